This design comes from an exercise in tuning for small area, a short achievable clock period and few clock cycles per item on the open sky130 flow, not from production work.
RTL that was checked went through simulation tests only; none was proved equivalent to the original.
Runs are listed by start time; runs that overlapped did not see each other's results, and the first one shown may already differ from the original design.
Not every run is shown, and edits may drop behaviour that the tests do not exercise.
The RTL of runs 2, 3, 7 and 9 was laid out without a check of its function.
No activity file was given, so power comes from the tool's default toggle rates.

==> design/flow/design.v <==
`default_nettype none
package sparcPkg;
    typedef logic [31:0] instWord_t;                   
    typedef logic [31:0] dataWord_t;                   
    typedef logic [3:0]  aluOp_t;                      
    typedef logic [1:0]  memSize_t;                    
    typedef logic [2:0]  creditCnt_t;                  
    localparam aluOp_t AluAdd   = 4'b0000;
    localparam aluOp_t AluAddx  = 4'b0001;             
    localparam aluOp_t AluSub   = 4'b0010;
    localparam aluOp_t AluSubx  = 4'b0011;             
    localparam aluOp_t AluAnd   = 4'b0100;
    localparam aluOp_t AluOr    = 4'b0101;
    localparam aluOp_t AluXor   = 4'b0110;
    localparam aluOp_t AluXnor  = 4'b0111;
    localparam aluOp_t AluAndn  = 4'b1000;
    localparam aluOp_t AluOrn   = 4'b1001;
    localparam aluOp_t AluSll   = 4'b1010;
    localparam aluOp_t AluSrl   = 4'b1011;
    localparam aluOp_t AluSra   = 4'b1100;
    localparam aluOp_t AluPassB = 4'b1110;             
    localparam logic [1:0] OpArith  = 2'b10;
    localparam logic [1:0] OpMem    = 2'b11;
    localparam logic [2:0] OpSethi2 = 3'b100;          
    localparam memSize_t SizeByte = 2'd0;
    localparam memSize_t SizeHalf = 2'd1;
    localparam memSize_t SizeWord = 2'd2;
    localparam int         QueueDepth = 2;             
    localparam creditCnt_t OutCredits = 3'd4;          
    typedef struct packed {
        logic n;
        logic z;
        logic v;
        logic c;
    } iccFlags_t;
    typedef struct packed {
        logic     isMem;
        logic     isStore;
        memSize_t size;
        logic     signExt;                             
    } memCtrl_t;
    typedef struct packed {
        instWord_t inst;
        dataWord_t operandA;
        dataWord_t operandB;
    } issueSlot_t;
    typedef struct packed {
        aluOp_t    aluOp;
        logic      setsCc;
        memCtrl_t  memCtrl;
        dataWord_t operandA;
        dataWord_t operandB;
    } decodedInst_t;
    typedef struct packed {
        dataWord_t data;
        iccFlags_t icc;                                
        memCtrl_t  memCtrl;
    } result_t;
endpackage
`default_nettype wire
`timescale 1ns/1ps
`default_nettype none
module sparcAlu (
    input  wire logic [31:0] a,
    input  wire logic [31:0] b,
    input  wire logic        arith,
    input  wire logic        logicOp,
    input  wire logic        shift,
    input  wire logic        passB,
    input  wire logic        invB,
    input  wire logic        useCarry,
    input  wire logic [1:0]  logicSel,
    input  wire logic [1:0]  shiftSel,
    input  wire logic        carryIn,
    output logic [31:0]      y,
    output logic [3:0]       flags             
);
    logic [31:0] bx;
    logic        cin;
    logic [32:0] sum;
    logic [31:0] lres;
    logic [31:0] sres;
    logic        zAdd;
    logic        zLog;
    logic        v;
    logic        c;
    assign bx  = invB ? ~b : b;
    assign cin = (invB && arith) ^ (useCarry && carryIn);
    assign sum = {1'b0, a} + {1'b0, bx} + {32'd0, cin};
    assign zAdd = (((a ^ bx) ^ {(a[30:0] | bx[30:0]), cin}) == 32'd0);
    always_comb begin
        case (logicSel)
            2'b01:   lres = a & bx;
            2'b10:   lres = a | bx;
            default: lres = a ^ bx;
        endcase
    end
    assign zLog = (lres == 32'd0);
    always_comb begin
        case (shiftSel)
            2'b01:   sres = a << b[4:0];
            2'b10:   sres = a >> b[4:0];
            default: sres = $signed(a) >>> b[4:0];
        endcase
    end
    always_comb begin
        if (logicOp)    y = lres;
        else if (shift) y = sres;
        else if (passB) y = b;
        else            y = sum[31:0];
    end
    assign v = arith && (a[31] == bx[31]) && (a[31] != sum[31]);
    assign c = arith && (sum[32] ^ invB);        
    assign flags = {y[31], logicOp ? zLog : zAdd, v, c};
endmodule
`default_nettype wire
`timescale 1ns/1ps
`default_nettype none
module instQueue (
    input  wire logic        Clk,
    input  wire logic        rstN,
    input  wire logic        push,
    input  wire logic [40:0] din,
    input  wire logic        pop,
    output logic             headValid,
    output logic [40:0]      head
);
    logic [40:0] slot0;
    logic [40:0] slot1;
    logic        wrPtr;
    logic        rdPtr;
    logic        full0;
    logic        full1;
    always_ff @(posedge Clk) begin
        if (push && !wrPtr) slot0 <= din;
        if (push &&  wrPtr) slot1 <= din;
    end
    always_ff @(posedge Clk or negedge rstN) begin
        if (!rstN) begin
            wrPtr <= 1'b0;
            rdPtr <= 1'b0;
            full0 <= 1'b0;
            full1 <= 1'b0;
        end else begin
            if (push) wrPtr <= ~wrPtr;
            if (pop)  rdPtr <= ~rdPtr;
            if ((push && !wrPtr) || (pop && !rdPtr)) full0 <= push && !wrPtr;
            if ((push &&  wrPtr) || (pop &&  rdPtr)) full1 <= push && wrPtr;
        end
    end
    assign headValid = rdPtr ? full1 : full0;
    assign head      = rdPtr ? slot1 : slot0;
endmodule
`default_nettype wire
`timescale 1ns/1ps
`default_nettype none
module decodeStage (
    input  wire logic [31:0]     inst,
    output logic                 arith,        
    output logic                 logicOp,      
    output logic                 shift,        
    output logic                 passB,        
    output logic                 invB,         
    output logic                 useCarry,     
    output logic [1:0]           logicSel,     
    output logic [1:0]           shiftSel,     
    output logic                 setsCc,
    output logic [4:0]           memCtrl
);
    logic [1:0] op;
    logic [5:0] op3;
    logic       grp;
    assign op  = inst[31:30];
    assign op3 = inst[24:19];
    always_comb begin
        case (op3[3:0])
            4'b0000, 4'b1000, 4'b0100, 4'b1100,
            4'b0001, 4'b0101, 4'b0010, 4'b0110,
            4'b0011, 4'b0111: grp = (op == 2'b10) && !op3[5];
            default:          grp = 1'b0;
        endcase
    end
    assign logicSel = op3[1:0];
    assign arith    = grp && (op3[1:0] == 2'b00);
    assign logicOp  = grp && (op3[1:0] != 2'b00);
    assign invB     = grp && op3[2];
    assign useCarry = grp && op3[3];
    assign setsCc   = grp && op3[4];
    assign shift    = (op == 2'b10) && (op3[5:2] == 4'b1001) && (op3[1:0] != 2'b00);
    assign shiftSel = op3[1:0];
    assign passB    = (op == 2'b00) && (inst[24:22] == 3'b100);
    always_comb begin
        memCtrl = 5'b00000;
        if (op == 2'b11) begin
            case (op3)
                6'b001001: memCtrl = 5'b10001;  
                6'b001010: memCtrl = 5'b10011;  
                6'b000000: memCtrl = 5'b10100;  
                6'b000001: memCtrl = 5'b10000;  
                6'b000010: memCtrl = 5'b10010;  
                6'b000011: memCtrl = 5'b10100;  
                6'b001101: memCtrl = 5'b10000;  
                6'b001111: memCtrl = 5'b10100;  
                6'b000101: memCtrl = 5'b11000;  
                6'b000110: memCtrl = 5'b11010;  
                6'b000100: memCtrl = 5'b11100;  
                6'b000111: memCtrl = 5'b11100;  
                default:   memCtrl = 5'b00000;
            endcase
        end
    end
endmodule
`default_nettype wire
`timescale 1ns/1ps
`default_nettype none
module executeStage (
    input  wire logic        Clk,
    input  wire logic        rstN,
    input  wire logic        instValid,
    input  wire logic [31:0] instIn,
    input  wire logic [31:0] operandA,
    input  wire logic [31:0] operandB,
    output logic [40:0]      result
);
    logic        arith, logicOp, shift, passB, invB, useCarry, setsCc;
    logic [1:0]  logicSel, shiftSel;
    logic [4:0]  memCtrl;
    logic [31:0] y;
    logic [3:0]  flags;
    logic [3:0]  iccReg;
    logic [3:0]  iccNext;
    decodeStage u_decode (
        .inst(instIn), .arith, .logicOp, .shift, .passB, .invB, .useCarry,
        .logicSel, .shiftSel, .setsCc, .memCtrl
    );
    sparcAlu u_alu (
        .a(operandA), .b(operandB), .arith, .logicOp, .shift, .passB, .invB, .useCarry,
        .logicSel, .shiftSel, .carryIn(iccReg[0]), .y, .flags
    );
    assign iccNext = setsCc ? flags : iccReg;
    assign result  = {y, iccNext, memCtrl};
    always_ff @(posedge Clk or negedge rstN) begin
        if (!rstN) begin
            iccReg <= 4'd0;
        end else if (instValid) begin
            iccReg <= iccNext;
        end
    end
endmodule
`default_nettype wire
`timescale 1ns/1ps
`default_nettype none
module sparcPipe (
    input  wire logic                Clk,
    input  wire logic                rstN,
    input  wire logic                instValid,
    input  wire sparcPkg::instWord_t instIn,
    input  wire sparcPkg::dataWord_t operandA,
    input  wire sparcPkg::dataWord_t operandB,
    input  wire logic                resCredit,
    output logic                     instCredit,
    output logic                     resValid,
    output sparcPkg::result_t        resOut
);
    logic [40:0]          result;
    logic                 headValid;
    sparcPkg::creditCnt_t creditCnt;
    executeStage u_execute (
        .Clk, .rstN, .instValid, .instIn, .operandA, .operandB, .result
    );
    instQueue u_queue (
        .Clk, .rstN, .push(instValid), .din(result), .pop(resValid),
        .headValid, .head(resOut)
    );
    assign resValid   = headValid && (creditCnt != '0);
    assign instCredit = resValid;
    always_ff @(posedge Clk or negedge rstN) begin
        if (!rstN) begin
            creditCnt <= sparcPkg::OutCredits;
        end else begin
            creditCnt <= creditCnt - sparcPkg::creditCnt_t'(resValid)
                         + sparcPkg::creditCnt_t'(resCredit);
        end
    end
endmodule
`default_nettype wire
==> design/flow/run.sh <==
#!/bin/bash
# synth_recipe.tcl (not shown) runs the flow's synth.tcl, then flattens the netlist and writes it again
# the make line also repeats each setting of config.mk as NAME=value (left out here)
make -C /OpenROAD-flow-scripts/flow DESIGN_CONFIG=/design/flow/config.mk WORK_HOME=/design/flow/orfs CLKGATE_MAP_FILE= SYNTH_SCRIPT=/design/flow/synth_recipe.tcl finish
==> design/flow/config.mk <==
export PLATFORM = sky130hd
export DESIGN_NAME = sparcPipe
export DESIGN_NICKNAME = sparcPipe
export VERILOG_FILES = /design/flow/design.v
export SDC_FILE = /design/flow/constraint.sdc
export NUM_CORES = 4
export LEC_CHECK = 0
export CAP_MARGIN = 35
export CORE_MARGIN = 2
export CORE_UTILIZATION = 40
export SLEW_MARGIN = 20
==> design/flow/constraint.sdc <==
create_clock -name core_clock -period 5.5 [get_ports {Clk}]
set_input_delay 1.1000 -clock core_clock [delete_from_list [all_inputs] [get_ports {Clk}]]
set_output_delay 1.1000 -clock core_clock [all_outputs]
set_load 0.01 [all_outputs]
==> results of run 1 <==
[Yosys cell counts (18+ instances only)]
library cell | instances | area, um2
mux2_2 | 96 | 1080
xor2_1 | 45 | 394
clkbuf_1 | 39 | 146
nor2_1 | 130 | 488
edfxtp_1 | 82 | 2460
mux2i_1 | 59 | 591
buf_2 | 55 | 275
o21ai_0 | 119 | 596
o211ai_1 | 18 | 135
xnor2_1 | 50 | 438
nand2_1 | 171 | 642
inv_1 | 83 | 312
ha_1 | 71 | 888
nor3_1 | 18 | 90.1
o22ai_1 | 21 | 131
nand4_1 | 21 | 131
a21oi_1 | 111 | 556
a21o_1 | 22 | 165
mux4_2 | 37 | 833
[cell type report]
class,count,area (um2)
multi-input cells,1220,9100
repair buffers,345,2940
clock buffers,10,229
fillers,3031,15500
clock inverters,6,93.8
flip-flops and latches,93,2740
well taps,402,503
inverters,86,323
[placed cells by master, fill, tap and decap left out, types with 9 or more instances in the layout]
master / count
o21ai_1: 12
o211ai_1: 18
dfrtp_1: 9
a31oi_1: 15
o221ai_1: 15
nand4_1: 21
clkbuf_16: 9
clkdlybuf4s50_1: 114
o21ai_0: 118
xnor2_1: 50
nor2_1: 129
a21oi_1: 110
nand2_1: 171
nor4_1: 13
o22ai_1: 21
a211oi_1: 14
nand3_1: 12
a21o_1: 22
inv_1: 83
buf_4: 221
a221oi_1: 11
mux2_2: 96
ha_1: 70
edfxtp_1: 82
mux2i_1: 59
mux4_2: 37
nor3_1: 18
xor2_1: 45
o31ai_1: 14
[flip-flops by register name (all words and copies together) (netlist names)]
name	count
u_execute.iccReg	4
u_queue.slot0	41
u_queue.wrPtr	1
u_queue.full0	1
u_queue.rdPtr	1
u_queue.full1	1
creditCnt	3
u_queue.slot1	41
[final timing paths]
| check | startpoint | end | slack, ns |
|---|---|---|---|
| worst max-delay path | instIn[19] | u_queue.slot1[35] | 0.19 |
| worst max register to register | u_execute.iccReg[0] | u_queue.slot1[35] | 1.59 |
| worst min-delay path | u_queue.full1 | u_queue.rdPtr | 0.49 |
| worst min register to register | u_queue.full1 | u_queue.rdPtr | 0.49 |
| max in group asynchronous | rstN | u_queue.rdPtr | 3.96 |
| min in group asynchronous | rstN | creditCnt[1] | 1.13 |
[what timing repair did]
| item | 4_1_cts | 5_1_grt |
|---|---|---|
| resized for setup | 0 | 11 |
| setup buffers | 0 | 1 |
| setup endpoints to repair | 0 | 31 |
[power by group]
part | internal, mW | total (mW) | leakage, nW | switching, mW
combinational | 1.08 | 2.29 | 5.54 | 1.21
sequential | 1.01 | 1.09 | 0.909 | 0.0799
clock | 0.402 | 0.663 | 0.154 | 0.261
[critical path, delay by kind of cell]
kind / cells / cell delay (ns)
AO/OA/AOI/OAI: 8 / 1.70
AND/OR/NAND/NOR: 2 / 0.31
adder cells (fa/ha/maj): 3 / 1.03
XOR/XNOR: 2 / 0.30
buffers and inverters: 4 / 0.95
[cell families (layout without fill, tap and decap cells)]
group	Yosys count	after routing	synth area share (%)
AND/OR/NAND/NOR	414	414	14.3
multiplexers	193	193	19.8
XOR/XNOR	95	95	6.51
adder cells (fa/ha/maj)	74	74	7.42
AO/OA/AOI/OAI	444	444	22.6
buffers and inverters	213	447	7.82
flip-flops	93	93	21.4
[per-stage QoR]
stage | cells | utilization, % | hold slack [ns] | setup slack (ns)
final | 2162 | 50.6 | 0.493 | 0.190
after global routing | 2162 | 50.6 | 0.516 | 0.0340
after CTS | 2160 | 50.4 | 0.479 | 0.0269
after detailed placement | 2144 | 49.4 | 0.461 | -0.293
after global placement | 2142 | 49.2 | 0.454 | -0.292
after floorplan | 1526 | - | 0.443 | 0.325
[routing by layer]
metal  wire (um)  share of wire [%]  up-vias
li1            -                  -     6051
met5          20              0.037        -
met4        2330                4.3        2
met3        4680                8.6      104
met2       23800                 44      729
met1       23400                 43     6303
==> metrics.csv, run 1 <==
stage,metric,value,unit
cells_and_area,post_route_cells_drive_above_1_share,23.9,%
sta,setup_viol,0,
clock_tree,tritoncts,done,
place,gp_routability_congestion,1.04,
die,die_y,183,um
logic_synthesis,synth_area_per_cell,8.37,um2
run_status,status,"complete, no violations",
cells_and_area,area_delta_synth_final,24.6,%
die,start_util,40.6,%
cells_and_area,design_area,15900,um2
place,place_area,15500,um2
clock_tree,cts.path.max_buffers,2,
clock_tree,clk_latency,0.34,ns
sta,fin_skew,0.00906,ns
worst_setup_path,cp-end-kind,flip-flop,
clock_tree,root_buffer,clkbuf_16,
die,io_pins,143,
hold_path,worstHoldPathCells,1,
die,core_region_area,31500,um2
sta,setup_tns,0,ns
global_route,grt.total_usage,32.1,%
cells_and_area,nets,1929,
worst_setup_path,critPathKind,in -> reg,
logic_synthesis,synthesis.instances,1526,
worst_setup_path,critPathMaxStageDelay,0.55,ns
sta,fmax,188,MHz
logic_synthesis,synth_seq_cells,93,
die,die_w,183,um
logic_synthesis,yosys_most_used_dff,edfxtp_1,
clock_tree,htree_levels,3,
hold_path,hold_class,reg -> reg,
routing,first_iter_violations,1595,
clock_tree,numCtsBuffers,9,
logic_synthesis,ys_seq_area_share,21.4,%
logic_synthesis,syn_area,12800,um2
global_route,busiest_layer,met2,
routing,drtAntennaViolNets,0,
sta,fin_crit_sh,96.6,%
routing,dr.pass1.iters,6,
global_route,grtUsageMet3,3.61,%
place,hpwl,43.0,mm
sta,worstMarginPinSlew,0.928,ns
global_route,antenna_found_initial,1,
sta,min_period,5.31,ns
logic_synthesis,synth_edf_count,82,
worst_setup_path,worstPathArrival,5.40,ns
worst_setup_path,crit_path_top_delay_cell,clkdlybuf4s50_1,
clock_tree,cts.clk_slew.worst_paths,0.07,ns
routing,drcViolationCount,0,
worst_setup_path,cp-start-kind,primary input,
clock_tree,cts_sinks,93,
global_route,met1_usage,45.1,%
sta,finalHoldViolCount,0,
logic_synthesis,async_flop_share,11.8,%
routing,wl_per_cell,25.1,um
sta,drv_slew,0,
worst_setup_path,crit_path_max_fanout,4,
global_route,overflow,0,
clock_tree,hold_buffers,0,
global_route,grt_pass1_vias,12646,
power,power_density,254,nW/um2
cells_and_area,diodes,0,
routing,via_count,13189,
logic_synthesis,syn_nets,1700,
logic_synthesis,netlist-cell-type-count,91,
worst_setup_path,path_cells,clkdlybuf4s50_1 > inv_1 > buf_4 > ha_2 > o21bai_1 > and2_1 > nand2_2 > xnor2_1 > fa_1 > fa_1 > a211o_1 > a211oi_4 > buf_4 > a2bb2oi_4 > a21oi_1 > o21ai_1 > o21ai_0 > xor2_1 > a211o_1,
logic_synthesis,synth_warnings,5,
global_route,grt_max_degree,78,
sta,slew_headroom,38.1,%
sta,rsz0062_at_grt,no,
place,portBuffers,118,
worst_setup_path,critPathRequiredTime,5.59,ns
worst_setup_path,reg2reg_depth,14,
global_route,grt_pass1_wl,80.9,mm
power,p_leak,6.61,nW
routing,vias_per_cell,6.10,
die,die_area,33400,um2
global_route,gr-usage-met2,50.3,%
die,rows,65,
power,ir_drop,0.189,mV
run,drv_cap,0,
routing,routed_wl,54.2,mm
power,p_total,4.04,mW
Testbench counts, summed over its fixed seeds: cycles 3,208, items 3,200.
==> run 2, diff against run 1 <==
==> design/flow/design.v (replaced) <==
`default_nettype none
package sparcPkg;
    typedef logic [31:0] instWord_t;                   
    typedef logic [31:0] dataWord_t;                   
    typedef logic [3:0]  aluOp_t;                      
    typedef logic [1:0]  memSize_t;                    
    typedef logic [2:0]  creditCnt_t;                  
    localparam aluOp_t AluAdd   = 4'b0000;
    localparam aluOp_t AluAddx  = 4'b0001;             
    localparam aluOp_t AluSub   = 4'b0010;
    localparam aluOp_t AluSubx  = 4'b0011;             
    localparam aluOp_t AluAnd   = 4'b0100;
    localparam aluOp_t AluOr    = 4'b0101;
    localparam aluOp_t AluXor   = 4'b0110;
    localparam aluOp_t AluXnor  = 4'b0111;
    localparam aluOp_t AluAndn  = 4'b1000;
    localparam aluOp_t AluOrn   = 4'b1001;
    localparam aluOp_t AluSll   = 4'b1010;
    localparam aluOp_t AluSrl   = 4'b1011;
    localparam aluOp_t AluSra   = 4'b1100;
    localparam aluOp_t AluPassB = 4'b1110;             
    localparam logic [1:0] OpArith  = 2'b10;
    localparam logic [1:0] OpMem    = 2'b11;
    localparam logic [2:0] OpSethi2 = 3'b100;          
    localparam memSize_t SizeByte = 2'd0;
    localparam memSize_t SizeHalf = 2'd1;
    localparam memSize_t SizeWord = 2'd2;
    localparam int         QueueDepth = 2;             
    localparam creditCnt_t OutCredits = 3'd4;          
    typedef struct packed {
        logic n;
        logic z;
        logic v;
        logic c;
    } iccFlags_t;
    typedef struct packed {
        logic     isMem;
        logic     isStore;
        memSize_t size;
        logic     signExt;                             
    } memCtrl_t;
    typedef struct packed {
        instWord_t inst;
        dataWord_t operandA;
        dataWord_t operandB;
    } issueSlot_t;
    typedef struct packed {
        aluOp_t    aluOp;
        logic      setsCc;
        memCtrl_t  memCtrl;
        dataWord_t operandA;
        dataWord_t operandB;
    } decodedInst_t;
    typedef struct packed {
        dataWord_t data;
        iccFlags_t icc;                                
        memCtrl_t  memCtrl;
    } result_t;
endpackage
`default_nettype wire
`timescale 1ns/1ps
`default_nettype none
module sparcAlu (
    input  wire logic [31:0] a,
    input  wire logic [31:0] b,
    input  wire logic        arith,
    input  wire logic        logicOp,
    input  wire logic        shift,
    input  wire logic        passB,
    input  wire logic        invB,
    input  wire logic        useCarry,
    input  wire logic [1:0]  sel,
    input  wire logic        carryIn,
    output logic [31:0]      y,
    output logic [3:0]       flags             
);
    logic [31:0] bx;
    logic [31:0] p;
    logic [31:0] g;
    logic        cin;
    logic [31:0] gp [0:5];                     
    logic [31:0] pp [0:5];                     
    logic [31:0] carry;                        
    logic        cout;
    logic [31:0] sum;
    logic [31:0] lres;
    logic [31:0] sIn;
    logic [31:0] sOut;
    logic        fill;
    logic        zAdd;
    logic        zLog;
    logic        v;
    logic        c;
    assign bx  = invB ? ~b : b;
    assign p   = a ^ bx;
    assign g   = a & bx;
    assign cin = (invB && arith) ^ (useCarry && carryIn);
    always_comb begin
        gp[0] = {g[31:1], g[0] | (p[0] & cin)};
        pp[0] = p;
        for (int l = 0; l < 5; l++) begin
            for (int i = 0; i < 32; i++) begin
                if (i >= (1 << l)) begin
                    gp[l+1][i] = gp[l][i] | (pp[l][i] & gp[l][i - (1 << l)]);
                    pp[l+1][i] = pp[l][i] & pp[l][i - (1 << l)];
                end else begin
                    gp[l+1][i] = gp[l][i];
                    pp[l+1][i] = pp[l][i];
                end
            end
        end
    end
    assign carry = {gp[5][30:0], cin};
    assign cout  = gp[5][31];
    assign sum   = p ^ carry;
    assign zAdd = ((p ^ {(a[30:0] | bx[30:0]), cin}) == 32'd0);
    always_comb begin
        case (sel)
            2'b01:   lres = g;
            2'b10:   lres = a | bx;
            default: lres = p;
        endcase
    end
    assign zLog = (lres == 32'd0);
    always_comb begin
        for (int i = 0; i < 32; i++) sIn[i] = (sel == 2'b01) ? a[31 - i] : a[i];
    end
    assign fill = (sel == 2'b11) && a[31];
    assign sOut = 32'({{32{fill}}, sIn} >> b[4:0]);
    always_comb begin
        if (logicOp)    y = lres;
        else if (passB) y = b;
        else if (shift) begin
            for (int i = 0; i < 32; i++) y[i] = (sel == 2'b01) ? sOut[31 - i] : sOut[i];
        end
        else            y = sum;
    end
    assign v = arith && (a[31] == bx[31]) && (a[31] != sum[31]);
    assign c = arith && (cout ^ invB);         
    assign flags = {y[31], logicOp ? zLog : zAdd, v, c};
endmodule
`default_nettype wire
`timescale 1ns/1ps
`default_nettype none
module instQueue (
    input  wire logic        Clk,
    input  wire logic        rstN,
    input  wire logic        instValid,
    input  wire logic [31:0] instIn,
    input  wire logic [31:0] operandA,
    input  wire logic [31:0] operandB,
    input  wire logic        take,         
    output logic             slotValid,
    output logic [31:0]      a,
    output logic [31:0]      b,
    output logic             arith,
    output logic             logicOp,
    output logic             shift,
    output logic             passB,
    output logic             invB,
    output logic             useCarry,
    output logic [1:0]       sel,
    output logic             setsCc,
    output logic [4:0]       memCtrl
);
    logic       dArith, dLogic, dShift, dPassB, dInvB, dUseCarry, dSetsCc;
    logic [1:0] dSel;
    logic [4:0] dMem;
    decodeStage u_decode (
        .inst(instIn), .arith(dArith), .logicOp(dLogic), .shift(dShift), .passB(dPassB),
        .invB(dInvB), .useCarry(dUseCarry), .sel(dSel), .setsCc(dSetsCc), .memCtrl(dMem)
    );
    always_ff @(posedge Clk) begin
        if (instValid) begin
            a        <= operandA;
            b        <= operandB;
            arith    <= dArith;
            logicOp  <= dLogic;
            shift    <= dShift;
            passB    <= dPassB;
            invB     <= dInvB;
            useCarry <= dUseCarry;
            sel      <= dSel;
            setsCc   <= dSetsCc;
            memCtrl  <= dMem;
        end
    end
    always_ff @(posedge Clk or negedge rstN) begin
        if (!rstN) begin
            slotValid <= 1'b0;
        end else if (instValid || take) begin
            slotValid <= instValid;
        end
    end
endmodule
`default_nettype wire
`timescale 1ns/1ps
`default_nettype none
module decodeStage (
    input  wire logic [31:0] inst,
    output logic             arith,        
    output logic             logicOp,      
    output logic             shift,        
    output logic             passB,        
    output logic             invB,         
    output logic             useCarry,     
    output logic [1:0]       sel,          
    output logic             setsCc,
    output logic [4:0]       memCtrl
);
    logic [1:0] op;
    logic [5:0] op3;
    logic       grp;
    assign op  = inst[31:30];
    assign op3 = inst[24:19];
    assign grp      = (op == 2'b10) && !op3[5] && (!op3[3] || (op3[1:0] == 2'b00));
    assign sel      = op3[1:0];
    assign arith    = grp && (op3[1:0] == 2'b00);
    assign logicOp  = grp && (op3[1:0] != 2'b00);
    assign invB     = grp && op3[2];
    assign useCarry = grp && op3[3];
    assign setsCc   = grp && op3[4];
    assign shift    = (op == 2'b10) && (op3[5:2] == 4'b1001) && (op3[1:0] != 2'b00);
    assign passB    = (op == 2'b00) && (inst[24:22] == 3'b100);
    always_comb begin
        memCtrl = 5'b00000;
        if (op == 2'b11) begin
            case (op3)
                6'b001001: memCtrl = 5'b10001;  
                6'b001010: memCtrl = 5'b10011;  
                6'b000000: memCtrl = 5'b10100;  
                6'b000001: memCtrl = 5'b10000;  
                6'b000010: memCtrl = 5'b10010;  
                6'b000011: memCtrl = 5'b10100;  
                6'b001101: memCtrl = 5'b10000;  
                6'b001111: memCtrl = 5'b10100;  
                6'b000101: memCtrl = 5'b11000;  
                6'b000110: memCtrl = 5'b11010;  
                6'b000100: memCtrl = 5'b11100;  
                6'b000111: memCtrl = 5'b11100;  
                default:   memCtrl = 5'b00000;
            endcase
        end
    end
endmodule
`default_nettype wire
`timescale 1ns/1ps
`default_nettype none
module executeStage (
    input  wire logic        Clk,
    input  wire logic        rstN,
    input  wire logic        take,
    input  wire logic        deliver,
    input  wire logic [31:0] a,
    input  wire logic [31:0] b,
    input  wire logic        arith,
    input  wire logic        logicOp,
    input  wire logic        shift,
    input  wire logic        passB,
    input  wire logic        invB,
    input  wire logic        useCarry,
    input  wire logic [1:0]  sel,
    input  wire logic        setsCc,
    input  wire logic [4:0]  memCtrl,
    output logic             resFull,
    output logic [40:0]      resOut
);
    logic [31:0] y;
    logic [3:0]  flags;
    logic [3:0]  iccReg;
    logic [3:0]  iccNext;
    sparcAlu u_alu (
        .a, .b, .arith, .logicOp, .shift, .passB, .invB, .useCarry, .sel,
        .carryIn(iccReg[0]), .y, .flags
    );
    assign iccNext = setsCc ? flags : iccReg;
    always_ff @(posedge Clk or negedge rstN) begin
        if (!rstN) begin
            iccReg  <= 4'd0;
            resFull <= 1'b0;
        end else begin
            if (take) iccReg <= iccNext;
            if (take || deliver) resFull <= take;
        end
    end
    always_ff @(posedge Clk) begin
        if (take) resOut <= {y, iccNext, memCtrl};
    end
endmodule
`default_nettype wire
`timescale 1ns/1ps
`default_nettype none
module sparcPipe (
    input  wire logic                Clk,
    input  wire logic                rstN,
    input  wire logic                instValid,
    input  wire sparcPkg::instWord_t instIn,
    input  wire sparcPkg::dataWord_t operandA,
    input  wire sparcPkg::dataWord_t operandB,
    input  wire logic                resCredit,
    output logic                     instCredit,
    output logic                     resValid,
    output sparcPkg::result_t        resOut
);
    logic                 slotValid;
    logic [31:0]          a, b;
    logic                 arith, logicOp, shift, passB, invB, useCarry, setsCc;
    logic [1:0]           sel;
    logic [4:0]           memCtrl;
    logic                 resFull;
    logic                 take;
    sparcPkg::creditCnt_t creditCnt;    
    logic [2:0]           ahead;        
    logic [1:0]           owed;         
    instQueue u_queue (
        .Clk, .rstN, .instValid, .instIn, .operandA, .operandB, .take,
        .slotValid, .a, .b, .arith, .logicOp, .shift, .passB, .invB, .useCarry, .sel, .setsCc,
        .memCtrl
    );
    executeStage u_execute (
        .Clk, .rstN, .take, .deliver(resValid), .a, .b, .arith, .logicOp, .shift, .passB, .invB,
        .useCarry, .sel, .setsCc, .memCtrl, .resFull, .resOut
    );
    assign resValid   = resFull && (creditCnt != '0);
    assign take       = slotValid && (!resFull || resValid);
    assign instCredit = (owed != 2'd0) && ({1'b0, ahead} < {1'b0, creditCnt});
    always_ff @(posedge Clk or negedge rstN) begin
        if (!rstN) begin
            creditCnt <= sparcPkg::OutCredits;
            ahead     <= 3'd0;
            owed      <= 2'd0;
        end else begin
            creditCnt <= creditCnt - sparcPkg::creditCnt_t'(resValid)
                         + sparcPkg::creditCnt_t'(resCredit);
            ahead     <= ahead + 3'(instCredit) - 3'(resValid);
            owed      <= owed + 2'(instValid) - 2'(instCredit);
        end
    end
endmodule
`default_nettype wire
--- a/design/flow/config.mk
+++ b/design/flow/config.mk
@@ -6,6 +6,7 @@
 export NUM_CORES = 4
 export LEC_CHECK = 0
-export CAP_MARGIN = 35
+export ABC_AREA = 1
+export CAP_MARGIN = 20
 export CORE_MARGIN = 2
-export CORE_UTILIZATION = 40
+export CORE_UTILIZATION = 60
 export SLEW_MARGIN = 20
==> run 2 against run 1 <==
  * Hold slack got worse by 0.068 ns
  * Core utilization grew 20 points
  * Final area shrank 14%
  * Non-clock buffer count decreased by 208
  * Combinational power is 9.6% lower
  * Highest routed layer is now met4
  * Routed wire length down 17%
  * Cell count down 6.7%
  * Register-to-register slack lost 0.17 ns
  * Flip-flop and latch count increased by 40
  * Clock skew increased by 0.0059 ns
  * First-iteration DRC count rose by 44%
==> metrics.csv, run 2 <==
stage,metric,value,unit
run_status,status,"complete, no violations",
routing,vias_per_cell,6.37,
clock_tree,cts_sinks,133,
routing,drtAntennaViolNets,0,
sta,rsz0062_at_grt,no,
die,die_area,20900,um2
place,gp_routability_congestion,1.11,
place,portBuffers,118,
clock_tree,numCtsBuffers,17,
logic_synthesis,synth_warnings,7,
power,p_leak,6.07,nW
worst_setup_path,path_cells,buf_4 > xnor2_1 > inv_1 > fa_1 > fa_1 > nand2_1 > o21ai_1 > nand2_1 > nand2_1 > nand3_1 > nand3_1 > nand2_1 > nand2_1 > nand2_1 > nand3_1 > nand3_1 > nand2_1 > o21ai_0,
worst_setup_path,critPathKind,reg -> reg,
cells_and_area,largest_register_ffs,41,
cells_and_area,diodes,0,
sta,setup_viol,0,
cells_and_area,nets,1922,
die,rows,51,
global_route,overflow,0,
sta,finalHoldViolCount,0,
die,start_util,61.0,%
routing,wl_per_cell,22.4,um
routing,first_iter_violations,2303,
worst_setup_path,critPathRequiredTime,5.66,ns
logic_synthesis,synth_seq_cells,133,
clock_tree,cts.path.max_buffers,2,
cells_and_area,finish.utilization,70.5,%
sta,fmax,245,MHz
die,die_w,144,um
cells_and_area,fillers,1580,
logic_synthesis,synth_edf_count,119,
routing,drcViolationCount,0,
clock_tree,postCtsSetupBuffers,0,
logic_synthesis,yosysTopAreaCell,edfxtp_1,
die,core_region_area,19400,um2
global_route,grtUsageMet3,14.0,%
global_route,busiest_layer,met2,
place,hpwl,34.3,mm
sta,min_period,4.08,ns
logic_synthesis,yosys_most_used_dff,edfxtp_1,
power,power_density,343,nW/um2
global_route,antenna_found_initial,1,
cells_and_area,multi_input_area,6850,um2
worst_setup_path,cp-end-kind,flip-flop,
logic_synthesis,ys_seq_area_share,33.2,%
power,ir_drop,0.370,mV
logic_synthesis,syn_area,11800,um2
cells_and_area,top_register,u_execute.resOut,
sta,fin_crit_sh,74.2,%
global_route,met1_usage,59.1,%
routing,dr.pass1.iters,7,
run,drv_cap,0,
routing,via_count,12864,
worst_setup_path,crit_path_max_fanout,35,
die,io_pins,143,
clock_tree,hold_buffers,0,
sta,setup_tns,0,ns
clock_tree,cts_resized,0,
logic_synthesis,synthTopCellsByCount,"nand2_1 (402), nand3_1 (310), inv_1 (172)",
clock_tree,clk_latency,0.44,ns
logic_synthesis,synth_top_area_share,30.2,%
cells_and_area,area_delta_synth_final,15.5,%
sta,fin_skew,0.0150,ns
worst_setup_path,cp-start-kind,flip-flop,
logic_synthesis,synthTopCellsByArea,"edfxtp_1 (30%), nand3_1 (13%), nand2_1 (13%)",
cells_and_area,layout_commonest_cell,nand2_1,
global_route,grt_pass1_vias,11657,
sta,drv_slew,0,
clock_tree,root_buffer,clkbuf_16,
logic_synthesis,netlist-cell-type-count,45,
clock_tree,tritoncts,done,
worst_setup_path,critPathMaxStageDelay,0.54,ns
clock_tree,htree_levels,4,
logic_synthesis,async_flop_share,10.5,%
sta,worstMarginPinSlew,1.13,ns
global_route,grt.total_usage,43.7,%
worst_setup_path,crit_path_top_delay_cell,buf_4,
logic_synthesis,yosysMostFrequentCell,nand2_1,
logic_synthesis,synthesis.instances,1678,
power,p_total,4.68,mW
die,die_y,144,um
global_route,grt_max_degree,71,
global_route,grt_pass1_wl,66.9,mm
hold_path,hold_class,reg -> reg,
cells_and_area,reg_top3,"u_execute.resOut (41), u_queue.a (32), u_queue.b (32)",
global_route,gr-usage-met2,62.8,%
logic_synthesis,synth_area_per_cell,7.06,um2
cells_and_area,post_route_cells_drive_above_1_share,4.05,%
worst_setup_path,worstPathArrival,4.24,ns
cells_and_area,most-common-layout-cells,"nand2_1 (402), nand3_1 (310), inv_1 (171)",
routing,routed_wl,45.1,mm
logic_synthesis,syn_nets,1860,
clock_tree,cts.clk_slew.worst_paths,0.07,ns
worst_setup_path,crit_top_cell,nand2_1,
sta,slew_headroom,24.7,%
cells_and_area,seq_area,3930,um2
## run 2: changes by cell type in the layout (fill, tap and decap cells not counted), sizes merged, moves of 37 or more
cell,before,now
xor2,45,5
buf,230,20
edfxtp,82,119
mux2i,59,0
mux4,38,0
nand2,174,402
inv,86,178
a21oi,112,69
mux2,96,0
nand3,12,310
## run 2: where the power goes
| part | switching [mW] | internal, mW | total, mW |
|---|---|---|---|
| sequential | 0.133 | 1.31 | 1.44 |
| combinational | 1.32 | 0.759 | 2.07 |
| clock | 0.494 | 0.672 | 1.17 |
## run 2: worst paths after layout
check	from	end	slack, ns	cells after the start
hold / removal	u_queue.memCtrl[4]	u_execute.resOut[4]	0.42	0
setup reg to reg	u_queue.invB	u_execute.resOut[37]	1.42	18
min in group asynchronous	rstN	u_execute.resFull	1.06	1
hold reg to reg	u_queue.memCtrl[4]	u_execute.resOut[4]	0.42	0
max in group asynchronous	rstN	u_execute.iccReg[1]	4.01	1
setup / recovery	u_queue.invB	u_execute.resOut[37]	1.42	18
## run 2: cells by family after synthesis
family,after synthesis,share of synthesized area [%]
flip-flops,133,33.2
adder cells (fa/ha/maj),82,8.92
buffers and inverters,269,8.99
AND/OR/NAND/NOR,884,32.4
XOR/XNOR,49,3.63
AO/OA/AOI/OAI,261,13.0
## run 2: critical path: cells and delay by family (launching register included)
family                   cells  cell delay (ns)
AO/OA/AOI/OAI                2             0.36
adder cells (fa/ha/maj)      2             0.89
AND/OR/NAND/NOR             11             1.34
XOR/XNOR                     1             0.23
buffers and inverters        2             0.66
flip-flops                   1             0.32
## run 2: layout make-up
type | instances | share of cell area [%]
clock buffer | 18 | 3.14
multi-input combinational | 1276 | 50.1
tap | 265 | 2.43
clock inverter | 14 | 1.11
inverter | 175 | 4.81
sequential | 133 | 28.7
timing repair buffer | 137 | 9.67
## run 2: stage by stage
| stage | hold WS (ns) | cell area [um2] | worst slack [ns] | std cells |
|---|---|---|---|---|
| floorplan | 0.400 | 11800 | 2.06 | 1678 |
| global placement | 0.403 | 13100 | 1.74 | 1986 |
| detailed placement | 0.414 | 13100 | 1.62 | 1986 |
| CTS | 0.429 | 13700 | 1.20 | 2018 |
| global route | 0.432 | 13700 | 1.24 | 2018 |
| finish | 0.425 | 13700 | 1.42 | 2018 |
## run 2: routing by layer
| layer | wire length, um | part of all wire, % |
|---|---|---|
| met5 | 0 | 0 |
| met4 | 2800 | 6.2 |
| met3 | 6600 | 15 |
| met2 | 18300 | 41 |
| met1 | 17400 | 39 |
==> run 3, diff against run 2 <==
--- a/design/flow/config.mk
+++ b/design/flow/config.mk
@@ -9,4 +9,5 @@
 export CAP_MARGIN = 20
 export CORE_MARGIN = 2
-export CORE_UTILIZATION = 60
+export CORE_UTILIZATION = 45
+export SETUP_SLACK_MARGIN = 1.0
 export SLEW_MARGIN = 20
==> run 3 against run 2 <==
  * Still clean
  * Total power increased by 1.2%
  * Clock power is 6% higher
  * Final area up 1.2%
  * Core utilization down 17 points
  * Critical path depth stayed put
  * Synthesized area stayed put
  * Via count is 3.9% lower
  * Worst setup slack worse by 0.064 ns
  * Non-clock buffer count increased by 7
  * First-iteration DRC count decreased by 19%
  * Hold slack improved by 0.0022 ns
  * Clock skew grew 0.0066 ns
  * Largest cell class unchanged
  * Largest power group unchanged
==> metrics.csv, run 3 <==
stage,metric,value,unit
global_route,grt.total_usage,33.9,%
die,die_w,166,um
logic_synthesis,netlist-cell-type-count,45,
clock_tree,postCtsSetupBuffers,0,
routing,vias_per_cell,5.90,
cells_and_area,most-common-layout-cells,"nand2_1 (402), nand3_1 (310), inv_1 (171)",
routing,first_iter_violations,1862,
cells_and_area,post_route_cells_drive_above_1_share,4.49,%
logic_synthesis,ys_seq_area_share,33.2,%
worst_setup_path,critPathTopFamily,compound AO/OA/AOI/OAI gates,
die,rows,59,
logic_synthesis,async_flop_share,10.5,%
worst_setup_path,reg2reg_slack,1.36,ns
routing,dr.pass1.iters,7,
worst_setup_path,cp-start-kind,flip-flop,
sta,setup_tns,0,ns
routing,drtAntennaViolNets,0,
worst_setup_path,path_cells,buf_4 > xnor2_1 > ha_1 > inv_1 > o21ai_0 > a21oi_1 > nand2_1 > nand2_1 > nand2_1 > inv_1 > o21bai_1 > nand2_1 > nand2_1 > nand2_1 > nand3_1 > nand3_1 > nand2_1 > o21ai_0,
die,io_pins,143,
clock_tree,cts_sinks,133,
die,start_util,45.7,%
sta,slew_headroom,28.8,%
clock_tree,numCtsBuffers,17,
routing,wl_met1,20.9,mm
logic_synthesis,synth_top_area_share,30.2,%
logic_synthesis,synthesis.instances,1678,
logic_synthesis,syn_area,11800,um2
global_route,overflow,0,
die,die_area,27600,um2
cells_and_area,nets,1929,
power,power_density,342,nW/um2
clock_tree,cts_resized,0,
sta,holdWs,0.427,ns
worst_setup_path,critPathRequiredTime,5.59,ns
logic_synthesis,yosys_most_used_dff,edfxtp_1,
routing,drcViolationCount,0,
clock_tree,clk_latency,0.44,ns
routing,wl_met2,18.8,mm
power,ir_drop,0.398,mV
sta,min_period,4.14,ns
sta,setup_viol,0,
clock_tree,htree_levels,4,
worst_setup_path,crit_top_cell,nand2_1,
clock_tree,tritoncts,done,
die,core_region_area,25900,um2
clock_tree,hold_buffers,0,
logic_synthesis,synth_edf_count,119,
worst_setup_path,worstPathArrival,4.24,ns
routing,topRoutingLayerUsed,met5,
cells_and_area,area_delta_synth_final,16.8,%
sta,finalHoldViolCount,0,
cells_and_area,reg_top3,"u_execute.resOut (41), u_queue.a (32), u_queue.b (32)",
logic_synthesis,yosysMostFrequentCell,nand2_1,
routing,routed_wl,47.2,mm
logic_synthesis,synth_area_per_cell,7.06,um2
power,p_total,4.74,mW
place,portBuffers,118,
logic_synthesis,synth_warnings,7,
power,p_leak,6.11,nW
worst_setup_path,crit_path_top_delay_cell,edfxtp_1,
global_route,antenna_found_initial,2,
worst_setup_path,critPathMaxStageDelay,0.73,ns
worst_setup_path,critPathKind,reg -> reg,
sta,rsz0062_at_grt,no,
sta,fin_skew,0.0215,ns
cells_and_area,top_register,u_execute.resOut,
worst_setup_path,crit_buf_inv,3,
cells_and_area,diodes,0,
logic_synthesis,synthTopCellsByCount,"nand2_1 (402), nand3_1 (310), inv_1 (172)",
logic_synthesis,syn_nets,1860,
logic_synthesis,synthTopCellsByArea,"edfxtp_1 (30%), nand3_1 (13%), nand2_1 (13%)",
sta,worstMarginPinSlew,1.07,ns
logic_synthesis,synth_seq_cells,133,
routing,route.met3.wl,5.31,mm
worst_setup_path,crit_path_max_fanout,10,
sta,fmax,241,MHz
place,hpwl,36.7,mm
sta,fin_crit_sh,75.3,%
routing,wl_per_cell,22.5,um
logic_synthesis,yosysTopAreaCell,edfxtp_1,
place,gp_routability_congestion,1.04,
global_route,grt_max_degree,64,
cells_and_area,layout_commonest_cell,nand2_1,
routing,via_count,12363,
run_status,status,"complete, no violations",
die,die_y,166,um
global_route,grt_pass1_vias,11238,
clock_tree,root_buffer,clkbuf_16,
global_route,grt_pass1_wl,70.4,mm
clock_tree,cts.path.max_buffers,2,
worst_setup_path,cp-end-kind,flip-flop,
cells_and_area,finish.utilization,53.4,%
cells_and_area,largest_register_ffs,41,
run,drv_cap,0,
clock_tree,cts.clk_slew.worst_paths,0.07,ns
sta,drv_slew,0,
hold_path,hold_class,reg -> reg,
-- run 3: cell families after synthesis --
kind of cell    synth area share (%)
fa+ha+maj                       8.92
simple gates                    32.4
buf+inv                         8.99
compound gates                  13.0
flops                           33.2
xor+xnor                        3.63
-- run 3: area by class of cell --
cell class / instances / area [um2]
fill: 2572 / 12100
multi-input combinational: 1276 / 6850
sequential: 133 / 3930
timing repair buffer: 144 / 1370
inverter: 175 / 657
clock buffer: 17 / 425
tap: 335 / 419
clock inverter: 15 / 181
-- run 3: path summary, 6_finish.rpt --
check | start | to | cells after the start
max | u_queue.invB | u_execute.resOut[38] | 18
min | u_queue.memCtrl[0] | u_execute.resOut[0] | 0
max reg2reg | u_queue.invB | u_execute.resOut[38] | 18
min reg2reg | u_queue.memCtrl[0] | u_execute.resOut[0] | 0
max in group asynchronous | rstN | u_execute.iccReg[0] | 1
min in group asynchronous | rstN | u_execute.resFull | 1
-- run 3: per-stage QoR --
step / worst slack (ns) / area (um2) / std cells
final: 1.36 / 13800 / 2095
after global routing: 1.13 / 13800 / 2095
after CTS: 1.49 / 13800 / 2095
after detailed placement: 1.55 / 13200 / 2063
after global placement: 1.53 / 13200 / 2063
after floorplan: 2.06 / 11800 / 1678
-- run 3: routing by layer --
metal | vias to the layer above | GRT usage [%]
li1 | 5834 | -
met1 | 5750 | 49.8
met2 | 689 | 46.9
met3 | 88 | 7.55
met4 | 2 | 16.2
met5 | - | 0
-- run 3: worst register-to-register path: cells and delay by family, from the launching register on --
kind,cells,cell delay [ns]
adder cells (fa/ha/maj),1,0.41
XOR/XNOR,1,0.13
buffers and inverters,3,0.53
AND/OR/NAND/NOR,9,0.94
AO/OA/AOI/OAI,4,1.07
flip-flops,1,0.73
-- run 3: power by group --
part	leakage, nW	internal (mW)	total (mW)	switching [mW]
Clock	0.294	0.690	1.24	0.548
Combinational	4.49	0.757	2.06	1.30
Sequential	1.33	1.31	1.44	0.133
==> run 4, diff against run 3 <==
--- a/design/flow/design.v
+++ b/design/flow/design.v
@@ -62,38 +62,27 @@
 `default_nettype none
 module sparcAlu (
-    input  wire logic [31:0] a,
-    input  wire logic [31:0] b,
+    input  wire logic [31:0] p,
+    input  wire logic [31:0] g,
     input  wire logic        arith,
-    input  wire logic        logicOp,
-    input  wire logic        shift,
-    input  wire logic        passB,
-    input  wire logic        invB,
+    input  wire logic        sub,
     input  wire logic        useCarry,
-    input  wire logic [1:0]  sel,
+    input  wire logic        shift,
+    input  wire logic        sll,
+    input  wire logic        sra,
     input  wire logic        carryIn,
     output logic [31:0]      y,
     output logic [3:0]       flags             
 );
-    logic [31:0] bx;
-    logic [31:0] p;
-    logic [31:0] g;
     logic        cin;
     logic [31:0] gp [0:5];                     
     logic [31:0] pp [0:5];                     
-    logic [31:0] carry;                        
     logic        cout;
     logic [31:0] sum;
-    logic [31:0] lres;
-    logic [31:0] sIn;
     logic [31:0] sOut;
-    logic        fill;
-    logic        zAdd;
-    logic        zLog;
+    logic [31:0] sRes;
+    logic        z;
     logic        v;
     logic        c;
-    assign bx  = invB ? ~b : b;
-    assign p   = a ^ bx;
-    assign g   = a & bx;
-    assign cin = (invB && arith) ^ (useCarry && carryIn);
+    assign cin = sub ^ (useCarry && carryIn);
     always_comb begin
         gp[0] = {g[31:1], g[0] | (p[0] & cin)};
@@ -111,32 +100,15 @@
         end
     end
-    assign carry = {gp[5][30:0], cin};
-    assign cout  = gp[5][31];
-    assign sum   = p ^ carry;
-    assign zAdd = ((p ^ {(a[30:0] | bx[30:0]), cin}) == 32'd0);
-    always_comb begin
-        case (sel)
-            2'b01:   lres = g;
-            2'b10:   lres = a | bx;
-            default: lres = p;
-        endcase
-    end
-    assign zLog = (lres == 32'd0);
+    assign cout = gp[5][31];
+    assign sum  = p ^ {gp[5][30:0], cin};
+    assign z = ((p ^ {(p[30:0] | g[30:0]), cin}) == 32'd0);
+    assign sOut = 32'({{32{sra && p[31]}}, p} >> g[4:0]);
     always_comb begin
-        for (int i = 0; i < 32; i++) sIn[i] = (sel == 2'b01) ? a[31 - i] : a[i];
+        for (int i = 0; i < 32; i++) sRes[i] = sll ? sOut[31 - i] : sOut[i];
     end
-    assign fill = (sel == 2'b11) && a[31];
-    assign sOut = 32'({{32{fill}}, sIn} >> b[4:0]);
-    always_comb begin
-        if (logicOp)    y = lres;
-        else if (passB) y = b;
-        else if (shift) begin
-            for (int i = 0; i < 32; i++) y[i] = (sel == 2'b01) ? sOut[31 - i] : sOut[i];
-        end
-        else            y = sum;
-    end
-    assign v = arith && (a[31] == bx[31]) && (a[31] != sum[31]);
-    assign c = arith && (cout ^ invB);         
-    assign flags = {y[31], logicOp ? zLog : zAdd, v, c};
+    assign y = shift ? sRes : sum;
+    assign v = arith && !p[31] && (g[31] != sum[31]);
+    assign c = arith && (cout ^ sub);          
+    assign flags = {sum[31], z, v, c};
 endmodule
 `default_nettype wire
@@ -152,35 +124,55 @@
     input  wire logic        take,         
     output logic             slotValid,
-    output logic [31:0]      a,
-    output logic [31:0]      b,
+    output logic [31:0]      p,
+    output logic [31:0]      g,
     output logic             arith,
-    output logic             logicOp,
-    output logic             shift,
-    output logic             passB,
-    output logic             invB,
+    output logic             sub,
     output logic             useCarry,
-    output logic [1:0]       sel,
     output logic             setsCc,
+    output logic             shift,
+    output logic             sll,
+    output logic             sra,
     output logic [4:0]       memCtrl
 );
-    logic       dArith, dLogic, dShift, dPassB, dInvB, dUseCarry, dSetsCc;
-    logic [1:0] dSel;
-    logic [4:0] dMem;
+    logic        dArith, dLogic, dShift, dPassB, dInvB, dUseCarry, dSetsCc;
+    logic [1:0]  dSel;
+    logic [4:0]  dMem;
+    logic [31:0] aM;
+    logic [31:0] bx;
+    logic [31:0] pa;
+    logic [31:0] ga;
+    logic [31:0] aRev;
+    logic        selP;
+    logic        selG;
+    logic        keepG;
+    logic [31:0] pIn;
+    logic [31:0] gIn;
     decodeStage u_decode (
         .inst(instIn), .arith(dArith), .logicOp(dLogic), .shift(dShift), .passB(dPassB),
         .invB(dInvB), .useCarry(dUseCarry), .sel(dSel), .setsCc(dSetsCc), .memCtrl(dMem)
     );
+    assign aM = dPassB ? '0 : operandA;
+    assign bx = (dShift ? '0 : operandB) ^ {32{dInvB}};
+    assign pa = aM ^ bx;
+    assign ga = aM & bx;
+    always_comb begin
+        for (int i = 0; i < 32; i++) aRev[i] = operandA[31 - i];
+    end
+    assign selP   = !dLogic || dSel[1];               
+    assign selG   = dLogic && dSel[0] && !dSel[1] || dLogic && (dSel == 2'b10);
+    assign keepG  = !dLogic && !dShift;
+    assign pIn    = (dShift && dSel == 2'b01) ? aRev : ((pa & {32{selP}}) | (ga & {32{selG}}));
+    assign gIn    = {ga[31:5] & {27{keepG}}, dShift ? operandB[4:0] : (ga[4:0] & {5{keepG}})};
     always_ff @(posedge Clk) begin
         if (instValid) begin
-            a        <= operandA;
-            b        <= operandB;
+            p        <= pIn;
+            g        <= gIn;
             arith    <= dArith;
-            logicOp  <= dLogic;
-            shift    <= dShift;
-            passB    <= dPassB;
-            invB     <= dInvB;
+            sub      <= dArith && dInvB;
             useCarry <= dUseCarry;
-            sel      <= dSel;
             setsCc   <= dSetsCc;
+            shift    <= dShift;
+            sll      <= dShift && (dSel == 2'b01);
+            sra      <= dShift && (dSel == 2'b11);
             memCtrl  <= dMem;
         end
@@ -251,17 +243,14 @@
     input  wire logic        rstN,
     input  wire logic        take,
-    input  wire logic        deliver,
-    input  wire logic [31:0] a,
-    input  wire logic [31:0] b,
+    input  wire logic [31:0] p,
+    input  wire logic [31:0] g,
     input  wire logic        arith,
-    input  wire logic        logicOp,
-    input  wire logic        shift,
-    input  wire logic        passB,
-    input  wire logic        invB,
+    input  wire logic        sub,
     input  wire logic        useCarry,
-    input  wire logic [1:0]  sel,
     input  wire logic        setsCc,
+    input  wire logic        shift,
+    input  wire logic        sll,
+    input  wire logic        sra,
     input  wire logic [4:0]  memCtrl,
-    output logic             resFull,
     output logic [40:0]      resOut
 );
@@ -271,5 +260,5 @@
     logic [3:0]  iccNext;
     sparcAlu u_alu (
-        .a, .b, .arith, .logicOp, .shift, .passB, .invB, .useCarry, .sel,
+        .p, .g, .arith, .sub, .useCarry, .shift, .sll, .sra,
         .carryIn(iccReg[0]), .y, .flags
     );
@@ -277,9 +266,7 @@
     always_ff @(posedge Clk or negedge rstN) begin
         if (!rstN) begin
-            iccReg  <= 4'd0;
-            resFull <= 1'b0;
-        end else begin
-            if (take) iccReg <= iccNext;
-            if (take || deliver) resFull <= take;
+            iccReg <= 4'd0;
+        end else if (take) begin
+            iccReg <= iccNext;
         end
     end
@@ -304,7 +291,6 @@
 );
     logic                 slotValid;
-    logic [31:0]          a, b;
-    logic                 arith, logicOp, shift, passB, invB, useCarry, setsCc;
-    logic [1:0]           sel;
+    logic [31:0]          p, g;
+    logic                 arith, sub, useCarry, setsCc, shift, sll, sra;
     logic [4:0]           memCtrl;
     logic                 resFull;
@@ -313,26 +299,37 @@
     logic [2:0]           ahead;        
     logic [1:0]           owed;         
+    logic                 resFullNext;
+    sparcPkg::creditCnt_t creditNext;
+    logic [2:0]           aheadNext;
+    logic [1:0]           owedNext;
     instQueue u_queue (
         .Clk, .rstN, .instValid, .instIn, .operandA, .operandB, .take,
-        .slotValid, .a, .b, .arith, .logicOp, .shift, .passB, .invB, .useCarry, .sel, .setsCc,
-        .memCtrl
+        .slotValid, .p, .g, .arith, .sub, .useCarry, .setsCc, .shift, .sll, .sra, .memCtrl
     );
     executeStage u_execute (
-        .Clk, .rstN, .take, .deliver(resValid), .a, .b, .arith, .logicOp, .shift, .passB, .invB,
-        .useCarry, .sel, .setsCc, .memCtrl, .resFull, .resOut
+        .Clk, .rstN, .take, .p, .g, .arith, .sub, .useCarry, .setsCc, .shift, .sll, .sra,
+        .memCtrl, .resOut
     );
-    assign resValid   = resFull && (creditCnt != '0);
-    assign take       = slotValid && (!resFull || resValid);
-    assign instCredit = (owed != 2'd0) && ({1'b0, ahead} < {1'b0, creditCnt});
+    assign take        = slotValid && (!resFull || resValid);
+    assign resFullNext = take || (resFull && !resValid);
+    assign creditNext  = creditCnt - sparcPkg::creditCnt_t'(resValid)
+                         + sparcPkg::creditCnt_t'(resCredit);
+    assign aheadNext   = ahead + 3'(instCredit) - 3'(resValid);
+    assign owedNext    = owed + 2'(instValid) - 2'(instCredit);
     always_ff @(posedge Clk or negedge rstN) begin
         if (!rstN) begin
-            creditCnt <= sparcPkg::OutCredits;
-            ahead     <= 3'd0;
-            owed      <= 2'd0;
+            resFull    <= 1'b0;
+            creditCnt  <= sparcPkg::OutCredits;
+            ahead      <= 3'd0;
+            owed       <= 2'd0;
+            resValid   <= 1'b0;
+            instCredit <= 1'b0;
         end else begin
-            creditCnt <= creditCnt - sparcPkg::creditCnt_t'(resValid)
-                         + sparcPkg::creditCnt_t'(resCredit);
-            ahead     <= ahead + 3'(instCredit) - 3'(resValid);
-            owed      <= owed + 2'(instValid) - 2'(instCredit);
+            resFull    <= resFullNext;
+            creditCnt  <= creditNext;
+            ahead      <= aheadNext;
+            owed       <= owedNext;
+            resValid   <= resFullNext && (creditNext != '0);
+            instCredit <= (owedNext != 2'd0) && ({1'b0, aheadNext} < {1'b0, creditNext});
         end
     end
--- a/design/flow/config.mk
+++ b/design/flow/config.mk
@@ -10,4 +10,4 @@
 export CORE_MARGIN = 2
 export CORE_UTILIZATION = 45
-export SETUP_SLACK_MARGIN = 1.0
+export SETUP_SLACK_MARGIN = 2.0
 export SLEW_MARGIN = 20
==> run 4 against run 3 <==
  * Fmax up 25%
  * Largest power group unchanged
  * Hold slack better by 0.0018 ns
  * Cell count up 2.0%
  * First-iteration DRC count down 48%
  * Core utilization up 0.41 points
  * Non-clock buffer count down 6
  * Final area down 1.5%
  * Synthesized cell count up 2.9%
  * Still clean
  * Global-route usage down 3.8 points
  * Critical endpoint is now u_queue.p[17]
==> metrics.csv, run 4 <==
stage,metric,value,unit
logic_synthesis,yosysMostFrequentCell,nand2_1,
global_route,grt_pass1_wl,62.1,mm
logic_synthesis,synth_top_area_share,30.1,%
place,portBuffers,118,
cells_and_area,fin_cells,2136,
global_route,grt.total_usage,30.2,%
logic_synthesis,synth_warnings,7,
cells_and_area,diodes,0,
clock_tree,cts.path.max_buffers,2,
run,drv_cap,0,
die,die_y,165,um
logic_synthesis,synth_edf_count,117,
die,die_w,165,um
clock_tree,numCtsBuffers,17,
sta,setup_viol,0,
worst_setup_path,reg2reg_depth,15,
power,power_density,324,nW/um2
place,gp_routability_congestion,0.997,
logic_synthesis,yosys_most_used_dff,edfxtp_1,
cells_and_area,area_delta_synth_final,16.6,%
power,ir_drop,0.357,mV
cells_and_area,most-common-layout-cells,"nand2_1 (481), nand3_1 (272), inv_1 (204)",
worst_setup_path,cp-start-kind,primary input,
cells_and_area,largest_register_ffs,41,
logic_synthesis,async_flop_share,12.0,%
cells_and_area,top_register,u_execute.resOut,
place,hpwl,31.0,mm
worst_setup_path,crit_path_top_delay_cell,clkdlybuf4s50_1,
logic_synthesis,synth_area_per_cell,6.77,um2
sta,fin_skew,0.00970,ns
routing,route.met3.wl,2.46,mm
routing,wl_per_cell,19.0,um
logic_synthesis,synth_seq_cells,133,
routing,wl_met2,18.3,mm
sta,min_period,3.33,ns
power,p_leak,6.32,nW
clock_tree,clk_latency,0.42,ns
logic_synthesis,synthTopCellsByCount,"nand2_1 (482), nand3_1 (272), inv_1 (204)",
worst_setup_path,critPathMaxStageDelay,0.50,ns
place,place_area,12900,um2
cells_and_area,fillers,2646,
sta,worstMarginPinSlew,1.05,ns
die,io_pins,143,
clock_tree,tritoncts,done,
routing,dr.pass1.iters,6,
logic_synthesis,syn_area,11700,um2
sta,finalHoldViolCount,0,
clock_tree,cts_sinks,133,
global_route,grt_pass1_vias,11010,
worst_setup_path,critPathKind,in -> reg,
clock_tree,root_buffer,clkbuf_16,
logic_synthesis,syn_nets,1875,
logic_synthesis,synthesis.instances,1727,
global_route,overflow,0,
logic_synthesis,synthTopCellsByArea,"edfxtp_1 (30%), nand2_1 (15%), nand3_1 (12%)",
cells_and_area,post_route_cells_drive_above_1_share,5.98,%
cells_and_area,multi_input_area,6540,um2
routing,first_iter_violations,965,
worst_setup_path,cp-end-kind,flip-flop,
die,rows,58,
cells_and_area,seq_area,3920,um2
sta,fmax,301,MHz
sta,slew_headroom,29.6,%
routing,drtAntennaViolNets,0,
logic_synthesis,netlist-cell-type-count,46,
run_status,status,"complete, no violations",
sta,drv_slew,0,
routing,wl_met1,17.8,mm
hold_path,hold_class,reg -> reg,
routing,vias_per_cell,5.58,
hold_path,worstHoldPathCells,0,
logic_synthesis,yosysTopAreaCell,edfxtp_1,
cells_and_area,design_area,13600,um2
worst_setup_path,crit_path_max_fanout,36,
sta,fin_crit_sh,60.5,%
global_route,antenna_found_initial,0,
clock_tree,cts.clk_slew.worst_paths,0.07,ns
routing,via_count,11915,
worst_setup_path,worstPathArrival,3.49,ns
cells_and_area,reg_top3,"u_execute.resOut (41), u_queue.g (32), u_queue.p (32)",
routing,drcViolationCount,0,
sta,setup_tns,0,ns
logic_synthesis,ys_seq_area_share,33.5,%
place,place_inst,2099,
worst_setup_path,path_cells,clkdlybuf4s50_1 > buf_12 > inv_1 > ha_1 > o21ai_4 > or2_4 > buf_12 > xor2_1 > ha_1 > o21ai_0 > a31oi_1,
clock_tree,htree_levels,4,
global_route,grt_max_degree,66,
die,die_area,27300,um2
routing,topRoutingLayerUsed,met4,
routing,routed_wl,40.7,mm
worst_setup_path,critPathRequiredTime,5.66,ns
cells_and_area,nets,1941,
die,core_region_area,25300,um2
die,start_util,46.1,%
sta,rsz0062_at_grt,no,
cells_and_area,layout_commonest_cell,nand2_1,
## run 4: changes by cell type after synthesis, sizes merged, moves of 13 or more
cell	before	now
xor2	5	43
nor2	118	158
a21oi	69	54
clkbuf	43	30
a31oi	4	34
nand2	402	499
o211ai	18	5
xnor2	44	5
inv	174	212
ha	78	46
o221ai	23	0
nand3	310	272
## run 4: critical path, delay by kind of cell
family                   cells  cell delay [ns]
XOR/XNOR                     1             0.23
adder cells (fa/ha/maj)      2             0.53
AND/OR/NAND/NOR              1             0.21
AO/OA/AOI/OAI                3             0.45
buffers and inverters        4             0.94
## run 4: where the power goes
| part | switching, mW | internal, mW | total [mW] |
|---|---|---|---|
| clock | 0.534 | 0.608 | 1.14 |
| sequential | 0.170 | 1.38 | 1.55 |
| combinational | 1.05 | 0.672 | 1.72 |
## run 4: what timing repair did
item                                   4_1_cts  5_1_grt
hold buffers                                 0        0
resized for setup                            4       11
endpoints found under the hold margin        0        0
setup buffers                                0        3
setup endpoints to repair                   65       38
pin swaps                                    1        2
cloned                                       1        1
## run 4: logic make-up after synthesis
kind of cell,count (synthesis),synth area share (%)
AO/OA/AOI/OAI,226,11.2
adder cells (fa/ha/maj),48,5.27
buffers and inverters,306,11.2
AND/OR/NAND/NOR,966,35.2
XOR/XNOR,48,3.60
flip-flops,133,33.5
## run 4: final timing paths
check	start	slack, ns	endpoint
setup / recovery	instIn[20]	2.18	u_queue.p[17]
hold / removal	u_queue.memCtrl[3]	0.43	u_execute.resOut[3]
setup reg to reg	u_queue.g[0]	2.40	u_execute.resOut[39]
hold reg to reg	u_queue.memCtrl[3]	0.43	u_execute.resOut[3]
max in group asynchronous	rstN	3.91	u_execute.iccReg[1]
min in group asynchronous	rstN	1.11	ahead[0]
## run 4: metal layers
metal	vias up	GRT usage (%)
met1	5478	40.8
met4	0	15.2
met3	94	3.05
met5	-	0
met2	519	48.0
li1	5824	-
## run 4: cell type report
| type | instances | area share, % |
|---|---|---|
| multi-input cells | 1290 | 48.0 |
| repair buffers | 138 | 9.99 |
| well taps | 330 | 3.03 |
| inverters | 213 | 5.91 |
| clock inverters | 15 | 1.19 |
| flip-flops and latches | 133 | 28.7 |
| clock buffers | 17 | 3.12 |
## run 4: per-stage QoR
step / setup WS (ns) / utilization [%] / power, mW / hold slack (ns)
floorplan: 2.36 / - / 2.60 / 0.400
global placement: 1.14 / 51.0 / 3.24 / 0.404
detailed placement: 1.03 / 51.0 / 3.26 / 0.413
CTS: 1.99 / 53.4 / 4.41 / 0.433
global route: 2.04 / 53.8 / 4.69 / 0.444
finish: 2.18 / 53.8 / 4.41 / 0.429
Testbench counts for the RTL of run 4, summed over its fixed seeds: cycles 3,216, items 3,200.
==> run 5, diff against run 4 <==
--- a/design/flow/config.mk
+++ b/design/flow/config.mk
@@ -10,4 +10,4 @@
 export CORE_MARGIN = 2
 export CORE_UTILIZATION = 45
-export SETUP_SLACK_MARGIN = 2.0
+export SETUP_SLACK_MARGIN = 2.6
 export SLEW_MARGIN = 20
==> run 5 against run 4 <==
  * Die area stayed put
  * First-iteration DRC count is 14% higher
  * Still clean on timing, DRC and antenna
  * Routed wire length is 1.3% higher
  * Count of clock-buffer cells in the layout stayed put
  * Hold slack worse by 0.0070 ns
  * Flip-flop and latch count stayed put
  * Sequential power hardly changed
  * Cell count is 0.14% higher
  * Clock skew is 0.0011 ns higher
==> metrics.csv, run 5 <==
stage,metric,value,unit
run_status,status,"complete, no violations",
worst_setup_path,critPathRequiredTime,5.66,ns
logic_synthesis,syn_nets,1875,
die,io_pins,143,
routing,routed_wl,41.2,mm
logic_synthesis,synthTopCellsByArea,"edfxtp_1 (30%), nand2_1 (15%), nand3_1 (12%)",
logic_synthesis,netlist-cell-type-count,46,
routing,drtAntennaViolNets,0,
clock_tree,cts_sinks,133,
sta,fmax,349,MHz
cells_and_area,most-common-layout-cells,"nand2_1 (478), nand3_1 (270), inv_1 (201)",
clock_tree,cts.clk_slew.worst_paths,0.07,ns
logic_synthesis,yosys_most_used_dff,edfxtp_1,
sta,fin_crit_sh,52.1,%
routing,first_iter_violations,1099,
clock_tree,hold_buffers,0,
logic_synthesis,synth_seq_cells,133,
cells_and_area,design_area,13800,um2
sta,drv_slew,0,
routing,wl_per_cell,19.3,um
worst_setup_path,cp-start-kind,flip-flop,
logic_synthesis,yosysMostFrequentCell,nand2_1,
power,ir_drop,0.216,mV
cells_and_area,area_delta_synth_final,18.2,%
cells_and_area,post_route_cells_drive_above_1_share,6.91,%
worst_setup_path,critPathKind,reg -> reg,
routing,drcViolationCount,0,
worst_setup_path,crit_path_max_fanout,4,
logic_synthesis,synthTopCellsByCount,"nand2_1 (482), nand3_1 (272), inv_1 (204)",
worst_setup_path,crit_path_top_delay_cell,edfxtp_1,
clock_tree,htree_levels,4,
logic_synthesis,ys_seq_area_share,33.5,%
sta,min_period,2.87,ns
sta,finalHoldViolCount,0,
clock_tree,cts.path.max_buffers,2,
sta,worstMarginPinSlew,1.06,ns
worst_setup_path,worstPathArrival,3.03,ns
sta,rsz0062_at_grt,no,
sta,setup_tns,0,ns
power,power_density,324,nW/um2
run,drv_cap,0,
place,hpwl,31.5,mm
power,p_leak,6.43,nW
hold_path,hold_class,reg -> reg,
sta,fin_skew,0.0108,ns
clock_tree,root_buffer,clkbuf_16,
cells_and_area,diodes,0,
logic_synthesis,synth_top_area_share,30.1,%
die,die_area,27300,um2
worst_setup_path,crit_top_cell,nand2_4,
cells_and_area,layout_commonest_cell,nand2_1,
power,p_total,4.48,mW
logic_synthesis,synth_warnings,7,
logic_synthesis,syn_area,11700,um2
routing,vias_per_cell,5.58,
die,core_region_area,25300,um2
die,die_w,165,um
global_route,antenna_found_initial,0,
routing,via_count,11939,
global_route,grt_max_degree,59,
place,portBuffers,118,
logic_synthesis,synth_area_per_cell,6.77,um2
routing,dr.pass1.iters,6,
place,place_area,13000,um2
die,rows,58,
sta,slew_headroom,29.2,%
worst_setup_path,path_cells,ha_1 > inv_1 > nand2_4 > ha_1 > inv_1 > nand2_4 > nand2_2 > nand2_4 > a21oi_4 > o21ai_1 > xnor2_1 > o21ai_1,
logic_synthesis,synth_edf_count,117,
clock_tree,numCtsBuffers,17,
global_route,grt.total_usage,30.6,%
global_route,overflow,0,
die,die_y,165,um
worst_setup_path,critPathMaxStageDelay,0.59,ns
place,gp_routability_congestion,1.01,
clock_tree,tritoncts,done,
cells_and_area,top_register,u_execute.resOut,
clock_tree,clk_latency,0.43,ns
logic_synthesis,synthesis.instances,1727,
global_route,grt_pass1_vias,11182,
cells_and_area,largest_register_ffs,41,
global_route,grt_pass1_wl,63.0,mm
cells_and_area,nets,1944,
logic_synthesis,async_flop_share,12.0,%
cells_and_area,reg_top3,"u_execute.resOut (41), u_queue.g (32), u_queue.p (32)",
die,start_util,46.1,%
worst_setup_path,cp-end-kind,flip-flop,
logic_synthesis,yosysTopAreaCell,edfxtp_1,
sta,setup_viol,0,
[run 5: report_power, final]
group          switching [mW]  internal [mW]  leakage, nW  total (mW)
Sequential              0.171           1.38         1.33        1.55
Combinational            1.06          0.684         4.81        1.75
Clock                   0.527          0.653        0.297        1.18
Total                    1.76           2.71         6.43        4.48
[run 5: final timing paths]
check | depth (start not counted) | end | slack, ns | start
hold / removal | 0 | u_execute.resOut[4] | 0.42 | u_queue.memCtrl[4]
hold reg to reg | 0 | u_execute.resOut[4] | 0.42 | u_queue.memCtrl[4]
setup / recovery | 12 | u_execute.resOut[23] | 2.63 | u_queue.p[0]
setup reg to reg | 12 | u_execute.resOut[23] | 2.63 | u_queue.p[0]
min in group asynchronous | 1 | resValid | 1.11 | rstN
max in group asynchronous | 1 | owed[0] | 3.93 | rstN
[run 5: layer usage]
metal  global-route usage, %  wire length, um  up-vias
met5                       0                0        -
met4                    14.9             2070        0
met3                    3.65             2700      101
met2                    49.5            18700      541
met1                    40.7            17800     5475
li1                        -                -     5822
[run 5: worst max-delay path, delay by kind of cell, from the launching register on]
| family | cells | cell delay, ns |
|---|---|---|
| and+or+nand+nor | 4 | 0.40 |
| buffers and inverters | 2 | 0.18 |
| DFF | 1 | 0.59 |
| AOI/OAI and AO/OA | 3 | 0.54 |
| adders and majority gates | 2 | 0.47 |
| xor gates and xnor gates | 1 | 0.41 |
[run 5: cells by family (layout without fill, tap and decap cells)]
logic type / after synthesis / after routing / synth area share, %
simple gates: 966 / 966 / 35.2
buf+inv: 306 / 388 / 11.2
compound gates: 226 / 226 / 11.2
flops: 133 / 133 / 33.5
fa+ha+maj: 48 / 48 / 5.27
xor+xnor: 48 / 48 / 3.60
[run 5: layout make-up]
class,count,area (um2)
Multi-Input combinational cell,1288,6600
Sequential cell,133,3920
Clock inverter,15,178
Inverter,213,805
Timing Repair Buffer,143,1480
Fill cell,2529,11500
Tap cell,330,413
Clock buffer,17,425
[run 5: timing repair]
| action | in CTS | in global routing |
|---|---|---|
| setup buffers | 1 | 1 |
| cloned | 1 | 1 |
| endpoints found under the setup margin | 69 | 43 |
| pin swaps | 1 | 9 |
| resized for setup | 30 | 20 |
[run 5: through the flow]
step | worst slack (ns) | hold WS, ns | utilization [%] | instances
2_1_floorplan | 2.57 | 0.400 | - | 1727
3_3_place_gp | 1.49 | 0.404 | 51.1 | 2103
3_5_place_dp | 1.47 | 0.405 | 51.1 | 2103
4_1_cts | 2.60 | 0.423 | 54.1 | 2137
5_1_grt | 2.57 | 0.433 | 54.5 | 2139
6_report | 2.63 | 0.422 | 54.5 | 2139
==> run 6, diff against run 5 <==
==> design/flow/flow/run.sh (new file) <==
#!/bin/bash
# The standard layout (standard.sh), with the port buffers made buf_2 cells instead of the
# default choice. Every port is still buffered. The make output goes to standard_flow.log;
# each ORFS step keeps its own log under orfs/logs/.
set -euo pipefail
export BUFFER_PORTS_ARGS="-buffer_cell sky130_fd_sc_hd__buf_2"
bash standard.sh > standard_flow.log 2>&1
==> design/flow/standard.sh (new file) <==
#!/bin/bash
# synth_recipe.tcl (not shown) runs the flow's synth.tcl, then flattens the netlist and writes it again
# the make line also repeats each setting of config.mk as NAME=value (left out here)
make -C /OpenROAD-flow-scripts/flow DESIGN_CONFIG=/design/flow/config.mk WORK_HOME=/design/flow/orfs CLKGATE_MAP_FILE= SYNTH_SCRIPT=/design/flow/synth_recipe.tcl "${@:-finish}"
removed: design/flow/run.sh
==> run 6 against run 5 <==
  * Largest cell class unchanged
  * Routed wire length is 3.0% lower
  * Clock skew increased by 0.0050 ns
  * Clock power about the same
  * Synthesized cell count unchanged
  * Core utilization decreased by 3.0 points
  * Highest routed layer unchanged
  * Non-clock buffer count down 1
  * Largest power group unchanged
  * Hold slack better by 0.0027 ns
==> metrics.csv, run 6 <==
stage,metric,value,unit
place,portBuffers,118,
worst_setup_path,crit_buf_inv,3,
logic_synthesis,synth_edf_count,117,
clock_tree,cts.clk_slew.worst_paths,0.07,ns
die,die_w,165,um
routing,drtAntennaViolNets,0,
cells_and_area,reg_top3,"u_execute.resOut (41), u_queue.g (32), u_queue.p (32)",
power,ir_drop,0.265,mV
global_route,overflow,0,
cells_and_area,most-common-layout-cells,"nand2_1 (478), nand3_1 (272), inv_1 (202)",
logic_synthesis,ys_seq_area_share,33.5,%
cells_and_area,diodes,0,
run,drv_cap,0,
sta,finalHoldViolCount,0,
die,rows,58,
die,die_y,165,um
place,place_area,12300,um2
logic_synthesis,synth_area_per_cell,6.77,um2
die,start_util,46.1,%
cells_and_area,area_delta_synth_final,11.6,%
sta,fin_skew,0.0159,ns
sta,min_period,2.80,ns
sta,drv_slew,0,
worst_setup_path,critPathKind,reg -> reg,
worst_setup_path,path_cells,clkbuf_8 > inv_2 > nand2_4 > ha_1 > inv_1 > nand2_2 > nand2_2 > nand2_2 > nand2_1 > nand2_2 > nand2_2 > nand2_2 > o21ai_0 > a21oi_1 > a21oi_1,
sta,fmax,358,MHz
power,power_density,328,nW/um2
clock_tree,hold_buffers,0,
logic_synthesis,syn_area,11700,um2
routing,drcViolationCount,0,
worst_setup_path,cp-end-kind,flip-flop,
worst_setup_path,crit_path_top_delay_cell,a21oi_1,
logic_synthesis,syn_nets,1875,
cells_and_area,finish.utilization,51.5,%
sta,slew_headroom,30.6,%
routing,routed_wl,39.9,mm
worst_setup_path,critPathTopFamily,simple AND/OR/NAND/NOR gates,
worst_setup_path,cp-start-kind,flip-flop,
cells_and_area,post_route_cells_drive_above_1_share,12.9,%
sta,worstMarginPinSlew,1.04,ns
hold_path,hold_class,reg -> reg,
routing,wl_per_cell,18.7,um
global_route,antenna_found_initial,0,
place,hpwl,30.7,mm
cells_and_area,nets,1944,
cells_and_area,top_register,u_execute.resOut,
routing,vias_per_cell,5.46,
global_route,grt.total_usage,29.9,%
cells_and_area,design_area,13000,um2
logic_synthesis,async_flop_share,12.0,%
logic_synthesis,synth_seq_cells,133,
logic_synthesis,yosysTopAreaCell,edfxtp_1,
hold_path,hp-start,u_queue.memCtrl[0],
worst_setup_path,critPathMaxStageDelay,0.41,ns
logic_synthesis,yosys_most_used_dff,edfxtp_1,
clock_tree,htree_levels,4,
global_route,grt_pass1_vias,10914,
sta,fin_crit_sh,50.8,%
clock_tree,cts_sinks,133,
clock_tree,root_buffer,clkbuf_16,
sta,setup_viol,0,
logic_synthesis,synthTopCellsByCount,"nand2_1 (482), nand3_1 (272), inv_1 (204)",
clock_tree,tritoncts,done,
sta,rsz0062_at_grt,yes,
sta,setup_tns,0,ns
worst_setup_path,critPathRequiredTime,5.64,ns
worst_setup_path,r2r-start,u_queue.g[0],
clock_tree,cts.path.max_buffers,2,
place,gp_routability_congestion,1.01,
routing,first_iter_violations,1063,
worst_setup_path,critPathLaunch,u_queue.g[0],
routing,dr.pass1.iters,5,
cells_and_area,layout_commonest_cell,nand2_1,
logic_synthesis,synthesis.instances,1727,
logic_synthesis,synthTopCellsByArea,"edfxtp_1 (30%), nand2_1 (15%), nand3_1 (12%)",
worst_setup_path,worstPathArrival,2.94,ns
logic_synthesis,synth_top_area_share,30.1,%
die,core_region_area,25300,um2
global_route,grt_pass1_wl,61.6,mm
power,p_leak,6.32,nW
die,io_pins,143,
cells_and_area,largest_register_ffs,41,
global_route,grt_max_degree,66,
logic_synthesis,synth_warnings,7,
clock_tree,numCtsBuffers,17,
logic_synthesis,yosysMostFrequentCell,nand2_1,
die,die_area,27300,um2
worst_setup_path,crit_path_max_fanout,59,
clock_tree,clk_latency,0.42,ns
routing,via_count,11688,
run_status,status,"complete, no violations",
worst_setup_path,crit_top_cell,nand2_2,
logic_synthesis,netlist-cell-type-count,46,
[run 6: cell types whose count changed in the layout (fill, tap and decap cells not counted), sizes merged]
| cell | change |
|---|---|
| clkinvlp | +3 |
| dlygate4sd2 | -1 |
| clkbuf | -1 |
| dlymetal6s2s | -3 |
| inv | -3 |
| or2 | +1 |
| clkdlybuf4s50 | -112 |
| buf | +117 |
| bufbuf | -1 |
[run 6: stage by stage]
step	setup slack (ns)	instances	power (mW)	hold WS (ns)
3_3_place_gp	1.47	2098	3.10	0.403
4_1_cts	2.64	2137	4.30	0.426
5_1_grt	2.58	2139	4.58	0.445
6_report	2.70	2139	4.28	0.425
3_5_place_dp	1.44	2098	3.14	0.409
2_1_floorplan	2.57	1727	2.60	0.400
[run 6: kinds of logic after synthesis]
kind of cell / Yosys count / synth area share (%)
flip-flops: 133 / 33.5
buffers and inverters: 306 / 11.2
adder cells (fa/ha/maj): 48 / 5.27
AO/OA/AOI/OAI: 226 / 11.2
XOR/XNOR: 48 / 3.60
AND/OR/NAND/NOR: 966 / 35.2
[run 6: final cells by class]
type	count	area, um2
inverter	213	802
timing repair buffer	142	793
clock buffer	17	425
clock inverter	15	161
sequential	133	3920
fill	2603	12300
multi-input combinational	1289	6540
tap	330	413
[run 6: repair_timing]
item	in CTS	in global routing
setup buffers	6	2
gates cloned	1	0
resized for setup	7	10
pin swaps	1	1
setup endpoints to repair	69	35
[run 6: path summary, 6_finish.rpt]
check	cells past startpoint	slack, ns	end
worst max-delay path	15	2.70	u_execute.resOut[25]
worst min-delay path	0	0.42	u_execute.resOut[0]
worst max register to register	15	2.70	u_execute.resOut[25]
worst min register to register	0	0.42	u_execute.resOut[0]
max in group asynchronous	1	4.61	creditCnt[2]
min in group asynchronous	1	0.58	instCredit
[run 6: routing by layer]
| layer | track usage, % | vias to the layer above | routed length (um) |
|---|---|---|---|
| met4 | 14.9 | 0 | 2000 |
| met3 | 3.42 | 79 | 2590 |
| met2 | 47.1 | 479 | 17900 |
| met1 | 40.6 | 5306 | 17500 |
| li1 | - | 5824 | - |
| met5 | 0 | - | 0 |
[run 6: power by group]
part	leakage [nW]	total (mW)	internal [mW]	switching [mW]
logic	4.71	1.59	0.553	1.04
registers	1.33	1.54	1.38	0.166
clock network	0.280	1.15	0.644	0.505
==> run 7, diff against run 6 <==
--- a/design/flow/design.v
+++ b/design/flow/design.v
@@ -64,4 +64,5 @@
     input  wire logic [31:0] p,
     input  wire logic [31:0] g,
+    input  wire logic [4:0]  shamt,
     input  wire logic        arith,
     input  wire logic        sub,
@@ -103,5 +104,5 @@
     assign sum  = p ^ {gp[5][30:0], cin};
     assign z = ((p ^ {(p[30:0] | g[30:0]), cin}) == 32'd0);
-    assign sOut = 32'({{32{sra && p[31]}}, p} >> g[4:0]);
+    assign sOut = 32'({{32{sra && p[31]}}, p} >> shamt);
     always_comb begin
         for (int i = 0; i < 32; i++) sRes[i] = sll ? sOut[31 - i] : sOut[i];
@@ -126,4 +127,5 @@
     output logic [31:0]      p,
     output logic [31:0]      g,
+    output logic [4:0]       shamt,
     output logic             arith,
     output logic             sub,
@@ -163,9 +165,10 @@
     assign keepG  = !dLogic && !dShift;
     assign pIn    = (dShift && dSel == 2'b01) ? aRev : ((pa & {32{selP}}) | (ga & {32{selG}}));
-    assign gIn    = {ga[31:5] & {27{keepG}}, dShift ? operandB[4:0] : (ga[4:0] & {5{keepG}})};
+    assign gIn    = ga & {32{keepG}};
     always_ff @(posedge Clk) begin
         if (instValid) begin
             p        <= pIn;
             g        <= gIn;
+            shamt    <= operandB[4:0];
             arith    <= dArith;
             sub      <= dArith && dInvB;
@@ -245,4 +248,5 @@
     input  wire logic [31:0] p,
     input  wire logic [31:0] g,
+    input  wire logic [4:0]  shamt,
     input  wire logic        arith,
     input  wire logic        sub,
@@ -260,5 +264,5 @@
     logic [3:0]  iccNext;
     sparcAlu u_alu (
-        .p, .g, .arith, .sub, .useCarry, .shift, .sll, .sra,
+        .p, .g, .shamt, .arith, .sub, .useCarry, .shift, .sll, .sra,
         .carryIn(iccReg[0]), .y, .flags
     );
@@ -292,4 +296,5 @@
     logic                 slotValid;
     logic [31:0]          p, g;
+    logic [4:0]           shamt;
     logic                 arith, sub, useCarry, setsCc, shift, sll, sra;
     logic [4:0]           memCtrl;
@@ -305,8 +310,8 @@
     instQueue u_queue (
         .Clk, .rstN, .instValid, .instIn, .operandA, .operandB, .take,
-        .slotValid, .p, .g, .arith, .sub, .useCarry, .setsCc, .shift, .sll, .sra, .memCtrl
+        .slotValid, .p, .g, .shamt, .arith, .sub, .useCarry, .setsCc, .shift, .sll, .sra, .memCtrl
     );
     executeStage u_execute (
-        .Clk, .rstN, .take, .p, .g, .arith, .sub, .useCarry, .setsCc, .shift, .sll, .sra,
+        .Clk, .rstN, .take, .p, .g, .shamt, .arith, .sub, .useCarry, .setsCc, .shift, .sll, .sra,
         .memCtrl, .resOut
     );
==> run 7 against run 6 <==
  * Via count up 0.36%
  * Register-to-register slack better by 0.06 ns
  * Synthesized cell count down 2.4%
  * Clock power up 4%
  * Combinational power about the same
  * Cell count down 2.0%
  * Clock skew up 0.0092 ns
  * Flip-flop and latch count up 5
  * Critical endpoint is now u_queue.p[17]
  * Largest cell class unchanged
==> metrics.csv, run 7 <==
stage,metric,value,unit
run_status,status,"complete, no violations",
global_route,overflow,0,
worst_setup_path,worstPathArrival,3.05,ns
place,place_inst,2055,
clock_tree,cts.clk_slew.worst_paths,0.08,ns
cells_and_area,reg_top3,"u_execute.resOut (41), u_queue.g (32), u_queue.p (32)",
sta,setup_viol,0,
sta,drv_slew,0,
clock_tree,clk_latency,0.45,ns
power,p_leak,6.20,nW
logic_synthesis,yosys_most_used_dff,edfxtp_1,
clock_tree,numCtsBuffers,17,
logic_synthesis,ys_seq_area_share,34.5,%
routing,drcViolationCount,0,
routing,routed_wl,40.0,mm
clock_tree,root_buffer,clkbuf_16,
place,gp_routability_congestion,1.02,
die,die_y,166,um
sta,worstMarginPinSlew,1.06,ns
sta,fmax,354,MHz
place,portBuffers,118,
logic_synthesis,syn_area,11800,um2
routing,via_count,11730,
cells_and_area,area_delta_synth_final,11.9,%
clock_tree,tritoncts,done,
logic_synthesis,syn_nets,1833,
worst_setup_path,cp-end-kind,flip-flop,
worst_setup_path,cp-start-kind,primary input,
cells_and_area,finish.utilization,51.0,%
cells_and_area,diodes,0,
sta,slew_headroom,29.3,%
routing,drtAntennaViolNets,0,
logic_synthesis,synthTopCellsByArea,"edfxtp_1 (31%), nand3_1 (14%), nand2_1 (13%)",
die,die_w,166,um
hold_path,hold_class,reg -> reg,
power,ir_drop,0.221,mV
run,drv_cap,0,
worst_setup_path,crit_path_max_fanout,18,
routing,vias_per_cell,5.60,
hold_path,worstHoldPathCells,0,
logic_synthesis,synth_edf_count,122,
sta,finalWorstSetupSlack,2.68,ns
clock_tree,cts_sinks,138,
cells_and_area,post_route_cells_drive_above_1_share,13.7,%
logic_synthesis,synthTopCellsByCount,"nand2_1 (392), nand3_1 (332), inv_1 (204)",
routing,first_iter_violations,1239,
logic_synthesis,synth_warnings,7,
cells_and_area,top_register,u_execute.resOut,
sta,fin_skew,0.0251,ns
sta,holdWs,0.422,ns
logic_synthesis,synthesis.instances,1685,
logic_synthesis,synth_area_per_cell,6.99,um2
routing,dr.pass1.iters,6,
cells_and_area,fin_cells,2096,
cells_and_area,nets,1896,
worst_setup_path,reg2reg_depth,18,
clock_tree,cts.path.max_buffers,2,
logic_synthesis,synth_seq_cells,138,
global_route,grt_pass1_wl,60.9,mm
sta,min_period,2.82,ns
global_route,grt_pass1_vias,10676,
sta,fin_crit_sh,51.4,%
place,hpwl,29.7,mm
cells_and_area,most-common-layout-cells,"nand2_1 (390), nand3_1 (332), inv_1 (201)",
die,core_region_area,25800,um2
worst_setup_path,critPathRequiredTime,5.72,ns
die,io_pins,143,
logic_synthesis,synth_top_area_share,31.1,%
sta,setup_tns,0,ns
clock_tree,htree_levels,4,
logic_synthesis,netlist-cell-type-count,49,
power,power_density,330,nW/um2
die,start_util,45.6,%
logic_synthesis,async_flop_share,11.6,%
logic_synthesis,yosysTopAreaCell,edfxtp_1,
logic_synthesis,yosysMostFrequentCell,nand2_1,
global_route,grt.total_usage,28.5,%
cells_and_area,layout_commonest_cell,nand2_1,
global_route,grt_max_degree,66,
sta,finalHoldViolCount,0,
cells_and_area,largest_register_ffs,41,
place,place_ws,1.34,ns
global_route,antenna_found_initial,0,
sta,rsz0062_at_grt,no,
worst_setup_path,critPathKind,in -> reg,
routing,wl_per_cell,19.1,um
die,rows,59,
die,die_area,27500,um2
[run 7: cell types whose count changed after synthesis, sizes merged, moves of 4 or more]
cell | previous run | this run
a21oi | 54 | 37
edfxtp | 117 | 122
inv | 212 | 208
nand2 | 499 | 415
nand3 | 272 | 334
o21ai | 112 | 104
o21bai | 9 | 13
xor2 | 43 | 48
[run 7: cell families (layout without fill, tap and decap cells)]
group / after synthesis / count (layout) / share of synthesized area [%]
fa+ha+maj: 48 / 48 / 5.23
flops: 138 / 138 / 34.5
simple gates: 936 / 938 / 34.9
compound gates: 207 / 207 / 10.5
buf+inv: 304 / 378 / 11.0
xor+xnor: 52 / 52 / 3.87
[run 7: worst paths after layout]
| check | startpoint | to | slack, ns |
|---|---|---|---|
| worst max-delay path | instIn[23] | u_queue.p[17] | 2.68 |
| worst min-delay path | u_queue.memCtrl[2] | u_execute.resOut[2] | 0.42 |
| worst max register to register | u_execute.iccReg[0] | u_execute.resOut[21] | 2.76 |
| worst min register to register | u_queue.memCtrl[2] | u_execute.resOut[2] | 0.42 |
| max in group asynchronous | rstN | creditCnt[2] | 4.62 |
| min in group asynchronous | rstN | ahead[1] | 0.57 |
[run 7: worst max-delay path, cell delays in order]
cell	delay, ns
buf_2	0.10
inv_1	0.06
nand2_1	0.05
nor2_1	0.50
nand2_4	0.30
nand2_1	0.15
xor2_1	0.16
ha_1	0.22
nand3_1	0.09
a31oi_1	0.29
[run 7: repair_timing]
item / 4_1_cts / 5_1_grt
resized for setup: 6 / 11
setup endpoints to repair: 97 / 82
gates cloned: 1 / 2
setup buffers: 1 / 5
pin swaps: 1 / 3
hold buffers: 0 / 0
[run 7: metal layers]
metal	vias up	GRT usage (%)	part of all wire (%)
li1	5742	-	-
met1	5377	39.7	44
met2	520	44.3	45
met3	91	3.12	6.6
met4	0	13.7	4.6
met5	-	0	0
[run 7: cell type report]
class,instances,area (um2)
Clock buffer,17,425
Clock inverter,15,189
Fill cell,2654,12700
Inverter,209,792
Multi-Input combinational cell,1245,6500
Sequential cell,138,4070
Tap cell,335,419
Timing Repair Buffer,136,774
Timing Repair inverter,1,7.51
[run 7: power breakdown]
part           internal, mW  switching (mW)  total [mW]
Combinational         0.543            1.01        1.56
Sequential             1.42           0.171        1.59
Clock                 0.622           0.575        1.20
[run 7: through the flow]
stage / instance area [um2] / power, mW
after floorplan: 11800 / 2.62
after global placement: 12400 / 3.10
after detailed placement: 12400 / 3.13
after CTS: 13100 / 4.33
after global routing: 13200 / 4.62
final: 13200 / 4.34
==> run 8, diff against run 7 <==
==> design/flow/design.v: back to that of run 4 <==
--- a/design/flow/config.mk
+++ b/design/flow/config.mk
@@ -12,2 +12,3 @@
 export SETUP_SLACK_MARGIN = 2.6
 export SLEW_MARGIN = 20
+export TNS_END_PERCENT = 5
==> run 8 against run 7 <==
  * Final area shrank 1.2%
  * Critical path depth grew 4
  * Core utilization grew 0.41 points
  * Synthesized cell count grew 2.5%
  * Critical path type is now reg -> reg
  * Combinational power is essentially flat
  * Register-to-register slack lost 0.05 ns
  * Largest power group is now combinational cells
  * Still clean on timing, DRC and antenna
  * Hold slack gained 0.0026 ns
  * First-iteration DRC count shrank 16%
==> metrics.csv, run 8 <==
stage,metric,value,unit
die,die_w,165,um
clock_tree,cts_sinks,133,
die,core_region_area,25300,um2
logic_synthesis,synthesis.instances,1727,
clock_tree,htree_levels,4,
sta,fin_skew,0.0154,ns
die,die_area,27300,um2
clock_tree,numCtsBuffers,17,
routing,drcViolationCount,0,
logic_synthesis,syn_nets,1875,
worst_setup_path,crit_path_max_fanout,4,
die,die_y,165,um
power,power_density,329,nW/um2
global_route,antenna_found_initial,0,
sta,worstMarginPinSlew,1.03,ns
routing,routed_wl,39.9,mm
die,rows,58,
cells_and_area,nets,1942,
sta,setup_tns,0,ns
worst_setup_path,cp-start-kind,flip-flop,
cells_and_area,reg_top3,"u_execute.resOut (41), u_queue.g (32), u_queue.p (32)",
run,drv_cap,0,
worst_setup_path,critPathRequiredTime,5.65,ns
global_route,grt_pass1_vias,10914,
worst_setup_path,crit_path_top_delay_cell,edfxtp_1,
logic_synthesis,ys_seq_area_share,33.5,%
cells_and_area,diodes,0,
global_route,grt.total_usage,29.9,%
cells_and_area,layout_commonest_cell,nand2_1,
logic_synthesis,netlist-cell-type-count,46,
global_route,grt_max_degree,66,
cells_and_area,most-common-layout-cells,"nand2_1 (480), nand3_1 (272), inv_1 (202)",
routing,dr.pass1.iters,5,
clock_tree,tritoncts,done,
routing,via_count,11683,
routing,drtAntennaViolNets,0,
clock_tree,hold_buffers,0,
cells_and_area,fillers,2603,
clock_tree,cts.path.max_buffers,2,
cells_and_area,fin_cells,2137,
cells_and_area,area_delta_synth_final,11.4,%
global_route,overflow,0,
routing,vias_per_cell,5.47,
routing,wl_per_cell,18.7,um
worst_setup_path,worstPathArrival,2.94,ns
run_status,status,"complete, no violations",
cells_and_area,top_register,u_execute.resOut,
logic_synthesis,synthTopCellsByArea,"edfxtp_1 (30%), nand2_1 (15%), nand3_1 (12%)",
cells_and_area,post_route_cells_drive_above_1_share,12.6,%
sta,drv_slew,0,
place,place_inst,2098,
sta,fmax,358,MHz
worst_setup_path,crit_buf_inv,2,
power,ir_drop,0.265,mV
clock_tree,clk_latency,0.42,ns
logic_synthesis,synth_top_area_share,30.1,%
sta,finalHoldViolCount,0,
sta,finalWorstSetupSlack,2.71,ns
place,gp_routability_congestion,1.01,
place,place_ws,1.44,ns
logic_synthesis,synth_warnings,7,
die,start_util,46.1,%
power,p_leak,6.31,nW
logic_synthesis,syn_area,11700,um2
routing,first_iter_violations,1044,
cells_and_area,finish.utilization,51.4,%
place,portBuffers,118,
logic_synthesis,synth_seq_cells,133,
sta,min_period,2.79,ns
logic_synthesis,synthTopCellsByCount,"nand2_1 (482), nand3_1 (272), inv_1 (204)",
cells_and_area,largest_register_ffs,41,
worst_setup_path,critPathKind,reg -> reg,
worst_setup_path,path_cells,ha_1 > inv_1 > nand2_4 > ha_1 > inv_1 > nand2_2 > nand2_2 > nand2_2 > nand2_1 > nand2_2 > nand2_2 > nand2_2 > a21oi_1 > a21oi_1,
logic_synthesis,yosys_most_used_dff,edfxtp_1,
logic_synthesis,synth_area_per_cell,6.77,um2
worst_setup_path,crit_top_cell,nand2_2,
clock_tree,cts.clk_slew.worst_paths,0.07,ns
sta,slew_headroom,30.9,%
die,io_pins,143,
worst_setup_path,critPathTopFamily,simple AND/OR/NAND/NOR gates,
worst_setup_path,critPathMaxStageDelay,0.61,ns
logic_synthesis,synth_edf_count,117,
logic_synthesis,yosysMostFrequentCell,nand2_1,
sta,fin_crit_sh,50.8,%
hold_path,hold_class,reg -> reg,
worst_setup_path,cp-end-kind,flip-flop,
place,hpwl,30.7,mm
clock_tree,root_buffer,clkbuf_16,
sta,rsz0062_at_grt,yes,
global_route,grt_pass1_wl,61.6,mm
sta,setup_viol,0,
logic_synthesis,async_flop_share,12.0,%
logic_synthesis,yosysTopAreaCell,edfxtp_1,
## run 8: metal layers
metal,GRT usage (%),part of all wire (%)
met1,40.6,44
met2,47.1,45
met3,3.42,6.4
met4,14.9,5.0
met5,0,0
## run 8: final cells by class
class                   count  area (um2)  share of cell area, %
clock buffers              17         425                   3.27
clock inverters            15         161                   1.24
inverters                 213         802                   6.16
multi-input cells        1289        6520                   50.1
flip-flops and latches    133        3920                   30.1
well taps                 330         413                   3.17
repair buffers            140         774                   5.95
## run 8: logic make-up after synthesis
logic type | synth area share (%)
simple gates | 35.2
buf+inv | 11.2
compound gates | 11.2
flops | 33.5
xor+xnor | 3.60
fa+ha+maj | 5.27
## run 8: repair_timing
item	in CTS	in global routing
endpoints found under the setup margin	69	35
hold endpoints to repair	0	0
pin swaps	1	0
gates resized for setup	7	6
setup buffers	6	0
gates cloned	1	0
## run 8: worst paths after layout
| path | slack, ns | end | startpoint | depth (start not counted) |
|---|---|---|---|---|
| setup reg to reg | 2.71 | u_execute.resOut[25] | u_queue.p[0] | 14 |
| setup / recovery | 2.71 | u_execute.resOut[25] | u_queue.p[0] | 14 |
| max in group asynchronous | 4.60 | creditCnt[2] | rstN | 1 |
| hold / removal | 0.42 | u_execute.resOut[0] | u_queue.memCtrl[0] | 0 |
| min in group asynchronous | 0.58 | instCredit | rstN | 1 |
| hold reg to reg | 0.42 | u_execute.resOut[0] | u_queue.memCtrl[0] | 0 |
## run 8: report_power, final
| part | leakage, nW | internal, mW | switching, mW |
|---|---|---|---|
| Combinational | 4.70 | 0.550 | 1.04 |
| Clock | 0.280 | 0.644 | 0.504 |
| Sequential | 1.33 | 1.38 | 0.168 |
## run 8: metrics by stage
step                area [um2]  total power [mW]  hold slack [ns]
global placement         12300              3.10            0.403
detailed placement       12300              3.14            0.409
floorplan                11700              2.60            0.400
global route             13000              4.58            0.445
CTS                      13000              4.30            0.426
finish                   13000              4.28            0.425
Testbench counts for the RTL of run 8, summed over its fixed seeds: cycles 3,216, items 3,200.
==> run 9, diff against run 8 <==
--- a/design/flow/design.v
+++ b/design/flow/design.v
@@ -64,4 +64,5 @@
     input  wire logic [31:0] p,
     input  wire logic [31:0] g,
+    input  wire logic [4:0]  shamt,
     input  wire logic        arith,
     input  wire logic        sub,
@@ -75,6 +76,6 @@
 );
     logic        cin;
-    logic [31:0] gp [0:5];                     
-    logic [31:0] pp [0:5];                     
+    logic [31:0] gp [0:6];                     
+    logic [31:0] pp [0:6];                     
     logic        cout;
     logic [31:0] sum;
@@ -88,7 +89,16 @@
         gp[0] = {g[31:1], g[0] | (p[0] & cin)};
         pp[0] = p;
-        for (int l = 0; l < 5; l++) begin
+        for (int i = 0; i < 32; i++) begin
+            if (i % 2 == 1) begin
+                gp[1][i] = gp[0][i] | (pp[0][i] & gp[0][i - 1]);
+                pp[1][i] = pp[0][i] & pp[0][i - 1];
+            end else begin
+                gp[1][i] = gp[0][i];
+                pp[1][i] = pp[0][i];
+            end
+        end
+        for (int l = 1; l < 5; l++) begin
             for (int i = 0; i < 32; i++) begin
-                if (i >= (1 << l)) begin
+                if (i % 2 == 1 && i >= (1 << l)) begin
                     gp[l+1][i] = gp[l][i] | (pp[l][i] & gp[l][i - (1 << l)]);
                     pp[l+1][i] = pp[l][i] & pp[l][i - (1 << l)];
@@ -99,9 +109,18 @@
             end
         end
+        for (int i = 0; i < 32; i++) begin
+            if (i % 2 == 0 && i >= 2) begin
+                gp[6][i] = gp[5][i] | (pp[5][i] & gp[5][i - 1]);
+                pp[6][i] = pp[5][i] & pp[5][i - 1];
+            end else begin
+                gp[6][i] = gp[5][i];
+                pp[6][i] = pp[5][i];
+            end
+        end
     end
-    assign cout = gp[5][31];
-    assign sum  = p ^ {gp[5][30:0], cin};
+    assign cout = gp[6][31];
+    assign sum  = p ^ {gp[6][30:0], cin};
     assign z = ((p ^ {(p[30:0] | g[30:0]), cin}) == 32'd0);
-    assign sOut = 32'({{32{sra && p[31]}}, p} >> g[4:0]);
+    assign sOut = 32'({{32{sra && p[31]}}, p} >> shamt);
     always_comb begin
         for (int i = 0; i < 32; i++) sRes[i] = sll ? sOut[31 - i] : sOut[i];
@@ -126,4 +145,5 @@
     output logic [31:0]      p,
     output logic [31:0]      g,
+    output logic [4:0]       shamt,
     output logic             arith,
     output logic             sub,
@@ -163,9 +183,10 @@
     assign keepG  = !dLogic && !dShift;
     assign pIn    = (dShift && dSel == 2'b01) ? aRev : ((pa & {32{selP}}) | (ga & {32{selG}}));
-    assign gIn    = {ga[31:5] & {27{keepG}}, dShift ? operandB[4:0] : (ga[4:0] & {5{keepG}})};
+    assign gIn    = ga & {32{keepG}};
     always_ff @(posedge Clk) begin
         if (instValid) begin
             p        <= pIn;
             g        <= gIn;
+            shamt    <= operandB[4:0];
             arith    <= dArith;
             sub      <= dArith && dInvB;
@@ -245,4 +266,5 @@
     input  wire logic [31:0] p,
     input  wire logic [31:0] g,
+    input  wire logic [4:0]  shamt,
     input  wire logic        arith,
     input  wire logic        sub,
@@ -260,5 +282,5 @@
     logic [3:0]  iccNext;
     sparcAlu u_alu (
-        .p, .g, .arith, .sub, .useCarry, .shift, .sll, .sra,
+        .p, .g, .shamt, .arith, .sub, .useCarry, .shift, .sll, .sra,
         .carryIn(iccReg[0]), .y, .flags
     );
@@ -292,4 +314,5 @@
     logic                 slotValid;
     logic [31:0]          p, g;
+    logic [4:0]           shamt;
     logic                 arith, sub, useCarry, setsCc, shift, sll, sra;
     logic [4:0]           memCtrl;
@@ -305,8 +328,8 @@
     instQueue u_queue (
         .Clk, .rstN, .instValid, .instIn, .operandA, .operandB, .take,
-        .slotValid, .p, .g, .arith, .sub, .useCarry, .setsCc, .shift, .sll, .sra, .memCtrl
+        .slotValid, .p, .g, .shamt, .arith, .sub, .useCarry, .setsCc, .shift, .sll, .sra, .memCtrl
     );
     executeStage u_execute (
-        .Clk, .rstN, .take, .p, .g, .arith, .sub, .useCarry, .setsCc, .shift, .sll, .sra,
+        .Clk, .rstN, .take, .p, .g, .shamt, .arith, .sub, .useCarry, .setsCc, .shift, .sll, .sra,
         .memCtrl, .resOut
     );
--- a/design/flow/config.mk
+++ b/design/flow/config.mk
@@ -12,3 +12,2 @@
 export SETUP_SLACK_MARGIN = 2.6
 export SLEW_MARGIN = 20
-export TNS_END_PERCENT = 5
==> run 9 against run 8 <==
  * Routed wire length fell by 11%
  * Sequential share of layout area rose by 1.2 points
  * Sequential power rose by 3%
  * Critical path depth rose by 10
  * Synthesized cell count fell by 14%
  * Final area barely moved
  * Critical endpoint is now u_execute.resOut[8]
  * Flip-flop and latch count rose by 5
  * Still clean on timing, DRC and antenna
  * First-iteration DRC count rose by 0.57%
  * Highest routed layer unchanged
  * Hold slack got worse by 0.0043 ns
==> metrics.csv, run 9 <==
stage,metric,value,unit
hold_path,worstHoldPathCells,0,
cells_and_area,post_route_cells_drive_above_1_share,19.9,%
logic_synthesis,synth_comb_area_leader,simple AND/OR/NAND/NOR gates,
place,gp_routability_congestion,1.01,
global_route,overflow,0,
logic_synthesis,async_flop_share,11.6,%
global_route,grt_pass1_vias,9920,
hold_path,hp-start,u_queue.memCtrl[4],
logic_synthesis,synthesis.instances,1481,
worst_setup_path,crit_top_cell,nand2_2,
clock_tree,cts.path.max_buffers,2,
global_route,grtUsageMet3,3.02,%
global_route,gr-usage-met2,43.6,%
clock_tree,numCtsBuffers,17,
worst_setup_path,r2r-start,u_execute.iccReg[0],
clock_tree,cts_sinks,138,
global_route,antenna_found_initial,0,
routing,wl_per_cell,18.4,um
cells_and_area,nets,1756,
power,p_total,4.32,mW
sta,fin_skew,0.00902,ns
cells_and_area,top_register,u_execute.resOut,
worst_setup_path,critPathTopFamily,simple AND/OR/NAND/NOR gates,
routing,via_count,10676,
logic_synthesis,synthTopCellsByArea,"edfxtp_1 (34%), nand3_1 (13%), nand2_1 (12%)",
clock_tree,tritoncts,done,
sta,finalWorstSetupSlack,2.34,ns
logic_synthesis,synth_area_per_cell,7.32,um2
worst_setup_path,crit_buf_inv,4,
worst_setup_path,critPathRequiredTime,5.68,ns
worst_setup_path,cp-end-kind,flip-flop,
logic_synthesis,synthTopCellsByCount,"nand2_1 (337), nand3_1 (275), inv_1 (157)",
place,hpwl,25.3,mm
logic_synthesis,synth_fa_ha_area_share,7.41,%
cells_and_area,most-common-layout-cells,"nand2_1 (303), nand3_1 (270), inv_1 (154)",
cells_and_area,largest_register_ffs,41,
cells_and_area,area_delta_synth_final,20.0,%
die,die_w,159,um
place,portBuffers,118,
hold_path,min_to,u_execute.resOut[4],
sta,fin_crit_sh,57.5,%
logic_synthesis,yosysMostFrequentCell,nand2_1,
clock_tree,root_buffer,clkbuf_16,
logic_synthesis,synth_warnings,7,
global_route,busiest_layer,met2,
worst_setup_path,reg2reg_depth,24,
logic_synthesis,synth_edf_count,122,
place,place_area,11500,um2
sta,setup_tns,0,ns
logic_synthesis,yosys_most_used_dff,edfxtp_1,
sta,rsz0062_at_grt,yes,
cells_and_area,diodes,0,
logic_synthesis,synth_top_area_share,33.8,%
worst_setup_path,worstPathArrival,3.34,ns
clock_tree,cts.clk_slew.worst_paths,0.07,ns
die,die_area,25300,um2
logic_synthesis,syn_nets,1644,
worst_setup_path,cp-start-kind,flip-flop,
logic_synthesis,ys_seq_area_share,37.5,%
logic_synthesis,syn_area,10800,um2
cells_and_area,reg_top3,"u_execute.resOut (41), u_queue.g (32), u_queue.p (32)",
routing,routed_wl,35.3,mm
worst_setup_path,crit_path_max_fanout,2,
die,start_util,46.0,%
sta,slew_headroom,32.0,%
routing,dr.pass1.iters,7,
global_route,grt_max_degree,66,
place,place_ws,1.36,ns
cells_and_area,design_area,13000,um2
sta,drv_slew,0,
cells_and_area,finish.utilization,55.3,%
die,core_region_area,23500,um2
global_route,grt.total_usage,27.5,%
hold_path,hold_class,reg -> reg,
routing,first_iter_violations,1050,
worst_setup_path,crit_path_top_delay_cell,dfrtp_1,
sta,min_period,3.16,ns
routing,drcViolationCount,0,
worst_setup_path,critPathKind,reg -> reg,
logic_synthesis,synthSimpleGateAreaFrac,31.3,%
logic_synthesis,synth-xor-area-share,3.72,%
run,drv_cap,0,
clock_tree,htree_levels,4,
logic_synthesis,synthMuxAreaShare,0,%
die,die_y,159,um
die,rows,56,
logic_synthesis,synth_seq_cells,138,
global_route,grt_pass1_wl,54.5,mm
power,p_leak,6.02,nW
routing,vias_per_cell,5.55,
run_status,status,"complete, no violations",
logic_synthesis,netlist-cell-type-count,42,
power,power_density,332,nW/um2
sta,worstMarginPinSlew,1.02,ns
power,ir_drop,0.165,mV
worst_setup_path,path_cells,nand2_1 > xor2_1 > inv_1 > ha_2 > or2_4 > ha_4 > inv_2 > nand2_4 > nand2_2 > nand2_2 > nand2_2 > nand2_4 > a21oi_2 > inv_2 > nand4_1 > nand3_2 > nand2_1 > nand2_2 > ha_4 > nor2_4 > xor2_2 > nand2_1 > o21ai_2 > buf_4,
worst_setup_path,reg2reg_slack,2.34,ns
worst_setup_path,r2r_end,u_execute.resOut[8],
sta,fmax,316,MHz
worst_setup_path,critPathMaxStageDelay,0.40,ns
clock_tree,clk_latency,0.42,ns
global_route,met1_usage,37.8,%
logic_synthesis,yosysTopAreaCell,edfxtp_1,
routing,drtAntennaViolNets,0,
die,io_pins,143,
sta,finalHoldViolCount,0,
sta,setup_viol,0,
logic_synthesis,synth_compound_area_share,10.2,%
cells_and_area,layout_commonest_cell,nand2_1,
==> run 9: worst reg2reg max path, stage by stage (launching register included) <==
cell	delay [ns]
dfrtp_1	0.40
nand2_1	0.08
xor2_1	0.15
inv_1	0.08
ha_2	0.16
or2_4	0.23
ha_4	0.16
inv_2	0.06
nand2_4	0.05
nand2_2	0.07
nand2_2	0.05
nand2_2	0.08
nand2_4	0.07
a21oi_2	0.13
inv_2	0.07
nand4_1	0.09
nand3_2	0.11
nand2_1	0.10
nand2_2	0.06
ha_4	0.17
nor2_4	0.15
xor2_2	0.11
nand2_1	0.10
o21ai_2	0.06
buf_4	0.13
==> run 9: final cells by class <==
class | instances | area (um2)
Inverter | 165 | 622
Sequential cell | 138 | 4070
Multi-Input combinational cell | 1098 | 6260
Tap cell | 319 | 399
Clock buffer | 24 | 534
Timing Repair Buffer | 173 | 1050
Clock inverter | 8 | 70.1
Fill cell | 2271 | 10500
==> run 9: repair_timing <==
action                                  4_1_cts  5_1_grt
gates cloned                                  2        0
pin swaps                                    27       42
endpoints found under the setup margin       88       50
gates resized for setup                      79       67
setup buffers                                26       15
hold buffers                                  0        0
==> run 9: cell families (layout without fill, tap and decap cells) <==
kind of cell             count (synthesis)  count (layout)
AND/OR/NAND/NOR                        793             795
buffers and inverters                  247             370
flip-flops                             138             138
adder cells (fa/ha/maj)                 63              63
XOR/XNOR                                46              46
AO/OA/AOI/OAI                          194             194
==> run 9: where the power goes <==
group          switching (mW)  total (mW)  internal (mW)
Combinational           0.965        1.58          0.617
Clock                   0.469        1.16          0.690
Sequential              0.159        1.58           1.42
Total                    1.59        4.32           2.73
==> run 9: metrics by stage <==
step	std cells	hold WS [ns]
finish	1925	0.420
global placement	1849	0.402
global route	1925	0.442
floorplan	1481	0.400
CTS	1909	0.422
detailed placement	1849	0.406
==> run 9: worst max-delay path by stage <==
| stage | start | to | slack [ns] | cells after the start |
|---|---|---|---|---|
| CTS | u_execute.iccReg[0] | u_execute.iccReg[3] | 2.31 | 25 |
| global route | u_queue.useCarry | u_execute.iccReg[3] | 2.19 | 25 |
| finish | u_execute.iccReg[0] | u_execute.resOut[8] | 2.34 | 24 |
| detailed placement | instIn[20] | u_queue.p[3] | 1.36 | 9 |
| global placement | instIn[20] | u_queue.p[17] | 1.44 | 10 |
| floorplan | instIn[20] | u_queue.p[31] | 2.61 | 11 |
==> run 9: per-layer routing <==
layer	share of wire, %	routed length (um)
met2	46	16100
met3	6.9	2440
met4	4.4	1550
met5	0	0
met1	43	15200
==> run 10, diff against run 9 <==
==> design/flow/design.v: back to that of run 4 <==
--- a/design/flow/config.mk
+++ b/design/flow/config.mk
@@ -10,4 +10,7 @@
 export CORE_MARGIN = 2
 export CORE_UTILIZATION = 45
+export CTS_BUF_LIST = sky130_fd_sc_hd__clkbuf_8
+export CTS_CLUSTER_SIZE = 30
 export SETUP_SLACK_MARGIN = 2.6
 export SLEW_MARGIN = 20
+export TNS_END_PERCENT = 5
==> run 10 against run 9 <==
  * Worst setup slack better by 0.29 ns
  * Register-to-register slack better by 0.29 ns
  * Fmax is 10% higher
  * Core utilization is 4.7 points lower
  * Final area is 1.5% lower
  * Synthesized area is 7.8% higher
  * Total power is 8.2% lower
  * Count of clock-buffer cells in the layout is 7 lower
  * Sequential power is 3% lower
==> metrics.csv, run 10 <==
stage,metric,value,unit
worst_setup_path,crit_path_top_delay_cell,edfxtp_1,
cells_and_area,nets,1941,
sta,fin_skew,0.0159,ns
power,swShare,42.1,%
global_route,grt_pass1_wl,61.6,mm
logic_synthesis,synth_top_area_share,30.1,%
power,power_density,310,nW/um2
sta,fmax,349,MHz
clock_tree,cts.path.max_buffers,2,
worst_setup_path,path_cells,ha_1 > inv_1 > nand2_4 > ha_1 > inv_1 > nand2_2 > nand2_1 > nand2_2 > nand2_1 > nand2_2 > inv_1 > o21ai_2 > or2_2 > nand3_1 > nand2_1,
worst_setup_path,crit_buf_inv,3,
cells_and_area,top_register,u_execute.resOut,
hold_path,hold_class,reg -> reg,
power,seqPwrFrac,38.9,%
cells_and_area,most-common-layout-cells,"nand2_1 (481), nand3_1 (272), inv_1 (203)",
logic_synthesis,syn_area,11700,um2
power,clkPwrFrac,21.2,%
routing,via_count,11698,
clock_tree,tritoncts,done,
logic_synthesis,synth_edf_count,117,
worst_setup_path,worstPathArrival,3.07,ns
sta,rsz0062_at_grt,yes,
die,die_y,165,um
run_status,status,"complete, no violations",
clock_tree,numCtsBuffers,17,
cells_and_area,area_delta_synth_final,9.59,%
clock_tree,cts.clk_slew.worst_paths,0.10,ns
worst_setup_path,cp-start-kind,flip-flop,
die,rows,58,
routing,wl_per_cell,18.6,um
logic_synthesis,async_flop_share,12.0,%
sta,fin_crit_sh,52.2,%
logic_synthesis,synthTopCellsByArea,"edfxtp_1 (30%), nand2_1 (15%), nand3_1 (12%)",
die,core_region_area,25300,um2
cells_and_area,layout_commonest_cell,nand2_1,
clock_tree,cts_sinks,133,
logic_synthesis,synthTopCellsByCount,"nand2_1 (482), nand3_1 (272), inv_1 (204)",
logic_synthesis,netlist-cell-type-count,46,
place,hpwl,30.7,mm
global_route,grt_pass1_vias,10890,
power,p_leak,6.22,nW
sta,worstMarginPinSlew,1.04,ns
global_route,antenna_found_initial,0,
worst_setup_path,critPathMaxStageDelay,0.63,ns
routing,drtAntennaViolNets,0,
logic_synthesis,yosysTopAreaCell,edfxtp_1,
logic_synthesis,syn_nets,1875,
die,start_util,46.1,%
routing,dr.pass1.iters,7,
worst_setup_path,critPathTopFamily,simple AND/OR/NAND/NOR gates,
logic_synthesis,ys_seq_area_share,33.5,%
sta,finalHoldViolCount,0,
cells_and_area,diodes,0,
sta,slew_headroom,30.5,%
routing,drcViolationCount,0,
die,io_pins,143,
cells_and_area,post_route_cells_drive_above_1_share,12.5,%
logic_synthesis,synthesis.instances,1727,
power,ir_drop,0.265,mV
run,drv_cap,0,
logic_synthesis,synth_seq_cells,133,
logic_synthesis,yosys_most_used_dff,edfxtp_1,
worst_setup_path,crit_path_max_fanout,4,
logic_synthesis,synth_area_per_cell,6.77,um2
worst_setup_path,cp-end-kind,flip-flop,
hold_path,hp-start,u_queue.memCtrl[0],
worst_setup_path,critPathRequiredTime,5.70,ns
power,p_sw,1.67,mW
cells_and_area,reg_top3,"u_execute.resOut (41), u_queue.g (32), u_queue.p (32)",
clock_tree,clk_latency,0.45,ns
power,comb_power_share,39.9,%
cells_and_area,fillers,2619,
sta,drv_slew,0,
cells_and_area,finish.utilization,50.6,%
global_route,grt_max_degree,66,
sta,min_period,2.87,ns
logic_synthesis,synth_warnings,7,
routing,vias_per_cell,5.48,
worst_setup_path,critPathKind,reg -> reg,
routing,first_iter_violations,1159,
sta,holdWs,0.431,ns
place,portBuffers,118,
global_route,overflow,0,
worst_setup_path,critPathLaunch,u_queue.p[0],
die,die_area,27300,um2
sta,setup_tns,0,ns
clock_tree,htree_levels,4,
sta,setup_viol,0,
clock_tree,hold_buffers,0,
global_route,grt.total_usage,29.8,%
die,die_w,165,um
logic_synthesis,yosysMostFrequentCell,nand2_1,
clock_tree,root_buffer,clkbuf_8,
routing,routed_wl,39.8,mm
cells_and_area,largest_register_ffs,41,
place,gp_routability_congestion,1.01,
power,p_int,2.30,mW
worst_setup_path,r2r-start,u_queue.p[0],
==> run 10: cell type report <==
type                       instances  area [um2]  share of cell area (%)
inverter                         213         802                    6.26
timing repair buffer             139         763                    5.96
clock inverter                    15         161                    1.26
sequential                       133        3920                    30.6
tap                              330         413                    3.22
clock buffer                      17         234                    1.83
multi-input combinational       1289        6520                    50.9
==> run 10: timing repair <==
action,4_1_cts,5_1_grt
endpoints found under the setup margin,69,18
gates cloned,1,0
pin swaps,1,0
resized for setup,7,3
setup buffers,5,0
==> run 10: power groups by stage <==
stage / Combinational, mW / Sequential, mW / Clock [mW]
after floorplan: 1.07 / 1.53 / 0
after global placement: 1.55 / 1.56 / 0
after detailed placement: 1.58 / 1.56 / 0
after CTS: 1.59 / 1.54 / 0.866
after global routing: 1.79 / 1.57 / 0.911
final: 1.58 / 1.54 / 0.843
==> run 10: logic make-up (layout without fill, tap and decap cells) <==
logic type	after synthesis	in the layout	synth area share, %
simple gates	966	967	35.2
buf+inv	306	384	11.2
compound gates	226	226	11.2
flops	133	133	33.5
fa+ha+maj	48	48	5.27
xor+xnor	48	48	3.60
==> run 10: path summary, 6_finish.rpt <==
path	endpoint	slack (ns)	cells after the start
max	u_execute.resOut[21]	2.63	15
max in group asynchronous	creditCnt[2]	4.65	1
min in group asynchronous	ahead[1]	0.55	1
min	u_execute.resOut[0]	0.43	0
max reg2reg	u_execute.resOut[21]	2.63	15
min reg2reg	u_execute.resOut[0]	0.43	0
==> run 10: stage by stage <==
stage | power [mW] | worst slack [ns] | cell area [um2] | cells
CTS | 3.99 | 2.65 | 12800 | 2136
finish | 3.97 | 2.63 | 12800 | 2136
global route | 4.27 | 2.52 | 12800 | 2136
detailed placement | 3.14 | 1.44 | 12300 | 2098
floorplan | 2.60 | 2.57 | 11700 | 1727
global placement | 3.10 | 1.47 | 12300 | 2098
==> run 10: routing by layer <==
| layer | vias up | wire length [um] | part of all wire [%] | global-route usage [%] |
|---|---|---|---|---|
| met5 | - | 0 | 0 | 0 |
| met4 | 0 | 1910 | 4.8 | 14.3 |
| met3 | 78 | 2170 | 5.4 | 3.37 |
| met2 | 438 | 18100 | 45 | 47.4 |
| met1 | 5369 | 17700 | 44 | 40.6 |
| li1 | 5813 | - | - | - |
Testbench counts for the RTL of run 10, summed over its fixed seeds: cycles 3,216, items 3,200.
==> run 11, diff against run 10 <==
--- a/design/flow/config.mk
+++ b/design/flow/config.mk
@@ -10,7 +10,5 @@
 export CORE_MARGIN = 2
 export CORE_UTILIZATION = 45
-export CTS_BUF_LIST = sky130_fd_sc_hd__clkbuf_8
-export CTS_CLUSTER_SIZE = 30
-export SETUP_SLACK_MARGIN = 2.6
+export SETUP_SLACK_MARGIN = 2.8
 export SLEW_MARGIN = 20
 export TNS_END_PERCENT = 5
==> run 11 against run 10 <==
  * Still clean
  * Final area increased by 2.9%
  * Synthesized area unchanged
  * Fmax increased by 4.1%
  * Clock skew decreased by 0.0052 ns
  * First-iteration DRC count decreased by 3.6%
  * Clock power increased by 44%
  * Core utilization increased by 1.5 points
  * Critical endpoint is now u_queue.p[13]
==> metrics.csv, run 11 <==
stage,metric,value,unit
die,core_region_area,25300,um2
cells_and_area,area_delta_synth_final,12.8,%
power,p_sw,1.77,mW
logic_synthesis,synth_warnings,7,
cells_and_area,post_route_cells_drive_above_1_share,13.3,%
clock_tree,cts.clk_slew.worst_paths,0.07,ns
logic_synthesis,synth_seq_cells,133,
global_route,antenna_found_initial,0,
power,swShare,40.2,%
place,gp_routability_congestion,0.979,
worst_setup_path,reg2reg_slack,2.80,ns
cells_and_area,most-common-layout-cells,"nand2_1 (476), nand3_1 (269), inv_1 (199)",
global_route,grt_pass1_vias,11244,
power,comb_power_share,37.2,%
routing,routed_wl,42.5,mm
worst_setup_path,crit_path_top_delay_cell,a31oi_1,
clock_tree,htree_levels,4,
worst_setup_path,cp-end-kind,flip-flop,
sta,fin_skew,0.0107,ns
hold_path,hold_class,reg -> reg,
place,portBuffers,118,
global_route,grt_pass1_wl,64.5,mm
logic_synthesis,yosys_most_used_dff,edfxtp_1,
die,die_w,165,um
sta,rsz0062_at_grt,yes,
global_route,overflow,0,
clock_tree,cts_sinks,133,
worst_setup_path,crit_path_max_fanout,36,
clock_tree,hold_buffers,0,
routing,wl_per_cell,19.9,um
cells_and_area,top_register,u_execute.resOut,
place,place_area,12300,um2
cells_and_area,reg_top3,"u_execute.resOut (41), u_queue.g (32), u_queue.p (32)",
routing,vias_per_cell,5.62,
logic_synthesis,yosysMostFrequentCell,nand2_1,
logic_synthesis,synth_area_per_cell,6.77,um2
logic_synthesis,synthTopCellsByArea,"edfxtp_1 (30%), nand2_1 (15%), nand3_1 (12%)",
logic_synthesis,netlist-cell-type-count,46,
worst_setup_path,critPathKind,in -> reg,
die,rows,58,
die,start_util,46.1,%
worst_setup_path,worstPathArrival,2.99,ns
power,power_density,334,nW/um2
worst_setup_path,critPathRequiredTime,5.73,ns
logic_synthesis,async_flop_share,12.0,%
cells_and_area,layout_commonest_cell,nand2_1,
routing,dr.pass1.iters,8,
sta,finalHoldViolCount,0,
power,p_int,2.63,mW
place,place_inst,2097,
global_route,grt_max_degree,66,
power,seqPwrFrac,35.2,%
sta,holdWs,0.432,ns
routing,drtAntennaViolNets,0,
routing,first_iter_violations,1117,
sta,fmax,363,MHz
sta,setup_tns,0,ns
cells_and_area,fin_cells,2137,
power,ir_drop,0.203,mV
die,io_pins,143,
logic_synthesis,synth_top_area_share,30.1,%
sta,slew_headroom,32.2,%
logic_synthesis,synth_edf_count,117,
routing,drcViolationCount,0,
clock_tree,numCtsBuffers,17,
cells_and_area,design_area,13200,um2
logic_synthesis,syn_area,11700,um2
sta,min_period,2.76,ns
sta,fin_crit_sh,50.1,%
logic_synthesis,ys_seq_area_share,33.5,%
logic_synthesis,synthTopCellsByCount,"nand2_1 (482), nand3_1 (272), inv_1 (204)",
cells_and_area,nets,1942,
clock_tree,tritoncts,done,
die,die_area,27300,um2
routing,via_count,12005,
logic_synthesis,syn_nets,1875,
power,p_leak,6.36,nW
sta,drv_slew,0,
worst_setup_path,critPathMaxStageDelay,0.30,ns
global_route,grt.total_usage,31.6,%
run,drv_cap,0,
clock_tree,root_buffer,clkbuf_16,
clock_tree,clk_latency,0.44,ns
clock_tree,cts.path.max_buffers,2,
power,clkPwrFrac,27.6,%
sta,worstMarginPinSlew,1.02,ns
die,die_y,165,um
worst_setup_path,cp-start-kind,primary input,
run_status,status,"complete, no violations",
place,hpwl,32.0,mm
logic_synthesis,synthesis.instances,1727,
cells_and_area,diodes,0,
logic_synthesis,yosysTopAreaCell,edfxtp_1,
cells_and_area,largest_register_ffs,41,
sta,setup_viol,0,
power,p_total,4.40,mW
worst_setup_path,path_cells,buf_6 > inv_6 > ha_4 > o21ai_4 > or2_4 > buf_12 > xor2_1 > ha_1 > nand3_1 > a31oi_1,
## run 11: cell count changes in the layout (fill, tap and decap cells not counted), moves of 3 or more
| cell | previous run | this run |
|---|---|---|
| nand3_1 | 272 | 269 |
| clkbuf_8 | 18 | 0 |
| clkbuf_16 | 0 | 17 |
| inv_1 | 203 | 199 |
| buf_4 | 21 | 17 |
| inv_6 | 3 | 7 |
| clkinv_4 | 3 | 0 |
| nand2_1 | 481 | 476 |
| nand2_4 | 2 | 9 |
## run 11: power groups by stage
stage	registers (mW)	clock network [mW]	logic (mW)
5_1_grt	1.57	1.27	1.86
4_1_cts	1.54	1.23	1.60
3_5_place_dp	1.56	0	1.59
6_report	1.55	1.21	1.64
3_3_place_gp	1.56	0	1.57
2_1_floorplan	1.53	0	1.07
## run 11: per-stage QoR
stage / setup WS (ns) / util (%)
after floorplan: 2.66 / -
final: 2.74 / 52.0
after global placement: 1.55 / 48.7
after detailed placement: 1.50 / 48.7
after global routing: 2.68 / 52.0
after CTS: 2.63 / 51.5
## run 11: path summary, 6_finish.rpt
| check | cells past startpoint | start | endpoint |
|---|---|---|---|
| worst max register to register | 15 | u_queue.p[0] | u_execute.resOut[39] |
| worst max-delay path | 10 | instIn[20] | u_queue.p[13] |
| min in group asynchronous | 1 | rstN | ahead[2] |
| max in group asynchronous | 1 | rstN | creditCnt[2] |
| worst min register to register | 0 | u_queue.memCtrl[2] | u_execute.resOut[2] |
| worst min-delay path | 0 | u_queue.memCtrl[2] | u_execute.resOut[2] |
## run 11: kinds of logic (layout without fill, tap and decap cells)
group / after synthesis / in the layout / synth area share (%)
fa+ha+maj: 48 / 48 / 5.27
compound gates: 226 / 226 / 11.2
simple gates: 966 / 968 / 35.2
flops: 133 / 133 / 33.5
buf+inv: 306 / 384 / 11.2
xor+xnor: 48 / 48 / 3.60
## run 11: what timing repair did
action	4_1_cts	5_1_grt
setup buffers	1	4
pin swaps	1	7
endpoints found under the setup margin	77	75
gates cloned	1	2
hold endpoints to repair	0	0
resized for setup	15	18
## run 11: final cells by class
type | instances | area (um2)
fillers | 2577 | 12200
multi-input cells | 1290 | 6640
flip-flops and latches | 133 | 3920
inverters | 213 | 811
repair buffers | 138 | 782
clock buffers | 17 | 425
well taps | 330 | 413
clock inverters | 15 | 185
repair inverters | 1 | 5.00
## run 11: per-layer routing
| layer | up-vias | GRT usage (%) | part of all wire, % |
|---|---|---|---|
| li1 | 5806 | - | - |
| met1 | 5553 | 42.7 | 43 |
| met2 | 541 | 49.5 | 45 |
| met3 | 105 | 4.20 | 6.6 |
| met4 | 0 | 16.4 | 5.7 |
| met5 | - | 0 | 0 |
## run 11: critical path, delay by kind of cell
kind | cells | cell delay (ns)
xor gates and xnor gates | 1 | 0.16
adders and majority gates | 2 | 0.41
buffers and inverters | 3 | 0.48
AOI/OAI and AO/OA | 2 | 0.54
and+or+nand+nor | 2 | 0.28
==> run 12, diff against run 11 <==
==> design/flow/flow/run.sh (replaced) <==
#!/bin/bash
# The standard layout (standard.sh), with the port buffers made buf_1 cells instead of the
# default choice. Every port is still buffered. The make output goes to standard_flow.log;
# each ORFS step keeps its own log under orfs/logs/.
set -euo pipefail
export BUFFER_PORTS_ARGS="-buffer_cell sky130_fd_sc_hd__buf_1"
bash standard.sh > standard_flow.log 2>&1
--- a/design/flow/config.mk
+++ b/design/flow/config.mk
@@ -10,5 +10,5 @@
 export CORE_MARGIN = 2
 export CORE_UTILIZATION = 45
-export SETUP_SLACK_MARGIN = 2.8
+export SETUP_SLACK_MARGIN = 2.6
 export SLEW_MARGIN = 20
 export TNS_END_PERCENT = 5
==> run 12 against run 11 <==
  * Largest power group unchanged
  * Global-route usage shrank 2.4 points
  * Critical path type unchanged
  * Hold slack lost 0.0066 ns
  * Synthesized area is the same
  * Clock skew grew 0.010 ns
==> metrics.csv, run 12 <==
stage,metric,value,unit
clock_tree,clk_latency,0.43,ns
routing,routed_wl,39.0,mm
logic_synthesis,syn_nets,1875,
logic_synthesis,synthTopCellsByArea,"edfxtp_1 (30%), nand2_1 (15%), nand3_1 (12%)",
global_route,grt_pass1_vias,10765,
routing,via_count,11781,
global_route,grt.total_usage,29.2,%
clock_tree,root_buffer,clkbuf_16,
logic_synthesis,synth_area_per_cell,6.77,um2
die,die_y,165,um
sta,fin_skew,0.0212,ns
die,io_pins,143,
logic_synthesis,synth_edf_count,117,
run,drv_cap,0,
worst_setup_path,critPathRequiredTime,5.65,ns
clock_tree,cts_sinks,133,
worst_setup_path,crit_path_max_fanout,36,
sta,worstMarginPinSlew,1.15,ns
routing,dr.pass1.iters,6,
routing,drtAntennaViolNets,0,
cells_and_area,diodes,0,
clock_tree,tritoncts,done,
cells_and_area,fillers,2613,
die,start_util,46.1,%
cells_and_area,multi_input_area,6530,um2
power,ir_drop,0.235,mV
cells_and_area,finish.utilization,50.8,%
routing,drcViolationCount,0,
power,p_int,2.57,mW
clock_tree,cts.path.max_buffers,2,
logic_synthesis,synth_warnings,7,
logic_synthesis,synth_seq_cells,133,
cells_and_area,most-common-layout-cells,"nand2_1 (481), nand3_1 (271), inv_1 (203)",
sta,rsz0062_at_grt,yes,
worst_setup_path,worstPathArrival,2.98,ns
power,clkPwrFrac,27.0,%
sta,setup_tns,0,ns
place,place_area,12200,um2
power,p_sw,1.68,mW
cells_and_area,design_area,12900,um2
power,power_density,330,nW/um2
die,die_w,165,um
die,core_region_area,25300,um2
run_status,status,"complete, no violations",
sta,finalHoldViolCount,0,
logic_synthesis,yosysMostFrequentCell,nand2_1,
cells_and_area,top_register,u_execute.resOut,
cells_and_area,area_delta_synth_final,10.2,%
power,seqPwrFrac,36.3,%
sta,drv_slew,0,
logic_synthesis,synthesis.instances,1727,
cells_and_area,largest_register_ffs,41,
worst_setup_path,critPathKind,in -> reg,
power,p_leak,5.99,nW
logic_synthesis,ys_seq_area_share,33.5,%
cells_and_area,layout_commonest_cell,nand2_1,
sta,slew_headroom,23.3,%
logic_synthesis,yosysTopAreaCell,edfxtp_1,
place,portBuffers,118,
cells_and_area,post_route_cells_drive_above_1_share,5.76,%
global_route,grt_max_degree,66,
clock_tree,htree_levels,4,
logic_synthesis,syn_area,11700,um2
cells_and_area,nets,1939,
sta,fmax,353,MHz
hold_path,hold_class,reg -> reg,
clock_tree,cts.clk_slew.worst_paths,0.06,ns
logic_synthesis,synthTopCellsByCount,"nand2_1 (482), nand3_1 (272), inv_1 (204)",
worst_setup_path,cp-start-kind,primary input,
routing,first_iter_violations,1159,
sta,setup_viol,0,
cells_and_area,seq_area,3920,um2
clock_tree,numCtsBuffers,17,
cells_and_area,reg_top3,"u_execute.resOut (41), u_queue.g (32), u_queue.p (32)",
sta,holdWs,0.426,ns
global_route,antenna_found_initial,0,
global_route,grt_pass1_wl,60.2,mm
logic_synthesis,yosys_most_used_dff,edfxtp_1,
global_route,overflow,0,
sta,min_period,2.83,ns
power,comb_power_share,36.7,%
power,swShare,39.6,%
routing,vias_per_cell,5.52,
clock_tree,hold_buffers,0,
sta,fin_crit_sh,51.5,%
place,gp_routability_congestion,1.02,
logic_synthesis,netlist-cell-type-count,46,
place,hpwl,29.8,mm
logic_synthesis,async_flop_share,12.0,%
logic_synthesis,synth_top_area_share,30.1,%
die,die_area,27300,um2
worst_setup_path,cp-end-kind,flip-flop,
die,rows,58,
routing,wl_per_cell,18.3,um
run 12: changes by cell type in the layout (fill, tap and decap cells not counted), sizes merged:
cell / change
inv: -3
nand2: -1
clkinvlp: -3
clkbuf: +2
buf: -2
clkinv: +4
run 12: repair_timing:
| action | in CTS | in global routing |
|---|---|---|
| endpoints found under the setup margin | 68 | 40 |
| pin swaps | 1 | 0 |
| setup buffers | 2 | 0 |
| resized for setup | 7 | 11 |
| gates cloned | 1 | 0 |
| hold endpoints to repair | 0 | 0 |
run 12: routing by layer:
metal | GRT usage (%) | share of wire [%] | vias to the layer above
li1 | - | - | 5816
met1 | 40.5 | 44 | 5404
met2 | 45.5 | 45 | 470
met3 | 3.42 | 6.8 | 91
met4 | 14.2 | 4.4 | 0
met5 | 0 | 0 | -
run 12: worst paths after layout:
check,start,endpoint,slack (ns),cells past startpoint
setup reg to reg,u_execute.iccReg[0],u_execute.resOut[21],2.72,18
setup / recovery,instIn[20],u_queue.p[14],2.67,11
hold reg to reg,u_queue.memCtrl[3],u_execute.resOut[3],0.43,0
min in group asynchronous,rstN,ahead[1],0.76,1
max in group asynchronous,rstN,u_execute.iccReg[0],4.18,1
hold / removal,u_queue.memCtrl[3],u_execute.resOut[3],0.43,0
run 12: kinds of logic after synthesis:
family	count (synthesis)	synth area share, %
AOI/OAI and AO/OA	226	11.2
xor gates and xnor gates	48	3.60
adders and majority gates	48	5.27
buffers and inverters	306	11.2
DFF	133	33.5
and+or+nand+nor	966	35.2
run 12: through the flow:
stage / power (mW) / cells / setup slack [ns]
after global routing: 4.55 / 2134 / 2.52
after global placement: 3.07 / 2099 / 1.61
after detailed placement: 3.10 / 2099 / 1.57
after floorplan: 2.60 / 1727 / 2.57
after CTS: 4.25 / 2134 / 2.58
final: 4.25 / 2134 / 2.67
run 12: critical path: stages:
cell	delay (ns)
buf_1	0.12
buf_12	0.21
inv_2	0.07
ha_4	0.18
o21ai_4	0.24
or2_4	0.20
buf_12	0.15
xor2_1	0.22
ha_1	0.26
o21ai_0	0.07
a31oi_1	0.13
run 12: cell type report:
cell class / instances / share of cell area [%]
sequential: 133 / 30.4
clock buffer: 18 / 3.33
multi-input combinational: 1289 / 50.7
inverter: 213 / 6.23
tap: 330 / 3.21
clock inverter: 14 / 1.17
timing repair buffer: 137 / 4.98
run 12: power groups by stage:
stage / registers [mW] / logic [mW] / clock network, mW
final: 1.54 / 1.56 / 1.15
after detailed placement: 1.56 / 1.54 / 0
after global placement: 1.55 / 1.51 / 0
after floorplan: 1.53 / 1.07 / 0
after global routing: 1.57 / 1.77 / 1.21
after CTS: 1.54 / 1.55 / 1.16
==> run 13, diff against run 12 <==
==> design/flow/flow/run.sh (replaced) <==
#!/bin/bash
# The standard layout (standard.sh) with two changes:
#  - synthesis maps the logic with ABC script flow/abc_map.script (through flow/synth_abc.tcl,
#    which wraps synth_recipe.tcl; the registers are mapped before ABC, as in the standard flow);
#  - the port buffers are buf_2 cells instead of the default choice. Every port is still
#    buffered.
# The make output goes to standard_flow.log; each ORFS step keeps its own log under orfs/logs/.
set -euo pipefail
export FLOW_WORK_DIR="$PWD"
export FLOW_ABC_SCRIPT="$PWD/flow/abc_map.script"
export BUFFER_PORTS_ARGS="-buffer_cell sky130_fd_sc_hd__buf_2"
sed "s#SYNTH_SCRIPT=[^ ]*#SYNTH_SCRIPT=$PWD/flow/synth_abc.tcl#" standard.sh > flow_standard.sh
grep -q "SYNTH_SCRIPT=$PWD/flow/synth_abc.tcl" flow_standard.sh
bash flow_standard.sh > standard_flow.log 2>&1
==> design/flow/flow/abc_map.script (new file) <==
strash
&get -n
&st
&syn2
&dch -f
&nf -p -R 0
&put
buffer -c
topo
stime -c
upsize -c
dnsize -c
==> design/flow/flow/synth_abc.tcl (new file) <==
# The standard flow's synthesis script (synth_recipe.tcl, read from the work folder) with one change:
# ABC maps the logic with flow/abc_map.script instead of ORFS's abc_speed or abc_area script.
# Flip-flops are mapped before ABC runs, so the registers are those of the standard synthesis.
proc abc {args} {
  set i [lsearch -exact $args -script]
  if {$i >= 0} {
    lset args [expr {$i + 1}] $::env(FLOW_ABC_SCRIPT)
  }
  yosys abc {*}$args
}
source $::env(FLOW_WORK_DIR)/synth_recipe.tcl
==> run 13 against run 12 <==
  * Critical endpoint is now u_execute.resOut[38]
  * Total power rose by 0.76%
  * Critical path depth rose by 2
  * Fmax fell by 5.4%
==> metrics.csv, run 13 <==
stage,metric,value,unit
clock_tree,cts.clk_slew.worst_paths,0.06,ns
die,die_y,156,um
sta,finalHoldViolCount,0,
cells_and_area,fillers,2093,
routing,first_iter_violations,622,
run_status,status,"complete, no violations",
die,io_pins,143,
logic_synthesis,synth_edf_count,117,
cells_and_area,area_delta_synth_final,15.2,%
cells_and_area,nets,1358,
global_route,grt_pass1_vias,8138,
global_route,grtUsageMet3,3.21,%
logic_synthesis,yosysTopAreaCell,edfxtp_1,
power,power_density,355,nW/um2
sta,setup_tns,0,ns
die,start_util,46.0,%
cells_and_area,top_register,u_execute.resOut,
logic_synthesis,netlist-cell-type-count,62,
clock_tree,tritoncts,done,
cells_and_area,most-common-layout-cells,"nand2_1 (122), buf_2 (117), edfxtp_1 (117)",
place,place_ws,1.76,ns
global_route,busiest_layer,met2,
logic_synthesis,yosys_most_used_dff,edfxtp_1,
cells_and_area,layout_commonest_cell,nand2_1,
global_route,overflow,0,
clock_tree,root_buffer,clkbuf_16,
global_route,antenna_found_initial,0,
place,gp_routability_congestion,0.964,
power,seqPwrFrac,37.1,%
sta,finalWorstSetupSlack,2.51,ns
power,ir_drop,0.206,mV
hold_path,hold_class,reg -> reg,
logic_synthesis,synthesis.instances,1137,
place,portBuffers,118,
cells_and_area,diodes,0,
global_route,gr-usage-met2,35.7,%
cells_and_area,post_route_cells_drive_above_1_share,21.1,%
worst_setup_path,crit_path_max_fanout,3,
power,p_leak,4.85,nW
cells_and_area,fin_cells,1508,
routing,drtAntennaViolNets,0,
routing,routed_wl,28.5,mm
place,place_area,11200,um2
sta,fmax,334,MHz
global_route,grt.total_usage,23.8,%
power,p_int,2.75,mW
logic_synthesis,synth_top_area_share,33.6,%
routing,wl_per_cell,18.9,um
worst_setup_path,worstPathArrival,3.13,ns
run,drv_cap,0,
place,place_inst,1461,
sta,fin_skew,0.0113,ns
routing,drcViolationCount,0,
routing,via_count,8641,
place,hpwl,20.8,mm
sta,slew_headroom,54.2,%
global_route,grt_pass1_wl,44.8,mm
sta,rsz0062_at_grt,yes,
die,rows,55,
global_route,grt_max_degree,62,
routing,vias_per_cell,5.73,
clock_tree,numCtsBuffers,17,
die,die_w,156,um
power,clkPwrFrac,27.2,%
sta,setup_viol,0,
clock_tree,clk_latency,0.43,ns
cells_and_area,largest_register_ffs,41,
logic_synthesis,synthTopCellsByCount,"nand2_1 (123), edfxtp_1 (117), nor2_1 (116)",
worst_setup_path,cp-end-kind,flip-flop,
worst_setup_path,cp-start-kind,flip-flop,
logic_synthesis,synth_seq_cells,133,
logic_synthesis,async_flop_share,12.0,%
logic_synthesis,ys_seq_area_share,37.5,%
logic_synthesis,syn_area,10500,um2
sta,fin_crit_sh,54.4,%
sta,drv_slew,0,
power,p_sw,1.53,mW
global_route,met1_usage,35.1,%
die,core_region_area,22700,um2
worst_setup_path,critPathRequiredTime,5.64,ns
cells_and_area,design_area,12000,um2
logic_synthesis,yosysMostFrequentCell,nand2_1,
logic_synthesis,synthTopCellsByArea,"edfxtp_1 (34%), ha_1 (5.5%), a21oi_1 (4.7%)",
worst_setup_path,critPathKind,reg -> reg,
logic_synthesis,synth_area_per_cell,9.19,um2
logic_synthesis,synth_warnings,7,
clock_tree,htree_levels,4,
power,comb_power_share,35.8,%
sta,min_period,2.99,ns
clock_tree,hold_buffers,0,
logic_synthesis,syn_nets,1285,
clock_tree,cts_sinks,133,
power,swShare,35.8,%
power,p_total,4.28,mW
die,die_area,24500,um2
routing,dr.pass1.iters,7,
sta,worstMarginPinSlew,0.687,ns
clock_tree,cts.path.max_buffers,2,
cells_and_area,reg_top3,"u_execute.resOut (41), u_queue.g (32), u_queue.p (32)",
run 13: changes by cell type after synthesis, moves of 20 or more:
| cell | change |
|---|---|
| o21ai_0 | -23 |
| clkbuf_1 | +28 |
| a22oi_1 | +33 |
| mux2i_1 | +38 |
| and2_1 | +28 |
| mux4_2 | +20 |
| inv_1 | -179 |
| a31oi_1 | -27 |
| nand3_1 | -262 |
| a21oi_1 | +51 |
| nand2_1 | -359 |
| nor2_1 | -39 |
| nor2b_1 | +39 |
| xnor2_1 | +36 |
run 13: final cells by class:
cell class	instances	area [um2]	share of cell area, %
timing repair buffer	148	853	7.09
clock inverter	15	166	1.38
tap	285	357	2.96
clock buffer	17	425	3.53
inverter	27	104	0.862
sequential	133	3920	32.5
multi-input combinational	883	6220	51.7
run 13: what timing repair did:
action                                  in CTS  in global routing
pin swaps                                   11                 10
resized for setup                           10                 24
endpoints found under the setup margin      52                 51
gates cloned                                 0                  1
setup buffers                               11                  3
run 13: layer usage:
layer	part of all wire [%]	vias up	routed length, um
met1	47	4017	13500
met2	44	330	12500
met4	2.4	0	688
met5	0	-	0
li1	-	4257	-
met3	6.2	37	1780
run 13: worst paths after layout:
| kind | from | endpoint | slack, ns | cells past startpoint |
|---|---|---|---|---|
| max | u_execute.iccReg[0] | u_execute.resOut[38] | 2.51 | 13 |
| min | u_queue.memCtrl[1] | u_execute.resOut[1] | 0.42 | 0 |
| max reg2reg | u_execute.iccReg[0] | u_execute.resOut[38] | 2.51 | 13 |
| min reg2reg | u_queue.memCtrl[1] | u_execute.resOut[1] | 0.42 | 0 |
| max in group asynchronous | rstN | creditCnt[2] | 4.61 | 1 |
| min in group asynchronous | rstN | ahead[0] | 0.58 | 1 |
run 13: critical path, cell delays in order, from the launching register on:
cell	delay, ns
dfrtp_1	0.39
nand2_1	0.09
xnor2_1	0.13
ha_2	0.20
o211ai_1	0.09
buf_4	0.18
buf_4	0.13
a21oi_1	0.15
o211ai_1	0.13
and3_1	0.20
o21ai_1	0.37
a31oi_1	0.18
xor2_1	0.30
o22ai_1	0.17
run 13: cell families (layout without fill, tap and decap cells):
| family | after synthesis | count (layout) | share of synthesized area, % |
|---|---|---|---|
| compound gates | 318 | 318 | 19.3 |
| xor+xnor | 92 | 92 | 7.71 |
| fa+ha+maj | 48 | 48 | 5.89 |
| buf+inv | 122 | 207 | 4.86 |
| flops | 133 | 133 | 37.5 |
| mux | 73 | 73 | 9.56 |
| simple gates | 351 | 352 | 15.2 |
run 13: per-stage QoR:
stage,utilization (%),hold WS (ns)
3_3_place_gp,49.2,0.404
4_1_cts,52.4,0.421
2_1_floorplan,-,0.400
6_report,53.0,0.422
5_1_grt,53.0,0.431
3_5_place_dp,49.2,0.405
run 13: power groups by stage:
stage / clock network, mW / logic (mW) / registers (mW)
2_1_floorplan: 0 / 1.05 / 1.57
3_3_place_gp: 0 / 1.46 / 1.60
3_5_place_dp: 0 / 1.48 / 1.60
4_1_cts: 1.18 / 1.52 / 1.58
5_1_grt: 1.23 / 1.70 / 1.61
6_report: 1.16 / 1.53 / 1.59
==> run 14, diff against run 13 <==
--- a/design/flow/flow/run.sh
+++ b/design/flow/flow/run.sh
@@ -1,6 +1,7 @@
 #!/bin/bash
 # The standard layout (standard.sh) with two changes:
-#  - synthesis maps the logic with ABC script flow/abc_map.script (through flow/synth_abc.tcl,
-#    which wraps synth_recipe.tcl; the registers are mapped before ABC, as in the standard flow);
+#  - synthesis skips Yosys's extract_fa step and maps the logic with ABC script
+#    flow/abc_map.script (through flow/synth_abc.tcl, which wraps synth_recipe.tcl; the
+#    registers are mapped before ABC, as in the standard flow);
 #  - the port buffers are buf_2 cells instead of the default choice. Every port is still
 #    buffered.
==> design/flow/flow/synth_abc.tcl (replaced) <==
# The standard flow's synthesis script (synth_recipe.tcl, read from the work folder) with two changes:
#  - Yosys's extract_fa step is skipped, so no half- or full-adder cells are extracted and ABC
#    maps all the logic itself;
#  - ABC maps the logic with flow/abc_map.script instead of ORFS's abc_speed or abc_area script.
# Flip-flops are mapped before ABC runs, so the registers are those of the standard synthesis.
proc extract_fa {args} {
  puts "extract_fa skipped by flow/synth_abc.tcl"
}
proc abc {args} {
  set i [lsearch -exact $args -script]
  if {$i >= 0} {
    lset args [expr {$i + 1}] $::env(FLOW_ABC_SCRIPT)
  }
  yosys abc {*}$args
}
source $::env(FLOW_WORK_DIR)/synth_recipe.tcl
==> run 14 against run 13 <==
  * Largest power group unchanged
  * Count of clock-buffer cells in the layout up 3
  * Worst setup slack better by 0.12 ns
  * Flip-flop and latch count unchanged
==> metrics.csv, run 14 <==
stage,metric,value,unit
sta,fin_crit_sh,52.3,%
cells_and_area,reg_top3,"u_execute.resOut (41), u_queue.g (32), u_queue.p (32)",
logic_synthesis,synth_top_area_share,33.4,%
logic_synthesis,synthTopCellsByCount,"nor2_1 (193), nand2_1 (153), a21oi_1 (139), o21ai_0 (139), edfxtp_1 (117)",
die,die_y,157,um
routing,wl_met1,14.7,mm
die,rows,55,
hold_path,worstHoldPathCells,0,
cells_and_area,finish.utilization,52.7,%
die,die_w,157,um
routing,routed_wl,31.2,mm
worst_setup_path,critPathKind,in -> reg,
die,core_region_area,22800,um2
clock_tree,cts_sinks,133,
cells_and_area,top_register,u_execute.resOut,
logic_synthesis,yosysMostFrequentCell,nor2_1,
logic_synthesis,async_flop_share,12.0,%
clock_tree,root_buffer,clkbuf_16,
sta,fmax,348,MHz
die,start_util,46.2,%
logic_synthesis,ys_seq_area_share,37.2,%
hold_path,hold_class,reg -> reg,
global_route,overflow,0,
worst_setup_path,reg2reg_depth,11,
cells_and_area,most-common-layout-cells,"nor2_1 (192), nand2_1 (152), a21oi_1 (135)",
run,drv_cap,0,
hold_path,hp-start,u_queue.memCtrl[4],
sta,rsz0062_at_grt,yes,
logic_synthesis,synth_area_per_cell,8.37,um2
worst_setup_path,critPathRequiredTime,5.65,ns
sta,setup_tns,0,ns
global_route,grt.total_usage,25.5,%
routing,route.met3.wl,2.13,mm
cells_and_area,post_route_cells_drive_above_1_share,19.5,%
cells_and_area,layout_commonest_cell,nor2_1,
global_route,antenna_found_initial,0,
logic_synthesis,synth-xor-area-share,7.48,%
sta,drv_slew,0,
logic_synthesis,synth_comb_area_leader,compound AO/OA/AOI/OAI gates,
routing,wl_met2,13.4,mm
clock_tree,hold_buffers,0,
routing,dr.pass1.iters,5,
clock_tree,numCtsBuffers,17,
routing,wl_per_cell,19.0,um
sta,worstMarginPinSlew,0.809,ns
clock_tree,tritoncts,done,
hold_path,min_to,u_execute.resOut[4],
routing,drcViolationCount,0,
place,hpwl,22.7,mm
cells_and_area,fin_cells,1647,
cells_and_area,nets,1421,
power,p_leak,4.72,nW
power,p_total,4.11,mW
place,gp_routability_congestion,0.988,
logic_synthesis,yosysTopAreaCell,edfxtp_1,
die,io_pins,143,
clock_tree,htree_levels,4,
sta,slew_headroom,46.1,%
logic_synthesis,synth_compound_area_share,23.8,%
routing,topRoutingLayerUsed,met4,
logic_synthesis,syn_nets,1359,
cells_and_area,largest_register_ffs,41,
sta,finalHoldViolCount,0,
logic_synthesis,syn_area,10500,um2
die,die_area,24600,um2
worst_setup_path,r2r-start,u_execute.iccReg[0],
global_route,grt_pass1_wl,48.0,mm
sta,setup_viol,0,
logic_synthesis,synth_warnings,7,
cells_and_area,fillers,2130,
worst_setup_path,worstPathArrival,3.03,ns
run_status,status,"complete, no violations",
worst_setup_path,cp-start-kind,primary input,
logic_synthesis,yosys_most_used_dff,edfxtp_1,
logic_synthesis,synthMuxAreaShare,7.65,%
worst_setup_path,reg2reg_slack,2.62,ns
logic_synthesis,synth_seq_cells,133,
cells_and_area,diodes,0,
power,ir_drop,0.168,mV
sta,fin_skew,0.00929,ns
routing,vias_per_cell,5.71,
place,portBuffers,118,
power,power_density,343,nW/um2
cells_and_area,area_delta_synth_final,14.0,%
logic_synthesis,synthSimpleGateAreaFrac,17.3,%
routing,drtAntennaViolNets,0,
clock_tree,cts.clk_slew.worst_paths,0.06,ns
clock_tree,cts.path.max_buffers,2,
sta,min_period,2.88,ns
logic_synthesis,synth_edf_count,117,
clock_tree,clk_latency,0.43,ns
logic_synthesis,synthTopCellsByArea,"edfxtp_1 (33%), nor2_1 (6.9%), a21oi_1 (6.6%)",
global_route,grt_max_degree,66,
worst_setup_path,cp-end-kind,flip-flop,
routing,via_count,9409,
place,place_inst,1606,
worst_setup_path,r2r_end,u_execute.resOut[37],
logic_synthesis,netlist-cell-type-count,69,
routing,first_iter_violations,688,
logic_synthesis,synth_fa_ha_area_share,0.190,%
logic_synthesis,synthesis.instances,1259,
global_route,grt_pass1_vias,8508,
worst_setup_path,crit_path_max_fanout,34,
run 14: critical path, cell delays in order:
cell and delay (ns):
buf_2 0.16, or4_1 0.52, buf_4 0.27, o21ai_2 0.09, buf_4 0.36, o21ai_0 0.15
a22oi_1 0.26, a21oi_1 0.11
run 14: how the worst max path moves through the flow:
stage	from	to	slack [ns]
6_report	instIn[22]	u_queue.p[0]	2.62
5_1_grt	u_queue.g[1]	u_execute.resOut[34]	2.54
4_1_cts	u_queue.sub	u_execute.resOut[37]	2.40
3_5_place_dp	instIn[30]	u_queue.p[2]	1.78
3_3_place_gp	instIn[30]	u_queue.p[2]	1.80
2_1_floorplan	instIn[22]	u_queue.p[24]	2.63
run 14: per-stage QoR:
step / instance area (um2) / hold slack, ns / setup slack [ns]
after floorplan: 10600 / 0.400 / 2.63
after global placement: 11100 / 0.402 / 1.80
after detailed placement: 11100 / 0.405 / 1.78
after CTS: 11700 / 0.419 / 2.40
after global routing: 12000 / 0.427 / 2.54
final: 12000 / 0.419 / 2.62
run 14: kinds of logic after synthesis:
family,count (synthesis)
simple gates,429
mux,73
fa+ha+maj,2
xor+xnor,90
buf+inv,116
flops,133
compound gates,416
run 14: area by class of cell:
type	count	area (um2)	area share [%]
multi-input combinational	1011	6210	51.7
sequential	133	3920	32.6
timing repair buffer	143	805	6.70
clock buffer	20	500	4.17
tap	313	392	3.26
clock inverter	12	124	1.03
inverter	15	60.1	0.500
run 14: timing repair:
| action | CTS | global route |
|---|---|---|
| resized for setup | 7 | 32 |
| setup buffers | 0 | 8 |
| cloned | 1 | 0 |
| endpoints found under the setup margin | 48 | 61 |
| pin swaps | 0 | 6 |
run 14: layer usage:
metal,track usage [%],vias up
met5,0,-
met4,11.9,0
met3,4.05,56
met2,37.1,389
met1,37.0,4303
li1,-,4661
run 14: power breakdown:
group	switching, mW	internal [mW]
sequential	0.189	1.39
clock	0.473	0.717
combinational	0.809	0.534
total	1.47	2.64
==> run 15, diff against run 14 <==
--- a/design/flow/config.mk
+++ b/design/flow/config.mk
@@ -10,5 +10,5 @@
 export CORE_MARGIN = 2
 export CORE_UTILIZATION = 45
-export SETUP_SLACK_MARGIN = 2.6
+export SETUP_SLACK_MARGIN = 2.45
 export SLEW_MARGIN = 20
 export TNS_END_PERCENT = 5
==> run 15 against run 14 <==
  * Still clean
  * Cell count decreased by 0.18%
  * Clock skew decreased by 0.0020 ns
  * Sequential power about the same
  * Clock power about the same
  * Non-clock buffer count decreased by 2
  * Count of clock-buffer cells in the layout unchanged
  * Sequential share of layout area increased by 0.62 points
==> metrics.csv, run 15 <==
stage,metric,value,unit
die,io_pins,143,
clock_tree,root_buffer,clkbuf_16,
logic_synthesis,synth_area_per_cell,8.37,um2
die,start_util,46.2,%
sta,finalHoldViolCount,0,
cells_and_area,reg_top3,"u_execute.resOut (41), u_queue.g (32), u_queue.p (32)",
hold_path,min_to,u_execute.resOut[0],
die,rows,55,
sta,setup_viol,0,
sta,fin_crit_sh,56.7,%
clock_tree,cts_sinks,133,
sta,min_period,3.12,ns
die,core_region_area,22800,um2
worst_setup_path,reg2reg_slack,2.38,ns
sta,worstMarginPinSlew,0.720,ns
routing,dr.pass1.iters,5,
place,portBuffers,118,
logic_synthesis,synth_warnings,7,
cells_and_area,post_route_cells_drive_above_1_share,17.4,%
routing,drtAntennaViolNets,0,
cells_and_area,diodes,0,
die,die_y,157,um
clock_tree,tritoncts,done,
worst_setup_path,reg2reg_depth,10,
clock_tree,htree_levels,4,
clock_tree,clk_latency,0.42,ns
sta,rsz0062_at_grt,yes,
routing,wl_per_cell,19.0,um
global_route,busiest_layer,met2,
power,ir_drop,0.169,mV
global_route,overflow,0,
global_route,grt_max_degree,66,
global_route,antenna_found_initial,0,
global_route,met1_usage,37.7,%
sta,slew_headroom,52.0,%
worst_setup_path,critPathRequiredTime,5.65,ns
cells_and_area,finish.utilization,51.7,%
cells_and_area,seq_area,3920,um2
place,hpwl,23.3,mm
logic_synthesis,syn_nets,1359,
worst_setup_path,path_cells,buf_4 > a21oi_1 > o21ai_0 > a21oi_1 > nand2_1 > a21oi_1 > o21bai_1 > a221oi_2 > xor2_1 > o22ai_1,
logic_synthesis,synth_edf_count,117,
worst_setup_path,crit_path_max_fanout,50,
die,die_area,24600,um2
worst_setup_path,crit_top_cell,a21oi_1,
cells_and_area,area_delta_synth_final,11.8,%
sta,fmax,321,MHz
sta,fin_skew,0.00726,ns
routing,routed_wl,31.2,mm
routing,first_iter_violations,714,
hold_path,hold_class,reg -> reg,
cells_and_area,nets,1418,
worst_setup_path,crit_path_top_delay_cell,a221oi_2,
worst_setup_path,worstPathArrival,3.27,ns
global_route,grt_pass1_wl,48.1,mm
clock_tree,numCtsBuffers,17,
clock_tree,hold_buffers,0,
logic_synthesis,yosysMostFrequentCell,nor2_1,
logic_synthesis,synthTopCellsByCount,"nor2_1 (193), nand2_1 (153), a21oi_1 (139), o21ai_0 (139), edfxtp_1 (117)",
global_route,grt_pass1_vias,8347,
global_route,gr-usage-met2,39.0,%
die,die_w,157,um
logic_synthesis,ys_seq_area_share,37.2,%
worst_setup_path,cp-start-kind,flip-flop,
hold_path,hp-start,u_queue.memCtrl[0],
worst_setup_path,critPathMaxStageDelay,0.39,ns
global_route,grtUsageMet3,2.75,%
logic_synthesis,synthesis.instances,1259,
logic_synthesis,synthTopCellsByArea,"edfxtp_1 (33%), nor2_1 (6.9%), a21oi_1 (6.6%)",
logic_synthesis,netlist-cell-type-count,69,
cells_and_area,multi_input_area,6020,um2
cells_and_area,layout_commonest_cell,nor2_1,
cells_and_area,fillers,2200,
worst_setup_path,r2r-start,u_queue.g[4],
worst_setup_path,r2r_end,u_execute.resOut[35],
logic_synthesis,syn_area,10500,um2
hold_path,worstHoldPathCells,0,
worst_setup_path,cp-end-kind,flip-flop,
routing,via_count,9327,
logic_synthesis,synth_top_area_share,33.4,%
worst_setup_path,critPathKind,reg -> reg,
place,gp_routability_congestion,0.935,
logic_synthesis,yosys_most_used_dff,edfxtp_1,
routing,drcViolationCount,0,
power,p_leak,4.59,nW
cells_and_area,top_register,u_execute.resOut,
run_status,status,"complete, no violations",
cells_and_area,largest_register_ffs,41,
global_route,grt.total_usage,25.5,%
cells_and_area,most-common-layout-cells,"nor2_1 (193), nand2_1 (153), a21oi_1 (139)",
sta,setup_tns,0,ns
power,power_density,347,nW/um2
logic_synthesis,synth_seq_cells,133,
logic_synthesis,yosysTopAreaCell,edfxtp_1,
routing,vias_per_cell,5.67,
run,drv_cap,0,
clock_tree,cts.clk_slew.worst_paths,0.06,ns
logic_synthesis,async_flop_share,12.0,%
sta,drv_slew,0,
clock_tree,cts.path.max_buffers,2,
[run 15: cell count changes in the layout (fill, tap and decap cells not counted), moves of 2 or more]
cell	change
a21oi_1	+4
a21oi_2	-3
buf_4	+2
buf_6	-3
nand2b_4	-2
o21ai_0	+29
o21ai_1	-24
o21ai_2	-4
xnor2_1	+10
xnor2_2	-10
[run 15: cells by family after synthesis]
logic type,synth area share (%)
AND/OR/NAND/NOR,17.3
buffers and inverters,6.43
AO/OA/AOI/OAI,23.8
XOR/XNOR,7.48
adder cells (fa/ha/maj),0.190
multiplexers,7.65
flip-flops,37.2
[run 15: critical path, delay by kind of cell (launching register included)]
kind	cells	cell delay [ns]
AO/OA/AOI/OAI	7	1.68
XOR/XNOR	1	0.36
buffers and inverters	1	0.29
flip-flops	1	0.36
AND/OR/NAND/NOR	1	0.13
[run 15: per-stage QoR]
stage                     instances  area, um2  worst slack [ns]  power [mW]  hold slack [ns]
after floorplan                1259      10500              2.45        2.47            0.400
after global placement         1606      11000              1.79        2.88            0.402
after detailed placement       1606      11000              1.76        2.90            0.405
after CTS                      1638      11700              2.27        4.09            0.418
after global routing           1644      11800              2.30        4.32            0.421
final                          1644      11800              2.38        4.09            0.417
[run 15: timing repair]
item / 4_1_cts / 5_1_grt
pin swaps: 0 / 1
gates resized for setup: 2 / 11
setup buffers: 0 / 6
endpoints found under the setup margin: 49 / 68
[run 15: layout make-up]
class | instances | area share, %
flip-flops and latches | 133 | 33.2
multi-input cells | 1010 | 51.1
well taps | 313 | 3.32
clock inverters | 12 | 1.07
repair buffers | 141 | 6.50
inverters | 15 | 0.478
clock buffers | 20 | 4.25
[run 15: how the worst max path moves through the flow]
stage | from | to | slack, ns
5_1_grt | u_queue.g[4] | u_execute.resOut[35] | 2.30
2_1_floorplan | instIn[22] | u_queue.p[11] | 2.45
3_3_place_gp | instIn[22] | u_queue.p[24] | 1.79
6_report | u_queue.g[4] | u_execute.resOut[35] | 2.38
3_5_place_dp | instIn[22] | u_queue.p[8] | 1.76
4_1_cts | u_queue.g[1] | u_execute.resOut[28] | 2.27
[run 15: power by group]
| group | total (mW) | internal (mW) | switching (mW) |
|---|---|---|---|
| sequential | 1.58 | 1.39 | 0.189 |
| combinational | 1.32 | 0.520 | 0.804 |
| clock | 1.19 | 0.719 | 0.469 |
| total | 4.09 | 2.63 | 1.46 |
[run 15: per-layer routing]
layer	routed length [um]	vias to the layer above	part of all wire (%)
li1	-	4645	-
met3	1580	35	5.1
met5	0	-	0
met1	15100	4319	48
met2	13700	328	44
met4	806	0	2.6
==> run 16, diff against run 15 <==
--- a/design/flow/config.mk
+++ b/design/flow/config.mk
@@ -10,5 +10,6 @@
 export CORE_MARGIN = 2
 export CORE_UTILIZATION = 45
-export SETUP_SLACK_MARGIN = 2.45
+export GPL_ROUTABILITY_DRIVEN = 0
+export SETUP_SLACK_MARGIN = 2.6
 export SLEW_MARGIN = 20
 export TNS_END_PERCENT = 5
==> run 16 against run 15 <==
  * Sequential share of layout area shrank 0.16 points
  * Still clean on timing, DRC and antenna
  * Critical path depth fell by 2
  * Clock skew increased by 0.0065 ns
  * Routed wire length down 2.1%
  * Fmax is 6.8% higher
  * Combinational power about the same
  * Hold slack about the same
  * Core utilization grew 0.25 points
  * Critical path type unchanged
  * Clock power shrank 11%
  * Synthesized cell count did not move
  * Largest cell class unchanged
==> metrics.csv, run 16 <==
stage,metric,value,unit
place,hpwl,22.1,mm
logic_synthesis,synth_edf_count,117,
power,seqPwrFrac,39.8,%
routing,drtAntennaViolNets,0,
worst_setup_path,r2r_end,u_execute.iccReg[2],
logic_synthesis,yosysTopAreaCell,edfxtp_1,
routing,via_count,9542,
hold_path,min_to,u_execute.resOut[1],
sta,slew_headroom,48.6,%
logic_synthesis,syn_area,10500,um2
cells_and_area,fillers,2175,
worst_setup_path,worstPathArrival,3.28,ns
clock_tree,cts.clk_slew.worst_paths,0.06,ns
cells_and_area,largest_register_ffs,41,
die,die_area,24600,um2
power,p_int,2.54,mW
cells_and_area,nets,1415,
place,place_area,11100,um2
die,die_y,157,um
cells_and_area,reg_top3,"u_execute.resOut (41), u_queue.g (32), u_queue.p (32)",
worst_setup_path,crit_path_max_fanout,11,
logic_synthesis,synthTopCellsByArea,"edfxtp_1 (33%), nor2_1 (6.9%), a21oi_1 (6.6%)",
global_route,grtUsageMet3,3.85,%
global_route,overflow,0,
sta,setup_tns,0,ns
place,portBuffers,118,
routing,wl_per_cell,18.6,um
cells_and_area,most-common-layout-cells,"nor2_1 (192), nand2_1 (153), a21oi_1 (134)",
die,io_pins,143,
die,start_util,46.2,%
die,die_w,157,um
logic_synthesis,synth_warnings,7,
cells_and_area,post_route_cells_drive_above_1_share,18.8,%
sta,worstMarginPinSlew,0.752,ns
sta,fin_skew,0.0138,ns
worst_setup_path,r2r-start,u_queue.p[29],
logic_synthesis,synth_seq_cells,133,
routing,drcViolationCount,0,
cells_and_area,layout_commonest_cell,nor2_1,
routing,dr.pass1.iters,5,
clock_tree,root_buffer,clkbuf_16,
hold_path,hold_class,reg -> reg,
worst_setup_path,cp-end-kind,flip-flop,
clock_tree,cts.path.max_buffers,2,
die,rows,55,
sta,fmax,343,MHz
worst_setup_path,reg2reg_depth,8,
global_route,grt_max_degree,66,
logic_synthesis,synth_area_per_cell,8.37,um2
worst_setup_path,critPathRequiredTime,5.86,ns
global_route,gr-usage-met2,35.3,%
clock_tree,tritoncts,done,
clock_tree,htree_levels,4,
worst_setup_path,reg2reg_slack,2.58,ns
logic_synthesis,ys_seq_area_share,37.2,%
logic_synthesis,synthesis.instances,1259,
power,power_density,336,nW/um2
global_route,busiest_layer,met1,
cells_and_area,diodes,0,
sta,drv_slew,0,
sta,finalWorstSetupSlack,2.58,ns
power,ir_drop,0.192,mV
power,swShare,36.2,%
die,core_region_area,22800,um2
logic_synthesis,syn_nets,1359,
global_route,grt_pass1_wl,47.0,mm
sta,min_period,2.92,ns
global_route,grt.total_usage,24.6,%
sta,finalHoldViolCount,0,
worst_setup_path,critPathKind,reg -> reg,
cells_and_area,area_delta_synth_final,12.4,%
hold_path,hp-start,u_queue.memCtrl[1],
power,p_sw,1.44,mW
clock_tree,numCtsBuffers,17,
global_route,met1_usage,36.2,%
clock_tree,cts_sinks,133,
logic_synthesis,netlist-cell-type-count,69,
routing,first_iter_violations,915,
logic_synthesis,synth_top_area_share,33.4,%
logic_synthesis,yosysMostFrequentCell,nor2_1,
sta,fin_crit_sh,53.1,%
sta,rsz0062_at_grt,yes,
power,clkPwrFrac,26.7,%
place,place_ws,1.80,ns
run_status,status,"complete, no violations",
power,p_leak,4.59,nW
logic_synthesis,yosys_most_used_dff,edfxtp_1,
hold_path,worstHoldPathCells,0,
global_route,grt_pass1_vias,8475,
routing,vias_per_cell,5.81,
sta,setup_viol,0,
clock_tree,clk_latency,0.43,ns
routing,routed_wl,30.5,mm
logic_synthesis,synthTopCellsByCount,"nor2_1 (193), nand2_1 (153), a21oi_1 (139), o21ai_0 (139), edfxtp_1 (117)",
cells_and_area,top_register,u_execute.resOut,
worst_setup_path,cp-start-kind,flip-flop,
power,comb_power_share,33.6,%
cells_and_area,design_area,11800,um2
global_route,antenna_found_initial,0,
logic_synthesis,async_flop_share,12.0,%
run,drv_cap,0,
## run 16: changes by cell type in the layout (fill, tap and decap cells not counted), moves of 4 or more
cell,delta
a21oi_1,-5
a21oi_2,+5
buf_4,-5
clkinvlp_4,+5
o21ai_0,-29
o21ai_1,+24
o21ai_2,+4
## run 16: cell type report
class | instances | area (um2) | share of cell area, %
Tap cell | 313 | 392 | 3.31
Multi-Input combinational cell | 1011 | 6160 | 52.1
Sequential cell | 133 | 3920 | 33.1
Inverter | 15 | 60.1 | 0.507
Timing Repair Buffer | 137 | 742 | 6.27
Clock buffer | 19 | 464 | 3.92
Clock inverter | 13 | 100 | 0.846
## run 16: worst max-delay path: stages (launching register included)
cell,delay [ns]
edfxtp_1,0.63
xnor2_1,0.25
nand2_1,0.08
a22o_1,0.24
a221o_1,0.29
a2111oi_0,0.53
nand4_1,0.18
nor4_2,0.42
a22o_1,0.24
## run 16: logic make-up after synthesis
family,Yosys count,share of synthesized area (%)
AOI/OAI and AO/OA,416,23.8
and+or+nand+nor,429,17.3
DFF,133,37.2
xor gates and xnor gates,90,7.48
buffers and inverters,116,6.43
muxes,73,7.65
adders and majority gates,2,0.190
## run 16: worst max path at each step
stage	slack, ns	endpoint	start	cells past startpoint
floorplan	2.63	u_queue.p[24]	instIn[22]	10
global placement	1.79	u_queue.p[3]	instIn[22]	7
detailed placement	1.80	u_queue.p[17]	instIn[30]	8
CTS	2.47	u_execute.resOut[35]	u_queue.sub	10
global route	2.48	u_execute.resOut[6]	u_queue.p[26]	7
finish	2.58	u_execute.iccReg[2]	u_queue.p[29]	8
## run 16: routing by layer
metal / share of wire (%) / up-vias / routed length (um)
li1: - / 4645 / -
met1: 46 / 4370 / 14000
met2: 42 / 455 / 12800
met3: 7.7 / 72 / 2340
met4: 4.4 / 0 / 1340
met5: 0 / - / 0
## run 16: metrics by stage
step	utilization, %	hold WS, ns	total power, mW	cells
floorplan	-	0.400	2.48	1259
global placement	48.6	0.402	2.87	1604
detailed placement	48.6	0.405	2.89	1604
CTS	51.3	0.416	3.97	1636
global route	52.0	0.420	4.20	1641
finish	52.0	0.417	3.98	1641
## run 16: what timing repair did
item,4_1_cts,5_1_grt
hold buffers,0,0
cloned,0,1
setup buffers,0,4
pin swaps,0,3
hold endpoints to repair,0,0
endpoints found under the setup margin,50,56
resized for setup,9,23
## run 16: power groups by stage
stage | registers (mW) | logic, mW | clock network, mW
2_1_floorplan | 1.56 | 0.913 | 0
3_3_place_gp | 1.59 | 1.27 | 0
3_5_place_dp | 1.60 | 1.29 | 0
4_1_cts | 1.58 | 1.30 | 1.08
5_1_grt | 1.61 | 1.47 | 1.12
6_report | 1.58 | 1.34 | 1.06
==> run 17, diff against run 16 <==
--- a/design/flow/config.mk
+++ b/design/flow/config.mk
@@ -10,6 +10,6 @@
 export CORE_MARGIN = 2
 export CORE_UTILIZATION = 45
-export GPL_ROUTABILITY_DRIVEN = 0
-export SETUP_SLACK_MARGIN = 2.6
+export CTS_BUF_LIST = sky130_fd_sc_hd__clkbuf_4 sky130_fd_sc_hd__clkbuf_8 sky130_fd_sc_hd__clkbuf_16
+export SETUP_SLACK_MARGIN = 2.7
 export SLEW_MARGIN = 20
 export TNS_END_PERCENT = 5
==> run 17 against run 16 <==
  * Critical path type unchanged
  * Fmax grew 3.1%
  * Still clean
  * Critical endpoint is now u_execute.resOut[34]
  * Core utilization grew 1.8 points
  * Final area grew 3.4%
==> metrics.csv, run 17 <==
stage,metric,value,unit
global_route,antenna_found_initial,0,
die,die_w,157,um
routing,wl_per_cell,19.5,um
cells_and_area,nets,1426,
clock_tree,htree_levels,4,
worst_setup_path,crit_path_max_fanout,4,
logic_synthesis,synth_seq_cells,133,
die,rows,55,
sta,fin_skew,0.0120,ns
sta,fmax,353,MHz
worst_setup_path,crit_buf_inv,0,
routing,drtAntennaViolNets,0,
logic_synthesis,synth_edf_count,117,
logic_synthesis,synth_top_area_share,33.4,%
global_route,grt_max_degree,59,
cells_and_area,fin_cells,1652,
place,hpwl,23.5,mm
logic_synthesis,yosysMostFrequentCell,nor2_1,
routing,drcViolationCount,0,
routing,routed_wl,32.2,mm
power,power_density,326,nW/um2
worst_setup_path,critPathTopFamily,compound AO/OA/AOI/OAI gates,
sta,setup_viol,0,
logic_synthesis,synth_area_per_cell,8.37,um2
sta,setup_tns,0,ns
sta,worstMarginPinSlew,0.759,ns
cells_and_area,area_delta_synth_final,16.2,%
sta,fin_crit_sh,51.4,%
global_route,grt.total_usage,26.0,%
sta,slew_headroom,49.4,%
place,gp_routability_congestion,0.961,
cells_and_area,design_area,12200,um2
global_route,overflow,0,
worst_setup_path,critPathKind,reg -> reg,
sta,drv_slew,0,
logic_synthesis,yosysTopAreaCell,edfxtp_1,
routing,topRoutingLayerUsed,met4,
routing,dr.pass1.iters,5,
routing,wl_met2,14.5,mm
worst_setup_path,cp-start-kind,flip-flop,
die,die_y,157,um
routing,vias_per_cell,5.74,
cells_and_area,top_register,u_execute.resOut,
worst_setup_path,path_cells,a21bo_4 > a21oi_4 > o211ai_4 > o21ai_4 > a31oi_2 > o31a_1 > o211ai_1 > and2_1 > nor3_1 > o32ai_1,
sta,rsz0062_at_grt,yes,
logic_synthesis,yosys_most_used_dff,edfxtp_1,
clock_tree,numCtsBuffers,17,
cells_and_area,layout_commonest_cell,nor2_1,
die,die_area,24600,um2
sta,finalHoldViolCount,0,
worst_setup_path,critPathLaunch,u_execute.iccReg[0],
logic_synthesis,synth_warnings,7,
die,start_util,46.2,%
cells_and_area,post_route_cells_drive_above_1_share,23.8,%
routing,route.met3.wl,1.70,mm
cells_and_area,most-common-layout-cells,"nor2_1 (192), a21oi_1 (132), nand2_1 (127)",
clock_tree,cts_sinks,133,
sta,min_period,2.83,ns
worst_setup_path,worstPathArrival,3.05,ns
clock_tree,cts.path.max_buffers,2,
clock_tree,clk_latency,0.43,ns
logic_synthesis,ys_seq_area_share,37.2,%
cells_and_area,fillers,2143,
worst_setup_path,critPathRequiredTime,5.72,ns
logic_synthesis,netlist-cell-type-count,69,
run,drv_cap,0,
die,io_pins,143,
logic_synthesis,synthTopCellsByCount,"nor2_1 (193), nand2_1 (153), a21oi_1 (139), o21ai_0 (139), edfxtp_1 (117)",
power,p_leak,4.85,nW
worst_setup_path,crit_path_top_delay_cell,dfrtp_2,
routing,first_iter_violations,665,
cells_and_area,diodes,0,
cells_and_area,reg_top3,"u_execute.resOut (41), u_queue.g (32), u_queue.p (32)",
hold_path,hold_class,reg -> reg,
global_route,grt_pass1_wl,48.9,mm
place,portBuffers,118,
logic_synthesis,syn_nets,1359,
global_route,grt_pass1_vias,8314,
worst_setup_path,critPathMaxStageDelay,0.47,ns
logic_synthesis,synthesis.instances,1259,
hold_path,hp-start,u_queue.memCtrl[2],
power,ir_drop,0.179,mV
run_status,status,"complete, no violations",
clock_tree,hold_buffers,0,
clock_tree,tritoncts,done,
place,place_area,11400,um2
clock_tree,root_buffer,clkbuf_16,
clock_tree,cts.clk_slew.worst_paths,0.06,ns
routing,wl_met1,15.1,mm
logic_synthesis,async_flop_share,12.0,%
die,core_region_area,22800,um2
place,place_inst,1605,
worst_setup_path,r2r-start,u_execute.iccReg[0],
routing,via_count,9482,
cells_and_area,largest_register_ffs,41,
logic_synthesis,synthTopCellsByArea,"edfxtp_1 (33%), nor2_1 (6.9%), a21oi_1 (6.6%)",
logic_synthesis,syn_area,10500,um2
worst_setup_path,cp-end-kind,flip-flop,
-- run 17: cell counts after synthesis --
Identical to the previous run, type by type.
-- run 17: worst register-to-register path, stage by stage, from the launching register on --
cell and delay (ns):
dfrtp_2 0.47, a21bo_4 0.25, a21oi_4 0.21, o211ai_4 0.13, o21ai_4 0.21, a31oi_2 0.20, o31a_1 0.33, o211ai_1 0.30
and2_1 0.20, nor3_1 0.05, o32ai_1 0.29
-- run 17: logic make-up after synthesis --
group | after synthesis | synth area share [%]
AO/OA/AOI/OAI | 416 | 23.8
AND/OR/NAND/NOR | 429 | 17.3
XOR/XNOR | 90 | 7.48
flip-flops | 133 | 37.2
buffers and inverters | 116 | 6.43
multiplexers | 73 | 7.65
adder cells (fa/ha/maj) | 2 | 0.190
-- run 17: path summary, 6_finish.rpt --
kind                                        endpoint  cells after the start  slack (ns)
worst max-delay path            u_execute.resOut[34]                     10        2.67
worst min-delay path             u_execute.resOut[2]                      0        0.42
worst max register to register  u_execute.resOut[34]                     10        2.67
worst min register to register   u_execute.resOut[2]                      0        0.42
max in group asynchronous               creditCnt[2]                      1        4.63
min in group asynchronous                   ahead[1]                      1        0.57
-- run 17: where the power goes --
group | switching (mW) | total (mW) | internal [mW]
Clock | 0.456 | 1.03 | 0.577
Sequential | 0.192 | 1.59 | 1.39
Combinational | 0.820 | 1.37 | 0.550
Total | 1.47 | 3.99 | 2.52
-- run 17: per-layer routing --
layer  GRT usage (%)  up-vias
li1                -     4672
met1            38.5     4424
met2            39.3      341
met3            3.11       45
met4            9.17        0
met5               0        -
-- run 17: cell type report --
type,instances,area [um2],share of cell area (%)
Clock buffer,17,425,3.48
Clock inverter,15,100,0.818
Multi-Input combinational cell,1012,6480,52.9
Sequential cell,133,3920,32.0
Inverter,15,62.6,0.511
Tap cell,313,392,3.20
Timing Repair Buffer,147,863,7.05
-- run 17: metrics by stage --
step	utilization (%)	setup slack (ns)	hold WS, ns	power, mW
after floorplan	-	2.66	0.400	2.50
after global placement	49.8	1.59	0.402	2.91
after detailed placement	49.8	1.94	0.407	2.92
after CTS	52.7	2.54	0.419	3.97
after global routing	53.7	2.57	0.429	4.23
final	53.7	2.67	0.418	3.99
-- run 17: what timing repair did --
| action | CTS | global route |
|---|---|---|
| pin swaps | 2 | 12 |
| gates cloned | 1 | 2 |
| setup buffers | 4 | 8 |
| endpoints found under the setup margin | 79 | 98 |
| resized for setup | 18 | 33 |
==> run 18, diff against run 17 <==
==> design/flow/flow/run.sh (replaced) <==
#!/bin/bash
# The standard layout (standard.sh) with two changes:
#  - synthesis skips Yosys's extract_fa step and maps the logic with ABC script
#    flow/abc_map.script (through flow/synth_abc.tcl, which wraps synth_recipe.tcl; the
#    registers are mapped before ABC, as in the standard flow);
#  - the port buffers are buf_1 cells instead of the default choice. Every port is still
#    buffered.
# The make output goes to standard_flow.log; each ORFS step keeps its own log under orfs/logs/.
set -euo pipefail
export FLOW_WORK_DIR="$PWD"
export FLOW_ABC_SCRIPT="$PWD/flow/abc_map.script"
export BUFFER_PORTS_ARGS="-buffer_cell sky130_fd_sc_hd__buf_1"
sed "s#SYNTH_SCRIPT=[^ ]*#SYNTH_SCRIPT=$PWD/flow/synth_abc.tcl#" standard.sh > flow_standard.sh
grep -q "SYNTH_SCRIPT=$PWD/flow/synth_abc.tcl" flow_standard.sh
bash flow_standard.sh > standard_flow.log 2>&1
--- a/design/flow/config.mk
+++ b/design/flow/config.mk
@@ -10,5 +10,4 @@
 export CORE_MARGIN = 2
 export CORE_UTILIZATION = 45
-export CTS_BUF_LIST = sky130_fd_sc_hd__clkbuf_4 sky130_fd_sc_hd__clkbuf_8 sky130_fd_sc_hd__clkbuf_16
 export SETUP_SLACK_MARGIN = 2.7
 export SLEW_MARGIN = 20
==> run 18 against run 17 <==
  * Hold slack worse by 0.0037 ns
  * Critical path depth unchanged
  * Still clean on timing, DRC and antenna
  * Sequential power about the same
  * Total power up 1.4%
  * Worst setup slack worse by 0.026 ns
  * Synthesized area unchanged
  * Synthesized cell count unchanged
  * Largest cell class unchanged
  * Combinational power about the same
==> metrics.csv, run 18 <==
stage,metric,value,unit
worst_setup_path,cp-start-kind,flip-flop,
clock_tree,tritoncts,done,
logic_synthesis,synth_seq_cells,133,
worst_setup_path,worstPathArrival,3.00,ns
routing,wl_per_cell,19.7,um
place,hpwl,23.3,mm
global_route,grt_max_degree,57,
routing,routed_wl,32.5,mm
power,seqPwrFrac,39.1,%
sta,setup_tns,0,ns
logic_synthesis,syn_nets,1359,
logic_synthesis,synth_edf_count,117,
logic_synthesis,yosys_most_used_dff,edfxtp_1,
place,portBuffers,118,
routing,via_count,9460,
global_route,grt_pass1_vias,8374,
hold_path,hp-start,u_queue.memCtrl[2],
global_route,overflow,0,
logic_synthesis,synth_area_per_cell,8.37,um2
power,p_leak,4.56,nW
global_route,grt.total_usage,26.3,%
sta,fin_crit_sh,51.9,%
power,p_sw,1.48,mW
sta,setup_viol,0,
logic_synthesis,synthesis.instances,1259,
clock_tree,cts.clk_slew.worst_paths,0.06,ns
worst_setup_path,reg2reg_depth,10,
logic_synthesis,ys_seq_area_share,37.2,%
cells_and_area,area_delta_synth_final,15.3,%
run_status,status,"complete, no violations",
worst_setup_path,crit_path_top_delay_cell,dfrtp_2,
routing,vias_per_cell,5.73,
worst_setup_path,critPathTopFamily,compound AO/OA/AOI/OAI gates,
routing,first_iter_violations,804,
worst_setup_path,path_cells,a21bo_4 > a21oi_4 > o21a_2 > o21ai_0 > a211oi_2 > a211oi_2 > o31ai_2 > a311oi_2 > xor2_2 > o22ai_1,
logic_synthesis,yosysMostFrequentCell,nor2_1,
cells_and_area,nets,1425,
cells_and_area,largest_register_ffs,41,
cells_and_area,diodes,0,
power,swShare,36.5,%
hold_path,hold_class,reg -> reg,
sta,fin_skew,0.0120,ns
sta,finalHoldViolCount,0,
worst_setup_path,r2r_end,u_execute.resOut[37],
sta,min_period,2.86,ns
worst_setup_path,critPathMaxStageDelay,0.46,ns
clock_tree,htree_levels,4,
cells_and_area,post_route_cells_drive_above_1_share,15.1,%
die,die_y,157,um
die,core_region_area,22800,um2
logic_synthesis,netlist-cell-type-count,69,
logic_synthesis,synthTopCellsByArea,"edfxtp_1 (33%), nor2_1 (6.9%), a21oi_1 (6.6%)",
cells_and_area,layout_commonest_cell,nor2_1,
die,rows,55,
global_route,grt_pass1_wl,49.5,mm
worst_setup_path,crit_path_max_fanout,4,
clock_tree,root_buffer,clkbuf_16,
sta,rsz0062_at_grt,yes,
sta,slew_headroom,43.7,%
clock_tree,numCtsBuffers,17,
logic_synthesis,synth_top_area_share,33.4,%
worst_setup_path,critPathRequiredTime,5.65,ns
power,ir_drop,0.173,mV
hold_path,worstHoldPathCells,0,
routing,drcViolationCount,0,
power,power_density,333,nW/um2
routing,dr.pass1.iters,6,
run,drv_cap,0,
worst_setup_path,critPathKind,reg -> reg,
logic_synthesis,async_flop_share,12.0,%
die,io_pins,143,
sta,worstMarginPinSlew,0.844,ns
cells_and_area,reg_top3,"u_execute.resOut (41), u_queue.g (32), u_queue.p (32)",
logic_synthesis,synth_warnings,7,
cells_and_area,most-common-layout-cells,"nor2_1 (192), a21oi_1 (133), nand2_1 (128)",
power,comb_power_share,33.2,%
die,die_w,157,um
routing,drtAntennaViolNets,0,
worst_setup_path,crit_buf_inv,0,
worst_setup_path,cp-end-kind,flip-flop,
die,start_util,46.2,%
power,p_total,4.04,mW
logic_synthesis,synthTopCellsByCount,"nor2_1 (193), nand2_1 (153), a21oi_1 (139), o21ai_0 (139), edfxtp_1 (117)",
worst_setup_path,crit_top_cell,a211oi_2,
worst_setup_path,reg2reg_slack,2.64,ns
global_route,antenna_found_initial,0,
power,clkPwrFrac,27.7,%
cells_and_area,top_register,u_execute.resOut,
clock_tree,cts_sinks,133,
logic_synthesis,syn_area,10500,um2
clock_tree,cts.path.max_buffers,2,
worst_setup_path,r2r-start,u_execute.iccReg[0],
sta,drv_slew,0,
sta,fmax,350,MHz
die,die_area,24600,um2
clock_tree,clk_latency,0.42,ns
place,gp_routability_congestion,0.934,
logic_synthesis,yosysTopAreaCell,edfxtp_1,
hold_path,min_to,u_execute.resOut[2],
power,p_int,2.57,mW
run 18: layer usage:
| layer | track usage, % | routed length [um] |
|---|---|---|
| met2 | 41.0 | 14800 |
| met3 | 2.89 | 1860 |
| met5 | 0 | 0 |
| met4 | 7.08 | 534 |
| met1 | 38.9 | 15300 |
run 18: logic make-up after synthesis:
group / after synthesis / share of synthesized area [%]
simple gates: 429 / 17.3
compound gates: 416 / 23.8
flops: 133 / 37.2
buf+inv: 116 / 6.43
xor+xnor: 90 / 7.48
mux: 73 / 7.65
fa+ha+maj: 2 / 0.190
run 18: layout make-up:
class                   count  area, um2
inverters                  15       62.6
fillers                  2152      10600
multi-input cells        1011       6450
well taps                 313        392
repair buffers            147        736
clock inverters            12       86.3
flip-flops and latches    133       3920
clock buffers              20        500
run 18: what timing repair did:
item / 4_1_cts / 5_1_grt
hold buffers: 0 / 0
cloned: 1 / 1
pin swaps: 4 / 3
setup buffers: 5 / 7
setup endpoints to repair: 105 / 96
resized for setup: 27 / 20
run 18: power groups by stage:
stage | clock network [mW] | logic (mW) | registers, mW
2_1_floorplan | 0 | 0.932 | 1.56
3_3_place_gp | 0 | 1.26 | 1.61
3_5_place_dp | 0 | 1.27 | 1.61
4_1_cts | 1.14 | 1.31 | 1.59
5_1_grt | 1.18 | 1.48 | 1.61
6_report | 1.12 | 1.34 | 1.58
run 18: worst register-to-register path, stage by stage (launching register included):
cell      delay (ns)
dfrtp_2         0.46
a21bo_4         0.25
a21oi_4         0.20
o21a_2          0.21
o21ai_0         0.13
a211oi_2        0.30
a211oi_2        0.14
o31ai_2         0.33
a311oi_2        0.21
xor2_2          0.24
o22ai_1         0.12
run 18: metrics by stage:
stage	hold slack, ns	cell area [um2]	setup WS [ns]	util (%)	instances
after floorplan	0.400	11000	2.66	-	1259
after global placement	0.402	11200	1.54	49.1	1604
after detailed placement	0.405	11200	1.87	49.2	1604
after CTS	0.415	12000	2.57	52.5	1642
after global routing	0.428	12100	2.50	53.3	1651
final	0.414	12100	2.64	53.3	1651
run 18: how the worst max path moves through the flow:
stage / from / endpoint / slack [ns] / cells after the start
2_1_floorplan: instIn[22] / u_queue.p[6] / 2.66 / 11
6_report: u_execute.iccReg[0] / u_execute.resOut[37] / 2.64 / 10
3_3_place_gp: instIn[21] / u_queue.p[12] / 1.54 / 8
3_5_place_dp: instIn[21] / u_queue.p[19] / 1.87 / 8
5_1_grt: u_execute.iccReg[0] / u_execute.resOut[6] / 2.50 / 10
4_1_cts: u_queue.p[29] / u_execute.iccReg[2] / 2.57 / 8
==> run 19, diff against run 18 <==
==> design/flow/flow/run.sh (replaced) <==
#!/bin/bash
# The standard layout (standard.sh) with two changes:
#  - synthesis skips Yosys's extract_fa step and maps the logic with ABC script
#    flow/abc_map.script (through flow/synth_abc.tcl, which wraps synth_recipe.tcl; the
#    registers are mapped before ABC, as in the standard flow);
#  - the port buffers are buf_2 cells instead of the default choice. Every port is still
#    buffered.
# The make output goes to standard_flow.log; each ORFS step keeps its own log under orfs/logs/.
set -euo pipefail
export FLOW_WORK_DIR="$PWD"
export FLOW_ABC_SCRIPT="$PWD/flow/abc_map.script"
export BUFFER_PORTS_ARGS="-buffer_cell sky130_fd_sc_hd__buf_2"
sed "s#SYNTH_SCRIPT=[^ ]*#SYNTH_SCRIPT=$PWD/flow/synth_abc.tcl#" standard.sh > flow_standard.sh
grep -q "SYNTH_SCRIPT=$PWD/flow/synth_abc.tcl" flow_standard.sh
bash flow_standard.sh > standard_flow.log 2>&1
--- a/design/flow/config.mk
+++ b/design/flow/config.mk
@@ -9,5 +9,5 @@
 export CAP_MARGIN = 20
 export CORE_MARGIN = 2
-export CORE_UTILIZATION = 45
+export CORE_UTILIZATION = 50
 export SETUP_SLACK_MARGIN = 2.7
 export SLEW_MARGIN = 20
==> run 19 against run 18 <==
  * Still clean
  * Die area is 9.8% lower
  * Hold slack better by 0.0016 ns
  * Global-route usage increased by 2.2 points
==> metrics.csv, run 19 <==
stage,metric,value,unit
sta,fmax,350,MHz
routing,drcViolationCount,0,
cells_and_area,diodes,0,
logic_synthesis,synthTopCellsByCount,"nor2_1 (193), nand2_1 (153), a21oi_1 (139), o21ai_0 (139), edfxtp_1 (117)",
die,die_w,149,um
die,core_region_area,20800,um2
global_route,overflow,0,
die,die_y,149,um
clock_tree,clk_latency,0.43,ns
cells_and_area,area_delta_synth_final,15.9,%
logic_synthesis,yosysMostFrequentCell,nor2_1,
sta,finalWorstSetupSlack,2.64,ns
logic_synthesis,synth_top_area_share,33.4,%
place,gp_routability_congestion,0.954,
worst_setup_path,r2r_end,u_execute.iccReg[2],
power,p_sw,1.46,mW
routing,wl_per_cell,19.5,um
place,portBuffers,118,
worst_setup_path,path_cells,buf_2 > nand2b_1 > or4_2 > buf_8 > and3_1 > buf_4 > a32o_1,
sta,finalHoldViolCount,0,
logic_synthesis,synth_area_per_cell,8.37,um2
power,clkPwrFrac,27.0,%
logic_synthesis,synth_fa_ha_area_share,0.190,%
logic_synthesis,syn_area,10500,um2
cells_and_area,most-common-layout-cells,"nor2_1 (192), a21oi_1 (136), nand2_1 (128)",
hold_path,worstHoldPathCells,0,
power,seqPwrFrac,39.1,%
sta,slew_headroom,52.2,%
global_route,grt_pass1_vias,8447,
logic_synthesis,synthMuxAreaShare,7.65,%
sta,min_period,2.86,ns
power,p_leak,4.86,nW
cells_and_area,nets,1428,
clock_tree,numCtsBuffers,17,
sta,setup_viol,0,
run,drv_cap,0,
place,place_ws,1.60,ns
sta,fin_skew,0.00700,ns
power,p_total,4.04,mW
cells_and_area,top_register,u_execute.resOut,
die,rows,53,
routing,drtAntennaViolNets,0,
cells_and_area,finish.utilization,58.6,%
run_status,status,"complete, no violations",
cells_and_area,fillers,1882,
logic_synthesis,yosys_most_used_dff,edfxtp_1,
global_route,grt.total_usage,28.6,%
place,hpwl,23.2,mm
logic_synthesis,netlist-cell-type-count,69,
logic_synthesis,synthSimpleGateAreaFrac,17.3,%
sta,setup_tns,0,ns
die,io_pins,143,
logic_synthesis,syn_nets,1359,
power,comb_power_share,33.9,%
logic_synthesis,synth_edf_count,117,
sta,rsz0062_at_grt,yes,
die,start_util,50.6,%
hold_path,hold_class,reg -> reg,
worst_setup_path,cp-end-kind,flip-flop,
power,ir_drop,0.192,mV
cells_and_area,seq_area,3920,um2
clock_tree,cts.path.max_buffers,2,
routing,vias_per_cell,5.85,
clock_tree,tritoncts,done,
cells_and_area,reg_top3,"u_execute.resOut (41), u_queue.g (32), u_queue.p (32)",
logic_synthesis,synthTopCellsByArea,"edfxtp_1 (33%), nor2_1 (6.9%), a21oi_1 (6.6%)",
worst_setup_path,critPathKind,in -> reg,
routing,routed_wl,31.6,mm
sta,worstMarginPinSlew,0.716,ns
sta,fin_crit_sh,51.9,%
worst_setup_path,r2r-start,u_queue.p[27],
hold_path,hp-start,u_queue.memCtrl[1],
worst_setup_path,worstPathArrival,3.02,ns
global_route,grt_max_degree,58,
logic_synthesis,synth_compound_area_share,23.8,%
logic_synthesis,synthesis.instances,1259,
logic_synthesis,synth_warnings,7,
logic_synthesis,synth_seq_cells,133,
logic_synthesis,synth_comb_area_leader,compound AO/OA/AOI/OAI gates,
worst_setup_path,reg2reg_slack,2.65,ns
logic_synthesis,yosysTopAreaCell,edfxtp_1,
sta,drv_slew,0,
worst_setup_path,reg2reg_depth,8,
clock_tree,cts_sinks,133,
routing,via_count,9452,
die,die_area,22200,um2
hold_path,min_to,u_execute.resOut[1],
logic_synthesis,ys_seq_area_share,37.2,%
power,p_int,2.58,mW
cells_and_area,layout_commonest_cell,nor2_1,
sta,holdWs,0.415,ns
global_route,antenna_found_initial,0,
cells_and_area,multi_input_area,6450,um2
clock_tree,htree_levels,4,
worst_setup_path,critPathMaxStageDelay,0.68,ns
worst_setup_path,critPathRequiredTime,5.67,ns
worst_setup_path,cp-start-kind,primary input,
power,swShare,36.2,%
logic_synthesis,synth-xor-area-share,7.48,%
routing,dr.pass1.iters,5,
routing,first_iter_violations,762,
logic_synthesis,async_flop_share,12.0,%
global_route,grt_pass1_wl,48.7,mm
power,power_density,331,nW/um2
worst_setup_path,crit_path_max_fanout,34,
clock_tree,root_buffer,clkbuf_16,
cells_and_area,post_route_cells_drive_above_1_share,23.4,%
clock_tree,cts.clk_slew.worst_paths,0.06,ns
worst_setup_path,crit_path_top_delay_cell,or4_2,
cells_and_area,largest_register_ffs,41,
run 19: worst max-delay path by stage:
stage | slack (ns) | from | end | cells past startpoint
floorplan | 2.66 | instIn[22] | u_queue.p[6] | 11
global placement | 1.64 | instIn[30] | u_queue.p[17] | 8
detailed placement | 1.60 | instIn[30] | u_queue.p[31] | 8
CTS | 2.50 | u_queue.g[3] | u_execute.resOut[35] | 10
global route | 2.56 | u_queue.p[27] | u_execute.iccReg[2] | 8
finish | 2.64 | instIn[30] | u_queue.g[0] | 7
run 19: final cells by class:
type	count	area share, %
clock buffer	20	3.93
inverter	15	0.512
multi-input combinational	1012	52.8
timing repair buffer	149	7.11
clock inverter	12	0.707
sequential	133	32.1
tap	275	2.82
run 19: routing by layer:
| metal | up-vias | wire length, um | global-route usage [%] |
|---|---|---|---|
| met5 | - | 0 | 0 |
| met4 | 0 | 841 | 9.10 |
| met3 | 46 | 1700 | 3.15 |
| met2 | 335 | 14100 | 43.3 |
| met1 | 4394 | 15000 | 42.8 |
| li1 | 4677 | - | - |
run 19: kinds of logic (layout without fill, tap and decap cells):
group                    Yosys count  count (layout)
buffers and inverters            116             196
adder cells (fa/ha/maj)            2               2
flip-flops                       133             133
multiplexers                      73              73
AO/OA/AOI/OAI                    416             416
XOR/XNOR                          90              90
AND/OR/NAND/NOR                  429             431
run 19: power groups by stage:
stage / logic (mW) / registers (mW) / clock network (mW)
after CTS: 1.34 / 1.58 / 1.11
after detailed placement: 1.31 / 1.61 / 0
after global placement: 1.30 / 1.60 / 0
after global routing: 1.51 / 1.61 / 1.15
final: 1.37 / 1.58 / 1.09
after floorplan: 0.932 / 1.56 / 0
run 19: metrics by stage:
stage          cells  instance area (um2)
3_3_place_gp    1567                11300
4_1_cts         1605                12000
6_report        1616                12200
5_1_grt         1616                12200
2_1_floorplan   1259                11000
3_5_place_dp    1567                11300
run 19: repair_timing:
item                       4_1_cts  5_1_grt
cloned                           2        0
resized for setup               18       21
setup buffers                    4       11
hold buffers                     0        0
pin swaps                        1        8
setup endpoints to repair      105       62
run 19: critical path: cells and delay by family:
family                 cells  cell delay [ns]
and+or+nand+nor            3             0.99
buffers and inverters      3             0.59
AOI/OAI and AO/OA          1             0.33
==> run 20, diff against run 19 <==
--- a/design/flow/config.mk
+++ b/design/flow/config.mk
@@ -9,5 +9,5 @@
 export CAP_MARGIN = 20
 export CORE_MARGIN = 2
-export CORE_UTILIZATION = 50
+export CORE_UTILIZATION = 45
 export SETUP_SLACK_MARGIN = 2.7
 export SLEW_MARGIN = 20
==> run 20 against run 19 <==
  * Register-to-register slack improved by 0.02 ns
  * Core utilization is 4.9 points lower
  * Non-clock buffer count is 2 lower
  * Sequential share of layout area decreased by 0.082 points
  * Global-route usage down 2.5 points
  * Flip-flop and latch count stayed put
  * Count of clock-buffer cells in the layout shrank 3
  * Largest power group unchanged
==> metrics.csv, run 20 <==
stage,metric,value,unit
run_status,status,"complete, no violations",
sta,holdWs,0.418,ns
cells_and_area,fillers,2143,
worst_setup_path,crit_buf_inv,0,
worst_setup_path,worstPathArrival,3.05,ns
logic_synthesis,netlist-cell-type-count,69,
sta,finalHoldViolCount,0,
global_route,grt_pass1_vias,8314,
worst_setup_path,crit_path_max_fanout,4,
logic_synthesis,synthTopCellsByCount,"nor2_1 (193), nand2_1 (153), a21oi_1 (139), o21ai_0 (139), edfxtp_1 (117)",
place,portBuffers,118,
routing,routed_wl,32.2,mm
cells_and_area,diodes,0,
die,die_w,157,um
logic_synthesis,synthTopCellsByArea,"edfxtp_1 (33%), nor2_1 (6.9%), a21oi_1 (6.6%)",
sta,rsz0062_at_grt,yes,
place,hpwl,23.5,mm
clock_tree,tritoncts,done,
logic_synthesis,syn_nets,1359,
routing,via_count,9482,
worst_setup_path,critPathKind,reg -> reg,
worst_setup_path,cp-end-kind,flip-flop,
die,die_area,24600,um2
sta,setup_viol,0,
logic_synthesis,synthesis.instances,1259,
routing,dr.pass1.iters,5,
sta,slew_headroom,49.4,%
logic_synthesis,synth_area_per_cell,8.37,um2
logic_synthesis,ys_seq_area_share,37.2,%
worst_setup_path,critPathLaunch,u_execute.iccReg[0],
clock_tree,cts.path.max_buffers,2,
place,place_area,11400,um2
clock_tree,cts.clk_slew.worst_paths,0.06,ns
routing,drtAntennaViolNets,0,
run,drv_cap,0,
logic_synthesis,yosys_most_used_dff,edfxtp_1,
sta,min_period,2.83,ns
worst_setup_path,crit_path_top_delay_cell,dfrtp_2,
worst_setup_path,critPathMaxStageDelay,0.47,ns
power,power_density,326,nW/um2
global_route,antenna_found_initial,0,
global_route,busiest_layer,met2,
cells_and_area,top_register,u_execute.resOut,
die,core_region_area,22800,um2
power,p_leak,4.85,nW
die,die_y,157,um
cells_and_area,seq_area,3920,um2
global_route,grt.total_usage,26.0,%
power,p_total,3.99,mW
worst_setup_path,reg2reg_depth,10,
global_route,grt_pass1_wl,48.9,mm
routing,vias_per_cell,5.74,
cells_and_area,nets,1426,
sta,drv_slew,0,
logic_synthesis,async_flop_share,12.0,%
logic_synthesis,yosysTopAreaCell,edfxtp_1,
logic_synthesis,synth_seq_cells,133,
clock_tree,hold_buffers,0,
logic_synthesis,syn_area,10500,um2
cells_and_area,area_delta_synth_final,16.2,%
clock_tree,root_buffer,clkbuf_16,
global_route,grt_max_degree,59,
routing,drcViolationCount,0,
global_route,grtUsageMet3,3.11,%
worst_setup_path,critPathTopFamily,compound AO/OA/AOI/OAI gates,
cells_and_area,reg_top3,"u_execute.resOut (41), u_queue.g (32), u_queue.p (32)",
die,start_util,46.2,%
worst_setup_path,reg2reg_slack,2.67,ns
worst_setup_path,cp-start-kind,flip-flop,
logic_synthesis,synth_top_area_share,33.4,%
die,rows,55,
logic_synthesis,yosysMostFrequentCell,nor2_1,
logic_synthesis,synth_edf_count,117,
worst_setup_path,r2r_end,u_execute.resOut[34],
worst_setup_path,cp.depth,10,
cells_and_area,most-common-layout-cells,"nor2_1 (192), a21oi_1 (132), nand2_1 (127)",
clock_tree,cts_sinks,133,
routing,first_iter_violations,665,
routing,wl_per_cell,19.5,um
die,io_pins,143,
place,gp_routability_congestion,0.961,
sta,fin_crit_sh,51.4,%
worst_setup_path,endpoint,u_execute.resOut[34],
sta,fmax,353,MHz
clock_tree,numCtsBuffers,17,
clock_tree,htree_levels,4,
sta,worstMarginPinSlew,0.759,ns
clock_tree,clk_latency,0.43,ns
hold_path,hold_class,reg -> reg,
global_route,met1_usage,38.5,%
worst_setup_path,path_cells,a21bo_4 > a21oi_4 > o211ai_4 > o21ai_4 > a31oi_2 > o31a_1 > o211ai_1 > and2_1 > nor3_1 > o32ai_1,
cells_and_area,multi_input_area,6480,um2
cells_and_area,post_route_cells_drive_above_1_share,23.8,%
sta,fin_skew,0.0120,ns
cells_and_area,design_area,12200,um2
power,ir_drop,0.179,mV
cells_and_area,largest_register_ffs,41,
worst_setup_path,r2r-start,u_execute.iccReg[0],
global_route,overflow,0,
sta,setup_tns,0,ns
cells_and_area,layout_commonest_cell,nor2_1,
global_route,gr-usage-met2,39.3,%
logic_synthesis,synth_warnings,7,
worst_setup_path,critPathRequiredTime,5.72,ns
[run 20: repair_timing]
| item | in CTS | in global routing |
|---|---|---|
| gates resized for setup | 18 | 33 |
| cloned | 1 | 2 |
| setup endpoints to repair | 79 | 98 |
| setup buffers | 4 | 8 |
| pin swaps | 2 | 12 |
[run 20: metal layers]
layer	up-vias	part of all wire [%]	wire, um
li1	4672	-	-
met1	4424	47	15100
met2	341	45	14500
met3	45	5.3	1700
met4	0	2.7	878
met5	-	0	0
[run 20: cell families after synthesis]
| logic type | synth area share (%) |
|---|---|
| AND/OR/NAND/NOR | 17.3 |
| AO/OA/AOI/OAI | 23.8 |
| flip-flops | 37.2 |
| buffers and inverters | 6.43 |
| multiplexers | 7.65 |
| adder cells (fa/ha/maj) | 0.190 |
| XOR/XNOR | 7.48 |
[run 20: worst min-delay path by stage]
stage / from / endpoint / depth (start not counted)
after CTS: u_queue.memCtrl[2] / u_execute.resOut[2] / 0
final: u_queue.memCtrl[2] / u_execute.resOut[2] / 0
after global routing: u_queue.memCtrl[0] / u_execute.resOut[0] / 0
after global placement: u_queue.memCtrl[3] / u_execute.resOut[3] / 0
after detailed placement: u_queue.memCtrl[4] / u_execute.resOut[4] / 0
after floorplan: u_queue.memCtrl[0] / u_execute.resOut[0] / 0
[run 20: worst reg2reg max path: stages, from the launching register on]
cell      delay (ns)
dfrtp_2         0.47
a21bo_4         0.25
a21oi_4         0.21
o211ai_4        0.13
o21ai_4         0.21
a31oi_2         0.20
o31a_1          0.33
o211ai_1        0.30
and2_1          0.20
nor3_1          0.05
o32ai_1         0.29
[run 20: final cells by class]
type	instances	share of cell area, %
clock buffer	17	3.48
clock inverter	15	0.818
inverter	15	0.511
multi-input combinational	1012	52.9
sequential	133	32.0
tap	313	3.20
timing repair buffer	147	7.05
[run 20: power breakdown]
group | switching [mW] | internal [mW] | total, mW
combinational | 0.820 | 0.550 | 1.37
sequential | 0.192 | 1.39 | 1.59
clock | 0.456 | 0.577 | 1.03
[run 20: through the flow]
| stage | util [%] | setup WS (ns) | std cells |
|---|---|---|---|
| after floorplan | - | 2.66 | 1259 |
| after global placement | 49.8 | 1.59 | 1605 |
| after detailed placement | 49.8 | 1.94 | 1605 |
| after CTS | 52.7 | 2.54 | 1642 |
| after global routing | 53.7 | 2.57 | 1652 |
| final | 53.7 | 2.67 | 1652 |
==> run 21, diff against run 20 <==
--- a/design/flow/config.mk
+++ b/design/flow/config.mk
@@ -10,4 +10,5 @@
 export CORE_MARGIN = 2
 export CORE_UTILIZATION = 45
+export CTS_BUF_LIST = sky130_fd_sc_hd__clkbuf_8
 export SETUP_SLACK_MARGIN = 2.7
 export SLEW_MARGIN = 20
==> run 21 against run 20 <==
  * Clock skew up 0.0023 ns
  * Clock power down 29%
  * Cell count down 0.12%
  * Critical endpoint unchanged
  * Fmax down 0.43%
  * Hold slack better by 0.0049 ns
  * Sequential share of layout area up 0.55 points
  * Synthesized area unchanged
  * Sequential power about the same
  * Register-to-register slack about the same
==> metrics.csv, run 21 <==
stage,metric,value,unit
worst_setup_path,reg2reg_slack,2.66,ns
cells_and_area,nets,1424,
power,p_leak,4.74,nW
worst_setup_path,cp-end-kind,flip-flop,
clock_tree,cts.clk_slew.worst_paths,0.09,ns
sta,drv_slew,0,
sta,slew_headroom,50.0,%
logic_synthesis,synth_top_area_share,33.4,%
routing,vias_per_cell,5.75,
routing,dr.pass1.iters,6,
logic_synthesis,synth_seq_cells,133,
logic_synthesis,syn_area,10500,um2
die,rows,55,
cells_and_area,post_route_cells_drive_above_1_share,23.8,%
global_route,grt.total_usage,26.1,%
routing,via_count,9486,
clock_tree,root_buffer,clkbuf_8,
die,core_region_area,22800,um2
global_route,antenna_found_initial,0,
worst_setup_path,cp-start-kind,flip-flop,
global_route,grt_pass1_wl,49.0,mm
clock_tree,cts.path.max_buffers,2,
logic_synthesis,synthesis.instances,1259,
die,die_y,157,um
logic_synthesis,synth_edf_count,117,
routing,routed_wl,32.3,mm
logic_synthesis,async_flop_share,12.0,%
logic_synthesis,synth_area_per_cell,8.37,um2
global_route,grt_max_degree,59,
global_route,overflow,0,
power,ir_drop,0.110,mV
worst_setup_path,crit_path_max_fanout,4,
die,die_w,157,um
place,portBuffers,118,
logic_synthesis,netlist-cell-type-count,69,
global_route,grt_pass1_vias,8357,
routing,route.met3.wl,1.80,mm
worst_setup_path,reg2reg_depth,10,
sta,holdWs,0.422,ns
sta,fin_skew,0.0142,ns
sta,fmax,352,MHz
sta,min_period,2.84,ns
logic_synthesis,yosys_most_used_dff,edfxtp_1,
sta,fin_crit_sh,51.7,%
worst_setup_path,critPathRequiredTime,5.75,ns
logic_synthesis,yosysTopAreaCell,edfxtp_1,
routing,wl_met2,14.5,mm
clock_tree,cts_sinks,133,
clock_tree,numCtsBuffers,17,
hold_path,hold_class,reg -> reg,
sta,rsz0062_at_grt,yes,
sta,setup_viol,0,
run_status,status,"complete, no violations",
worst_setup_path,critPathKind,reg -> reg,
cells_and_area,top_register,u_execute.resOut,
logic_synthesis,syn_nets,1359,
place,gp_routability_congestion,0.961,
sta,worstMarginPinSlew,0.750,ns
die,io_pins,143,
cells_and_area,layout_commonest_cell,nor2_1,
sta,setup_tns,0,ns
place,hpwl,23.5,mm
clock_tree,tritoncts,done,
cells_and_area,area_delta_synth_final,14.2,%
logic_synthesis,synth_warnings,7,
worst_setup_path,endpoint,u_execute.resOut[34],
routing,first_iter_violations,707,
clock_tree,htree_levels,4,
worst_setup_path,worstPathArrival,3.09,ns
run,drv_cap,0,
routing,wl_met1,15.2,mm
logic_synthesis,ys_seq_area_share,37.2,%
clock_tree,clk_latency,0.46,ns
power,power_density,306,nW/um2
cells_and_area,diodes,0,
cells_and_area,reg_top3,"u_execute.resOut (41), u_queue.g (32), u_queue.p (32)",
routing,drcViolationCount,0,
cells_and_area,most-common-layout-cells,"nor2_1 (191), a21oi_1 (132), nand2_1 (127)",
routing,topRoutingLayerUsed,met4,
logic_synthesis,synthTopCellsByArea,"edfxtp_1 (33%), nor2_1 (6.9%), a21oi_1 (6.6%)",
logic_synthesis,yosysMostFrequentCell,nor2_1,
sta,finalHoldViolCount,0,
worst_setup_path,r2r-start,u_execute.iccReg[0],
logic_synthesis,synthTopCellsByCount,"nor2_1 (193), nand2_1 (153), a21oi_1 (139), o21ai_0 (139), edfxtp_1 (117)",
die,die_area,24600,um2
die,start_util,46.2,%
routing,drtAntennaViolNets,0,
cells_and_area,largest_register_ffs,41,
worst_setup_path,critPathLaunch,u_execute.iccReg[0],
worst_setup_path,r2r_end,u_execute.resOut[34],
routing,wl_per_cell,19.6,um
## run 21: per-layer routing
| layer | vias up | GRT usage [%] |
|---|---|---|
| met5 | - | 0 |
| li1 | 4662 | - |
| met1 | 4446 | 38.5 |
| met4 | 0 | 8.39 |
| met3 | 38 | 3.77 |
| met2 | 340 | 39.4 |
## run 21: kinds of logic (layout without fill, tap and decap cells)
kind of cell,Yosys count,count (layout),share of synthesized area [%]
fa+ha+maj,2,2,0.190
mux,73,73,7.65
xor+xnor,90,90,7.48
buf+inv,116,192,6.43
compound gates,416,416,23.8
flops,133,133,37.2
simple gates,429,431,17.3
## run 21: critical path: stages (launching register included)
cell and delay (ns):
dfrtp_2 0.48, a21bo_4 0.25, a21oi_4 0.21, o211ai_4 0.13, o21ai_4 0.20, a31oi_2 0.19, o31a_1 0.32, o211ai_1 0.30
and2_1 0.20, nor3_1 0.05, o32ai_1 0.30
## run 21: final cells by class
cell class / instances / area, um2
Clock inverter: 15 / 100
Inverter: 15 / 62.6
Timing Repair Buffer: 145 / 852
Multi-Input combinational cell: 1012 / 6480
Tap cell: 313 / 392
Sequential cell: 133 / 3920
Fill cell: 2167 / 10700
Clock buffer: 17 / 234
## run 21: how the worst min path moves through the flow
stage / startpoint / to / slack (ns) / cells after the start
3_3_place_gp: u_queue.memCtrl[3] / u_execute.resOut[3] / 0.40 / 0
4_1_cts: u_queue.memCtrl[2] / u_execute.resOut[2] / 0.42 / 0
5_1_grt: u_queue.memCtrl[0] / u_execute.resOut[0] / 0.43 / 0
6_report: u_queue.memCtrl[1] / u_execute.resOut[1] / 0.42 / 0
2_1_floorplan: u_queue.memCtrl[0] / u_execute.resOut[0] / 0.40 / 0
3_5_place_dp: u_queue.memCtrl[4] / u_execute.resOut[4] / 0.41 / 0
## run 21: report_power, final
group | total [mW] | leakage [nW] | internal, mW | switching [mW]
sequential | 1.58 | 1.33 | 1.39 | 0.193
combinational | 1.37 | 3.23 | 0.549 | 0.820
clock | 0.732 | 0.186 | 0.313 | 0.418
total | 3.68 | 4.74 | 2.25 | 1.43
## run 21: repair_timing
item                                    in CTS  in global routing
setup buffers                                7                  3
gates resized for setup                     18                 36
hold buffers                                 0                  0
pin swaps                                    2                 13
endpoints found under the setup margin      78                 96
gates cloned                                 1                  2
## run 21: through the flow
step	worst slack (ns)	total power [mW]	utilization, %	area [um2]	cells
2_1_floorplan	2.66	2.50	-	11000	1259
3_3_place_gp	1.59	2.91	49.8	11300	1605
3_5_place_dp	1.94	2.92	49.8	11400	1605
4_1_cts	2.53	3.67	52.0	11800	1645
5_1_grt	2.57	3.92	52.8	12000	1650
6_report	2.66	3.68	52.8	12000	1650
==> run 22, diff against run 21 <==
--- a/design/flow/config.mk
+++ b/design/flow/config.mk
@@ -11,5 +11,5 @@
 export CORE_UTILIZATION = 45
 export CTS_BUF_LIST = sky130_fd_sc_hd__clkbuf_8
-export SETUP_SLACK_MARGIN = 2.7
+export SETUP_SLACK_MARGIN = 2.8
 export SLEW_MARGIN = 20
 export TNS_END_PERCENT = 5
==> run 22 against run 21 <==
  * Critical endpoint is now u_execute.resOut[35]
  * Largest cell class unchanged
  * Critical path depth fell by 1
  * Sequential power barely moved
  * Sequential share of layout area fell by 0.28 points
  * Global-route usage rose by 0.096 points
  * Routed wire length fell by 0.18%
  * Core utilization rose by 0.46 points
  * Fmax fell by 0.82%
  * Die area did not move
==> metrics.csv, run 22 <==
stage,metric,value,unit
run_status,status,"complete, no violations",
sta,rsz0062_at_grt,yes,
cells_and_area,most-common-layout-cells,"nor2_1 (191), a21oi_1 (133), nand2_1 (127)",
cells_and_area,finish.utilization,53.3,%
worst_setup_path,crit_path_max_fanout,9,
power,power_density,306,nW/um2
clock_tree,tritoncts,done,
worst_setup_path,critPathKind,reg -> reg,
cells_and_area,post_route_cells_drive_above_1_share,24.6,%
global_route,grt_pass1_vias,8409,
worst_setup_path,r2r-start,u_queue.p[9],
clock_tree,root_buffer,clkbuf_8,
worst_setup_path,cp-end-kind,flip-flop,
die,rows,55,
cells_and_area,area_delta_synth_final,15.2,%
cells_and_area,nets,1433,
cells_and_area,top_register,u_execute.resOut,
logic_synthesis,syn_area,10500,um2
die,start_util,46.2,%
die,die_y,157,um
place,portBuffers,118,
routing,drtAntennaViolNets,0,
global_route,overflow,0,
die,die_area,24600,um2
logic_synthesis,yosysMostFrequentCell,nor2_1,
clock_tree,cts.clk_slew.worst_paths,0.09,ns
sta,slew_headroom,50.2,%
logic_synthesis,ys_seq_area_share,37.2,%
worst_setup_path,reg2reg_slack,2.63,ns
logic_synthesis,synthTopCellsByCount,"nor2_1 (193), nand2_1 (153), a21oi_1 (139), o21ai_0 (139), edfxtp_1 (117)",
sta,min_period,2.87,ns
logic_synthesis,syn_nets,1359,
place,place_inst,1605,
logic_synthesis,netlist-cell-type-count,69,
clock_tree,cts.path.max_buffers,2,
cells_and_area,reg_top3,"u_execute.resOut (41), u_queue.g (32), u_queue.p (32)",
worst_setup_path,r2r_end,u_execute.resOut[35],
routing,wl_per_cell,19.4,um
logic_synthesis,synth_warnings,7,
sta,fin_crit_sh,52.1,%
sta,fmax,349,MHz
place,hpwl,23.5,mm
place,gp_routability_congestion,0.961,
worst_setup_path,critPathRequiredTime,5.71,ns
worst_setup_path,critPathLaunch,u_queue.p[9],
run,drv_cap,0,
clock_tree,htree_levels,4,
global_route,grt.total_usage,26.2,%
clock_tree,cts_sinks,133,
routing,drcViolationCount,0,
hold_path,hold_class,reg -> reg,
routing,routed_wl,32.2,mm
logic_synthesis,synth_area_per_cell,8.37,um2
clock_tree,clk_latency,0.47,ns
global_route,grt_pass1_wl,49.2,mm
power,p_leak,4.76,nW
sta,worstMarginPinSlew,0.747,ns
logic_synthesis,async_flop_share,12.0,%
logic_synthesis,synth_top_area_share,33.4,%
cells_and_area,diodes,0,
cells_and_area,layout_commonest_cell,nor2_1,
logic_synthesis,synth_edf_count,117,
cells_and_area,fin_cells,1659,
routing,dr.pass1.iters,5,
worst_setup_path,cp-start-kind,flip-flop,
power,p_total,3.72,mW
logic_synthesis,yosysTopAreaCell,edfxtp_1,
worst_setup_path,worstPathArrival,3.08,ns
die,core_region_area,22800,um2
logic_synthesis,synthTopCellsByArea,"edfxtp_1 (33%), nor2_1 (6.9%), a21oi_1 (6.6%)",
sta,setup_viol,0,
global_route,antenna_found_initial,0,
sta,drv_slew,0,
die,io_pins,143,
sta,fin_skew,0.0149,ns
logic_synthesis,synth_seq_cells,133,
logic_synthesis,synthesis.instances,1259,
worst_setup_path,reg2reg_depth,9,
sta,finalHoldViolCount,0,
routing,first_iter_violations,711,
clock_tree,numCtsBuffers,17,
logic_synthesis,yosys_most_used_dff,edfxtp_1,
cells_and_area,largest_register_ffs,41,
routing,via_count,9502,
power,ir_drop,0.110,mV
global_route,grt_max_degree,59,
die,die_w,157,um
routing,vias_per_cell,5.73,
sta,setup_tns,0,ns
worst_setup_path,endpoint,u_execute.resOut[35],
clock_tree,hold_buffers,0,
==> run 22: cell counts after synthesis <==
No cell type changed its count.
==> run 22: metal layers <==
metal	global-route usage (%)	share of wire [%]
met1	38.6	47
met2	39.8	45
met3	3.63	5.7
met4	8.13	2.5
met5	0	0
==> run 22: worst min-delay path by stage <==
stage / start / end / slack, ns / cells past startpoint
3_5_place_dp: u_queue.memCtrl[4] / u_execute.resOut[4] / 0.41 / 0
4_1_cts: u_queue.memCtrl[2] / u_execute.resOut[2] / 0.42 / 0
5_1_grt: u_queue.memCtrl[0] / u_execute.resOut[0] / 0.43 / 0
3_3_place_gp: u_queue.memCtrl[3] / u_execute.resOut[3] / 0.40 / 0
6_report: u_queue.memCtrl[2] / u_execute.resOut[2] / 0.42 / 0
2_1_floorplan: u_queue.memCtrl[0] / u_execute.resOut[0] / 0.40 / 0
==> run 22: worst max-delay path, cell delays in order (launching register included) <==
cell      delay [ns]
edfxtp_1        0.60
a21oi_1         0.36
o21ai_0         0.13
a21oi_1         0.16
nand2_2         0.13
a21oi_4         0.22
o21bai_1        0.17
a221oi_2        0.41
xor2_2          0.29
o22ai_1         0.13
==> run 22: per-stage QoR <==
stage / cell area, um2 / worst slack [ns] / hold slack, ns
after floorplan: 11000 / 2.66 / 0.400
final: 12100 / 2.63 / 0.418
after detailed placement: 11400 / 1.94 / 0.407
after global routing: 12100 / 2.55 / 0.434
after CTS: 12000 / 2.69 / 0.421
after global placement: 11300 / 1.59 / 0.402
==> run 22: where the power goes <==
group	internal (mW)	switching, mW	total, mW
logic	0.569	0.834	1.40
clock network	0.313	0.419	0.732
registers	1.39	0.193	1.58
total	2.27	1.45	3.72
==> run 22: timing repair <==
action,4_1_cts,5_1_grt
setup endpoints to repair,105,98
pin swaps,10,6
setup buffers,11,8
cloned,1,2
gates resized for setup,37,19
==> run 22: area by class of cell <==
type / count / area, um2
fill: 2164 / 10600
multi-input combinational: 1011 / 6500
tap: 313 / 392
clock inverter: 15 / 100
timing repair inverter: 1 / 7.51
clock buffer: 17 / 234
inverter: 15 / 66.3
sequential: 133 / 3920
timing repair buffer: 154 / 925
==> run 22: cells by family (layout without fill, tap and decap cells) <==
kind of cell	after synthesis	in the layout	share of synthesized area, %
XOR/XNOR	90	90	7.48
AND/OR/NAND/NOR	429	430	17.3
flip-flops	133	133	37.2
adder cells (fa/ha/maj)	2	2	0.190
multiplexers	73	73	7.65
buffers and inverters	116	202	6.43
AO/OA/AOI/OAI	416	416	23.8
==> run 23, diff against run 22 <==
==> design/flow/flow/run.sh (replaced) <==
#!/bin/bash
# The standard layout (standard.sh) with two changes:
#  - synthesis skips Yosys's extract_fa step and maps the logic with ABC script
#    flow/abc_map.script (through flow/synth_abc.tcl, which wraps synth_recipe.tcl; the
#    registers are mapped before ABC, as in the standard flow);
#  - the port buffers are buf_1 cells instead of the default choice. Every port is still
#    buffered.
# The make output goes to standard_flow.log; each ORFS step keeps its own log under orfs/logs/.
set -euo pipefail
export FLOW_WORK_DIR="$PWD"
export FLOW_ABC_SCRIPT="$PWD/flow/abc_map.script"
export BUFFER_PORTS_ARGS="-buffer_cell sky130_fd_sc_hd__buf_1"
sed "s#SYNTH_SCRIPT=[^ ]*#SYNTH_SCRIPT=$PWD/flow/synth_abc.tcl#" standard.sh > flow_standard.sh
grep -q "SYNTH_SCRIPT=$PWD/flow/synth_abc.tcl" flow_standard.sh
bash flow_standard.sh > standard_flow.log 2>&1
--- a/design/flow/config.mk
+++ b/design/flow/config.mk
@@ -11,5 +11,5 @@
 export CORE_UTILIZATION = 45
 export CTS_BUF_LIST = sky130_fd_sc_hd__clkbuf_8
-export SETUP_SLACK_MARGIN = 2.8
+export SETUP_SLACK_MARGIN = 2.7
 export SLEW_MARGIN = 20
 export TNS_END_PERCENT = 5
==> run 23 against run 22 <==
  * Final area decreased by 1.0%
  * Worst setup slack better by 0.0059 ns
  * Combinational power down 4%
  * Sequential power about the same
  * Hold slack got worse by 0.0062 ns
  * Largest cell class unchanged
  * Flip-flop and latch count unchanged
  * Die area unchanged
  * First-iteration DRC count is 5.8% higher
  * Cell count decreased by 0.36%
  * Critical path depth is 1 higher
  * Fmax up 0.20%
  * Register-to-register slack about the same
==> metrics.csv, run 23 <==
stage,metric,value,unit
routing,dr.pass1.iters,6,
hold_path,hp-start,u_queue.memCtrl[2],
global_route,grt_pass1_vias,8406,
routing,routed_wl,32.4,mm
die,die_w,157,um
logic_synthesis,synth_top_area_share,33.4,%
clock_tree,tritoncts,done,
routing,drcViolationCount,0,
routing,via_count,9472,
cells_and_area,reg_top3,"u_execute.resOut (41), u_queue.g (32), u_queue.p (32)",
global_route,overflow,0,
cells_and_area,most-common-layout-cells,"nor2_1 (192), a21oi_1 (133), nand2_1 (127)",
logic_synthesis,synthTopCellsByCount,"nor2_1 (193), nand2_1 (153), a21oi_1 (139), o21ai_0 (139), edfxtp_1 (117)",
worst_setup_path,critPathKind,reg -> reg,
sta,finalHoldViolCount,0,
cells_and_area,top_register,u_execute.resOut,
clock_tree,cts_sinks,133,
die,die_area,24600,um2
worst_setup_path,worstPathArrival,3.04,ns
worst_setup_path,crit_path_max_fanout,4,
worst_setup_path,reg2reg_depth,10,
cells_and_area,diodes,0,
sta,min_period,2.86,ns
worst_setup_path,critPathLaunch,u_execute.iccReg[0],
global_route,grt_max_degree,57,
hold_path,worstHoldPathCells,0,
cells_and_area,area_delta_synth_final,14.1,%
cells_and_area,finish.utilization,52.7,%
routing,first_iter_violations,752,
power,power_density,316,nW/um2
clock_tree,numCtsBuffers,17,
logic_synthesis,synth_seq_cells,133,
logic_synthesis,synth_area_per_cell,8.37,um2
worst_setup_path,critPathRequiredTime,5.68,ns
sta,setup_viol,0,
sta,worstMarginPinSlew,0.845,ns
global_route,grt_pass1_wl,49.2,mm
logic_synthesis,synth_edf_count,117,
hold_path,hold_class,reg -> reg,
logic_synthesis,synthTopCellsByArea,"edfxtp_1 (33%), nor2_1 (6.9%), a21oi_1 (6.6%)",
sta,holdWs,0.412,ns
die,io_pins,143,
sta,setup_tns,0,ns
power,p_leak,4.49,nW
logic_synthesis,yosysTopAreaCell,edfxtp_1,
worst_setup_path,endpoint,u_execute.resOut[37],
cells_and_area,layout_commonest_cell,nor2_1,
routing,vias_per_cell,5.73,
sta,fmax,350,MHz
global_route,grt.total_usage,26.2,%
logic_synthesis,synth_warnings,7,
logic_synthesis,ys_seq_area_share,37.2,%
sta,fin_skew,0.0107,ns
clock_tree,htree_levels,4,
cells_and_area,largest_register_ffs,41,
clock_tree,cts.clk_slew.worst_paths,0.08,ns
worst_setup_path,r2r-start,u_execute.iccReg[0],
power,ir_drop,0.122,mV
sta,drv_slew,0,
logic_synthesis,syn_area,10500,um2
cells_and_area,post_route_cells_drive_above_1_share,15.3,%
sta,slew_headroom,43.6,%
sta,fin_crit_sh,52.0,%
place,hpwl,23.3,mm
logic_synthesis,synthesis.instances,1259,
logic_synthesis,yosysMostFrequentCell,nor2_1,
die,rows,55,
logic_synthesis,netlist-cell-type-count,69,
worst_setup_path,cp-end-kind,flip-flop,
routing,wl_per_cell,19.6,um
place,portBuffers,118,
cells_and_area,nets,1427,
worst_setup_path,r2r_end,u_execute.resOut[37],
logic_synthesis,async_flop_share,12.0,%
logic_synthesis,syn_nets,1359,
run,drv_cap,0,
routing,drtAntennaViolNets,0,
clock_tree,root_buffer,clkbuf_8,
global_route,antenna_found_initial,0,
worst_setup_path,reg2reg_slack,2.64,ns
die,start_util,46.2,%
die,core_region_area,22800,um2
die,die_y,157,um
power,p_total,3.79,mW
clock_tree,cts.path.max_buffers,2,
place,gp_routability_congestion,0.934,
logic_synthesis,yosys_most_used_dff,edfxtp_1,
run_status,status,"complete, no violations",
clock_tree,clk_latency,0.45,ns
worst_setup_path,cp-start-kind,flip-flop,
sta,rsz0062_at_grt,yes,
-- run 23: changes by cell type in the layout (fill, tap and decap cells not counted), moves of 3 or more --
cell | before | now
buf_1 | 0 | 113
buf_4 | 29 | 22
buf_2 | 117 | 2
bufinv_16 | 0 | 3
mux2i_1 | 35 | 40
mux2i_2 | 5 | 0
-- run 23: layer usage --
metal	GRT usage [%]	routed length [um]	up-vias
met5	0	0	-
met4	9.39	1000	0
li1	-	-	4666
met3	3.63	2050	43
met2	39.3	14300	385
met1	38.6	15000	4378
-- run 23: cell families after synthesis --
group / share of synthesized area (%)
AOI/OAI and AO/OA: 23.8
xor gates and xnor gates: 7.48
adders and majority gates: 0.190
buffers and inverters: 6.43
DFF: 37.2
muxes: 7.65
and+or+nand+nor: 17.3
-- run 23: how the worst min path moves through the flow --
stage / to
finish: u_execute.resOut[2]
global route: u_execute.resOut[2]
CTS: u_execute.resOut[2]
detailed placement: u_execute.resOut[0]
global placement: u_execute.resOut[3]
floorplan: u_execute.resOut[0]
-- run 23: where the power goes --
group          internal (mW)  total (mW)  switching [mW]
clock                  0.452       0.867           0.414
sequential              1.39        1.58           0.190
combinational          0.517        1.35           0.830
total                   2.36        3.79            1.43
-- run 23: critical path: stages, from the launching register on --
cell and delay, ns:
dfrtp_2 0.48, a21bo_4 0.25, a21oi_4 0.20, o21a_4 0.19, o21ai_1 0.08, a211oi_2 0.34, a211oi_2 0.15, o31ai_2 0.34
a311oi_2 0.21, xor2_2 0.25, o22ai_1 0.12
-- run 23: metrics by stage --
stage               cells  worst slack (ns)  area [um2]
floorplan            1259              2.66       11000
global placement     1604              1.54       11200
detailed placement   1604              1.87       11200
CTS                  1642              2.57       11800
global route         1653              2.51       12000
finish               1653              2.64       12000
-- run 23: what timing repair did --
item,in CTS,in global routing
hold buffers,0,0
pin swaps,4,9
cloned,1,1
setup buffers,5,9
setup endpoints to repair,96,96
gates resized for setup,26,28
-- run 23: final cells by class --
| type | instances | area [um2] |
|---|---|---|
| sequential | 133 | 3920 |
| fill | 2176 | 10800 |
| timing repair buffer | 149 | 757 |
| clock buffer | 17 | 234 |
| clock inverter | 15 | 176 |
| tap | 313 | 392 |
| multi-input combinational | 1011 | 6480 |
| inverter | 15 | 62.6 |

[re-timing with driven ports]
The flow's constraints put no driver on any port. The routed layouts listed below were extracted and timed again, unchanged, in two steps.
Step 1 sets driving cells, clkbuf_16 on the clock port and buf_2 on the other inputs (assumed; they add their load-dependent delay and slew).
Step 2 moves the port delays by t, midway between the first and last clock arrival at a register: inputs arrive t later, outputs are due t later. That takes back most of the time a late clock gives input paths.
Slacks: no drivers / after step 1 / after step 2; pairs: no drivers / after step 1.
run	shift t [ns]	setup WS [ns]	worst hold slack (ns)	latest minus earliest clock arrival (ns)	cell pins on the clock port's net
run 1	0.378	0.190 / 0.197 / -0.181	0.493 / 0.493 / 0.493	0.011 / 0.010	1
run 2	0.479	1.420 / 1.420 / 1.420	0.425 / 0.425 / 0.425	0.015 / 0.015	1
run 3	0.484	1.356 / 1.356 / 1.356	0.427 / 0.427 / 0.427	0.022 / 0.022	1
run 4	0.465	2.175 / 2.198 / 1.733	0.429 / 0.429 / 0.429	0.011 / 0.012	1
run 5	0.474	2.634 / 2.634 / 2.224	0.422 / 0.422 / 0.422	0.011 / 0.011	1
run 6	0.459	2.704 / 2.704 / 2.286	0.425 / 0.425 / 0.425	0.017 / 0.016	1
run 7	0.482	2.675 / 2.698 / 2.216	0.422 / 0.422 / 0.422	0.025 / 0.025	1
run 8	0.460	2.707 / 2.707 / 2.267	0.425 / 0.425 / 0.425	0.016 / 0.016	1
run 9	0.467	2.337 / 2.337 / 2.288	0.420 / 0.420 / 0.420	0.012 / 0.011	1
run 10	0.485	2.631 / 2.631 / 2.169	0.431 / 0.431 / 0.431	0.016 / 0.016	1
run 11	0.475	2.743 / 2.754 / 2.278	0.432 / 0.432 / 0.432	0.013 / 0.013	1
run 12	0.471	2.669 / 2.695 / 2.224	0.426 / 0.426 / 0.426	0.021 / 0.022	1
run 13	0.469	2.508 / 2.508 / 2.304	0.422 / 0.422 / 0.422	0.011 / 0.011	1
run 14	0.471	2.624 / 2.624 / 2.175	0.419 / 0.419 / 0.419	0.010 / 0.009	1
run 15	0.462	2.383 / 2.383 / 2.067	0.417 / 0.417 / 0.417	0.008 / 0.008	1
run 16	0.457	2.582 / 2.582 / 2.206	0.417 / 0.417 / 0.417	0.015 / 0.015	1
run 17	0.465	2.670 / 2.670 / 2.278	0.418 / 0.418 / 0.418	0.012 / 0.012	1
run 18	0.460	2.644 / 2.644 / 2.248	0.414 / 0.414 / 0.414	0.012 / 0.012	1
run 19	0.470	2.644 / 2.647 / 2.200	0.415 / 0.415 / 0.415	0.008 / 0.008	1
run 20	0.465	2.670 / 2.670 / 2.278	0.418 / 0.418 / 0.418	0.012 / 0.012	1
run 21	0.489	2.658 / 2.658 / 2.335	0.422 / 0.422 / 0.422	0.014 / 0.014	1
run 22	0.493	2.635 / 2.635 / 2.196	0.418 / 0.418 / 0.418	0.015 / 0.015	1
run 23	0.477	2.641 / 2.641 / 2.251	0.412 / 0.412 / 0.412	0.012 / 0.012	1
Met with ideal ports but missed after step 2: setup timing in run 1. The setup slack of run 11, which loses most, moves by +0.011 ns with the drivers and by -0.465 ns with both steps.
